Source: an optimization exercise on an open RTL-to-GDS flow (aim: small area, a short achievable clock period and few clock cycles per item). Production flows keep margins and buffers that such runs may drop.
The RTL was checked by simulation tests, not by an equivalence proof against the original design.
Order is by start time. A run may have started before the one above it ended, and the first run may already hold edits.
Not every run is shown, and edits may drop behaviour that the tests do not exercise.

<file path="run.sh">
#!/bin/bash
# synth_recipe.tcl (not shown) runs the flow's synth.tcl, then flattens the netlist and writes it again
# the make line also repeats each setting of config.mk as NAME=value (left out here)
make -C /OpenROAD-flow-scripts/flow DESIGN_CONFIG=/design/flow/config.mk WORK_HOME=/design/flow/orfs CLKGATE_MAP_FILE= SYNTH_SCRIPT=/design/flow/synth_recipe.tcl finish
</file>
<file path="config.mk">
export PLATFORM = sky130hd
export DESIGN_NAME = orbit_position_generator
export DESIGN_NICKNAME = orbit_position_generator
export VERILOG_FILES = /design/flow/design.v
export SDC_FILE = /design/flow/constraint.sdc
export NUM_CORES = 4
export LEC_CHECK = 0
export CAP_MARGIN = 20
export CORE_MARGIN = 2
export CORE_UTILIZATION = 35
export PLACE_DENSITY = 0.45
export SLEW_MARGIN = 20
</file>
<file path="constraint.sdc">
create_clock -name core_clock -period 15.0 [get_ports {clk}]
set_input_delay 3.0000 -clock core_clock [delete_from_list [all_inputs] [get_ports {clk}]]
set_output_delay 3.0000 -clock core_clock [all_outputs]
set_load 0.01 [all_outputs]
</file>
<file path="design.v">
package opg_pkg;
    localparam int PHASE_W = 25;
    localparam int ANG_W   = 27;
    localparam int VAL_W   = 36;
    localparam int ACC_W   = 72;
    localparam int Z_W     = 29;
    localparam logic [PHASE_W-1:0] DEG360 = 25'd23592960;
    localparam logic [PHASE_W-1:0] DEG270 = 25'd17694720;
    localparam logic [PHASE_W-1:0] DEG180 = 25'd11796480;
    localparam logic [PHASE_W-1:0] DEG90  = 25'd5898240;
    localparam logic signed [VAL_W-1:0] CORDIC_GAIN = 36'sd652032874;
    localparam logic [4:0] LAST_ITER = 5'd23;
    localparam logic [4:0] R_SH  = 5'd0;
    localparam logic [4:0] R_SP  = 5'd1;
    localparam logic [4:0] R_CH  = 5'd2;
    localparam logic [4:0] R_CB  = 5'd3;
    localparam logic [4:0] R_CP  = 5'd4;
    localparam logic [4:0] R_SB  = 5'd5;
    localparam logic [4:0] R_T1  = 5'd6;
    localparam logic [4:0] R_T2  = 5'd7;
    localparam logic [4:0] R_RAD = 5'd8;
    localparam logic [4:0] R_CO  = 5'd9;
    localparam logic [4:0] R_SO  = 5'd10;
    localparam logic [4:0] R_M00 = 5'd11;
    localparam logic [4:0] R_M20 = 5'd12;
    localparam logic [4:0] R_M01 = 5'd13;
    localparam logic [4:0] R_NSP = 5'd14;
    localparam logic [4:0] R_M02 = 5'd15;
    localparam logic [4:0] R_M22 = 5'd16;
    localparam logic [4:0] R_VX  = 5'd17;
    localparam logic [4:0] R_VZ  = 5'd18;
    localparam logic [4:0] R_RX  = 5'd19;
    localparam logic [4:0] R_RY  = 5'd20;
    localparam logic [4:0] R_RZ  = 5'd21;
    localparam logic [1:0] WB_SET = 2'd0;
    localparam logic [1:0] WB_ADD = 2'd1;
    localparam logic [1:0] WB_NEG = 2'd2;
    localparam logic [4:0] LAST_OP = 5'd16;
    typedef struct packed {
        logic [30:0]        orbit_radius;
        logic [24:0]        orbit_speed;
        logic [24:0]        spin_speed;
        logic signed [25:0] tilt_pitch;
        logic signed [25:0] tilt_yaw;
        logic signed [25:0] tilt_roll;
    } cfg_t;
    typedef struct packed {
        logic       latch_in;
        logic       advance;
        logic       load_ang;
        logic [1:0] ang_sel;
        logic       red_step;
        logic       cordic_init;
        logic       cordic_step;
        logic [4:0] iter;
        logic       trig_store;
        logic       mul_lo;
        logic       mul_hi;
        logic       mul_wb;
        logic [4:0] op;
        logic       result_load;
    } ctl_t;
    typedef struct packed {
        logic ang_ok;
    } sta_t;
    typedef struct packed {
        logic [4:0] src_a;
        logic [4:0] src_b;
        logic [4:0] dst;
        logic [1:0] mode;
    } op_t;
    function automatic logic [26:0] atan_q20(input logic [4:0] i);
        logic [26:0] v;
        case (i)
            5'd0:  v = 27'd47185920;
            5'd1:  v = 27'd27855475;
            5'd2:  v = 27'd14718068;
            5'd3:  v = 27'd7471121;
            5'd4:  v = 27'd3750058;
            5'd5:  v = 27'd1876857;
            5'd6:  v = 27'd938658;
            5'd7:  v = 27'd469357;
            5'd8:  v = 27'd234682;
            5'd9:  v = 27'd117342;
            5'd10: v = 27'd58671;
            5'd11: v = 27'd29335;
            5'd12: v = 27'd14668;
            5'd13: v = 27'd7334;
            5'd14: v = 27'd3667;
            5'd15: v = 27'd1833;
            5'd16: v = 27'd917;
            5'd17: v = 27'd458;
            5'd18: v = 27'd229;
            5'd19: v = 27'd115;
            5'd20: v = 27'd57;
            5'd21: v = 27'd29;
            5'd22: v = 27'd14;
            5'd23: v = 27'd7;
            default: v = 27'd0;
        endcase
        atan_q20 = v;
    endfunction
    function automatic op_t op_info(input logic [4:0] op);
        op_t o;
        case (op)
            5'd0:  o = {R_SH,  R_SP, R_T1,  WB_SET};
            5'd1:  o = {R_CH,  R_CB, R_M00, WB_SET};
            5'd2:  o = {R_T1,  R_SB, R_M00, WB_ADD};
            5'd3:  o = {R_SH,  R_CP, R_M20, WB_SET};
            5'd4:  o = {R_SB,  R_CP, R_M01, WB_SET};
            5'd5:  o = {R_CH,  R_SP, R_T2,  WB_SET};
            5'd6:  o = {R_SH,  R_CB, R_M02, WB_NEG};
            5'd7:  o = {R_T2,  R_SB, R_M02, WB_ADD};
            5'd8:  o = {R_CH,  R_CP, R_M22, WB_SET};
            5'd9:  o = {R_RAD, R_CO, R_VX,  WB_SET};
            5'd10: o = {R_RAD, R_SO, R_VZ,  WB_SET};
            5'd11: o = {R_M00, R_VX, R_RX,  WB_SET};
            5'd12: o = {R_M20, R_VZ, R_RX,  WB_ADD};
            5'd13: o = {R_M01, R_VX, R_RY,  WB_SET};
            5'd14: o = {R_NSP, R_VZ, R_RY,  WB_ADD};
            5'd15: o = {R_M02, R_VX, R_RZ,  WB_SET};
            5'd16: o = {R_M22, R_VZ, R_RZ,  WB_ADD};
            default: o = {R_SH, R_SP, R_T1, WB_SET};
        endcase
        op_info = o;
    endfunction
endpackage
module opg_ctrl (
    input  logic          clk,
    input  logic          rst_n,
    input  logic          s_tvalid,
    output logic          s_tready,
    output logic          m_tvalid,
    input  logic          m_tready,
    input  opg_pkg::sta_t sta,
    output opg_pkg::ctl_t ctl
);
    localparam logic [3:0] S_IDLE  = 4'd0;
    localparam logic [3:0] S_ADV   = 4'd1;
    localparam logic [3:0] S_LOAD  = 4'd2;
    localparam logic [3:0] S_RED   = 4'd3;
    localparam logic [3:0] S_ROT   = 4'd4;
    localparam logic [3:0] S_STORE = 4'd5;
    localparam logic [3:0] S_MUL0  = 4'd6;
    localparam logic [3:0] S_MUL1  = 4'd7;
    localparam logic [3:0] S_MUL2  = 4'd8;
    localparam logic [3:0] S_SUM   = 4'd9;
    logic [3:0] state_reg, state_next;
    logic [1:0] ang_reg, ang_next;
    logic [4:0] iter_reg, iter_next;
    logic [4:0] op_reg, op_next;
    logic       valid_reg, valid_next;
    logic       out_free;
    assign out_free = !valid_reg || m_tready;
    assign s_tready = (state_reg == S_IDLE);
    assign m_tvalid = valid_reg;
    always_comb
    begin
        state_next = state_reg;
        ang_next   = ang_reg;
        iter_next  = iter_reg;
        op_next    = op_reg;
        ctl        = '0;
        ctl.ang_sel = ang_reg;
        ctl.iter    = iter_reg;
        ctl.op      = op_reg;
        unique case (state_reg)
            S_IDLE:
            begin
                if (s_tvalid)
                begin
                    ctl.latch_in = 1'b1;
                    state_next   = S_ADV;
                end
            end
            S_ADV:
            begin
                ctl.advance = 1'b1;
                ang_next    = 2'd0;
                state_next  = S_LOAD;
            end
            S_LOAD:
            begin
                ctl.load_ang = 1'b1;
                state_next   = S_RED;
            end
            S_RED:
            begin
                if (sta.ang_ok)
                begin
                    ctl.cordic_init = 1'b1;
                    iter_next       = 5'd0;
                    state_next      = S_ROT;
                end
                else
                begin
                    ctl.red_step = 1'b1;
                end
            end
            S_ROT:
            begin
                ctl.cordic_step = 1'b1;
                iter_next       = iter_reg + 5'd1;
                if (iter_reg == opg_pkg::LAST_ITER)
                begin
                    state_next = S_STORE;
                end
            end
            S_STORE:
            begin
                ctl.trig_store = 1'b1;
                if (ang_reg == 2'd3)
                begin
                    op_next    = 5'd0;
                    state_next = S_MUL0;
                end
                else
                begin
                    ang_next   = ang_reg + 2'd1;
                    state_next = S_LOAD;
                end
            end
            S_MUL0:
            begin
                ctl.mul_lo = 1'b1;
                state_next = S_MUL1;
            end
            S_MUL1:
            begin
                ctl.mul_hi = 1'b1;
                state_next = S_MUL2;
            end
            S_MUL2:
            begin
                ctl.mul_wb = 1'b1;
                op_next    = op_reg + 5'd1;
                state_next = (op_reg == opg_pkg::LAST_OP) ? S_SUM : S_MUL0;
            end
            S_SUM:
            begin
                if (out_free)
                begin
                    ctl.result_load = 1'b1;
                    state_next      = S_IDLE;
                end
            end
            default:
            begin
                state_next = S_IDLE;
            end
        endcase
    end
    always_comb
    begin
        valid_next = valid_reg;
        if (ctl.result_load)
        begin
            valid_next = 1'b1;
        end
        else if (m_tready)
        begin
            valid_next = 1'b0;
        end
    end
    always_ff @(posedge clk or negedge rst_n)
    begin
        if (!rst_n)
        begin
            state_reg <= S_IDLE;
            ang_reg   <= 2'd0;
            iter_reg  <= 5'd0;
            op_reg    <= 5'd0;
            valid_reg <= 1'b0;
        end
        else
        begin
            state_reg <= state_next;
            ang_reg   <= ang_next;
            iter_reg  <= iter_next;
            op_reg    <= op_next;
            valid_reg <= valid_next;
        end
    end
endmodule
module opg_datapath (
    input  logic                clk,
    input  logic                rst_n,
    input  opg_pkg::cfg_t       cfg,
    input  opg_pkg::ctl_t       ctl,
    output opg_pkg::sta_t       sta,
    input  logic [15:0]         step_time,
    input  logic signed [31:0]  parent_x,
    input  logic signed [31:0]  parent_y,
    input  logic signed [31:0]  parent_z,
    output logic signed [31:0]  pos_x,
    output logic signed [31:0]  pos_y,
    output logic signed [31:0]  pos_z,
    output logic [24:0]         spin_out
);
    localparam int VW = opg_pkg::VAL_W;
    logic [24:0]          orbit_phase_reg, spin_phase_reg;
    logic [15:0]          dt_reg;
    logic signed [31:0]   px_reg, py_reg, pz_reg;
    logic signed [26:0]   a_reg;
    logic [1:0]           q_reg;
    logic signed [VW-1:0] x_reg, y_reg;
    logic signed [28:0]   z_reg;
    logic signed [VW-1:0] co_reg, so_reg, ch_reg, sh_reg;
    logic signed [VW-1:0] cp_reg, sp_reg, cb_reg, sb_reg;
    logic signed [VW-1:0] t1_reg, t2_reg, m00_reg, m20_reg, m01_reg, m02_reg, m22_reg;
    logic signed [VW-1:0] vx_reg, vz_reg, rx_reg, ry_reg, rz_reg;
    logic signed [opg_pkg::ACC_W-1:0] acc_reg;
    logic signed [31:0]   outx_reg, outy_reg, outz_reg;
    logic [24:0]          outs_reg;
    function automatic logic [24:0] advance(input logic [24:0] ph, input logic [24:0] spd,
                                            input logic [15:0] dt);
        logic [40:0] prod;
        logic [25:0] p;
        prod = spd * dt;
        p = {1'b0, ph} + {1'b0, prod[40:16]};
        if (p > {1'b0, opg_pkg::DEG360})
        begin
            p = p - {1'b0, opg_pkg::DEG360};
        end
        advance = p[24:0];
    endfunction
    logic signed [26:0] deg360_s;
    logic signed [26:0] ang_sel_val;
    logic [24:0]        a_u;
    logic [1:0]         q_val;
    logic [24:0]        rem_val;
    assign deg360_s = $signed({2'b00, opg_pkg::DEG360});
    assign sta.ang_ok = !a_reg[26] && (a_reg < deg360_s);
    assign a_u = a_reg[24:0];
    always_comb
    begin
        case (ctl.ang_sel)
            2'd0:    ang_sel_val = $signed({2'b00, orbit_phase_reg});
            2'd1:    ang_sel_val = 27'(cfg.tilt_yaw);
            2'd2:    ang_sel_val = 27'(cfg.tilt_pitch);
            default: ang_sel_val = 27'(cfg.tilt_roll);
        endcase
        if (a_u >= opg_pkg::DEG270)
        begin
            q_val   = 2'd3;
            rem_val = a_u - opg_pkg::DEG270;
        end
        else if (a_u >= opg_pkg::DEG180)
        begin
            q_val   = 2'd2;
            rem_val = a_u - opg_pkg::DEG180;
        end
        else if (a_u >= opg_pkg::DEG90)
        begin
            q_val   = 2'd1;
            rem_val = a_u - opg_pkg::DEG90;
        end
        else
        begin
            q_val   = 2'd0;
            rem_val = a_u;
        end
    end
    logic signed [VW-1:0] dx, dy;
    logic signed [28:0]   atan_s;
    logic signed [VW-1:0] cr, sr;
    assign dx     = y_reg >>> ctl.iter;
    assign dy     = x_reg >>> ctl.iter;
    assign atan_s = $signed({2'b00, opg_pkg::atan_q20(ctl.iter)});
    always_comb
    begin
        case (q_reg)
            2'd0:
            begin
                cr = x_reg;
                sr = y_reg;
            end
            2'd1:
            begin
                cr = -y_reg;
                sr = x_reg;
            end
            2'd2:
            begin
                cr = -x_reg;
                sr = -y_reg;
            end
            default:
            begin
                cr = y_reg;
                sr = -x_reg;
            end
        endcase
    end
    function automatic logic signed [VW-1:0] pick(
        input logic [4:0] code,
        input logic signed [VW-1:0] sh, sp, ch, cb, cp, sb, t1, t2, rad, co, so,
        input logic signed [VW-1:0] m00, m20, m01, m02, m22, vx, vz, rx, ry, rz);
        logic signed [VW-1:0] v;
        case (code)
            opg_pkg::R_SH:  v = sh;
            opg_pkg::R_SP:  v = sp;
            opg_pkg::R_CH:  v = ch;
            opg_pkg::R_CB:  v = cb;
            opg_pkg::R_CP:  v = cp;
            opg_pkg::R_SB:  v = sb;
            opg_pkg::R_T1:  v = t1;
            opg_pkg::R_T2:  v = t2;
            opg_pkg::R_RAD: v = rad;
            opg_pkg::R_CO:  v = co;
            opg_pkg::R_SO:  v = so;
            opg_pkg::R_M00: v = m00;
            opg_pkg::R_M20: v = m20;
            opg_pkg::R_M01: v = m01;
            opg_pkg::R_NSP: v = -sp;
            opg_pkg::R_M02: v = m02;
            opg_pkg::R_M22: v = m22;
            opg_pkg::R_VX:  v = vx;
            opg_pkg::R_VZ:  v = vz;
            opg_pkg::R_RX:  v = rx;
            opg_pkg::R_RY:  v = ry;
            opg_pkg::R_RZ:  v = rz;
            default:        v = '0;
        endcase
        pick = v;
    endfunction
    opg_pkg::op_t         op;
    logic signed [VW-1:0] rad_s, opa, opb, cur_dst, rnd, wb_val;
    logic signed [18:0]   b_lo;
    logic signed [17:0]   b_hi;
    logic signed [54:0]   p_lo;
    logic signed [53:0]   p_hi;
    logic signed [opg_pkg::ACC_W-1:0] acc_hi, acc_rnd;
    assign op    = opg_pkg::op_info(ctl.op);
    assign rad_s = $signed({5'b0, cfg.orbit_radius});
    assign opa   = pick(op.src_a, sh_reg, sp_reg, ch_reg, cb_reg, cp_reg, sb_reg, t1_reg,
                        t2_reg, rad_s, co_reg, so_reg, m00_reg, m20_reg, m01_reg, m02_reg,
                        m22_reg, vx_reg, vz_reg, rx_reg, ry_reg, rz_reg);
    assign opb   = pick(op.src_b, sh_reg, sp_reg, ch_reg, cb_reg, cp_reg, sb_reg, t1_reg,
                        t2_reg, rad_s, co_reg, so_reg, m00_reg, m20_reg, m01_reg, m02_reg,
                        m22_reg, vx_reg, vz_reg, rx_reg, ry_reg, rz_reg);
    assign cur_dst = pick(op.dst, sh_reg, sp_reg, ch_reg, cb_reg, cp_reg, sb_reg, t1_reg,
                          t2_reg, rad_s, co_reg, so_reg, m00_reg, m20_reg, m01_reg, m02_reg,
                          m22_reg, vx_reg, vz_reg, rx_reg, ry_reg, rz_reg);
    assign b_lo   = $signed({1'b0, opb[17:0]});
    assign b_hi   = opb[35:18];
    assign p_lo   = opa * b_lo;
    assign p_hi   = opa * b_hi;
    assign acc_hi = acc_reg + ({{(opg_pkg::ACC_W-54){p_hi[53]}}, p_hi} <<< 18);
    assign acc_rnd = acc_reg + 72'sd536870912;
    assign rnd     = acc_rnd[65:30];
    always_comb
    begin
        case (op.mode)
            opg_pkg::WB_ADD: wb_val = cur_dst + rnd;
            opg_pkg::WB_NEG: wb_val = -rnd;
            default:         wb_val = rnd;
        endcase
    end
    function automatic logic signed [31:0] sat_add(input logic signed [31:0] p,
                                                    input logic signed [VW-1:0] r);
        logic signed [VW:0] s;
        s = VW'(p) + r;
        if (s > 37'sd2147483647)
        begin
            sat_add = 32'sh7fffffff;
        end
        else if (s < -37'sd2147483648)
        begin
            sat_add = 32'sh80000000;
        end
        else
        begin
            sat_add = s[31:0];
        end
    endfunction
    always_ff @(posedge clk or negedge rst_n)
    begin
        if (!rst_n)
        begin
            orbit_phase_reg <= '0;
            spin_phase_reg  <= '0;
        end
        else if (ctl.advance)
        begin
            orbit_phase_reg <= advance(orbit_phase_reg, cfg.orbit_speed, dt_reg);
            spin_phase_reg  <= advance(spin_phase_reg, cfg.spin_speed, dt_reg);
        end
    end
    always_ff @(posedge clk)
    begin
        if (ctl.latch_in)
        begin
            dt_reg <= step_time;
            px_reg <= parent_x;
            py_reg <= parent_y;
            pz_reg <= parent_z;
        end
        if (ctl.load_ang)
        begin
            a_reg <= ang_sel_val;
        end
        else if (ctl.red_step)
        begin
            a_reg <= a_reg[26] ? a_reg + deg360_s : a_reg - deg360_s;
        end
        if (ctl.cordic_init)
        begin
            q_reg <= q_val;
            x_reg <= opg_pkg::CORDIC_GAIN;
            y_reg <= '0;
            z_reg <= $signed({rem_val, 4'b0000});
        end
        else if (ctl.cordic_step)
        begin
            if (!z_reg[28])
            begin
                x_reg <= x_reg - dx;
                y_reg <= y_reg + dy;
                z_reg <= z_reg - atan_s;
            end
            else
            begin
                x_reg <= x_reg + dx;
                y_reg <= y_reg - dy;
                z_reg <= z_reg + atan_s;
            end
        end
        if (ctl.trig_store)
        begin
            case (ctl.ang_sel)
                2'd0:
                begin
                    co_reg <= cr;
                    so_reg <= sr;
                end
                2'd1:
                begin
                    ch_reg <= cr;
                    sh_reg <= sr;
                end
                2'd2:
                begin
                    cp_reg <= cr;
                    sp_reg <= sr;
                end
                default:
                begin
                    cb_reg <= cr;
                    sb_reg <= sr;
                end
            endcase
        end
        if (ctl.mul_lo)
        begin
            acc_reg <= {{(opg_pkg::ACC_W-55){p_lo[54]}}, p_lo};
        end
        else if (ctl.mul_hi)
        begin
            acc_reg <= acc_hi;
        end
        if (ctl.mul_wb)
        begin
            case (op.dst)
                opg_pkg::R_T1:  t1_reg  <= wb_val;
                opg_pkg::R_T2:  t2_reg  <= wb_val;
                opg_pkg::R_M00: m00_reg <= wb_val;
                opg_pkg::R_M20: m20_reg <= wb_val;
                opg_pkg::R_M01: m01_reg <= wb_val;
                opg_pkg::R_M02: m02_reg <= wb_val;
                opg_pkg::R_M22: m22_reg <= wb_val;
                opg_pkg::R_VX:  vx_reg  <= wb_val;
                opg_pkg::R_VZ:  vz_reg  <= wb_val;
                opg_pkg::R_RX:  rx_reg  <= wb_val;
                opg_pkg::R_RY:  ry_reg  <= wb_val;
                opg_pkg::R_RZ:  rz_reg  <= wb_val;
                default:        t1_reg  <= t1_reg;
            endcase
        end
        if (ctl.result_load)
        begin
            outx_reg <= sat_add(px_reg, rx_reg);
            outy_reg <= sat_add(py_reg, ry_reg);
            outz_reg <= sat_add(pz_reg, rz_reg);
            outs_reg <= spin_phase_reg;
        end
    end
    assign pos_x    = outx_reg;
    assign pos_y    = outy_reg;
    assign pos_z    = outz_reg;
    assign spin_out = outs_reg;
endmodule
module orbit_position_generator (
    input  logic         clk,
    input  logic         rst_n,
    input  logic         s_tvalid,
    output logic         s_tready,
    input  logic [111:0] s_tdata,
    output logic         m_tvalid,
    input  logic         m_tready,
    output logic [127:0] m_tdata,
    input  logic         psel,
    input  logic         penable,
    input  logic         pwrite,
    input  logic [4:0]   paddr,
    input  logic [31:0]  pwdata,
    output logic [31:0]  prdata,
    output logic         pready
);
    localparam logic [2:0] REG_RADIUS = 3'd0;
    localparam logic [2:0] REG_OSPEED = 3'd1;
    localparam logic [2:0] REG_SSPEED = 3'd2;
    localparam logic [2:0] REG_PITCH  = 3'd3;
    localparam logic [2:0] REG_YAW    = 3'd4;
    localparam logic [2:0] REG_ROLL   = 3'd5;
    opg_pkg::cfg_t cfg_reg;
    opg_pkg::ctl_t ctl;
    opg_pkg::sta_t sta;
    logic          wr_en;
    logic [2:0]    reg_idx;
    logic signed [31:0] pos_x, pos_y, pos_z;
    logic [24:0]        spin_out;
    assign pready  = 1'b1;
    assign wr_en   = psel && penable && pwrite;
    assign reg_idx = paddr[4:2];
    always_ff @(posedge clk or negedge rst_n)
    begin
        if (!rst_n)
        begin
            cfg_reg <= '0;
        end
        else if (wr_en)
        begin
            unique case (reg_idx)
                REG_RADIUS: cfg_reg.orbit_radius <= pwdata[30:0];
                REG_OSPEED: cfg_reg.orbit_speed  <= pwdata[24:0];
                REG_SSPEED: cfg_reg.spin_speed   <= pwdata[24:0];
                REG_PITCH:  cfg_reg.tilt_pitch   <= pwdata[25:0];
                REG_YAW:    cfg_reg.tilt_yaw     <= pwdata[25:0];
                REG_ROLL:   cfg_reg.tilt_roll    <= pwdata[25:0];
                default:    cfg_reg <= cfg_reg;
            endcase
        end
    end
    always_comb
    begin
        unique case (reg_idx)
            REG_RADIUS: prdata = {1'b0, cfg_reg.orbit_radius};
            REG_OSPEED: prdata = {7'b0, cfg_reg.orbit_speed};
            REG_SSPEED: prdata = {7'b0, cfg_reg.spin_speed};
            REG_PITCH:  prdata = {6'b0, cfg_reg.tilt_pitch};
            REG_YAW:    prdata = {6'b0, cfg_reg.tilt_yaw};
            REG_ROLL:   prdata = {6'b0, cfg_reg.tilt_roll};
            default:    prdata = '0;
        endcase
    end
    opg_ctrl u_ctrl (
        .clk      (clk),
        .rst_n    (rst_n),
        .s_tvalid (s_tvalid),
        .s_tready (s_tready),
        .m_tvalid (m_tvalid),
        .m_tready (m_tready),
        .sta      (sta),
        .ctl      (ctl)
    );
    opg_datapath u_datapath (
        .clk       (clk),
        .rst_n     (rst_n),
        .cfg       (cfg_reg),
        .ctl       (ctl),
        .sta       (sta),
        .step_time (s_tdata[15:0]),
        .parent_x  (s_tdata[47:16]),
        .parent_y  (s_tdata[79:48]),
        .parent_z  (s_tdata[111:80]),
        .pos_x     (pos_x),
        .pos_y     (pos_y),
        .pos_z     (pos_z),
        .spin_out  (spin_out)
    );
    assign m_tdata = {7'b0, spin_out, pos_z, pos_y, pos_x};
endmodule
</file>
==> results.cfg, run 1 <==
[routing]
via_per_inst = 5.77
wire_per_inst_um = 30.5
detail-route-antenna-nets = 0
vias = 126000
drtIter0Drc = 16600
drcViolationCount = 0
wirelength_um = 665000
drtPass1Iterations = 14

[sta]
maxSlewHeadroom_pct = 13.6
finalCriticalPeriod_ns = 14.55
drv_slew = 0
finalCritPeriodShare_pct = 97.0
setup-tns-final_ns = 0
rsz0062_at_grt = false
hold_violations = 0
final-setup-viol-count = 0
worst_pin_slew_ns = 1.29
skew_ns = 0.140
fmax_mhz = 68.7

[global_route]
grt_pass1_vias = 125000
grt_antenna_before_repair = 58
grt_max_degree = 150
grt_pass1_wl_um = 944000
groute.usage.overall_pct = 30.1
gr-total-overflow = 0

[clock_tree]
cts_buffers = 175
cts_tree = built
insertion_delay_ns = 0.96
cts.sinks = 1357
cts_max_level = 4
root_buffer = clkbuf_16
cts.clk_slew.worst_paths_ns = 0.06
clk_path_buf_depth = 4
cts_hold_buf = 0

[final_layout]
syn_to_final_growth_pct = 11.7
num-nets-final = 18700
drive_above_1_share_pct = 8.54
fillers = 43300
largest_reg_flops = 159

[status]
status = finished clean

[placed_design]
io_buffers = 306
place_congestion = 0.993
hpwlAfterDp_um = 494000

[synth]
synth_edf_count = 1055
yosysSeqAreaShare_pct = 25.7
synth_warnings = 3
postSynthCellCount = 15800
synthesis.area_um2 = 151000
synth.distinct_cells = 111
synth_area_per_cell_um2 = 9.57
async_flop_share_pct = 16.7
ys.flop_type = edfxtp_1
ys_ff_latch = 1357

[worst_hold_path]
min_from = u_datapath.spin_phase_reg[4]
whs_endpoint = u_datapath.outs_reg[4]
hold_depth = 0
hp-class = reg2reg

[setup_path]
crit_fanout = 28
reg2reg_depth = 47
end_kind = register
critPathLaunchType = register
worstSetupPathType = reg2reg
crit_path_top_delay_cell = nor2_2
worstPathArrival_ns = 15.10
critPathMostFrequentCell = fa_1
critical_path_required_ns = 15.55
slowest_delay_ns = 0.92
crit_family = compound AO/OA/AOI/OAI gates
rrSetupSlack_ns = 0.45
path_buf_inv = 6
reg2reg_to = u_datapath.acc_reg[65]
r2r-start = u_ctrl.op_reg[0]

[floorplanning]
rows = 241
fp.dieH_um = 662
core_um2 = 431000
start_util_pct = 35.1
io_pins = 319
die_area_um2 = 438000
die_x_um = 662

[run]
drv_cap = 0
-- what timing repair did --
action / 4_1_cts / 5_1_grt
gates resized for setup: 0 / 7
setup endpoints to repair: 0 / 4
setup buffers: 0 / 10
-- per-layer routing --
layer | routed length, µm | vias up | global-route usage, %
met1 | 275000 | 63800 | 40.2
met3 | 68600 | 1660 | 8.47
met5 | 469 | - | 0.355
li1 | - | 53900 | -
met4 | 39700 | 44 | 14.6
met2 | 281000 | 6253 | 44.7
-- final cells by class --
type | count | area (µm²) | area share, %
multi-input combinational | 11400 | 102000 | 60.2
sequential | 1357 | 38900 | 23.0
inverter | 2157 | 8100 | 4.79
timing repair buffer | 830 | 7210 | 4.26
tap | 5710 | 7140 | 4.23
clock buffer | 203 | 4620 | 2.73
clock inverter | 117 | 1150 | 0.683
antenna | 44 | 110 | 0.0651
-- cell usage in the layout (no fill, tap or decap), types with 51 or more instances in the layout --
cell type / netlist / routed
buf_4: 13 / 508
o21ai_0: 510 / 474
dfxtp_1: 76 / 76
ha_1: 854 / 851
o21a_1: 82 / 82
a21o_1: 269 / 269
nand2_1: 2061 / 2057
xor2_1: 235 / 234
nor2b_1: 211 / 211
a22oi_1: 441 / 441
xnor2_1: 460 / 450
nand3_1: 293 / 278
o21bai_1: 75 / 75
clkbuf_16: 0 / 177
nor3_1: 208 / 182
or3_1: 80 / 77
a31oi_1: 87 / 86
and3_1: 93 / 87
fa_1: 1832 / 1832
o31ai_1: 57 / 55
mux2i_1: 83 / 83
nor2_1: 760 / 732
mux4_2: 86 / 86
nand2b_1: 106 / 105
clkdlybuf4s50_1: 0 / 305
a222oi_1: 236 / 236
a221oi_1: 140 / 140
nand4_1: 107 / 107
dfrtp_1: 226 / 217
a22o_1: 85 / 85
a211oi_1: 52 / 51
and2_1: 449 / 438
inv_1: 2151 / 2149
a21oi_1: 658 / 652
edfxtp_1: 1055 / 1055
mux2_2: 207 / 207
-- through the flow --
step / utilization (%) / setup WS [ns] / hold slack, ns / instances / cell area [µm²]
after floorplan: - / 1.70 / 0.440 / 15800 / 151000
after detailed placement: 37.8 / 0.351 / 0.465 / 21400 / 163000
after global placement: 37.8 / 0.315 / 0.453 / 21400 / 163000
final: 39.2 / 0.453 / 0.446 / 21800 / 169000
after CTS: 39.2 / 0.247 / 0.451 / 21700 / 169000
after global routing: 39.2 / 0.0481 / 0.463 / 21700 / 169000
-- cells in the mapped netlist (all sizes together), types with 43 or more instances --
cell type | n | area (µm²)
a211oi | 55 | 435
a21o | 269 | 2020
a21oi | 660 | 3320
a221oi | 141 | 1240
a222oi | 236 | 2360
a22o | 85 | 744
a22oi | 441 | 3310
a31oi | 87 | 544
and2 | 451 | 2820
and3 | 93 | 582
buf | 103 | 463
clkbuf | 844 | 3170
dfrtp | 226 | 5660
dfxtp | 76 | 1520
edfxtp | 1055 | 31700
fa | 1832 | 36700
ha | 854 | 10700
inv | 2152 | 8080
mux2 | 208 | 2350
mux2i | 83 | 831
mux4 | 86 | 1940
nand2 | 2061 | 7740
nand2b | 106 | 663
nand3 | 293 | 1470
nand4 | 107 | 669
nor2 | 760 | 2850
nor2b | 211 | 1320
nor3 | 211 | 1070
nor4 | 43 | 315
o211ai | 44 | 335
o21a | 82 | 616
o21ai | 526 | 2630
o21bai | 75 | 563
o31ai | 57 | 428
or2 | 43 | 269
or3 | 80 | 500
xnor2 | 460 | 4030
xor2 | 235 | 2060
-- logic make-up after synthesis --
group	after synthesis	share of synthesized area, %
other cells	2	0.00496
xor+xnor	695	4.02
compound gates	3022	13.8
flops	1357	25.7
simple gates	4571	14.0
fa+ha+maj	2686	31.3
buf+inv	3104	7.75
mux	377	3.38
-- worst max path at each step --
stage                      from                endpoint  cells past startpoint
5_1_grt        u_ctrl.op_reg[0]  u_datapath.acc_reg[65]                     49
6_report       u_ctrl.op_reg[0]  u_datapath.acc_reg[65]                     47
4_1_cts        u_ctrl.op_reg[0]  u_datapath.acc_reg[65]                     44
3_5_place_dp   u_ctrl.op_reg[0]  u_datapath.acc_reg[65]                     44
3_3_place_gp   u_ctrl.op_reg[0]  u_datapath.acc_reg[65]                     47
2_1_floorplan  u_ctrl.op_reg[0]  u_datapath.acc_reg[65]                     51
Testbench counts, summed over its fixed seeds: cycles 41,864, items 256.
Power of run 1 is left out: the tool's default activity adds up to more than one toggle a clock period on the data nets, which glitch-free logic cannot reach.
==> run 2: too many edits to list; what changed since run 1 <==
design.v: 683 -> 4283 lines; modules unchanged: 0
  opg_mul_tree: new, 3519 lines, shown in part
  opg_cordic_stage: new, 24 lines
  orbit_position_generator: edited, 91 -> 606 lines
  removed: opg_ctrl, opg_datapath
  code outside the modules changed too, not shown
==> module opg_mul_tree as of run 2, first 46 of 3519 lines <==
module opg_mul_tree (
    input  logic [31:0] a,
    input  logic [16:0] bone,
    input  logic [16:0] btwo,
    input  logic [16:0] bneg,
    input  logic        rneg,
    output logic [63:0] s,
    output logic [63:0] c
);
    wire rnegn = ~rneg;
    wire pp0_0;
    assign pp0_0 = ((bone[0] & a[0]) | (btwo[0] & 1'b0)) ^ bneg[0];
    wire pp0_1;
    assign pp0_1 = ((bone[0] & a[1]) | (btwo[0] & a[0])) ^ bneg[0];
    wire pp0_2;
    assign pp0_2 = ((bone[0] & a[2]) | (btwo[0] & a[1])) ^ bneg[0];
    wire pp0_3;
    assign pp0_3 = ((bone[0] & a[3]) | (btwo[0] & a[2])) ^ bneg[0];
    wire pp0_4;
    assign pp0_4 = ((bone[0] & a[4]) | (btwo[0] & a[3])) ^ bneg[0];
    wire pp0_5;
    assign pp0_5 = ((bone[0] & a[5]) | (btwo[0] & a[4])) ^ bneg[0];
    wire pp0_6;
    assign pp0_6 = ((bone[0] & a[6]) | (btwo[0] & a[5])) ^ bneg[0];
    wire pp0_7;
    assign pp0_7 = ((bone[0] & a[7]) | (btwo[0] & a[6])) ^ bneg[0];
    wire pp0_8;
    assign pp0_8 = ((bone[0] & a[8]) | (btwo[0] & a[7])) ^ bneg[0];
    wire pp0_9;
    assign pp0_9 = ((bone[0] & a[9]) | (btwo[0] & a[8])) ^ bneg[0];
    wire pp0_10;
    assign pp0_10 = ((bone[0] & a[10]) | (btwo[0] & a[9])) ^ bneg[0];
    wire pp0_11;
    assign pp0_11 = ((bone[0] & a[11]) | (btwo[0] & a[10])) ^ bneg[0];
    wire pp0_12;
    assign pp0_12 = ((bone[0] & a[12]) | (btwo[0] & a[11])) ^ bneg[0];
    wire pp0_13;
    assign pp0_13 = ((bone[0] & a[13]) | (btwo[0] & a[12])) ^ bneg[0];
    wire pp0_14;
    assign pp0_14 = ((bone[0] & a[14]) | (btwo[0] & a[13])) ^ bneg[0];
    wire pp0_15;
    assign pp0_15 = ((bone[0] & a[15]) | (btwo[0] & a[14])) ^ bneg[0];
    wire pp0_16;
    assign pp0_16 = ((bone[0] & a[16]) | (btwo[0] & a[15])) ^ bneg[0];
    wire pp0_17;
    assign pp0_17 = ((bone[0] & a[17]) | (btwo[0] & a[16])) ^ bneg[0];
==> module opg_cordic_stage as of run 2 <==
module opg_cordic_stage #(
    parameter int J = 0
) (
    input  logic signed [31:0] x_i,
    input  logic signed [31:0] y_i,
    input  logic signed [28:0] z_i,
    input  logic [2:0]         pass,
    output logic signed [31:0] x_o,
    output logic signed [31:0] y_o,
    output logic signed [28:0] z_o
);
    logic signed [31:0] xs, ys;
    logic signed [28:0] at;
    logic               d;
    logic [4:0]         it;
    assign it = 5'(3 * pass + J);
    assign xs = x_i >>> it;
    assign ys = y_i >>> it;
    assign at = $signed({2'b00, opg_pkg::atan_q20(it)});
    assign d  = !z_i[28];
    assign x_o = x_i + (ys ^ {32{d}}) + {31'b0, d};
    assign y_o = y_i + (xs ^ {32{!d}}) + {31'b0, !d};
    assign z_o = d ? (z_i - at) : (z_i + at);
endmodule
==> module orbit_position_generator as of run 2 <==
module orbit_position_generator (
    input  logic         clk,
    input  logic         rst_n,
    input  logic         s_tvalid,
    output logic         s_tready,
    input  logic [111:0] s_tdata,
    output logic         m_tvalid,
    input  logic         m_tready,
    output logic [127:0] m_tdata,
    input  logic         psel,
    input  logic         penable,
    input  logic         pwrite,
    input  logic [4:0]   paddr,
    input  logic [31:0]  pwdata,
    output logic [31:0]  prdata,
    output logic         pready
);
    logic        wr_q;
    logic [2:0]  widx_q;
    logic [31:0] wdat_q;
    logic [30:0] c_rad;
    logic [24:0] c_osp, c_ssp;
    logic [25:0] c_pit, c_yaw, c_rol;
    logic [31:0] rd_val, prdata_q;
    logic [2:0]  ridx;
    assign pready = 1'b1;
    assign ridx   = paddr[4:2];
    always_ff @(posedge clk or negedge rst_n)
    begin
        if (!rst_n)
        begin
            wr_q <= 1'b0;
        end
        else
        begin
            wr_q <= psel && penable && pwrite;
        end
    end
    always_ff @(posedge clk)
    begin
        widx_q <= paddr[4:2];
        wdat_q <= pwdata;
    end
    always_ff @(posedge clk or negedge rst_n)
    begin
        if (!rst_n)
        begin
            c_rad <= '0;
            c_osp <= '0;
            c_ssp <= '0;
            c_pit <= '0;
            c_yaw <= '0;
            c_rol <= '0;
        end
        else if (wr_q)
        begin
            case (widx_q)
                3'd0: c_rad <= wdat_q[30:0];
                3'd1: c_osp <= wdat_q[24:0];
                3'd2: c_ssp <= wdat_q[24:0];
                3'd3: c_pit <= wdat_q[25:0];
                3'd4: c_yaw <= wdat_q[25:0];
                3'd5: c_rol <= wdat_q[25:0];
                default: ;
            endcase
        end
    end
    always_comb
    begin
        if (wr_q && widx_q == ridx)
        begin
            case (ridx)
                3'd0: rd_val = {1'b0, wdat_q[30:0]};
                3'd1: rd_val = {7'b0, wdat_q[24:0]};
                3'd2: rd_val = {7'b0, wdat_q[24:0]};
                3'd3: rd_val = {6'b0, wdat_q[25:0]};
                3'd4: rd_val = {6'b0, wdat_q[25:0]};
                3'd5: rd_val = {6'b0, wdat_q[25:0]};
                default: rd_val = '0;
            endcase
        end
        else
        begin
            case (ridx)
                3'd0: rd_val = {1'b0, c_rad};
                3'd1: rd_val = {7'b0, c_osp};
                3'd2: rd_val = {7'b0, c_ssp};
                3'd3: rd_val = {6'b0, c_pit};
                3'd4: rd_val = {6'b0, c_yaw};
                3'd5: rd_val = {6'b0, c_rol};
                default: rd_val = '0;
            endcase
        end
    end
    always_ff @(posedge clk)
    begin
        prdata_q <= rd_val;
    end
    assign prdata = prdata_q;
    logic [2:0] cyc;
    logic [2:0] tok [7];
    logic [2:0] new_tok;
    logic [1:0] seq;           
    logic       dirty;
    logic       tilt_wr, dirty_eff;
    logic       run, hold, bnd, busy;
    logic       in_valid;
    logic       take_in;
    logic       out_load;
    assign tilt_wr   = wr_q && (widx_q == 3'd3 || widx_q == 3'd4 || widx_q == 3'd5);
    assign dirty_eff = dirty || tilt_wr;
    assign out_load  = (cyc == 3'd2) && (tok[6] == opg_pkg::TK_ITEM);
    assign run       = !(out_load && m_tvalid);
    always_comb
    begin
        if (dirty_eff)
        begin
            new_tok = opg_pkg::TK_YAW;
        end
        else if (seq == 2'd1)
        begin
            new_tok = opg_pkg::TK_PITCH;
        end
        else if (seq == 2'd2)
        begin
            new_tok = opg_pkg::TK_ROLL;
        end
        else if (in_valid)
        begin
            new_tok = opg_pkg::TK_ITEM;
        end
        else
        begin
            new_tok = opg_pkg::TK_NONE;
        end
    end
    assign busy = tok[0][2] || tok[1][2] || tok[2][2] || tok[3][2] || tok[4][2] || tok[5][2];
    assign hold = !busy && (new_tok == opg_pkg::TK_NONE);
    assign bnd  = run && (cyc == 3'd7) && !hold;
    assign take_in = bnd && (new_tok == opg_pkg::TK_ITEM);
    always_ff @(posedge clk or negedge rst_n)
    begin
        if (!rst_n)
        begin
            cyc   <= 3'd7;
            seq   <= 2'd0;
            dirty <= 1'b1;
            for (int i = 0; i < 7; i++)
            begin
                tok[i] <= opg_pkg::TK_NONE;
            end
        end
        else
        begin
            if (run && !(cyc == 3'd7 && hold))
            begin
                cyc <= cyc + 3'd1;
            end
            dirty <= dirty_eff && !bnd;
            if (bnd)
            begin
                tok[0] <= new_tok;
                for (int i = 1; i < 7; i++)
                begin
                    tok[i] <= tok[i-1];
                end
                if (dirty_eff)
                begin
                    seq <= 2'd1;
                end
                else if (seq == 2'd1)
                begin
                    seq <= 2'd2;
                end
                else if (seq == 2'd2)
                begin
                    seq <= 2'd0;
                end
            end
        end
    end
    logic [15:0]        in_dt;
    logic signed [31:0] in_px, in_py, in_pz;
    assign s_tready = !in_valid;
    always_ff @(posedge clk or negedge rst_n)
    begin
        if (!rst_n)
        begin
            in_valid <= 1'b0;
        end
        else
        begin
            in_valid <= (s_tvalid && !in_valid) || (in_valid && !take_in);
        end
    end
    always_ff @(posedge clk)
    begin
        if (!in_valid)
        begin
            in_dt <= s_tdata[15:0];
            in_px <= s_tdata[47:16];
            in_py <= s_tdata[79:48];
            in_pz <= s_tdata[111:80];
        end
    end
    logic signed [31:0] p_x [6];
    logic signed [31:0] p_y [6];
    logic signed [31:0] p_z [6];
    logic [24:0]        sp_ch [2:6];
    logic [24:0]        ph_o, ph_s;
    always_ff @(posedge clk)
    begin
        if (bnd)
        begin
            p_x[0] <= in_px;
            p_y[0] <= in_py;
            p_z[0] <= in_pz;
            for (int i = 1; i < 6; i++)
            begin
                p_x[i] <= p_x[i-1];
                p_y[i] <= p_y[i-1];
                p_z[i] <= p_z[i-1];
            end
            sp_ch[2] <= ph_s;
            for (int i = 3; i < 7; i++)
            begin
                sp_ch[i] <= sp_ch[i-1];
            end
        end
    end
    logic [15:0] dt_sh;
    logic [40:0] acc_o, acc_s;
    logic [26:0] pp_o, pp_s;
    assign pp_o = (dt_sh[15] ? {1'b0, c_osp, 1'b0} : 27'd0) + (dt_sh[14] ? {2'b0, c_osp} : 27'd0);
    assign pp_s = (dt_sh[15] ? {1'b0, c_ssp, 1'b0} : 27'd0) + (dt_sh[14] ? {2'b0, c_ssp} : 27'd0);
    always_ff @(posedge clk)
    begin
        if (run)
        begin
            if (take_in)
            begin
                dt_sh <= in_dt;
            end
            else
            begin
                dt_sh <= {dt_sh[13:0], 2'b00};
            end
            if (cyc == 3'd0)
            begin
                acc_o <= {14'd0, pp_o};
                acc_s <= {14'd0, pp_s};
            end
            else
            begin
                acc_o <= {acc_o[38:0], 2'b00} + {14'd0, pp_o};
                acc_s <= {acc_s[38:0], 2'b00} + {14'd0, pp_s};
            end
        end
    end
    function automatic logic [24:0] adv(input logic [24:0] ph, input logic [24:0] inc);
        logic [25:0]        p;
        logic signed [26:0] e;
        p = {1'b0, ph} + {1'b0, inc};
        e = $signed({2'b00, ph}) + $signed({2'b00, inc}) - $signed({2'b00, opg_pkg::DEG360});
        if (!e[26] && (e != 27'sd0))
        begin
            adv = e[24:0];
        end
        else
        begin
            adv = p[24:0];
        end
    endfunction
    always_ff @(posedge clk or negedge rst_n)
    begin
        if (!rst_n)
        begin
            ph_o <= '0;
            ph_s <= '0;
        end
        else if (run && cyc == 3'd0 && tok[1] == opg_pkg::TK_ITEM)
        begin
            ph_o <= adv(ph_o, acc_o[40:16]);
            ph_s <= adv(ph_s, acc_s[40:16]);
        end
    end
    logic signed [26:0] ang, a_m360, a_p360, a_p720;
    logic [24:0]        a1;
    logic [1:0]         qr_q;
    logic [22:0]        qr_rem;
    logic signed [25:0] r90, r180, r270;
    always_comb
    begin
        case (tok[1])
            opg_pkg::TK_YAW:   ang = {c_yaw[25], c_yaw};
            opg_pkg::TK_PITCH: ang = {c_pit[25], c_pit};
            opg_pkg::TK_ROLL:  ang = {c_rol[25], c_rol};
            default:  ang = $signed({2'b00, ph_o});
        endcase
        a_m360 = ang - $signed({2'b00, opg_pkg::DEG360});
        a_p360 = ang + $signed({2'b00, opg_pkg::DEG360});
        a_p720 = ang + $signed({1'b0, opg_pkg::DEG360, 1'b0});
    end
    assign r90  = $signed({1'b0, a1}) - $signed({1'b0, opg_pkg::DEG90});
    assign r180 = $signed({1'b0, a1}) - $signed({1'b0, opg_pkg::DEG180});
    assign r270 = $signed({1'b0, a1}) - $signed({1'b0, opg_pkg::DEG270});
    always_ff @(posedge clk)
    begin
        if (run)
        begin
            if (!ang[26])
            begin
                a1 <= a_m360[26] ? ang[24:0] : a_m360[24:0];
            end
            else
            begin
                a1 <= a_p360[26] ? a_p720[24:0] : a_p360[24:0];
            end
            if (!r270[25])
            begin
                qr_q   <= 2'd3;
                qr_rem <= r270[22:0];
            end
            else if (!r180[25])
            begin
                qr_q   <= 2'd2;
                qr_rem <= r180[22:0];
            end
            else if (!r90[25])
            begin
                qr_q   <= 2'd1;
                qr_rem <= r90[22:0];
            end
            else
            begin
                qr_q   <= 2'd0;
                qr_rem <= a1[22:0];
            end
        end
    end
    logic signed [31:0] rx_r [3];
    logic signed [31:0] ry_r [3];
    logic signed [28:0] rz_r [3];
    logic [2:0]         rp_r [3];
    logic [1:0]         rq_r [3];
    logic signed [31:0] sx [3];
    logic signed [31:0] sy [3];
    logic signed [28:0] sz [3];
    logic               inject;
    opg_cordic_stage #(.J(0)) u_st0 (.x_i(rx_r[0]), .y_i(ry_r[0]), .z_i(rz_r[0]), .pass(rp_r[0]),
                                     .x_o(sx[0]), .y_o(sy[0]), .z_o(sz[0]));
    opg_cordic_stage #(.J(1)) u_st1 (.x_i(rx_r[1]), .y_i(ry_r[1]), .z_i(rz_r[1]), .pass(rp_r[1]),
                                     .x_o(sx[1]), .y_o(sy[1]), .z_o(sz[1]));
    opg_cordic_stage #(.J(2)) u_st2 (.x_i(rx_r[2]), .y_i(ry_r[2]), .z_i(rz_r[2]), .pass(rp_r[2]),
                                     .x_o(sx[2]), .y_o(sy[2]), .z_o(sz[2]));
    assign inject = (cyc == 3'd3) && tok[1][2];
    always_ff @(posedge clk)
    begin
        if (run)
        begin
            if (inject)
            begin
                rx_r[0] <= opg_pkg::CORDIC_GAIN;
                ry_r[0] <= '0;
                rz_r[0] <= $signed({2'b00, qr_rem, 4'b0000});
                rp_r[0] <= 3'd0;
                rq_r[0] <= qr_q;
            end
            else
            begin
                rx_r[0] <= sx[2];
                ry_r[0] <= sy[2];
                rz_r[0] <= sz[2];
                rp_r[0] <= rp_r[2] + 3'd1;
                rq_r[0] <= rq_r[2];
            end
            rx_r[1] <= sx[0];
            ry_r[1] <= sy[0];
            rz_r[1] <= sz[0];
            rp_r[1] <= rp_r[0];
            rq_r[1] <= rq_r[0];
            rx_r[2] <= sx[1];
            ry_r[2] <= sy[1];
            rz_r[2] <= sz[1];
            rp_r[2] <= rp_r[1];
            rq_r[2] <= rq_r[1];
        end
    end
    logic signed [31:0] raw_x, raw_y;
    logic [1:0]         raw_q;
    logic signed [31:0] co, so;
    always_ff @(posedge clk)
    begin
        if (run && cyc == 3'd3)
        begin
            raw_x <= sx[2];
            raw_y <= sy[2];
            raw_q <= rq_r[2];
        end
        if (run && cyc == 3'd4)
        begin
            case (raw_q)
                2'd0:
                begin
                    co <= raw_x;
                    so <= raw_y;
                end
                2'd1:
                begin
                    co <= -raw_y;
                    so <= raw_x;
                end
                2'd2:
                begin
                    co <= -raw_x;
                    so <= -raw_y;
                end
                default:
                begin
                    co <= raw_y;
                    so <= -raw_x;
                end
            endcase
        end
    end
    logic signed [32:0] vx, vz;
    logic signed [33:0] rx, ry, rz;
    logic signed [31:0] m00, m01, m02, m20, m22, nsp;
    opg_pkg::mop_t               iop;
    logic signed [31:0] a_val;
    logic signed [32:0] b_val;
    logic [34:0]        bx;
    logic [16:0]        b_one, b_two, b_neg;
    always_comb
    begin
        case (cyc)
            3'd5:    iop = opg_pkg::prog(tok[4], 3'd0);
            3'd6:    iop = opg_pkg::prog(tok[4], 3'd1);
            3'd7:    iop = (tok[5] == opg_pkg::TK_ITEM) ? opg_pkg::mk(opg_pkg::A_M22, opg_pkg::B_VZ, 1'b0, opg_pkg::C_RZ, opg_pkg::D_RZ) : '0;
            3'd0:    iop = opg_pkg::prog(tok[5], 3'd3);
            3'd1:    iop = opg_pkg::prog(tok[5], 3'd4);
            3'd2:    iop = opg_pkg::prog(tok[5], 3'd5);
            3'd3:    iop = opg_pkg::prog(tok[5], 3'd6);
            default: iop = opg_pkg::prog(tok[5], 3'd7);
        endcase
        case (iop.asel)
            opg_pkg::A_RAD:   a_val = $signed({1'b0, c_rad});
            opg_pkg::A_K30:   a_val = 32'sh40000000;
            opg_pkg::A_M00:   a_val = m00;
            opg_pkg::A_M01:   a_val = m01;
            opg_pkg::A_M02:   a_val = m02;
            opg_pkg::A_M20:   a_val = m20;
            opg_pkg::A_M22:   a_val = m22;
            opg_pkg::A_NSP:   a_val = nsp;
            opg_pkg::A_RX:    a_val = rx[31:0];
            opg_pkg::A_RY:    a_val = ry[31:0];
            default: a_val = rz[31:0];
        endcase
        case (iop.bsel)
            opg_pkg::B_CO:    b_val = {co[31], co};
            opg_pkg::B_SO:    b_val = {so[31], so};
            opg_pkg::B_VX:    b_val = vx;
            default: b_val = vz;
        endcase
        bx = {b_val[32], b_val, 1'b0};
        for (int j = 0; j < 17; j++)
        begin
            b_one[j] = bx[2*j+1] ^ bx[2*j];
            b_two[j] = (bx[2*j+2] & ~bx[2*j+1] & ~bx[2*j]) | (~bx[2*j+2] & bx[2*j+1] & bx[2*j]);
            b_neg[j] = bx[2*j+2] ^ iop.neg;
        end
    end
    logic [31:0] m_a;
    logic [16:0] m_one, m_two, m_neg;
    logic        m_rneg;
    logic        m1_v, m2_v;
    logic [2:0]  m1_c, m2_c;
    logic [3:0]  m1_d, m2_d;
    logic [63:0] t_s, t_c, m_s, m_c;
    always_ff @(posedge clk or negedge rst_n)
    begin
        if (!rst_n)
        begin
            m1_v <= 1'b0;
            m2_v <= 1'b0;
        end
        else if (run)
        begin
            m1_v <= iop.valid;
            m2_v <= m1_v;
        end
    end
    always_ff @(posedge clk)
    begin
        if (run)
        begin
            m_a    <= a_val;
            m_one  <= b_one;
            m_two  <= b_two;
            m_neg  <= b_neg;
            m_rneg <= iop.neg;
            m1_c   <= iop.csel;
            m1_d   <= iop.dst;
            m_s    <= t_s;
            m_c    <= t_c;
            m2_c   <= m1_c;
            m2_d   <= m1_d;
        end
    end
    opg_mul_tree u_tree (
        .a    (m_a),
        .bone (m_one),
        .btwo (m_two),
        .bneg (m_neg),
        .rneg (m_rneg),
        .s    (t_s),
        .c    (t_c)
    );
    logic signed [33:0] c_val, dst_val, res;
    logic [63:0]        fsum;
    always_comb
    begin
        case (m2_d)
            opg_pkg::D_RX:    dst_val = rx;
            opg_pkg::D_RY:    dst_val = ry;
            opg_pkg::D_RZ:    dst_val = rz;
            opg_pkg::D_M00:   dst_val = {{2{m00[31]}}, m00};
            default: dst_val = {{2{m02[31]}}, m02};
        endcase
        case (m2_c)
            opg_pkg::C_PX:    c_val = {{2{p_x[5][31]}}, p_x[5]};
            opg_pkg::C_PY:    c_val = {{2{p_y[5][31]}}, p_y[5]};
            opg_pkg::C_PZ:    c_val = {{2{p_z[5][31]}}, p_z[5]};
            opg_pkg::C_RX:    c_val = rx;
            opg_pkg::C_RY:    c_val = ry;
            opg_pkg::C_RZ:    c_val = rz;
            opg_pkg::C_DST:   c_val = dst_val;
            default: c_val = '0;
        endcase
        fsum = m_s + m_c + {c_val[33:0], 30'd0};
        res  = fsum[63:30];
    end
    always_ff @(posedge clk)
    begin
        if (run && m2_v)
        begin
            case (m2_d)
                opg_pkg::D_VX:    vx  <= res[32:0];
                opg_pkg::D_VZ:    vz  <= res[32:0];
                opg_pkg::D_RX:    rx  <= res;
                opg_pkg::D_RY:    ry  <= res;
                opg_pkg::D_RZ:    rz  <= res;
                opg_pkg::D_M00:   m00 <= res[31:0];
                opg_pkg::D_M01:   m01 <= res[31:0];
                opg_pkg::D_M02:   m02 <= res[31:0];
                opg_pkg::D_M20:   m20 <= res[31:0];
                opg_pkg::D_M22:   m22 <= res[31:0];
                default: nsp <= res[31:0];
            endcase
        end
    end
    function automatic logic [31:0] sat(input logic signed [33:0] s);
        if (s[33:31] == 3'b000 || s[33:31] == 3'b111)
        begin
            sat = s[31:0];
        end
        else if (s[33])
        begin
            sat = 32'h80000000;
        end
        else
        begin
            sat = 32'h7fffffff;
        end
    endfunction
    logic [31:0] o_x, o_y, o_z;
    logic [24:0] o_s;
    logic        o_v;
    always_ff @(posedge clk or negedge rst_n)
    begin
        if (!rst_n)
        begin
            o_v <= 1'b0;
        end
        else if (out_load && !m_tvalid)
        begin
            o_v <= 1'b1;
        end
        else if (m_tready)
        begin
            o_v <= 1'b0;
        end
    end
    always_ff @(posedge clk)
    begin
        if (out_load && !m_tvalid)
        begin
            o_x <= sat(rx);
            o_y <= sat(ry);
            o_z <= sat(rz);
            o_s <= sp_ch[6];
        end
    end
    assign m_tvalid = o_v;
    assign m_tdata  = {7'b0, o_s, o_z, o_y, o_x};
endmodule
--- a/config.mk
+++ b/config.mk
@@ -5,8 +5,10 @@
 export SDC_FILE = /design/flow/constraint.sdc
 export NUM_CORES = 4
 export LEC_CHECK = 0
+export ABC_CLOCK_PERIOD_IN_PS = 3000
 export CAP_MARGIN = 20
 export CORE_MARGIN = 2
 export CORE_UTILIZATION = 35
 export PLACE_DENSITY = 0.45
+export SETUP_SLACK_MARGIN = 5
 export SLEW_MARGIN = 20
==> results.cfg, run 2 <==
[routing]
wire_per_inst_um = 26.6
drtPass1Iterations = 9
wirelength_um = 510000
detail-route-antenna-nets = 0
vias = 107000
drcViolationCount = 0
drtIter0Drc = 10200
via_per_inst = 5.60

[global_route]
grt_antenna_before_repair = 15
groute.usage.overall_pct = 22.8
grt_pass1_vias = 108000
grt_pass1_wl_um = 744000
grt_max_degree = 178
gr-total-overflow = 0

[setup_path]
end_kind = register
crit_fanout = 86
reg2reg_depth = 25
critical_path_required_ns = 15.64
worstSetupPathType = reg2reg
critPathLaunchType = register
worstPathArrival_ns = 9.00

[worst_hold_path]
hp-class = reg2reg
hold_depth = 0

[clock_tree]
clk_path_buf_depth = 4
cts_buffers = 286
cts.sinks = 2397
postCtsSetupRepairBufs = 0
cts_resized = 0
insertion_delay_ns = 0.92
cts.clk_slew.worst_paths_ns = 0.06
cts_hold_buf = 0
cts_max_level = 5
cts_tree = built
root_buffer = clkbuf_16

[placed_design]
io_buffers = 306
place_area_um2 = 161000
place_congestion = 0.890
hpwlAfterDp_um = 365000

[sta]
rsz0062_at_grt = false
finalCriticalPeriod_ns = 8.36
skew_ns = 0.0580
hold_violations = 0
maxSlewHeadroom_pct = 21.3
holdWs_ns = 0.372
final-setup-viol-count = 0
fmax_mhz = 120
setup-tns-final_ns = 0
worst_pin_slew_ns = 1.18
drv_slew = 0
finalCritPeriodShare_pct = 55.7

[run]
drv_cap = 0

[floorplanning]
start_util_pct = 35.1
die_x_um = 661
core_um2 = 431000
die_area_um2 = 437000
fp.dieH_um = 661
io_pins = 319
rows = 241

[final_layout]
syn_to_final_growth_pct = 12.5
num-nets-final = 14700
drive_above_1_share_pct = 9.58
final_cell_mix = edfxtp_1 (2091), nand2_1 (876), nor2_1 (856), xnor2_1 (800), inv_1 (736)
final_common_cell = edfxtp_1
utilization_pct = 39.5
final_design_area_no_fill_um2 = 170000

[synth]
synth_area_leaders = edfxtp_1 (42%), fa_1 (7.7%), ha_1 (5.5%)
synthTopCellsByCount = edfxtp_1 (2091), nor2_1 (881), nand2_1 (879)
yosysSeqAreaShare_pct = 46.4
synth_warnings = 27
synth_area_per_cell_um2 = 11.4
async_flop_share_pct = 10.1
yosysMostFrequentCell = edfxtp_1
postSynthCellCount = 13200
yosys.area.top_type = edfxtp_1
synth.top_cell.area_share_pct = 41.5
synth.distinct_cells = 93
ys_ff_latch = 2397
synth_edf_count = 2091
ys.flop_type = edfxtp_1
synthesis.area_um2 = 151000

[status]
status = finished clean
-- run 2: worst max-delay path, cell delays in order, from the launching register on --
cell and delay, ns:
edfxtp_1 0.32, buf_4 0.69, inv_1 0.40, ha_1 0.41, inv_1 0.12, ha_2 0.20, ha_4 0.30, buf_4 0.71
inv_1 0.57, nand2_1 0.54, a21oi_1 0.22, o31a_1 0.37, or2_2 0.31, fa_1 0.44, a21o_1 0.17, a21oi_1 0.23
o21bai_1 0.09, a21oi_1 0.21, nand2b_1 0.15, a21oi_1 0.15, a21o_1 0.26, o2111ai_1 0.43, a31o_2 0.25, o21ai_0 0.11
xor2_1 0.20, and2_1 0.18
-- run 2: final cells by class --
type                       count  area, µm²
clock inverter               154       1710
tap                         5710       7140
sequential                  2397      70100
inverter                     746       2810
antenna                        7       17.5
timing repair buffer         567       5110
clock buffer                 357       7530
fill                       41200     260000
multi-input combinational   9260      75700
-- run 2: metrics by stage --
step,setup slack [ns],cells
CTS,6.74,19200
floorplan,6.52,13200
detailed placement,6.76,18700
finish,6.64,19200
global placement,6.85,18700
global route,6.16,19200
-- run 2: kinds of logic after synthesis --
group                    Yosys count  share of synthesized area (%)
XOR/XNOR                        1366                           7.92
AND/OR/NAND/NOR                 2782                           8.45
adder cells (fa/ha/maj)         1247                           13.2
multiplexers                     644                           5.87
buffers and inverters           1574                           3.95
AO/OA/AOI/OAI                   3212                           14.2
other                              2                        0.00497
flip-flops                      2397                           46.4
-- run 2: path summary, 6_finish.rpt --
check,start,to,slack (ns)
setup reg to reg,rp_r[2][0],ry_r[0][30],6.64
setup / recovery,rp_r[2][0],ry_r[0][30],6.64
min in group asynchronous,rst_n,ph_o[17],2.09
hold / removal,p_x[3][14],p_x[4][14],0.37
hold reg to reg,p_x[3][14],p_x[4][14],0.37
max in group asynchronous,rst_n,c_rad[30],11.61
-- run 2: per-layer routing --
metal	global-route usage, %	vias to the layer above	wire length, µm
met3	3.67	790	33700
met2	37.0	3957	237000
met1	31.1	54400	222000
met5	0	-	27
li1	-	48300	-
met4	7.36	4	17400
Testbench counts for the RTL of run 2, summed over its fixed seeds: cycles 2,640, items 256.
Power of run 2 is left out for the same reason.
==> run 3: too many edits to list; what changed since run 2 <==
design.v: 4283 -> 4410 lines; modules unchanged: 0
  opg_mul_tree: edited, 3519 -> 3656 lines, shown in part
  opg_cordic_stage: edited, 24 -> 39 lines
  orbit_position_generator: edited, 606 -> 581 lines
==> module opg_mul_tree, changes in run 3, first 46 of 3600 lines <==
@@ -4,6 +4,7 @@
     input  logic [16:0] btwo,
     input  logic [16:0] bneg,
     input  logic        rneg,
+    input  logic [33:0] acc,
     output logic [63:0] s,
     output logic [63:0] c
 );
@@ -1258,2262 +1259,2398 @@
     assign c48 = (pp9_12 & pp10_10) | (pp9_12 & pp11_8) | (pp10_10 & pp11_8);
     wire s49;
     wire c50;
-    assign s49 = pp0_31 ^ pp1_29 ^ pp2_27;
-    assign c50 = (pp0_31 & pp1_29) | (pp0_31 & pp2_27) | (pp1_29 & pp2_27);
+    assign s49 = pp12_6 ^ pp13_4;
+    assign c50 = pp12_6 & pp13_4;
     wire s51;
     wire c52;
-    assign s51 = pp3_25 ^ pp4_23 ^ pp5_21;
-    assign c52 = (pp3_25 & pp4_23) | (pp3_25 & pp5_21) | (pp4_23 & pp5_21);
+    assign s51 = pp0_31 ^ pp1_29 ^ pp2_27;
+    assign c52 = (pp0_31 & pp1_29) | (pp0_31 & pp2_27) | (pp1_29 & pp2_27);
     wire s53;
     wire c54;
-    assign s53 = pp6_19 ^ pp7_17 ^ pp8_15;
-    assign c54 = (pp6_19 & pp7_17) | (pp6_19 & pp8_15) | (pp7_17 & pp8_15);
+    assign s53 = pp3_25 ^ pp4_23 ^ pp5_21;
+    assign c54 = (pp3_25 & pp4_23) | (pp3_25 & pp5_21) | (pp4_23 & pp5_21);
     wire s55;
     wire c56;
-    assign s55 = pp9_13 ^ pp10_11;
-    assign c56 = pp9_13 & pp10_11;
+    assign s55 = pp6_19 ^ pp7_17 ^ pp8_15;
+    assign c56 = (pp6_19 & pp7_17) | (pp6_19 & pp8_15) | (pp7_17 & pp8_15);
     wire s57;
     wire c58;
-    assign s57 = pp0_32 ^ pp1_30 ^ pp2_28;
-    assign c58 = (pp0_32 & pp1_30) | (pp0_32 & pp2_28) | (pp1_30 & pp2_28);
+    assign s57 = pp9_13 ^ pp10_11 ^ pp11_9;
+    assign c58 = (pp9_13 & pp10_11) | (pp9_13 & pp11_9) | (pp10_11 & pp11_9);
     wire s59;
     wire c60;
-    assign s59 = pp3_26 ^ pp4_24 ^ pp5_22;
-    assign c60 = (pp3_26 & pp4_24) | (pp3_26 & pp5_22) | (pp4_24 & pp5_22);
+    assign s59 = pp12_7 ^ pp13_5;
+    assign c60 = pp12_7 & pp13_5;
==> module opg_cordic_stage as of run 3 <==
module opg_cordic_stage #(
    parameter int J = 0
) (
    input  logic signed [31:0] x_i,
    input  logic signed [31:0] y_i,
    input  logic signed [28:0] z_i,
    input  logic [7:0]         ps,
    output logic signed [31:0] x_o,
    output logic signed [31:0] y_o,
    output logic signed [28:0] z_o
);
    logic [31:0]        xs, ys;
    logic [28:0]        at;
    logic               d;
    logic signed [31:0] tx, ty;
    always_comb
    begin
        xs = '0;
        ys = '0;
        at = '0;
        tx = '0;
        ty = '0;
        for (int p = 0; p < 8; p++)
        begin
            if (ps[p])
            begin
                tx = x_i >>> (J + 3 * p);
                ty = y_i >>> (J + 3 * p);
                xs = xs | tx;
                ys = ys | ty;
                at = at | {2'b00, opg_pkg::atan_q20(5'(J + 3 * p))};
            end
        end
    end
    assign d  = !z_i[28];
    assign x_o = x_i + (ys ^ {32{d}}) + {31'b0, d};
    assign y_o = y_i + (xs ^ {32{!d}}) + {31'b0, !d};
    assign z_o = z_i + (at ^ {29{d}}) + {28'b0, d};
endmodule
==> module orbit_position_generator as of run 3 <==
module orbit_position_generator (
    input  logic         clk,
    input  logic         rst_n,
    input  logic         s_tvalid,
    output logic         s_tready,
    input  logic [111:0] s_tdata,
    output logic         m_tvalid,
    input  logic         m_tready,
    output logic [127:0] m_tdata,
    input  logic         psel,
    input  logic         penable,
    input  logic         pwrite,
    input  logic [4:0]   paddr,
    input  logic [31:0]  pwdata,
    output logic [31:0]  prdata,
    output logic         pready
);
    logic        wr_q;
    logic [2:0]  widx_q;
    logic [31:0] wdat_q;
    logic [30:0] c_rad;
    logic [24:0] c_osp, c_ssp;
    logic [25:0] c_pit, c_yaw, c_rol;
    logic [31:0] rd_val, prdata_q;
    logic [2:0]  ridx;
    assign pready = 1'b1;
    assign ridx   = paddr[4:2];
    always_ff @(posedge clk or negedge rst_n)
    begin
        if (!rst_n)
        begin
            wr_q <= 1'b0;
        end
        else
        begin
            wr_q <= psel && penable && pwrite;
        end
    end
    always_ff @(posedge clk)
    begin
        widx_q <= paddr[4:2];
        wdat_q <= pwdata;
    end
    always_ff @(posedge clk or negedge rst_n)
    begin
        if (!rst_n)
        begin
            c_rad <= '0;
            c_osp <= '0;
            c_ssp <= '0;
            c_pit <= '0;
            c_yaw <= '0;
            c_rol <= '0;
        end
        else if (wr_q)
        begin
            case (widx_q)
                3'd0: c_rad <= wdat_q[30:0];
                3'd1: c_osp <= wdat_q[24:0];
                3'd2: c_ssp <= wdat_q[24:0];
                3'd3: c_pit <= wdat_q[25:0];
                3'd4: c_yaw <= wdat_q[25:0];
                3'd5: c_rol <= wdat_q[25:0];
                default: ;
            endcase
        end
    end
    always_comb
    begin
        if (wr_q && widx_q == ridx)
        begin
            case (ridx)
                3'd0: rd_val = {1'b0, wdat_q[30:0]};
                3'd1: rd_val = {7'b0, wdat_q[24:0]};
                3'd2: rd_val = {7'b0, wdat_q[24:0]};
                3'd3: rd_val = {6'b0, wdat_q[25:0]};
                3'd4: rd_val = {6'b0, wdat_q[25:0]};
                3'd5: rd_val = {6'b0, wdat_q[25:0]};
                default: rd_val = '0;
            endcase
        end
        else
        begin
            case (ridx)
                3'd0: rd_val = {1'b0, c_rad};
                3'd1: rd_val = {7'b0, c_osp};
                3'd2: rd_val = {7'b0, c_ssp};
                3'd3: rd_val = {6'b0, c_pit};
                3'd4: rd_val = {6'b0, c_yaw};
                3'd5: rd_val = {6'b0, c_rol};
                default: rd_val = '0;
            endcase
        end
    end
    always_ff @(posedge clk)
    begin
        prdata_q <= rd_val;
    end
    assign prdata = prdata_q;
    logic [2:0] cyc, cyc_n;
    logic [2:0] tok [7];
    logic [2:0] new_tok;
    logic [1:0] seq;           
    logic       dirty;
    logic       tilt_wr, dirty_eff;
    logic       run, hold, bnd, busy;
    logic       s_tvalid_q, psel_q, tent_bad;
    logic       accept, cancel, chain_sh;
    logic       out_load, o_v, o_v_n;
    assign tilt_wr   = wr_q && (widx_q == 3'd3 || widx_q == 3'd4 || widx_q == 3'd5);
    assign dirty_eff = dirty || tilt_wr;
    assign out_load  = (cyc == 3'd2) && (tok[6] == opg_pkg::TK_ITEM);
    always_comb
    begin
        if (dirty_eff)
        begin
            new_tok = opg_pkg::TK_YAW;
        end
        else if (seq == 2'd1)
        begin
            new_tok = opg_pkg::TK_PITCH;
        end
        else if (seq == 2'd2)
        begin
            new_tok = opg_pkg::TK_ROLL;
        end
        else if (s_tvalid_q)
        begin
            new_tok = opg_pkg::TK_ITEM;
        end
        else
        begin
            new_tok = opg_pkg::TK_NONE;
        end
    end
    assign busy  = tok[0][2] || tok[1][2] || tok[2][2] || tok[3][2] || tok[4][2] || tok[5][2];
    assign hold  = !busy && (new_tok == opg_pkg::TK_NONE);
    assign bnd   = run && (cyc == 3'd7) && !hold;
    assign cyc_n = (run && !(cyc == 3'd7 && hold)) ? cyc + 3'd1 : cyc;
    logic s_rdy_q;
    assign s_tready = s_rdy_q;
    assign accept   = s_rdy_q && s_tvalid;
    assign cancel   = run && (cyc == 3'd5) && (tok[0] == opg_pkg::TK_ITEM) && !accept;
    assign chain_sh = run && (cyc == 3'd5);
    assign o_v_n = (out_load && run) ? 1'b1 : (m_tready ? 1'b0 : o_v);
    always_ff @(posedge clk or negedge rst_n)
    begin
        if (!rst_n)
        begin
            cyc        <= 3'd7;
            seq        <= 2'd0;
            dirty      <= 1'b1;
            s_tvalid_q <= 1'b0;
            psel_q     <= 1'b0;
            s_rdy_q    <= 1'b0;
            tent_bad   <= 1'b0;
            o_v        <= 1'b0;
            run        <= 1'b1;
            for (int i = 0; i < 7; i++)
            begin
                tok[i] <= opg_pkg::TK_NONE;
            end
        end
        else
        begin
            s_tvalid_q <= s_tvalid;
            psel_q     <= psel;
            s_rdy_q    <= (cyc_n == 3'd5) && !bnd && (tok[0] == opg_pkg::TK_ITEM) && !tent_bad && !wr_q && !psel;
            cyc        <= cyc_n;
            o_v        <= o_v_n;
            run        <= !((cyc_n == 3'd2) && ((bnd ? tok[5] : tok[6]) == opg_pkg::TK_ITEM) && o_v_n);
            dirty      <= dirty_eff && !bnd;
            tent_bad   <= bnd ? 1'b0 : (tent_bad || wr_q);
            if (bnd)
            begin
                tok[0] <= new_tok;
                for (int i = 1; i < 7; i++)
                begin
                    tok[i] <= tok[i-1];
                end
                if (dirty_eff)
                begin
                    seq <= 2'd1;
                end
                else if (seq == 2'd1)
                begin
                    seq <= 2'd2;
                end
                else if (seq == 2'd2)
                begin
                    seq <= 2'd0;
                end
            end
            else if (cancel)
            begin
                tok[0] <= opg_pkg::TK_NONE;
            end
        end
    end
    logic signed [31:0] p_x [5];
    logic signed [31:0] p_y [5];
    logic signed [31:0] p_z [5];
    logic [24:0]        sp_ch [5];
    logic [24:0]        ph_o, ph_s;
    always_ff @(posedge clk)
    begin
        if (chain_sh)
        begin
            p_x[0]   <= s_tdata[47:16];
            p_y[0]   <= s_tdata[79:48];
            p_z[0]   <= s_tdata[111:80];
            sp_ch[0] <= ph_s;
            for (int i = 1; i < 5; i++)
            begin
                p_x[i]   <= p_x[i-1];
                p_y[i]   <= p_y[i-1];
                p_z[i]   <= p_z[i-1];
                sp_ch[i] <= sp_ch[i-1];
            end
        end
    end
    logic [15:0] dt_sh;
    logic [24:0] r_o, r_s;
    logic [26:0] u_o, u_s;
    assign u_o = (cyc == 3'd0 ? 27'd0 : {2'b00, r_o}) + (dt_sh[1] ? {1'b0, c_osp, 1'b0} : 27'd0)
               + (dt_sh[0] ? {2'b00, c_osp} : 27'd0);
    assign u_s = (cyc == 3'd0 ? 27'd0 : {2'b00, r_s}) + (dt_sh[1] ? {1'b0, c_ssp, 1'b0} : 27'd0)
               + (dt_sh[0] ? {2'b00, c_ssp} : 27'd0);
    always_ff @(posedge clk)
    begin
        if (run)
        begin
            if (bnd)
            begin
                dt_sh <= s_tdata[15:0];
            end
            else
            begin
                dt_sh <= {2'b00, dt_sh[15:2]};
            end
            r_o <= u_o[26:2];
            r_s <= u_s[26:2];
        end
    end
    function automatic logic [24:0] adv(input logic [24:0] ph, input logic [24:0] inc);
        logic [25:0]        p;
        logic signed [26:0] e;
        p = {1'b0, ph} + {1'b0, inc};
        e = $signed({2'b00, ph}) + $signed({2'b00, inc}) - $signed({2'b00, opg_pkg::DEG360});
        if (!e[26] && (e != 27'sd0))
        begin
            adv = e[24:0];
        end
        else
        begin
            adv = p[24:0];
        end
    endfunction
    always_ff @(posedge clk or negedge rst_n)
    begin
        if (!rst_n)
        begin
            ph_o <= '0;
            ph_s <= '0;
        end
        else if (run && cyc == 3'd0 && tok[1] == opg_pkg::TK_ITEM)
        begin
            ph_o <= adv(ph_o, r_o);
            ph_s <= adv(ph_s, r_s);
        end
    end
    logic signed [26:0] ang, a_m360, a_p360, a_p720;
    logic [24:0]        a1;
    logic [1:0]         qr_q;
    logic [22:0]        qr_rem;
    logic signed [25:0] r90, r180, r270;
    always_comb
    begin
        case (tok[1])
            opg_pkg::TK_YAW:   ang = {c_yaw[25], c_yaw};
            opg_pkg::TK_PITCH: ang = {c_pit[25], c_pit};
            opg_pkg::TK_ROLL:  ang = {c_rol[25], c_rol};
            default:  ang = $signed({2'b00, ph_o});
        endcase
        a_m360 = ang - $signed({2'b00, opg_pkg::DEG360});
        a_p360 = ang + $signed({2'b00, opg_pkg::DEG360});
        a_p720 = ang + $signed({1'b0, opg_pkg::DEG360, 1'b0});
    end
    assign r90  = $signed({1'b0, a1}) - $signed({1'b0, opg_pkg::DEG90});
    assign r180 = $signed({1'b0, a1}) - $signed({1'b0, opg_pkg::DEG180});
    assign r270 = $signed({1'b0, a1}) - $signed({1'b0, opg_pkg::DEG270});
    always_ff @(posedge clk)
    begin
        if (run)
        begin
            if (!ang[26])
            begin
                a1 <= a_m360[26] ? ang[24:0] : a_m360[24:0];
            end
            else
            begin
                a1 <= a_p360[26] ? a_p720[24:0] : a_p360[24:0];
            end
            if (!r270[25])
            begin
                qr_q   <= 2'd3;
                qr_rem <= r270[22:0];
            end
            else if (!r180[25])
            begin
                qr_q   <= 2'd2;
                qr_rem <= r180[22:0];
            end
            else if (!r90[25])
            begin
                qr_q   <= 2'd1;
                qr_rem <= r90[22:0];
            end
            else
            begin
                qr_q   <= 2'd0;
                qr_rem <= a1[22:0];
            end
        end
    end
    logic signed [31:0] rx_r [3];
    logic signed [31:0] ry_r [3];
    logic signed [28:0] rz_r [3];
    logic [7:0]         rp_r [3];
    logic [1:0]         rq_r [3];
    logic signed [31:0] sx [3];
    logic signed [31:0] sy [3];
    logic signed [28:0] sz [3];
    logic               inject;
    opg_cordic_stage #(.J(0)) u_st0 (.x_i(rx_r[0]), .y_i(ry_r[0]), .z_i(rz_r[0]), .ps(rp_r[0]),
                                     .x_o(sx[0]), .y_o(sy[0]), .z_o(sz[0]));
    opg_cordic_stage #(.J(1)) u_st1 (.x_i(rx_r[1]), .y_i(ry_r[1]), .z_i(rz_r[1]), .ps(rp_r[1]),
                                     .x_o(sx[1]), .y_o(sy[1]), .z_o(sz[1]));
    opg_cordic_stage #(.J(2)) u_st2 (.x_i(rx_r[2]), .y_i(ry_r[2]), .z_i(rz_r[2]), .ps(rp_r[2]),
                                     .x_o(sx[2]), .y_o(sy[2]), .z_o(sz[2]));
    assign inject = (cyc == 3'd3) && tok[1][2];
    always_ff @(posedge clk)
    begin
        if (run)
        begin
            if (inject)
            begin
                rx_r[0] <= opg_pkg::CORDIC_GAIN;
                ry_r[0] <= '0;
                rz_r[0] <= $signed({2'b00, qr_rem, 4'b0000});
                rp_r[0] <= 8'd1;
                rq_r[0] <= qr_q;
            end
            else
            begin
                rx_r[0] <= sx[2];
                ry_r[0] <= sy[2];
                rz_r[0] <= sz[2];
                rp_r[0] <= {rp_r[2][6:0], rp_r[2][7]};
                rq_r[0] <= rq_r[2];
            end
            rx_r[1] <= sx[0];
            ry_r[1] <= sy[0];
            rz_r[1] <= sz[0];
            rp_r[1] <= rp_r[0];
            rq_r[1] <= rq_r[0];
            rx_r[2] <= sx[1];
            ry_r[2] <= sy[1];
            rz_r[2] <= sz[1];
            rp_r[2] <= rp_r[1];
            rq_r[2] <= rq_r[1];
        end
    end
    logic signed [31:0] raw_x, raw_y;
    logic [1:0]         raw_q;
    logic signed [31:0] co, so;
    always_ff @(posedge clk)
    begin
        if (run && cyc == 3'd3)
        begin
            raw_x <= sx[2];
            raw_y <= sy[2];
            raw_q <= rq_r[2];
        end
        if (run && cyc == 3'd4)
        begin
            case (raw_q)
                2'd0:
                begin
                    co <= raw_x;
                    so <= raw_y;
                end
                2'd1:
                begin
                    co <= -raw_y;
                    so <= raw_x;
                end
                2'd2:
                begin
                    co <= -raw_x;
                    so <= -raw_y;
                end
                default:
                begin
                    co <= raw_y;
                    so <= -raw_x;
                end
            endcase
        end
    end
    function automatic opg_pkg::mop_t op_at(input logic [2:0] c, input logic [2:0] t4,
                                            input logic [2:0] t5);
        case (c)
            3'd5:    op_at = opg_pkg::prog(t4, 3'd0);
            3'd6:    op_at = opg_pkg::prog(t4, 3'd1);
            3'd7:    op_at = (t5 == opg_pkg::TK_ITEM) ?
                             opg_pkg::mk(opg_pkg::A_M22, opg_pkg::B_VZ, 1'b0, opg_pkg::C_RZ, opg_pkg::D_RZ) : '0;
            3'd0:    op_at = opg_pkg::prog(t5, 3'd3);
            3'd1:    op_at = opg_pkg::prog(t5, 3'd4);
            3'd2:    op_at = opg_pkg::prog(t5, 3'd5);
            3'd3:    op_at = opg_pkg::prog(t5, 3'd6);
            default: op_at = opg_pkg::prog(t5, 3'd7);
        endcase
    endfunction
    logic signed [32:0] vx, vz;
    logic signed [33:0] rx, ry, rz;
    logic signed [31:0] m00, m01, m02, m20, m22, nsp;
    opg_pkg::mop_t      iop;
    logic signed [31:0] a_val;
    logic signed [32:0] b_val;
    logic signed [33:0] c_val;
    logic [34:0]        bx;
    logic [16:0]        b_one, b_two, b_neg;
    always_ff @(posedge clk or negedge rst_n)
    begin
        if (!rst_n)
        begin
            iop <= '0;
        end
        else if (run)
        begin
            iop <= op_at(cyc_n, bnd ? tok[3] : tok[4], bnd ? tok[4] : tok[5]);
        end
    end
    always_comb
    begin
        case (iop.asel)
            opg_pkg::A_RAD: a_val = $signed({1'b0, c_rad});
            opg_pkg::A_K30: a_val = 32'sh40000000;
            opg_pkg::A_M00: a_val = m00;
            opg_pkg::A_M01: a_val = m01;
            opg_pkg::A_M02: a_val = m02;
            opg_pkg::A_M20: a_val = m20;
            opg_pkg::A_M22: a_val = m22;
            opg_pkg::A_NSP: a_val = nsp;
            opg_pkg::A_RX:  a_val = rx[31:0];
            opg_pkg::A_RY:  a_val = ry[31:0];
            default:        a_val = rz[31:0];
        endcase
        case (iop.bsel)
            opg_pkg::B_CO: b_val = {co[31], co};
            opg_pkg::B_SO: b_val = {so[31], so};
            opg_pkg::B_VX: b_val = vx;
            default:       b_val = vz;
        endcase
        case (iop.csel)
            opg_pkg::C_PX:  c_val = {{2{p_x[4][31]}}, p_x[4]};
            opg_pkg::C_PY:  c_val = {{2{p_y[4][31]}}, p_y[4]};
            opg_pkg::C_PZ:  c_val = {{2{p_z[4][31]}}, p_z[4]};
            opg_pkg::C_RX:  c_val = rx;
            opg_pkg::C_RY:  c_val = ry;
            opg_pkg::C_RZ:  c_val = rz;
            opg_pkg::C_DST: c_val = (iop.dst == opg_pkg::D_M00) ? {{2{m00[31]}}, m00} : {{2{m02[31]}}, m02};
            default:        c_val = '0;
        endcase
        bx = {b_val[32], b_val, 1'b0};
        for (int j = 0; j < 17; j++)
        begin
            b_one[j] = bx[2*j+1] ^ bx[2*j];
            b_two[j] = (bx[2*j+2] & ~bx[2*j+1] & ~bx[2*j]) | (~bx[2*j+2] & bx[2*j+1] & bx[2*j]);
            b_neg[j] = bx[2*j+2] ^ iop.neg;
        end
    end
    logic [31:0] m_a;
    logic [16:0] m_one, m_two, m_neg;
    logic [33:0] m_acc;
    logic        m_rneg;
    logic        m1_v, m2_v;
    logic [3:0]  m1_d, m2_d;
    logic [63:0] t_s, t_c, m_s, m_c;
    logic [63:0] fsum;
    logic [33:0] res;
    always_ff @(posedge clk or negedge rst_n)
    begin
        if (!rst_n)
        begin
            m1_v <= 1'b0;
            m2_v <= 1'b0;
        end
        else if (run)
        begin
            m1_v <= iop.valid;
            m2_v <= m1_v;
        end
    end
    always_ff @(posedge clk)
    begin
        if (run)
        begin
            m_a    <= a_val;
            m_one  <= b_one;
            m_two  <= b_two;
            m_neg  <= b_neg;
            m_acc  <= c_val;
            m_rneg <= iop.neg;
            m1_d   <= iop.dst;
            m_s    <= t_s;
            m_c    <= t_c;
            m2_d   <= m1_d;
        end
    end
    opg_mul_tree u_tree (
        .a    (m_a),
        .bone (m_one),
        .btwo (m_two),
        .bneg (m_neg),
        .rneg (m_rneg),
        .acc  (m_acc),
        .s    (t_s),
        .c    (t_c)
    );
    assign fsum = m_s + m_c;
    assign res  = fsum[63:30];
    always_ff @(posedge clk)
    begin
        if (run && m2_v)
        begin
            case (m2_d)
                opg_pkg::D_VX:  vx  <= res[32:0];
                opg_pkg::D_VZ:  vz  <= res[32:0];
                opg_pkg::D_RX:  rx  <= res;
                opg_pkg::D_RY:  ry  <= res;
                opg_pkg::D_RZ:  rz  <= res;
                opg_pkg::D_M00: m00 <= res[31:0];
                opg_pkg::D_M01: m01 <= res[31:0];
                opg_pkg::D_M02: m02 <= res[31:0];
                opg_pkg::D_M20: m20 <= res[31:0];
                opg_pkg::D_M22: m22 <= res[31:0];
                default:        nsp <= res[31:0];
            endcase
        end
    end
    function automatic logic [31:0] sat(input logic signed [33:0] v);
        if (v[33:31] == 3'b000 || v[33:31] == 3'b111)
        begin
            sat = v[31:0];
        end
        else if (v[33])
        begin
            sat = 32'h80000000;
        end
        else
        begin
            sat = 32'h7fffffff;
        end
    endfunction
    logic [31:0] o_x, o_y, o_z;
    logic [24:0] o_s;
    always_ff @(posedge clk)
    begin
        if (out_load && run)
        begin
            o_x <= sat(rx);
            o_y <= sat(ry);
            o_z <= sat(rz);
            o_s <= sp_ch[4];
        end
    end
    assign m_tvalid = o_v;
    assign m_tdata  = {7'b0, o_s, o_z, o_y, o_x};
endmodule
==> results.cfg, run 3 <==
[synth]
synth.top_cell.area_share_pct = 41.8
yosysSeqAreaShare_pct = 47.5
postSynthCellCount = 11700
yosysMostFrequentCell = edfxtp_1
synth_area_leaders = edfxtp_1 (42%), fa_1 (9.2%), a22oi_1 (6.0%)
yosys.area.top_type = edfxtp_1
synth.distinct_cells = 110
ys_ff_latch = 2218
synth_warnings = 27
synthTopCellsByCount = edfxtp_1 (1894), a22oi_1 (1086), xnor2_1 (795)
synthesis.area_um2 = 136000
async_flop_share_pct = 11.7
synth_edf_count = 1894
ys.flop_type = edfxtp_1
synth_area_per_cell_um2 = 11.7

[setup_path]
crit_path_top_delay_cell = dfstp_2
critical_path_required_ns = 15.66
slowest_delay_ns = 0.64
critPathMostFrequentCell = o21ai_0
crit_fanout = 30
critPathLaunchType = register
path_cells = clkinv_1 > ha_1 > nand2b_2 > buf_4 > nand2_1 > fa_1 > and3b_1 > nand3_1 > fa_1 > nor2b_1 > o21ai_0 > a21boi_0 > o21ai_0 > a21oi_1 > o21ai_0 > a21oi_1 > o211ai_1 > a21boi_0 > o21a_1 > o22a_1 > xor2_1
crit_family = compound AO/OA/AOI/OAI gates
r2r-start = cyc[0]
reg2reg_to = r_o[23]
worstSetupPathType = reg2reg
reg2reg_depth = 21
rrSetupSlack_ns = 8.43
worstPathArrival_ns = 7.23
end_kind = register
path_buf_inv = 2

[routing]
drtIter0Drc = 10500
detail-route-antenna-nets = 0
vias = 97100
via_per_inst = 5.68
drtPass1Iterations = 12
wire_per_inst_um = 28.1
wirelength_um = 480000
drcViolationCount = 0

[sta]
maxSlewHeadroom_pct = 21.5
holdWs_ns = 0.404
worst_pin_slew_ns = 1.17
setup-tns-final_ns = 0
finalCritPeriodShare_pct = 43.8
final-setup-viol-count = 0
skew_ns = 0.0723
rsz0062_at_grt = false
fmax_mhz = 152
finalCriticalPeriod_ns = 6.57
hold_violations = 0
drv_slew = 0

[clock_tree]
cts_resized = 0
cts.sinks = 2218
cts_buffers = 267
clk_path_buf_depth = 4
cts_tree = built
cts.clk_slew.worst_paths_ns = 0.06
root_buffer = clkbuf_16
postCtsSetupRepairBufs = 0
cts_hold_buf = 0
insertion_delay_ns = 0.92
cts_max_level = 5

[placed_design]
hpwlAfterDp_um = 327000
place_congestion = 0.865
place_area_um2 = 145000
io_buffers = 306

[final_layout]
num-nets-final = 13000
final_cell_mix = edfxtp_1 (1894), a22oi_1 (1086), xnor2_1 (786), inv_1 (752), nand2_1 (693)
drive_above_1_share_pct = 8.70
multi_input_area_um2 = 66100
final_design_area_no_fill_um2 = 154000
syn_to_final_growth_pct = 13.0
regArea_um2 = 64700
fillers = 37000
final_common_cell = edfxtp_1
utilization_pct = 39.7

[floorplanning]
start_util_pct = 35.1
fp.dieH_um = 628
rows = 229
die_x_um = 628
core_um2 = 388000
io_pins = 319
die_area_um2 = 394000

[worst_hold_path]
hp-class = reg2reg
min_from = p_y[3][13]
hold_depth = 0
whs_endpoint = p_y[4][13]

[global_route]
gr-total-overflow = 0
grt_pass1_wl_um = 692000
grt_max_degree = 167
groute.usage.overall_pct = 23.8
grt_pass1_vias = 99400
grt_antenna_before_repair = 25

[status]
status = finished clean

[run]
drv_cap = 0
## run 3: cell count changes after synthesis, moves of 60 or more
cell / change
o21ai_0: -238
nand2_1: -185
ha_1: -103
o211ai_1: -67
a21oi_1: -179
a22oi_1: +414
a31oi_1: -65
nor2_1: -349
a211oi_1: -60
and2_1: -77
mux4_2: -112
mux2i_1: -119
mux2_2: -81
edfxtp_1: -197
## run 3: worst max-delay path by stage
stage | startpoint | endpoint | slack [ns] | cells after the start
final | cyc[0] | r_o[23] | 8.43 | 21
after global routing | cyc[0] | r_o[23] | 7.89 | 21
after CTS | cyc[0] | r_o[23] | 8.40 | 21
after detailed placement | cyc[0] | r_o[23] | 8.45 | 21
after global placement | cyc[0] | r_o[23] | 8.52 | 21
after floorplan | run | p_x[0][0] | 5.31 | 2
## run 3: cell families (layout without fill, tap and decap cells)
family | count (synthesis) | count (layout) | share of synthesized area [%]
simple gates | 2190 | 2190 | 7.71
xor+xnor | 1309 | 1309 | 8.42
flops | 2218 | 2218 | 47.5
compound gates | 2857 | 2857 | 14.6
other cells | 2 | 19 | 0.00551
fa+ha+maj | 1188 | 1188 | 14.4
mux | 332 | 332 | 3.11
buf+inv | 1557 | 1788 | 4.35
## run 3: routing by layer
metal	track usage [%]	vias up	wire [µm]
met5	0	-	62
met3	3.94	961	36200
met1	32.4	49300	203000
met4	9.29	10	20600
li1	-	42500	-
met2	37.9	4290	220000
## run 3: area by class of cell
class / instances / share of cell area (%)
Clock buffer: 341 / 4.76
Multi-Input combinational cell: 7885 / 42.9
Sequential cell: 2218 / 42.0
Antenna cell: 10 / 0.0163
Clock inverter: 147 / 1.07
Tap cell: 5197 / 4.22
Inverter: 759 / 1.85
Timing Repair Buffer: 541 / 3.18
## run 3: stage by stage
stage,std cells,setup slack [ns]
finish,17100,8.43
global route,17100,7.89
CTS,17100,8.40
detailed placement,16600,8.45
global placement,16600,8.52
floorplan,11700,5.31
## run 3: worst register-to-register path, delay by kind of cell (launching register included)
kind | cells | cell delay, ns
XOR/XNOR | 1 | 0.06
adder cells (fa/ha/maj) | 3 | 1.34
AO/OA/AOI/OAI | 10 | 2.40
buffers and inverters | 2 | 0.73
AND/OR/NAND/NOR | 5 | 1.11
flip-flops | 1 | 0.64
Testbench counts for the RTL of run 3, summed over its fixed seeds: cycles 2,640, items 256.
Power of run 3 is left out for the same reason.
==> run 4: changes to the inputs <==
==> flow/run.sh (new file) <==
#!/bin/bash
set -euo pipefail
bash standard.sh SETUP_SLACK_MARGIN=10.3 finish > standard_flow.log 2>&1
==> standard.sh (new file) <==
#!/bin/bash
# synth_recipe.tcl (not shown) runs the flow's synth.tcl, then flattens the netlist and writes it again
# the make line also repeats each setting of config.mk as NAME=value (left out here)
make -C /OpenROAD-flow-scripts/flow DESIGN_CONFIG=/design/flow/config.mk WORK_HOME=/design/flow/orfs CLKGATE_MAP_FILE= SYNTH_SCRIPT=/design/flow/synth_recipe.tcl "${@:-finish}"
--- a/config.mk
+++ b/config.mk
@@ -8,7 +8,7 @@
 export ABC_CLOCK_PERIOD_IN_PS = 3000
 export CAP_MARGIN = 20
 export CORE_MARGIN = 2
-export CORE_UTILIZATION = 35
-export PLACE_DENSITY = 0.45
+export CORE_UTILIZATION = 45
+export PLACE_DENSITY = 0.55
 export SETUP_SLACK_MARGIN = 5
 export SLEW_MARGIN = 20
removed: run.sh
==> results.cfg, run 4 <==
[global_route]
grt_max_degree = 164
groute.usage.overall_pct = 29.9
grt_pass1_vias = 98600
grt_antenna_before_repair = 20
gr-total-overflow = 0
grt_pass1_wl_um = 679000

[placed_design]
place_congestion = 0.939
hpwlAfterDp_um = 314000
io_buffers = 306
place_area_um2 = 144000
preCtsSetupSlack_ns = 9.03

[routing]
drtIter0Drc = 11800
vias = 99300
drcViolationCount = 0
drtPass1Iterations = 10
detail-route-antenna-nets = 0
via_per_inst = 6.19
wirelength_um = 478000
wire_per_inst_um = 29.8

[synth]
synth_area_leaders = edfxtp_1 (42%), fa_1 (9.2%), a22oi_1 (6.0%)
synth_edf_count = 1894
ys.flop_type = edfxtp_1
async_flop_share_pct = 11.7
synth_warnings = 27
yosysSeqAreaShare_pct = 47.5
synth.top_cell.area_share_pct = 41.8
synth_area_per_cell_um2 = 11.7
ys_ff_latch = 2218
synth.distinct_cells = 110
yosysMostFrequentCell = edfxtp_1
synthTopCellsByCount = edfxtp_1 (1894), a22oi_1 (1086), xnor2_1 (795)
synthesis.area_um2 = 136000
postSynthCellCount = 11700
yosys.area.top_type = edfxtp_1

[status]
status = finished clean

[sta]
fmax_mhz = 213
finalCritPeriodShare_pct = 31.3
rsz0062_at_grt = true
skew_ns = 0.0935
worst_pin_slew_ns = 1.20
fin_ws_ns = 10.31
finalCriticalPeriod_ns = 4.69
final-setup-viol-count = 0
drv_slew = 0
maxSlewHeadroom_pct = 19.8
hold_violations = 0
setup-tns-final_ns = 0

[floorplanning]
io_pins = 319
die_area_um2 = 307000
core_um2 = 302000
fp.dieH_um = 554
start_util_pct = 45.1
rows = 202
die_x_um = 554

[setup_path]
r2r-start = rx_r[2][20]
worstPathArrival_ns = 5.37
slowest_delay_ns = 0.67
crit_path_top_delay_cell = edfxtp_1
worstSetupPathType = reg2reg
crit_path_start = rx_r[2][20]
critPathLaunchType = register
path_cells = a22oi_1 > nand4_1 > mux2_4 > fa_1 > a21o_1 > a21oi_2 > o21bai_1 > a31oi_2 > o21bai_2 > a21oi_2 > a21oi_1 > nand4_1 > nand4_1 > a311o_1 > xor2_1 > and2_1
critical_path_required_ns = 15.68
crit_fanout = 8
critPathMostFrequentCell = nand4_1
end_kind = register

[final_layout]
syn_to_final_growth_pct = 14.5
final_common_cell = edfxtp_1
final_cell_mix = edfxtp_1 (1894), a22oi_1 (1028), xnor2_1 (768), inv_1 (748), nand2_1 (689)
drive_above_1_share_pct = 12.5
num-nets-final = 13200
fillers = 26100
final_design_area_no_fill_um2 = 156000

[worst_hold_path]
min_from = sp_ch[2][8]
hp-class = reg2reg

[clock_tree]
cts_tree = built
root_buffer = clkbuf_16
cts_buffers = 243
cts.clk_slew.worst_paths_ns = 0.06
clk_path_buf_depth = 4
insertion_delay_ns = 0.96
cts_max_level = 4
cts.sinks = 2218

[run]
drv_cap = 0
run 4: changes by cell type in the layout (fill, tap and decap cells not counted), moves of 27 or more:
| cell | previous run | this run |
|---|---|---|
| buf_2 | 0 | 30 |
| clkdlybuf4s50_1 | 305 | 148 |
| buf_6 | 1 | 43 |
| buf_12 | 5 | 58 |
| buf_4 | 229 | 261 |
| a22oi_1 | 1086 | 1028 |
| o21ai_0 | 358 | 325 |
| dlygate4sd2_1 | 0 | 95 |
| a22oi_2 | 0 | 58 |
| o21ai_1 | 7 | 34 |
run 4: logic make-up (layout without fill, tap and decap cells):
family | count (synthesis) | after routing | share of synthesized area (%)
AOI/OAI and AO/OA | 2857 | 2861 | 14.6
DFF | 2218 | 2218 | 47.5
and+or+nand+nor | 2190 | 2191 | 7.71
buffers and inverters | 1557 | 1940 | 4.35
xor gates and xnor gates | 1309 | 1309 | 8.42
adders and majority gates | 1188 | 1188 | 14.4
muxes | 332 | 332 | 3.11
other | 2 | 24 | 0.00551
run 4: worst paths after layout:
check                         endpoint  cells after the start  slack (ns)
max in group asynchronous       iop[8]                      3       11.28
min                        sp_ch[3][8]                      0        0.39
min reg2reg                sp_ch[3][8]                      0        0.39
max reg2reg                ry_r[0][30]                     16       10.31
min in group asynchronous      ph_o[6]                      1        2.02
max                        ry_r[0][30]                     16       10.31
run 4: area by class of cell:
| type | instances | area, µm² | area share (%) |
|---|---|---|---|
| well taps | 3978 | 4980 | 3.19 |
| flip-flops and latches | 2218 | 64700 | 41.5 |
| multi-input cells | 7890 | 67600 | 43.3 |
| inverters | 759 | 2890 | 1.85 |
| clock inverters | 143 | 1540 | 0.984 |
| clock buffers | 312 | 6610 | 4.24 |
| diodes | 15 | 37.5 | 0.0241 |
| repair buffers | 726 | 7620 | 4.88 |
run 4: repair_timing:
| action | CTS | global route |
|---|---|---|
| pin swaps | 25 | 104 |
| resized for setup | 519 | 365 |
| setup endpoints to repair | 630 | 198 |
| setup buffers | 54 | 102 |
| hold buffers | 0 | 0 |
| gates cloned | 5 | 29 |
run 4: critical path, delay by kind of cell, from the launching register on:
family | cells | cell delay [ns]
multiplexers | 1 | 0.41
AO/OA/AOI/OAI | 9 | 1.96
adder cells (fa/ha/maj) | 1 | 0.44
XOR/XNOR | 1 | 0.17
AND/OR/NAND/NOR | 4 | 0.80
flip-flops | 1 | 0.67
run 4: per-stage QoR:
step | hold WS, ns | utilization (%) | instances
2_1_floorplan | 0.400 | - | 11700
3_3_place_gp | 0.401 | 47.5 | 15400
3_5_place_dp | 0.405 | 47.5 | 15400
4_1_cts | 0.399 | 50.7 | 15900
5_1_grt | 0.410 | 51.6 | 16000
6_report | 0.395 | 51.6 | 16000
run 4: per-layer routing:
layer | track usage (%) | up-vias | wire length [µm]
met5 | 0 | - | 212
met4 | 14.3 | 18 | 29300
met3 | 6.16 | 1267 | 44700
met2 | 46.8 | 5314 | 216000
met1 | 39.6 | 49900 | 188000
li1 | - | 42900 | -
Power of run 4 is left out for the same reason.
==> run 5: changes to the inputs <==
--- a/design.v
+++ b/design.v
@@ -120,11 +120,11 @@
                 case (k)
                     3'd0: o = mk(A_RX,  B_CO, 1'b0, C_ZERO, D_M00);   
                     3'd1: o = mk(A_RY,  B_CO, 1'b1, C_ZERO, D_M02);   
-                    3'd3: o = mk(A_RY,  B_VX, 1'b0, C_ZERO, D_M20);   
-                    3'd4: o = mk(A_RZ,  B_SO, 1'b0, C_DST,  D_M00);   
-                    3'd5: o = mk(A_M22, B_SO, 1'b0, C_DST,  D_M02);   
-                    3'd6: o = mk(A_RX,  B_VX, 1'b0, C_ZERO, D_M22);   
-                    3'd7: o = mk(A_M01, B_SO, 1'b0, C_ZERO, D_M01);   
+                    3'd3: o = mk(A_RZ,  B_SO, 1'b0, C_DST,  D_M00);   
+                    3'd4: o = mk(A_M22, B_SO, 1'b0, C_DST,  D_M02);   
+                    3'd5: o = mk(A_M01, B_SO, 1'b0, C_ZERO, D_M01);   
+                    3'd6: o = mk(A_RY,  B_VX, 1'b0, C_ZERO, D_M20);   
+                    3'd7: o = mk(A_RX,  B_VX, 1'b0, C_ZERO, D_M22);   
                     default: o = '0;
                 endcase
             default: o = '0;
@@ -3933,37 +3933,28 @@
     logic       dirty;
     logic       tilt_wr, dirty_eff;
     logic       run, hold, bnd, busy;
+    logic       stall;
+    logic [1:0] sc;
     logic       s_tvalid_q, psel_q, tent_bad;
     logic       accept, cancel, chain_sh;
     logic       out_load, o_v, o_v_n;
     assign tilt_wr   = wr_q && (widx_q == 3'd3 || widx_q == 3'd4 || widx_q == 3'd5);
     assign dirty_eff = dirty || tilt_wr;
     assign out_load  = (cyc == 3'd2) && (tok[6] == opg_pkg::TK_ITEM);
-    always_comb
-    begin
-        if (dirty_eff)
-        begin
-            new_tok = opg_pkg::TK_YAW;
-        end
-        else if (seq == 2'd1)
-        begin
-            new_tok = opg_pkg::TK_PITCH;
-        end
-        else if (seq == 2'd2)
-        begin
-            new_tok = opg_pkg::TK_ROLL;
-        end
-        else if (s_tvalid_q)
-        begin
-            new_tok = opg_pkg::TK_ITEM;
-        end
-        else
-        begin
-            new_tok = opg_pkg::TK_NONE;
-        end
-    end
+    logic       tilt_now, item_ok, item_any, flush;
+    logic [2:0] tilt_tok;
+    logic [1:0] seq_after;
+    assign tilt_now  = (tok[0] != opg_pkg::TK_ITEM) && (dirty_eff || seq != 2'd0);
+    assign tilt_tok  = dirty_eff ? opg_pkg::TK_YAW : ((seq == 2'd1) ? opg_pkg::TK_PITCH : opg_pkg::TK_ROLL);
+    assign seq_after = tilt_now ? (dirty_eff ? 2'd1 : ((seq == 2'd1) ? 2'd2 : 2'd0)) : seq;
+    assign item_ok   = s_tvalid_q && (seq_after == 2'd0) && !dirty_eff;
+    assign item_any  = (tok[1] == opg_pkg::TK_ITEM) || (tok[2] == opg_pkg::TK_ITEM) || (tok[3] == opg_pkg::TK_ITEM)
+                    || (tok[4] == opg_pkg::TK_ITEM) || (tok[5] == opg_pkg::TK_ITEM) || (tok[6] == opg_pkg::TK_ITEM);
+    assign flush     = tilt_wr && !item_any && !stall && !((tok[0] == opg_pkg::TK_ITEM) && (cyc == 3'd6 || cyc == 3'd7));
+    assign new_tok   = item_ok ? opg_pkg::TK_ITEM : opg_pkg::TK_NONE;
     assign busy  = tok[0][2] || tok[1][2] || tok[2][2] || tok[3][2] || tok[4][2] || tok[5][2];
-    assign hold  = !busy && (new_tok == opg_pkg::TK_NONE);
+    assign hold  = !busy && !tilt_now && !item_ok;
+    assign run   = !stall;
     assign bnd   = run && (cyc == 3'd7) && !hold;
     assign cyc_n = (run && !(cyc == 3'd7 && hold)) ? cyc + 3'd1 : cyc;
     logic s_rdy_q;
@@ -3971,7 +3962,7 @@
     assign accept   = s_rdy_q && s_tvalid;
     assign cancel   = run && (cyc == 3'd5) && (tok[0] == opg_pkg::TK_ITEM) && !accept;
     assign chain_sh = run && (cyc == 3'd5);
-    assign o_v_n = (out_load && run) ? 1'b1 : (m_tready ? 1'b0 : o_v);
+    assign o_v_n = out_load ? 1'b1 : (m_tready ? 1'b0 : o_v);
     always_ff @(posedge clk or negedge rst_n)
     begin
         if (!rst_n)
@@ -3984,7 +3975,8 @@
             s_rdy_q    <= 1'b0;
             tent_bad   <= 1'b0;
             o_v        <= 1'b0;
-            run        <= 1'b1;
+            stall      <= 1'b0;
+            sc         <= 2'd0;
             for (int i = 0; i < 7; i++)
             begin
                 tok[i] <= opg_pkg::TK_NONE;
@@ -3994,31 +3986,38 @@
         begin
             s_tvalid_q <= s_tvalid;
             psel_q     <= psel;
-            s_rdy_q    <= (cyc_n == 3'd5) && !bnd && (tok[0] == opg_pkg::TK_ITEM) && !tent_bad && !wr_q && !psel;
-            cyc        <= cyc_n;
+            s_rdy_q    <= (cyc_n == 3'd5) && !bnd && !flush && (tok[0] == opg_pkg::TK_ITEM) && !tent_bad && !wr_q && !psel;
+            cyc        <= flush ? 3'd7 : cyc_n;
             o_v        <= o_v_n;
-            run        <= !((cyc_n == 3'd2) && ((bnd ? tok[5] : tok[6]) == opg_pkg::TK_ITEM) && o_v_n);
-            dirty      <= dirty_eff && !bnd;
+            if (stall)
+            begin
+                stall <= (sc != 2'd2) || ((tok[6] == opg_pkg::TK_ITEM) && o_v_n);
+                sc    <= (sc == 2'd2) ? 2'd0 : sc + 2'd1;
+            end
+            else
+            begin
+                stall <= bnd && (tok[5] == opg_pkg::TK_ITEM) && o_v_n;
+                sc    <= 2'd0;
+            end
+            dirty      <= dirty_eff && !(bnd && tilt_now && !flush);
             tent_bad   <= bnd ? 1'b0 : (tent_bad || wr_q);
-            if (bnd)
+            if (flush)
             begin
-                tok[0] <= new_tok;
-                for (int i = 1; i < 7; i++)
-                begin
-                    tok[i] <= tok[i-1];
-                end
-                if (dirty_eff)
-                begin
-                    seq <= 2'd1;
-                end
-                else if (seq == 2'd1)
+                seq <= 2'd0;
+                for (int i = 0; i < 7; i++)
                 begin
-                    seq <= 2'd2;
+                    tok[i] <= opg_pkg::TK_NONE;
                 end
-                else if (seq == 2'd2)
+            end
+            else if (bnd)
+            begin
+                tok[0] <= new_tok;
+                tok[1] <= tilt_now ? tilt_tok : tok[0];
+                for (int i = 2; i < 7; i++)
                 begin
-                    seq <= 2'd0;
+                    tok[i] <= tok[i-1];
                 end
+                seq <= seq_after;
             end
             else if (cancel)
             begin
@@ -4120,7 +4119,6 @@
     assign r270 = $signed({1'b0, a1}) - $signed({1'b0, opg_pkg::DEG270});
     always_ff @(posedge clk)
     begin
-        if (run)
         begin
             if (!ang[26])
             begin
@@ -4161,16 +4159,15 @@
     logic signed [31:0] sy [3];
     logic signed [28:0] sz [3];
     logic               inject;
-    opg_cordic_stage #(.J(0)) u_st0 (.x_i(rx_r[0]), .y_i(ry_r[0]), .z_i(rz_r[0]), .ps(rp_r[0]),
+    opg_cordic_stage #(.J(0)) u_st0 (.x_i(rx_r[0]), .y_i(ry_r[0]), .z_i(rz_r[0]), .ps(rp_r[0] & {8{run}}),
                                      .x_o(sx[0]), .y_o(sy[0]), .z_o(sz[0]));
-    opg_cordic_stage #(.J(1)) u_st1 (.x_i(rx_r[1]), .y_i(ry_r[1]), .z_i(rz_r[1]), .ps(rp_r[1]),
+    opg_cordic_stage #(.J(1)) u_st1 (.x_i(rx_r[1]), .y_i(ry_r[1]), .z_i(rz_r[1]), .ps(rp_r[1] & {8{run}}),
                                      .x_o(sx[1]), .y_o(sy[1]), .z_o(sz[1]));
-    opg_cordic_stage #(.J(2)) u_st2 (.x_i(rx_r[2]), .y_i(ry_r[2]), .z_i(rz_r[2]), .ps(rp_r[2]),
+    opg_cordic_stage #(.J(2)) u_st2 (.x_i(rx_r[2]), .y_i(ry_r[2]), .z_i(rz_r[2]), .ps(rp_r[2] & {8{run}}),
                                      .x_o(sx[2]), .y_o(sy[2]), .z_o(sz[2]));
     assign inject = (cyc == 3'd3) && tok[1][2];
     always_ff @(posedge clk)
     begin
-        if (run)
         begin
             if (inject)
             begin
@@ -4185,7 +4182,7 @@
                 rx_r[0] <= sx[2];
                 ry_r[0] <= sy[2];
                 rz_r[0] <= sz[2];
-                rp_r[0] <= {rp_r[2][6:0], rp_r[2][7]};
+                rp_r[0] <= stall ? rp_r[2] : {rp_r[2][6:0], rp_r[2][7]};
                 rq_r[0] <= rq_r[2];
             end
             rx_r[1] <= sx[0];
@@ -4202,7 +4199,6 @@
     end
     logic signed [31:0] raw_x, raw_y;
     logic [1:0]         raw_q;
-    logic signed [31:0] co, so;
     always_ff @(posedge clk)
     begin
         if (run && cyc == 3'd3)
@@ -4211,31 +4207,6 @@
             raw_y <= sy[2];
             raw_q <= rq_r[2];
         end
-        if (run && cyc == 3'd4)
-        begin
-            case (raw_q)
-                2'd0:
-                begin
-                    co <= raw_x;
-                    so <= raw_y;
-                end
-                2'd1:
-                begin
-                    co <= -raw_y;
-                    so <= raw_x;
-                end
-                2'd2:
-                begin
-                    co <= -raw_x;
-                    so <= -raw_y;
-                end
-                default:
-                begin
-                    co <= raw_y;
-                    so <= -raw_x;
-                end
-            endcase
-        end
     end
     function automatic opg_pkg::mop_t op_at(input logic [2:0] c, input logic [2:0] t4,
                                             input logic [2:0] t5);
@@ -4260,15 +4231,20 @@
     logic signed [33:0] c_val;
     logic [34:0]        bx;
     logic [16:0]        b_one, b_two, b_neg;
+    logic               b_flip;
+    assign b_flip = (iop.bsel == opg_pkg::B_CO) ? (raw_q == 2'd1 || raw_q == 2'd2) :
+                    (iop.bsel == opg_pkg::B_SO) ? (raw_q == 2'd2 || raw_q == 2'd3) : 1'b0;
     always_ff @(posedge clk or negedge rst_n)
     begin
         if (!rst_n)
         begin
             iop <= '0;
         end
-        else if (run)
+        else
         begin
-            iop <= op_at(cyc_n, bnd ? tok[3] : tok[4], bnd ? tok[4] : tok[5]);
+            iop <= (stall ? ((sc != 2'd2) || ((tok[6] == opg_pkg::TK_ITEM) && o_v_n))
+                          : (bnd && (tok[5] == opg_pkg::TK_ITEM) && o_v_n)) ? '0 :
+                   op_at(cyc_n, bnd ? tok[3] : tok[4], bnd ? tok[4] : tok[5]);
         end
     end
     always_comb
@@ -4287,8 +4263,8 @@
             default:        a_val = rz[31:0];
         endcase
         case (iop.bsel)
-            opg_pkg::B_CO: b_val = {co[31], co};
-            opg_pkg::B_SO: b_val = {so[31], so};
+            opg_pkg::B_CO: b_val = raw_q[0] ? {raw_y[31], raw_y} : {raw_x[31], raw_x};
+            opg_pkg::B_SO: b_val = raw_q[0] ? {raw_x[31], raw_x} : {raw_y[31], raw_y};
             opg_pkg::B_VX: b_val = vx;
             default:       b_val = vz;
         endcase
@@ -4307,7 +4283,7 @@
         begin
             b_one[j] = bx[2*j+1] ^ bx[2*j];
             b_two[j] = (bx[2*j+2] & ~bx[2*j+1] & ~bx[2*j]) | (~bx[2*j+2] & bx[2*j+1] & bx[2*j]);
-            b_neg[j] = bx[2*j+2] ^ iop.neg;
+            b_neg[j] = bx[2*j+2] ^ iop.neg ^ b_flip;
         end
     end
     logic [31:0] m_a;
@@ -4326,7 +4302,7 @@
             m1_v <= 1'b0;
             m2_v <= 1'b0;
         end
-        else if (run)
+        else
         begin
             m1_v <= iop.valid;
             m2_v <= m1_v;
@@ -4334,7 +4310,6 @@
     end
     always_ff @(posedge clk)
     begin
-        if (run)
         begin
             m_a    <= a_val;
             m_one  <= b_one;
@@ -4362,7 +4337,7 @@
     assign res  = fsum[63:30];
     always_ff @(posedge clk)
     begin
-        if (run && m2_v)
+        if (m2_v)
         begin
             case (m2_d)
                 opg_pkg::D_VX:  vx  <= res[32:0];
==> results.cfg, run 5 <==
[status]
status = finished clean

[sta]
rsz0062_at_grt = true
worst_pin_slew_ns = 1.10
fin_ws_ns = 10.17
fmax_mhz = 207
final-setup-viol-count = 0
drv_slew = 0
hold_violations = 0
setup-tns-final_ns = 0
maxSlewHeadroom_pct = 26.5
finalCritPeriodShare_pct = 32.2
finalCriticalPeriod_ns = 4.83
skew_ns = 0.114

[clock_tree]
cts_buffers = 234
root_buffer = clkbuf_16
cts_tree = built
cts.clk_slew.worst_paths_ns = 0.06
cts_max_level = 4
cts.sinks = 2154
insertion_delay_ns = 0.96
clk_path_buf_depth = 4

[synth]
yosysMostFrequentCell = edfxtp_1
synth_edf_count = 1218
ys.flop_type = edfxtp_1
synth_area_leaders = edfxtp_1 (29%), dfxtp_1 (11%), fa_1 (9.9%)
synth.distinct_cells = 105
postSynthCellCount = 11300
synthesis.area_um2 = 126000
synth_warnings = 27
ys_ff_latch = 2154
async_flop_share_pct = 12.0
synthTopCellsByCount = edfxtp_1 (1218), a22oi_1 (1061), inv_1 (769)
yosysSeqAreaShare_pct = 44.9
synth_area_per_cell_um2 = 11.1
synth.top_cell.area_share_pct = 29.0
yosys.area.top_type = edfxtp_1

[placed_design]
io_buffers = 306
hpwlAfterDp_um = 293000
preCtsSetupSlack_ns = 8.84
place_congestion = 0.919

[floorplanning]
io_pins = 319
start_util_pct = 45.2
fp.dieH_um = 533
die_area_um2 = 284000
core_um2 = 279000
die_x_um = 533
rows = 194

[setup_path]
r2r-start = stall
critical_path_required_ns = 15.84
reg2reg_depth = 21
critPathLaunchType = primary input
reg2reg_to = rx_r[1][29]
worstSetupPathType = in2reg
end_kind = register
rrSetupSlack_ns = 10.23
worstPathArrival_ns = 5.66
crit_fanout = 13

[global_route]
grt_pass1_wl_um = 640000
gr-total-overflow = 0
groute.usage.overall_pct = 30.2
grt_antenna_before_repair = 30
grt_pass1_vias = 94300
grt_max_degree = 178

[final_layout]
final_cell_mix = edfxtp_1 (1218), a22oi_1 (1050), inv_1 (763), xnor2_1 (733), dfxtp_1 (622)
syn_to_final_growth_pct = 15.9
final_common_cell = edfxtp_1
num-nets-final = 12900
drive_above_1_share_pct = 13.4

[run]
drv_cap = 0

[routing]
wire_per_inst_um = 28.8
drtIter0Drc = 11200
wirelength_um = 447000
via_per_inst = 6.13
drtPass1Iterations = 10
drcViolationCount = 0
detail-route-antenna-nets = 0
vias = 95100

[worst_hold_path]
hp-class = reg2reg
whs_endpoint = qr_rem[9]
hold_depth = 0
min_from = a1[9]
-- run 5: logic make-up (layout without fill, tap and decap cells) --
family                   count (synthesis)  in the layout  synth area share (%)
XOR/XNOR                              1232           1232                  8.56
buffers and inverters                 1563           1990                  4.72
flip-flops                            2154           2154                  44.9
AO/OA/AOI/OAI                         2885           2885                  15.8
other                                    2             18               0.00596
AND/OR/NAND/NOR                       1994           1999                  7.62
multiplexers                           330            330                  2.83
adder cells (fa/ha/maj)               1187           1187                  15.5
-- run 5: cell type report --
| cell class | count | area [µm²] |
|---|---|---|
| well taps | 3724 | 4660 |
| clock inverters | 134 | 1510 |
| fillers | 24200 | 133000 |
| inverters | 775 | 2920 |
| repair buffers | 776 | 7830 |
| multi-input cells | 7642 | 65800 |
| clock buffers | 305 | 6580 |
| diodes | 9 | 22.5 |
| flip-flops and latches | 2154 | 56700 |
-- run 5: worst max-delay path by stage --
stage / cells after the start / startpoint / slack [ns] / to
after detailed placement: 21 / cyc[0] / 8.84 / r_o[23]
after global routing: 7 / paddr[4] / 10.10 / prdata_q[9]
final: 7 / paddr[4] / 10.17 / prdata_q[5]
after global placement: 21 / cyc[0] / 8.87 / r_o[23]
after CTS: 20 / stall / 10.21 / rx_r[2][30]
after floorplan: 6 / stall / 4.56 / p_x[0][0]
-- run 5: what timing repair did --
item	CTS	global route
setup buffers	61	147
hold buffers	0	0
pin swaps	50	182
endpoints found under the setup margin	559	238
cloned	28	15
gates resized for setup	465	320
hold endpoints to repair	0	0
-- run 5: layer usage --
metal | track usage (%) | part of all wire (%)
met2 | 46.0 | 44
met5 | 0.117 | 0.0094
met1 | 40.1 | 40
met4 | 16.0 | 6.4
met3 | 6.97 | 9.6
-- run 5: worst max-delay path, cell delays in order --
cell	delay (ns)
clkdlybuf4s50_1	0.84
nand2_1	0.35
nor2_2	0.87
a22oi_1	0.22
nand4_1	0.14
o21ai_0	0.09
nor2_1	0.14
-- run 5: metrics by stage --
stage / utilization [%] / hold slack (ns) / cells / cell area (µm²)
after floorplan: - / 0.310 / 11400 / 126000
after global placement: 47.7 / 0.311 / 14800 / 133000
after detailed placement: 47.7 / 0.312 / 14800 / 133000
after CTS: 51.4 / 0.301 / 15300 / 143000
after global routing: 52.4 / 0.311 / 15500 / 146000
final: 52.4 / 0.309 / 15500 / 146000
Testbench counts for the RTL of run 5, summed over its fixed seeds: cycles 2,536, items 256.
Power of run 5 is left out for the same reason.
==> run 6: changes to the inputs <==
--- a/design.v
+++ b/design.v
@@ -3844,9 +3844,7 @@
     output logic [31:0]  prdata,
     output logic         pready
 );
-    logic        wr_q;
-    logic [2:0]  widx_q;
-    logic [31:0] wdat_q;
+    logic        wr_en, wr_q, tw_q;
     logic [30:0] c_rad;
     logic [24:0] c_osp, c_ssp;
     logic [25:0] c_pit, c_yaw, c_rol;
@@ -3854,26 +3852,13 @@
     logic [2:0]  ridx;
     assign pready = 1'b1;
     assign ridx   = paddr[4:2];
+    assign wr_en  = psel && penable && pwrite;
     always_ff @(posedge clk or negedge rst_n)
     begin
         if (!rst_n)
         begin
-            wr_q <= 1'b0;
-        end
-        else
-        begin
-            wr_q <= psel && penable && pwrite;
-        end
-    end
-    always_ff @(posedge clk)
-    begin
-        widx_q <= paddr[4:2];
-        wdat_q <= pwdata;
-    end
-    always_ff @(posedge clk or negedge rst_n)
-    begin
-        if (!rst_n)
-        begin
+            wr_q  <= 1'b0;
+            tw_q  <= 1'b0;
             c_rad <= '0;
             c_osp <= '0;
             c_ssp <= '0;
@@ -3881,45 +3866,35 @@
             c_yaw <= '0;
             c_rol <= '0;
         end
-        else if (wr_q)
+        else
         begin
-            case (widx_q)
-                3'd0: c_rad <= wdat_q[30:0];
-                3'd1: c_osp <= wdat_q[24:0];
-                3'd2: c_ssp <= wdat_q[24:0];
-                3'd3: c_pit <= wdat_q[25:0];
-                3'd4: c_yaw <= wdat_q[25:0];
-                3'd5: c_rol <= wdat_q[25:0];
-                default: ;
-            endcase
+            wr_q <= wr_en;
+            tw_q <= wr_en && (ridx == 3'd3 || ridx == 3'd4 || ridx == 3'd5);
+            if (wr_en)
+            begin
+                case (ridx)
+                    3'd0: c_rad <= pwdata[30:0];
+                    3'd1: c_osp <= pwdata[24:0];
+                    3'd2: c_ssp <= pwdata[24:0];
+                    3'd3: c_pit <= pwdata[25:0];
+                    3'd4: c_yaw <= pwdata[25:0];
+                    3'd5: c_rol <= pwdata[25:0];
+                    default: ;
+                endcase
+            end
         end
     end
     always_comb
     begin
-        if (wr_q && widx_q == ridx)
-        begin
-            case (ridx)
-                3'd0: rd_val = {1'b0, wdat_q[30:0]};
-                3'd1: rd_val = {7'b0, wdat_q[24:0]};
-                3'd2: rd_val = {7'b0, wdat_q[24:0]};
-                3'd3: rd_val = {6'b0, wdat_q[25:0]};
-                3'd4: rd_val = {6'b0, wdat_q[25:0]};
-                3'd5: rd_val = {6'b0, wdat_q[25:0]};
-                default: rd_val = '0;
-            endcase
-        end
-        else
-        begin
-            case (ridx)
-                3'd0: rd_val = {1'b0, c_rad};
-                3'd1: rd_val = {7'b0, c_osp};
-                3'd2: rd_val = {7'b0, c_ssp};
-                3'd3: rd_val = {6'b0, c_pit};
-                3'd4: rd_val = {6'b0, c_yaw};
-                3'd5: rd_val = {6'b0, c_rol};
-                default: rd_val = '0;
-            endcase
-        end
+        case (ridx)
+            3'd0: rd_val = {1'b0, c_rad};
+            3'd1: rd_val = {7'b0, c_osp};
+            3'd2: rd_val = {7'b0, c_ssp};
+            3'd3: rd_val = {6'b0, c_pit};
+            3'd4: rd_val = {6'b0, c_yaw};
+            3'd5: rd_val = {6'b0, c_rol};
+            default: rd_val = '0;
+        endcase
     end
     always_ff @(posedge clk)
     begin
@@ -3938,7 +3913,7 @@
     logic       s_tvalid_q, psel_q, tent_bad;
     logic       accept, cancel, chain_sh;
     logic       out_load, o_v, o_v_n;
-    assign tilt_wr   = wr_q && (widx_q == 3'd3 || widx_q == 3'd4 || widx_q == 3'd5);
+    assign tilt_wr   = tw_q;
     assign dirty_eff = dirty || tilt_wr;
     assign out_load  = (cyc == 3'd2) && (tok[6] == opg_pkg::TK_ITEM);
     logic       tilt_now, item_ok, item_any, flush;
--- a/config.mk
+++ b/config.mk
@@ -8,7 +8,9 @@
 export ABC_CLOCK_PERIOD_IN_PS = 3000
 export CAP_MARGIN = 20
 export CORE_MARGIN = 2
-export CORE_UTILIZATION = 45
-export PLACE_DENSITY = 0.55
+export CORE_UTILIZATION = 50
+export CTS_CLUSTER_DIAMETER = 100
+export CTS_CLUSTER_SIZE = 24
+export PLACE_DENSITY = 0.6
 export SETUP_SLACK_MARGIN = 5
 export SLEW_MARGIN = 20
==> results.cfg, run 6 <==
[status]
status = finished clean

[synth]
yosys.area.top_type = edfxtp_1
synth_area_leaders = edfxtp_1 (29%), dfxtp_1 (10%), fa_1 (10%)
synth.top_cell.area_share_pct = 29.2
synthTopCellsByCount = edfxtp_1 (1218), a22oi_1 (1058), nand2_1 (791)
yosysMostFrequentCell = edfxtp_1
postSynthCellCount = 11300
ys.flop_type = edfxtp_1
synth_edf_count = 1218
async_flop_share_pct = 12.3
ys_ff_latch = 2121
synthesis.area_um2 = 125000
synth_area_per_cell_um2 = 11.1
yosysSeqAreaShare_pct = 44.6
synth_warnings = 27
synth.distinct_cells = 102

[setup_path]
crit_fanout = 12
path_cells = buf_12 > buf_16 > buf_6 > nor2b_4 > buf_12 > a22oi_2 > nand4_1 > xnor2_1 > ha_1 > a21o_1 > a21o_1 > or3_4 > a211oi_4 > nor3b_2 > o41a_1 > a211oi_2 > o41ai_4 > and2_4 > a311oi_4 > buf_4 > xnor2_2
worstSetupPathType = reg2reg
crit_path_top_delay_cell = dfrtp_4
critical_path_required_ns = 15.74
critPathLaunchType = register
worstPathArrival_ns = 5.56
end_kind = register
slowest_delay_ns = 0.49

[sta]
finalCritPeriodShare_pct = 32.2
maxSlewHeadroom_pct = 24.0
finalCriticalPeriod_ns = 4.82
fmax_mhz = 207
worst_pin_slew_ns = 1.13
hold_violations = 0
drv_slew = 0
skew_ns = 0.0801
rsz0062_at_grt = true
final-setup-viol-count = 0
setup-tns-final_ns = 0

[placed_design]
hpwlAfterDp_um = 281000
place_congestion = 0.938
io_buffers = 306

[floorplanning]
die_area_um2 = 255000
die_x_um = 505
core_um2 = 249000
fp.dieH_um = 505
rows = 183
start_util_pct = 50.4
io_pins = 319

[final_layout]
fillers = 21100
final_common_cell = edfxtp_1
utilization_pct = 56.7
drive_above_1_share_pct = 12.0
syn_to_final_growth_pct = 12.6
final_cell_mix = edfxtp_1 (1218), a22oi_1 (1039), nand2_1 (780), inv_1 (751), xnor2_1 (731)
num-nets-final = 12800

[global_route]
grt_pass1_vias = 92900
grt_max_degree = 185
grt_antenna_before_repair = 39
groute.usage.overall_pct = 32.2
gr-total-overflow = 0
grt_pass1_wl_um = 617000

[clock_tree]
cts_tree = built
root_buffer = clkbuf_16
insertion_delay_ns = 0.87
cts.sinks = 2121
cts_buffers = 109
cts.clk_slew.worst_paths_ns = 0.09
cts_max_level = 3
cts_hold_buf = 0
clk_path_buf_depth = 3

[routing]
routedLengthMet1_um = 168000
drtPass1Iterations = 10
routed-wl-met2_um = 189000
dr_wl_met3_um = 42900
top_layer_used = met5
detail-route-antenna-nets = 0
vias = 94000
drtIter0Drc = 11400
wirelength_um = 425000
via_per_inst = 6.30
wire_per_inst_um = 28.5
drcViolationCount = 0

[run]
drv_cap = 0

[worst_hold_path]
hp-class = reg2reg
run 6: changes by cell type in the layout (fill, tap and decap cells not counted), moves of 24 or more:
cell and change:
clkbuf_16 -139, clkinv_1 -24, dfxtp_1 -34, a21o_1 +31
clkinv_2 -44, a21oi_1 -33, nand4_1 -45, buf_4 -24
nor2_1 -131, nand2_1 +245, dlygate4sd2_1 +43, nand2b_1 +28
o21ai_0 -49, clkdlybuf4s15_1 -27
run 6: per-layer routing:
metal | track usage (%) | vias to the layer above
li1 | - | 40800
met5 | 0 | -
met2 | 49.9 | 5235
met1 | 42.8 | 46700
met4 | 15.2 | 14
met3 | 7.44 | 1295
run 6: critical path: cells and delay by family, from the launching register on:
family	cells	cell delay [ns]
buffers and inverters	5	0.79
AO/OA/AOI/OAI	8	1.99
flip-flops	1	0.49
adder cells (fa/ha/maj)	1	0.26
XOR/XNOR	2	0.23
AND/OR/NAND/NOR	5	0.95
run 6: what timing repair did:
| action | in CTS | in global routing |
|---|---|---|
| gates resized for setup | 496 | 306 |
| hold endpoints to repair | 0 | 0 |
| pin swaps | 112 | 245 |
| cloned | 34 | 16 |
| setup buffers | 110 | 120 |
| endpoints found under the setup margin | 801 | 413 |
run 6: logic make-up (layout without fill, tap and decap cells):
logic type                 after synthesis  in the layout  share of synthesized area, %
muxes                                  325            325                          2.80
xor gates and xnor gates              1239           1239                          8.65
and+or+nand+nor                       2137           2144                          8.14
other                                    2             28                       0.00599
DFF                                   2121           2121                          44.6
buffers and inverters                 1524           1748                          4.63
adders and majority gates             1186           1186                          15.6
AOI/OAI and AO/OA                     2804           2804                          15.6
run 6: area by class of cell:
cell class | instances | area (µm²) | share of cell area [%]
diodes | 19 | 47.5 | 0.0337
flip-flops and latches | 2121 | 56100 | 39.7
repair inverters | 1 | 11.3 | 0.00797
well taps | 3330 | 4170 | 2.95
clock buffers | 172 | 3010 | 2.13
multi-input cells | 7707 | 66400 | 47.0
inverters | 764 | 2910 | 2.06
repair buffers | 779 | 8040 | 5.69
clock inverters | 32 | 547 | 0.387
run 6: stage by stage:
step                worst slack, ns  cell area, µm²  hold slack (ns)  instances
finish                        10.18          141000            0.303      14900
global route                  10.06          141000            0.295      14900
CTS                           10.06          139000            0.292      14800
detailed placement             8.59          132000            0.312      14400
global placement               8.61          132000            0.311      14400
floorplan                      9.16          126000            0.310      11300
run 6: final timing paths:
path	slack, ns	to	depth (start not counted)	start
worst max-delay path	10.18	rx_r[1][29]	21	stall
max in group asynchronous	10.74	c_yaw[4]	4	rst_n
worst max register to register	10.18	rx_r[1][29]	21	stall
min in group asynchronous	2.09	ph_s[19]	1	rst_n
worst min-delay path	0.30	rq_r[1][1]	0	rq_r[0][1]
worst min register to register	0.30	rq_r[1][1]	0	rq_r[0][1]
Testbench counts for the RTL of run 6, summed over its fixed seeds: cycles 2,536, items 256.
Power of run 6 is left out for the same reason.
==> run 7: changes to the inputs <==
--- a/config.mk
+++ b/config.mk
@@ -8,9 +8,9 @@
 export ABC_CLOCK_PERIOD_IN_PS = 3000
 export CAP_MARGIN = 20
 export CORE_MARGIN = 2
-export CORE_UTILIZATION = 50
+export CORE_UTILIZATION = 65
 export CTS_CLUSTER_DIAMETER = 100
 export CTS_CLUSTER_SIZE = 24
-export PLACE_DENSITY = 0.6
+export PLACE_DENSITY = 0.72
 export SETUP_SLACK_MARGIN = 5
 export SLEW_MARGIN = 20
==> results.cfg, run 7 <==
[status]
status = finished clean

[synth]
synth_edf_count = 1218
yosysSeqAreaShare_pct = 44.6
synth.distinct_cells = 102
yosys.area.top_type = edfxtp_1
async_flop_share_pct = 12.3
synth_area_leaders = edfxtp_1 (29%), dfxtp_1 (10%), fa_1 (10%)
ys.flop_type = edfxtp_1
ys_ff_latch = 2121
synthesis.area_um2 = 125000
postSynthCellCount = 11300
synth_area_per_cell_um2 = 11.1
synth.top_cell.area_share_pct = 29.2
synth_warnings = 27
yosysMostFrequentCell = edfxtp_1
synthTopCellsByCount = edfxtp_1 (1218), a22oi_1 (1058), nand2_1 (791)

[sta]
worst_pin_slew_ns = 1.11
hold_violations = 0
drv_slew = 0
final-setup-viol-count = 0
finalCriticalPeriod_ns = 4.80
skew_ns = 0.0692
fmax_mhz = 208
maxSlewHeadroom_pct = 25.9
finalCritPeriodShare_pct = 32.0
rsz0062_at_grt = true
setup-tns-final_ns = 0

[routing]
detail-route-antenna-nets = 0
drcViolationCount = 0
via_per_inst = 6.78
wire_per_inst_um = 28.7
drtPass1Iterations = 13
vias = 95900
drtIter0Drc = 13200
wirelength_um = 406000

[final_layout]
num-nets-final = 12900
final_cell_mix = edfxtp_1 (1218), a22oi_1 (1038), nand2_1 (784), inv_1 (751), xnor2_1 (736)
drive_above_1_share_pct = 12.4
final_common_cell = edfxtp_1
syn_to_final_growth_pct = 12.1

[floorplanning]
fp.dieH_um = 443
core_um2 = 192000
die_area_um2 = 197000
die_x_um = 443
rows = 161
start_util_pct = 65.3
io_pins = 319

[clock_tree]
cts.sinks = 2121
insertion_delay_ns = 0.82
clk_path_buf_depth = 3
cts_max_level = 3
cts_tree = built
cts_buffers = 105
cts.clk_slew.worst_paths_ns = 0.10
root_buffer = clkbuf_16

[global_route]
gr-total-overflow = 0
grt_antenna_before_repair = 34
grt.met2_usage_pct = 62.1
groute.usage.overall_pct = 40.3
grt_max_degree = 175
grt-busiest-layer = met2
met1_usage_pct = 51.8
gr-usage-met3_pct = 11.3
grt_pass1_vias = 94900
grt_pass1_wl_um = 597000

[setup_path]
crit_path_start = stall
reg2reg_to = rx_r[2][31]
reg2reg_depth = 20
critPathLaunchType = register
rrSetupSlack_ns = 10.20
worstPathArrival_ns = 5.43
end_kind = register
crit_fanout = 8
worstSetupPathType = reg2reg
crit_end = rx_r[2][31]
r2r-start = stall
critical_path_required_ns = 15.63

[placed_design]
hpwlAfterDp_um = 269000
place_congestion = 1.01
io_buffers = 306

[run]
drv_cap = 0

[worst_hold_path]
hp-class = reg2reg
run 7: cell counts after synthesis:
No cell type changed its count.
run 7: worst min-delay path by stage:
stage | end | from | depth (start not counted) | slack (ns)
final | rq_r[2][0] | rq_r[1][0] | 0 | 0.33
after detailed placement | qr_rem[3] | a1[3] | 0 | 0.31
after floorplan | m2_d[0] | m1_d[0] | 0 | 0.31
after global routing | m2_d[2] | m1_d[2] | 0 | 0.33
after global placement | rq_r[2][1] | rq_r[1][1] | 0 | 0.31
after CTS | qr_rem[3] | a1[3] | 0 | 0.33
run 7: through the flow:
stage	utilization [%]	cell area (µm²)	hold WS (ns)	setup slack [ns]	std cells
floorplan	-	126000	0.310	9.16	11300
global placement	68.1	131000	0.311	8.98	13600
detailed placement	68.1	131000	0.312	8.93	13600
CTS	71.7	138000	0.334	10.02	14000
global route	73.1	141000	0.334	10.00	14100
finish	73.2	141000	0.329	10.20	14200
run 7: what timing repair did:
item / 4_1_cts / 5_1_grt
pin swaps: 125 / 219
setup endpoints to repair: 898 / 351
resized for setup: 496 / 317
setup buffers: 156 / 135
hold buffers: 0 / 0
cloned: 38 / 12
run 7: cells by family after synthesis:
logic type	count (synthesis)	share of synthesized area (%)
flops	2121	44.6
simple gates	2137	8.14
compound gates	2804	15.6
xor+xnor	1239	8.65
buf+inv	1524	4.63
fa+ha+maj	1186	15.6
mux	325	2.80
other cells	2	0.00599
run 7: layer usage:
metal	up-vias	share of wire, %
met5	-	0.031
met4	18	6.9
met3	1701	12
met2	6342	45
met1	46900	36
li1	41000	-
run 7: layout make-up:
| class | count | area, µm² |
|---|---|---|
| multi-input combinational | 7703 | 66400 |
| sequential | 2121 | 56100 |
| fill | 13400 | 51600 |
| timing repair buffer | 846 | 8710 |
| tap | 2526 | 3160 |
| inverter | 764 | 2910 |
| clock buffer | 149 | 2790 |
| clock inverter | 26 | 463 |
| antenna | 19 | 47.5 |
run 7: critical path: stages, from the launching register on:
cell	delay (ns)
dfrtp_4	0.51
buf_4	0.15
buf_12	0.14
nor2b_4	0.32
buf_12	0.19
a22oi_1	0.08
nand4_1	0.13
xnor2_1	0.10
ha_1	0.41
o21a_1	0.16
o21a_1	0.11
o22a_1	0.18
o31ai_4	0.12
o211ai_1	0.48
nand3_2	0.21
a31oi_4	0.25
a31oi_4	0.13
o31a_1	0.30
o21ai_2	0.19
a21oi_4	0.09
xnor2_4	0.32
Power of run 7 is left out for the same reason.
==> run 8: changes to the inputs <==
--- a/design.v
+++ b/design.v
@@ -3844,7 +3844,7 @@
     output logic [31:0]  prdata,
     output logic         pready
 );
-    logic        wr_en, wr_q, tw_q;
+    logic        wr_en, wr_q, tw_q, tw_now;
     logic [30:0] c_rad;
     logic [24:0] c_osp, c_ssp;
     logic [25:0] c_pit, c_yaw, c_rol;
@@ -3853,6 +3853,7 @@
     assign pready = 1'b1;
     assign ridx   = paddr[4:2];
     assign wr_en  = psel && penable && pwrite;
+    assign tw_now = wr_en && (ridx == 3'd3 || ridx == 3'd4 || ridx == 3'd5);
     always_ff @(posedge clk or negedge rst_n)
     begin
         if (!rst_n)
@@ -3869,7 +3870,7 @@
         else
         begin
             wr_q <= wr_en;
-            tw_q <= wr_en && (ridx == 3'd3 || ridx == 3'd4 || ridx == 3'd5);
+            tw_q <= tw_now;
             if (wr_en)
             begin
                 case (ridx)
@@ -3925,7 +3926,7 @@
     assign item_ok   = s_tvalid_q && (seq_after == 2'd0) && !dirty_eff;
     assign item_any  = (tok[1] == opg_pkg::TK_ITEM) || (tok[2] == opg_pkg::TK_ITEM) || (tok[3] == opg_pkg::TK_ITEM)
                     || (tok[4] == opg_pkg::TK_ITEM) || (tok[5] == opg_pkg::TK_ITEM) || (tok[6] == opg_pkg::TK_ITEM);
-    assign flush     = tilt_wr && !item_any && !stall && !((tok[0] == opg_pkg::TK_ITEM) && (cyc == 3'd6 || cyc == 3'd7));
+    assign flush     = tw_now && !item_any && !stall && !((tok[0] == opg_pkg::TK_ITEM) && (cyc == 3'd6 || cyc == 3'd7));
     assign new_tok   = item_ok ? opg_pkg::TK_ITEM : opg_pkg::TK_NONE;
     assign busy  = tok[0][2] || tok[1][2] || tok[2][2] || tok[3][2] || tok[4][2] || tok[5][2];
     assign hold  = !busy && !tilt_now && !item_ok;
@@ -4003,7 +4004,7 @@
     logic signed [31:0] p_x [5];
     logic signed [31:0] p_y [5];
     logic signed [31:0] p_z [5];
-    logic [24:0]        sp_ch [5];
+    logic [15:0]        p_dt [5];
     logic [24:0]        ph_o, ph_s;
     always_ff @(posedge clk)
     begin
@@ -4012,34 +4013,36 @@
             p_x[0]   <= s_tdata[47:16];
             p_y[0]   <= s_tdata[79:48];
             p_z[0]   <= s_tdata[111:80];
-            sp_ch[0] <= ph_s;
+            p_dt[0]  <= s_tdata[15:0];
             for (int i = 1; i < 5; i++)
             begin
                 p_x[i]   <= p_x[i-1];
                 p_y[i]   <= p_y[i-1];
                 p_z[i]   <= p_z[i-1];
-                sp_ch[i] <= sp_ch[i-1];
+                p_dt[i]  <= p_dt[i-1];
             end
         end
     end
-    logic [15:0] dt_sh;
+    logic [15:0] dt_sh, dts_sh;
     logic [24:0] r_o, r_s;
     logic [26:0] u_o, u_s;
     assign u_o = (cyc == 3'd0 ? 27'd0 : {2'b00, r_o}) + (dt_sh[1] ? {1'b0, c_osp, 1'b0} : 27'd0)
                + (dt_sh[0] ? {2'b00, c_osp} : 27'd0);
-    assign u_s = (cyc == 3'd0 ? 27'd0 : {2'b00, r_s}) + (dt_sh[1] ? {1'b0, c_ssp, 1'b0} : 27'd0)
-               + (dt_sh[0] ? {2'b00, c_ssp} : 27'd0);
+    assign u_s = (cyc == 3'd0 ? 27'd0 : {2'b00, r_s}) + (dts_sh[1] ? {1'b0, c_ssp, 1'b0} : 27'd0)
+               + (dts_sh[0] ? {2'b00, c_ssp} : 27'd0);
     always_ff @(posedge clk)
     begin
         if (run)
         begin
             if (bnd)
             begin
-                dt_sh <= s_tdata[15:0];
+                dt_sh  <= s_tdata[15:0];
+                dts_sh <= p_dt[4];
             end
             else
             begin
-                dt_sh <= {2'b00, dt_sh[15:2]};
+                dt_sh  <= {2'b00, dt_sh[15:2]};
+                dts_sh <= {2'b00, dts_sh[15:2]};
             end
             r_o <= u_o[26:2];
             r_s <= u_s[26:2];
@@ -4066,10 +4069,16 @@
             ph_o <= '0;
             ph_s <= '0;
         end
-        else if (run && cyc == 3'd0 && tok[1] == opg_pkg::TK_ITEM)
+        else if (run && cyc == 3'd0)
         begin
-            ph_o <= adv(ph_o, r_o);
-            ph_s <= adv(ph_s, r_s);
+            if (tok[1] == opg_pkg::TK_ITEM)
+            begin
+                ph_o <= adv(ph_o, r_o);
+            end
+            if (tok[6] == opg_pkg::TK_ITEM)
+            begin
+                ph_s <= adv(ph_s, r_s);
+            end
         end
     end
     logic signed [26:0] ang, a_m360, a_p360, a_p720;
@@ -4352,7 +4361,7 @@
             o_x <= sat(rx);
             o_y <= sat(ry);
             o_z <= sat(rz);
-            o_s <= sp_ch[4];
+            o_s <= ph_s;
         end
     end
     assign m_tvalid = o_v;
--- a/config.mk
+++ b/config.mk
@@ -8,9 +8,9 @@
 export ABC_CLOCK_PERIOD_IN_PS = 3000
 export CAP_MARGIN = 20
 export CORE_MARGIN = 2
-export CORE_UTILIZATION = 65
+export CORE_UTILIZATION = 60
 export CTS_CLUSTER_DIAMETER = 100
 export CTS_CLUSTER_SIZE = 24
-export PLACE_DENSITY = 0.72
+export PLACE_DENSITY = 0.68
 export SETUP_SLACK_MARGIN = 5
 export SLEW_MARGIN = 20
==> results.cfg, run 8 <==
[status]
status = finished clean

[synth]
synth_warnings = 27
synth_area_leaders = edfxtp_1 (29%), dfxtp_1 (10%), fa_1 (10%)
synth.distinct_cells = 103
synth_edf_count = 1189
ys.flop_type = edfxtp_1
synth_area_per_cell_um2 = 11.0
async_flop_share_pct = 12.4
ys_ff_latch = 2092
yosysSeqAreaShare_pct = 44.3
synth.top_cell.area_share_pct = 28.7
yosys.area.top_type = edfxtp_1
yosysMostFrequentCell = edfxtp_1
synthesis.area_um2 = 124000
postSynthCellCount = 11300
synthTopCellsByCount = edfxtp_1 (1189), a22oi_1 (1050), xnor2_1 (770)

[clock_tree]
cts_hold_buf = 0
cts.sinks = 2092
cts_buffers = 106
cts_max_level = 3
root_buffer = clkbuf_16
insertion_delay_ns = 0.85
cts_tree = built
cts.clk_slew.worst_paths_ns = 0.10
clk_path_buf_depth = 3

[setup_path]
critPathLaunchType = register
critical_path_required_ns = 15.76
end_kind = register
slowest_delay_ns = 0.58
crit_family = compound AO/OA/AOI/OAI gates
crit_path_top_delay_cell = dfrtp_4
path_cells = buf_6 > buf_6 > buf_16 > buf_4 > a41oi_4 > mux2_2 > fa_2 > a21o_1 > a21oi_2 > o21a_2 > o31ai_4 > o21ai_2 > a21o_1 > a21oi_4 > o31ai_2 > buf_4 > o21ai_4 > o41a_1 > a31oi_1 > xnor2_1 > and2_4
rrSetupSlack_ns = 10.11
worstPathArrival_ns = 5.65
path_buf_inv = 5
crit_fanout = 5
worstSetupPathType = reg2reg

[floorplanning]
rows = 167
io_pins = 319
fp.dieH_um = 459
die_x_um = 459
die_area_um2 = 211000
start_util_pct = 60.2
core_um2 = 207000

[sta]
worst_pin_slew_ns = 1.21
fmax_mhz = 204
finalCriticalPeriod_ns = 4.89
finalCritPeriodShare_pct = 32.6
rsz0062_at_grt = true
drv_slew = 0
maxSlewHeadroom_pct = 18.7
setup-tns-final_ns = 0
final-setup-viol-count = 0
hold_violations = 0
skew_ns = 0.0391

[global_route]
grt_antenna_before_repair = 35
met1_usage_pct = 52.0
grt_pass1_wl_um = 616000
grt_pass1_vias = 94200
grt.met2_usage_pct = 57.3
grt_max_degree = 180
grt-busiest-layer = met2
gr-total-overflow = 0
gr-usage-met3_pct = 11.2
groute.usage.overall_pct = 39.3

[routing]
drtPass1Iterations = 13
via_per_inst = 6.70
wire_per_inst_um = 29.7
wirelength_um = 427000
detail-route-antenna-nets = 0
vias = 96300
drtIter0Drc = 13400
drcViolationCount = 0

[worst_hold_path]
hp-class = reg2reg

[placed_design]
io_buffers = 306
hpwlAfterDp_um = 280000
place_congestion = 0.957

[final_layout]
final_cell_mix = edfxtp_1 (1189), a22oi_1 (1031), inv_1 (749), xnor2_1 (744), nand2_1 (628)
num-nets-final = 12900
final_common_cell = edfxtp_1
syn_to_final_growth_pct = 13.0
drive_above_1_share_pct = 13.1

[run]
drv_cap = 0
-- run 8: cell types whose count changed after synthesis, moves of 14 or more --
cell	before	now
nand2_1	791	634
nor2_1	376	476
a21oi_1	508	547
nand3_1	207	243
edfxtp_1	1218	1189
mux2i_1	125	99
and3_1	51	72
o21ai_1	38	19
nand2b_1	117	101
a21o_1	195	181
-- run 8: worst paths after layout --
| path | startpoint | endpoint | cells past startpoint |
|---|---|---|---|
| worst max-delay path | stall | ry_r[0][30] | 21 |
| worst min-delay path | m1_d[2] | m2_d[2] | 0 |
| worst max register to register | stall | ry_r[0][30] | 21 |
| worst min register to register | m1_d[2] | m2_d[2] | 0 |
| max in group asynchronous | rst_n | stall | 3 |
| min in group asynchronous | rst_n | c_osp[18] | 1 |
-- run 8: cell families after synthesis --
group | after synthesis | synth area share [%]
buf+inv | 1539 | 4.75
other cells | 2 | 0.00604
simple gates | 2124 | 8.20
flops | 2092 | 44.3
mux | 296 | 2.58
compound gates | 2827 | 15.8
fa+ha+maj | 1186 | 15.7
xor+xnor | 1230 | 8.66
-- run 8: layer usage --
| metal | vias to the layer above | share of wire, % |
|---|---|---|
| met2 | 6537 | 42 |
| met4 | 36 | 7.8 |
| met3 | 1749 | 13 |
| met1 | 47000 | 37 |
| met5 | - | 0.093 |
| li1 | 41000 | - |
-- run 8: layout make-up --
class | count | area [µm²]
repair buffers | 922 | 9250
inverters | 763 | 2880
clock inverters | 30 | 518
fillers | 15500 | 66100
multi-input cells | 7680 | 66400
well taps | 2704 | 3380
diodes | 17 | 42.5
flip-flops and latches | 2092 | 55200
clock buffers | 169 | 2940
-- run 8: repair_timing --
action / 4_1_cts / 5_1_grt
cloned: 39 / 13
gates resized for setup: 481 / 362
setup endpoints to repair: 894 / 563
pin swaps: 143 / 310
setup buffers: 176 / 183
hold endpoints to repair: 0 / 0
-- run 8: per-stage QoR --
stage	setup slack, ns	std cells	area (µm²)	hold WS (ns)	util (%)
floorplan	9.06	11300	125000	0.310	-
global placement	9.02	13700	130000	0.311	62.9
detailed placement	8.91	13700	130000	0.312	62.9
CTS	10.16	14200	137000	0.334	66.4
global route	9.98	14400	141000	0.333	68.0
finish	10.11	14400	141000	0.333	68.0
Testbench counts for the RTL of run 8, summed over its fixed seeds: cycles 2,528, items 256.
Power of run 8 is not shown: the default activity estimate is doubtful for this run.
==> run 9: changes to the inputs <==
--- a/design.v
+++ b/design.v
@@ -3909,7 +3909,7 @@
     logic       dirty;
     logic       tilt_wr, dirty_eff;
     logic       run, hold, bnd, busy;
-    logic       stall;
+    logic       stall, stall_n;
     logic [1:0] sc;
     logic       s_tvalid_q, psel_q, tent_bad;
     logic       accept, cancel, chain_sh;
@@ -3939,6 +3939,8 @@
     assign cancel   = run && (cyc == 3'd5) && (tok[0] == opg_pkg::TK_ITEM) && !accept;
     assign chain_sh = run && (cyc == 3'd5);
     assign o_v_n = out_load ? 1'b1 : (m_tready ? 1'b0 : o_v);
+    assign stall_n = stall ? ((sc != 2'd2) || ((tok[6] == opg_pkg::TK_ITEM) && o_v_n))
+                           : (bnd && (tok[5] == opg_pkg::TK_ITEM) && o_v_n);
     always_ff @(posedge clk or negedge rst_n)
     begin
         if (!rst_n)
@@ -3967,12 +3969,12 @@
             o_v        <= o_v_n;
             if (stall)
             begin
-                stall <= (sc != 2'd2) || ((tok[6] == opg_pkg::TK_ITEM) && o_v_n);
+                stall <= stall_n;
                 sc    <= (sc == 2'd2) ? 2'd0 : sc + 2'd1;
             end
             else
             begin
-                stall <= bnd && (tok[5] == opg_pkg::TK_ITEM) && o_v_n;
+                stall <= stall_n;
                 sc    <= 2'd0;
             end
             dirty      <= dirty_eff && !(bnd && tilt_now && !flush);
@@ -4050,10 +4052,11 @@
     end
     function automatic logic [24:0] adv(input logic [24:0] ph, input logic [24:0] inc);
         logic [25:0]        p;
-        logic signed [26:0] e;
+        logic signed [26:0] e, f;
         p = {1'b0, ph} + {1'b0, inc};
         e = $signed({2'b00, ph}) + $signed({2'b00, inc}) - $signed({2'b00, opg_pkg::DEG360});
-        if (!e[26] && (e != 27'sd0))
+        f = $signed({2'b00, ph}) + $signed({2'b00, inc}) - $signed({2'b00, opg_pkg::DEG360}) - 27'sd1;
+        if (!f[26])
         begin
             adv = e[24:0];
         end
@@ -4138,18 +4141,27 @@
     logic signed [31:0] ry_r [3];
     logic signed [28:0] rz_r [3];
     logic [7:0]         rp_r [3];
+    logic [7:0]         rs_r [3];
+    logic [7:0]         rp0_n;
     logic [1:0]         rq_r [3];
     logic signed [31:0] sx [3];
     logic signed [31:0] sy [3];
     logic signed [28:0] sz [3];
     logic               inject;
-    opg_cordic_stage #(.J(0)) u_st0 (.x_i(rx_r[0]), .y_i(ry_r[0]), .z_i(rz_r[0]), .ps(rp_r[0] & {8{run}}),
+    opg_cordic_stage #(.J(0)) u_st0 (.x_i(rx_r[0]), .y_i(ry_r[0]), .z_i(rz_r[0]), .ps(rs_r[0]),
                                      .x_o(sx[0]), .y_o(sy[0]), .z_o(sz[0]));
-    opg_cordic_stage #(.J(1)) u_st1 (.x_i(rx_r[1]), .y_i(ry_r[1]), .z_i(rz_r[1]), .ps(rp_r[1] & {8{run}}),
+    opg_cordic_stage #(.J(1)) u_st1 (.x_i(rx_r[1]), .y_i(ry_r[1]), .z_i(rz_r[1]), .ps(rs_r[1]),
                                      .x_o(sx[1]), .y_o(sy[1]), .z_o(sz[1]));
-    opg_cordic_stage #(.J(2)) u_st2 (.x_i(rx_r[2]), .y_i(ry_r[2]), .z_i(rz_r[2]), .ps(rp_r[2] & {8{run}}),
+    opg_cordic_stage #(.J(2)) u_st2 (.x_i(rx_r[2]), .y_i(ry_r[2]), .z_i(rz_r[2]), .ps(rs_r[2]),
                                      .x_o(sx[2]), .y_o(sy[2]), .z_o(sz[2]));
     assign inject = (cyc == 3'd3) && tok[1][2];
+    assign rp0_n  = inject ? 8'd1 : (stall ? rp_r[2] : {rp_r[2][6:0], rp_r[2][7]});
+    always_ff @(posedge clk)
+    begin
+        rs_r[0] <= rp0_n & {8{!stall_n}};
+        rs_r[1] <= rp_r[0] & {8{!stall_n}};
+        rs_r[2] <= rp_r[1] & {8{!stall_n}};
+    end
     always_ff @(posedge clk)
     begin
         begin
@@ -4158,7 +4170,7 @@
                 rx_r[0] <= opg_pkg::CORDIC_GAIN;
                 ry_r[0] <= '0;
                 rz_r[0] <= $signed({2'b00, qr_rem, 4'b0000});
-                rp_r[0] <= 8'd1;
+                rp_r[0] <= rp0_n;
                 rq_r[0] <= qr_q;
             end
             else
@@ -4166,7 +4178,7 @@
                 rx_r[0] <= sx[2];
                 ry_r[0] <= sy[2];
                 rz_r[0] <= sz[2];
-                rp_r[0] <= stall ? rp_r[2] : {rp_r[2][6:0], rp_r[2][7]};
+                rp_r[0] <= rp0_n;
                 rq_r[0] <= rq_r[2];
             end
             rx_r[1] <= sx[0];
==> flow/run.sh (replaced) <==
#!/bin/bash
set -euo pipefail
bash standard.sh SETUP_SLACK_MARGIN=10.3 "BUFFER_PORTS_ARGS=-buffer_cell sky130_fd_sc_hd__buf_4" finish > standard_flow.log 2>&1
==> results.cfg, run 9 <==
[final_layout]
final_cell_mix = edfxtp_1 (1189), a22oi_1 (1057), nand2_1 (876), xnor2_1 (776), inv_1 (757)
syn_to_final_growth_pct = 7.43
num-nets-final = 12600
final_common_cell = edfxtp_1
fillers = 16300
drive_above_1_share_pct = 9.98

[clock_tree]
insertion_delay_ns = 0.83
cts_hold_buf = 0
cts.clk_slew.worst_paths_ns = 0.10
root_buffer = clkbuf_16
cts_max_level = 3
cts_tree = built
clk_path_buf_depth = 3
cts.sinks = 2116
cts_buffers = 104

[sta]
maxSlewHeadroom_pct = 18.7
skew_ns = 0.0488
fin_ws_ns = 10.33
setup-tns-final_ns = 0
worst_pin_slew_ns = 1.22
rsz0062_at_grt = true
finalCritPeriodShare_pct = 31.1
fmax_mhz = 214
final-setup-viol-count = 0
finalCriticalPeriod_ns = 4.67
hold_violations = 0
drv_slew = 0

[synth]
yosys.area.top_type = edfxtp_1
synth_warnings = 29
synth_compound_area_share_pct = 15.4
ys.flop_type = edfxtp_1
synth_simple_gate_area_share_pct = 8.46
yosysMostFrequentCell = edfxtp_1
synthTopCellsByCount = edfxtp_1 (1189), a22oi_1 (1057), nand2_1 (880)
async_flop_share_pct = 12.3
synth.top_cell.area_share_pct = 28.6
synthXorXnorAreaFrac_pct = 8.73
synth_area_leaders = edfxtp_1 (29%), dfxtp_1 (11%), fa_1 (10%)
yosysSeqAreaShare_pct = 44.5
muxShareOfSynthArea_pct = 2.57
ys_ff_latch = 2116
synth_edf_count = 1189
synthAdderAreaFrac_pct = 15.6
synth_comb_area_leader = adder cells
synth.distinct_cells = 98
postSynthCellCount = 11400
synthesis.area_um2 = 125000
synth_area_per_cell_um2 = 11.0

[global_route]
grt_antenna_before_repair = 25
grt_pass1_vias = 91500
grt_pass1_wl_um = 587000
groute.usage.overall_pct = 37.2
gr-total-overflow = 0
grt_max_degree = 187

[placed_design]
preCtsSetupSlack_ns = 8.89
hpwlAfterDp_um = 276000
io_buffers = 306
place_congestion = 0.962

[floorplanning]
die_x_um = 460
rows = 167
io_pins = 319
fp.dieH_um = 460
die_area_um2 = 212000
start_util_pct = 60.3
core_um2 = 207000

[routing]
detail-route-antenna-nets = 0
vias = 92900
drcViolationCount = 0
wire_per_inst_um = 28.5
drtPass1Iterations = 10
drtIter0Drc = 11600
wirelength_um = 401000
via_per_inst = 6.60

[worst_hold_path]
whs_endpoint = m2_d[0]
min_from = m1_d[0]
hp-class = reg2reg
hold_depth = 0

[setup_path]
reg2reg_to = m_s[33]
end_kind = register
worstPathArrival_ns = 5.35
critical_path_required_ns = 15.69
worstSetupPathType = reg2reg
crit_fanout = 33
r2r-start = m_a[23]
critPathLaunchType = register
reg2reg_depth = 13
rrSetupSlack_ns = 10.33

[status]
status = finished clean

[run]
drv_cap = 0
-- run 9: timing repair --
action | in CTS | in global routing
setup endpoints to repair | 330 | 267
gates cloned | 3 | 1
pin swaps | 13 | 33
setup buffers | 9 | 25
gates resized for setup | 104 | 116
hold endpoints to repair | 0 | 0
-- run 9: worst max-delay path, stage by stage (launching register included) --
cell	delay, ns
dfxtp_1	0.33
buf_4	0.52
a22oi_1	0.19
xnor2_1	0.20
fa_1	0.58
inv_1	0.06
fa_1	0.52
inv_1	0.06
fa_1	0.48
inv_1	0.05
fa_1	0.47
inv_1	0.06
fa_1	0.51
fa_1	0.43
-- run 9: metrics by stage --
stage	hold slack [ns]	cells	instance area, µm²	utilization, %
after global routing	0.344	14100	134000	64.8
after detailed placement	0.315	13800	130000	62.6
after floorplan	0.310	11400	125000	-
after global placement	0.312	13800	130000	62.6
after CTS	0.314	14000	133000	64.5
final	0.313	14100	134000	64.8
-- run 9: area by class of cell --
class | instances | area (µm²) | area share [%]
Clock buffer | 169 | 2900 | 2.16
Antenna cell | 15 | 37.5 | 0.0280
Inverter | 766 | 2880 | 2.15
Timing Repair Buffer | 548 | 4460 | 3.32
Sequential cell | 2116 | 55700 | 41.5
Tap cell | 2704 | 3380 | 2.52
Multi-Input combinational cell | 7727 | 64400 | 48.0
Clock inverter | 25 | 364 | 0.271
-- run 9: how the worst max path moves through the flow --
stage                    start           to
finish                 m_a[23]      m_s[33]
global route        rs_r[2][3]  rx_r[0][30]
CTS                      rst_n      ph_s[8]
detailed placement       rst_n     ph_s[10]
global placement         rst_n      ph_s[8]
floorplan                stall   p_dt[0][0]
-- run 9: layer usage --
metal / vias to the layer above / GRT usage, % / wire length [µm] / share of wire, %
met3: 1248 / 9.32 / 45400 / 11
li1: 40300 / - / - / -
met5: - / 0 / 34 / 0.0085
met2: 5682 / 54.8 / 172000 / 43
met1: 45700 / 50.7 / 158000 / 39
met4: 6 / 19.6 / 25900 / 6.4
-- run 9: kinds of logic (layout without fill, tap and decap cells) --
logic type	count (synthesis)	count (layout)
adders and majority gates	1186	1186
and+or+nand+nor	2219	2220
buffers and inverters	1536	1508
AOI/OAI and AO/OA	2771	2771
other	2	24
DFF	2116	2116
xor gates and xnor gates	1243	1243
muxes	298	298
Testbench counts for the RTL of run 9, summed over its fixed seeds: cycles 2,528, items 256.
Power of run 9 is not shown: the default activity estimate is doubtful for this run.

separate check: timing with driven ports:
In the flow no input, the clock included, has a driving cell. The finished layouts below were timed again as built, in two steps.
Step 1 sets driving cells, clkbuf_16 on the clock port and buf_2 on the other inputs (assumed; they add their load-dependent delay and slew).
Step 2 moves the port delays by t, midway between the first and last clock arrival at a register: inputs arrive t later, outputs are due t later. That takes back most of the time a late clock gives input paths.
a / b / c = no drivers / after step 1 / after step 2; a / b = the first two.
run | t (ns) | slack for setup (ns) | worst slew at a driven data input, ns
run 1 | 1.004 | 0.453 / 0.453 / 0.453 | 0.23
run 2 | 1.003 | 6.641 / 6.641 / 6.641 | 0.08
run 3 | 1.004 | 8.428 / 8.428 / 8.428 | 0.17
run 4 | 1.010 | 10.307 / 10.244 / 9.466 | 0.13
run 5 | 0.998 | 10.174 / 10.232 / 9.246 | 0.14
run 6 | 0.924 | 10.177 / 10.177 / 9.389 | 0.24
run 7 | 0.883 | 10.199 / 10.199 / 9.476 | 0.24
run 8 | 0.920 | 10.107 / 10.107 / 9.395 | 0.11
run 9 | 0.893 | 10.334 / 10.334 / 9.531 | 0.12
After both steps setup and hold are still met in every run listed. The setup slack of run 5, which loses most, moves by +0.058 ns with the drivers and by -0.928 ns with both steps.
